Source: an optimization exercise on an open RTL-to-GDS flow (aim: small area, a short achievable clock period and few clock cycles per item). Production flows keep margins and buffers that such runs may drop.
Where RTL was checked, it was by simulation tests only, not by an equivalence proof against the original.
Order is by start time. A run may have started before the one above it ended, and the first run may already hold edits.
The series may have gaps, and a smaller design here may also do less where the tests do not look.
Only the layout flow was run in run 1; the RTL was not checked for function there.
No activity file was given, so power comes from the tool's default toggle rates.

==> flow/design.v <==
package shabc_pkg;
  localparam int WORD_W     = 32;
  localparam int HASH_WORDS = 8;
  localparam int MSG_WORDS  = 16;
  localparam int ROUNDS     = 64;
  localparam int ROUND_W    = $clog2(ROUNDS);
  localparam int MSG_IDX_W  = $clog2(MSG_WORDS);
  localparam int HASH_IDX_W = $clog2(HASH_WORDS);
  localparam logic [MSG_IDX_W-1:0]  LAST_MSG_INDEX  = MSG_IDX_W'(MSG_WORDS - 1);
  localparam logic [HASH_IDX_W-1:0] LAST_HASH_INDEX = HASH_IDX_W'(HASH_WORDS - 1);
  localparam logic [ROUND_W-1:0]    LAST_ROUND      = ROUND_W'(ROUNDS - 1);
  typedef logic [WORD_W-1:0] word_t;
  typedef enum logic {
    CMD_LOAD_HASH = 1'b0,
    CMD_MSG_WORD  = 1'b1
  } command_t;
  typedef enum logic [1:0] {
    ST_IDLE,
    ST_ROUND,
    ST_FINAL,
    ST_OUT
  } state_t;
  typedef struct packed {
    logic                 command;
    logic [3:0]           word_index;
    logic [WORD_W-1:0]    data_word;
  } in_item_t;
  typedef struct packed {
    logic [WORD_W-1:0]    digest_word;
    logic [2:0]           digest_index;
    logic                 last_word;
  } out_item_t;
  typedef struct packed {
    logic                 load;
    logic                 step;
    logic [ROUND_W-1:0]   round;
  } dp_ctrl_t;
  function automatic word_t round_k(input logic [ROUND_W-1:0] r);
    case (r)
      6'd0: round_k = 32'h428A2F98;
      6'd1: round_k = 32'h71374491;
      6'd2: round_k = 32'hB5C0FBCF;
      6'd3: round_k = 32'hE9B5DBA5;
      6'd4: round_k = 32'h3956C25B;
      6'd5: round_k = 32'h59F111F1;
      6'd6: round_k = 32'h923F82A4;
      6'd7: round_k = 32'hAB1C5ED5;
      6'd8: round_k = 32'hD807AA98;
      6'd9: round_k = 32'h12835B01;
      6'd10: round_k = 32'h243185BE;
      6'd11: round_k = 32'h550C7DC3;
      6'd12: round_k = 32'h72BE5D74;
      6'd13: round_k = 32'h80DEB1FE;
      6'd14: round_k = 32'h9BDC06A7;
      6'd15: round_k = 32'hC19BF174;
      6'd16: round_k = 32'hE49B69C1;
      6'd17: round_k = 32'hEFBE4786;
      6'd18: round_k = 32'h0FC19DC6;
      6'd19: round_k = 32'h240CA1CC;
      6'd20: round_k = 32'h2DE92C6F;
      6'd21: round_k = 32'h4A7484AA;
      6'd22: round_k = 32'h5CB0A9DC;
      6'd23: round_k = 32'h76F988DA;
      6'd24: round_k = 32'h983E5152;
      6'd25: round_k = 32'hA831C66D;
      6'd26: round_k = 32'hB00327C8;
      6'd27: round_k = 32'hBF597FC7;
      6'd28: round_k = 32'hC6E00BF3;
      6'd29: round_k = 32'hD5A79147;
      6'd30: round_k = 32'h06CA6351;
      6'd31: round_k = 32'h14292967;
      6'd32: round_k = 32'h27B70A85;
      6'd33: round_k = 32'h2E1B2138;
      6'd34: round_k = 32'h4D2C6DFC;
      6'd35: round_k = 32'h53380D13;
      6'd36: round_k = 32'h650A7354;
      6'd37: round_k = 32'h766A0ABB;
      6'd38: round_k = 32'h81C2C92E;
      6'd39: round_k = 32'h92722C85;
      6'd40: round_k = 32'hA2BFE8A1;
      6'd41: round_k = 32'hA81A664B;
      6'd42: round_k = 32'hC24B8B70;
      6'd43: round_k = 32'hC76C51A3;
      6'd44: round_k = 32'hD192E819;
      6'd45: round_k = 32'hD6990624;
      6'd46: round_k = 32'hF40E3585;
      6'd47: round_k = 32'h106AA070;
      6'd48: round_k = 32'h19A4C116;
      6'd49: round_k = 32'h1E376C08;
      6'd50: round_k = 32'h2748774C;
      6'd51: round_k = 32'h34B0BCB5;
      6'd52: round_k = 32'h391C0CB3;
      6'd53: round_k = 32'h4ED8AA4A;
      6'd54: round_k = 32'h5B9CCA4F;
      6'd55: round_k = 32'h682E6FF3;
      6'd56: round_k = 32'h748F82EE;
      6'd57: round_k = 32'h78A5636F;
      6'd58: round_k = 32'h84C87814;
      6'd59: round_k = 32'h8CC70208;
      6'd60: round_k = 32'h90BEFFFA;
      6'd61: round_k = 32'hA4506CEB;
      6'd62: round_k = 32'hBEF9A3F7;
      6'd63: round_k = 32'hC67178F2;
      default: round_k = '0;
    endcase
  endfunction
endpackage
module shabc_round (
  input  logic                  clk,
  input  shabc_pkg::dp_ctrl_t   ctrl,
  input  logic [shabc_pkg::HASH_WORDS-1:0][shabc_pkg::WORD_W-1:0] hash_in,
  input  logic [shabc_pkg::MSG_WORDS-1:0][shabc_pkg::WORD_W-1:0] block_in,
  output logic [shabc_pkg::HASH_WORDS-1:0][shabc_pkg::WORD_W-1:0] vars
);
  function automatic shabc_pkg::word_t rotr(input shabc_pkg::word_t x, input int n);
    rotr = (x >> n) | (x << (shabc_pkg::WORD_W - n));
  endfunction
  logic [shabc_pkg::HASH_WORDS-1:0][shabc_pkg::WORD_W-1:0] v;
  logic [shabc_pkg::MSG_WORDS-1:0][shabc_pkg::WORD_W-1:0]  w;
  shabc_pkg::word_t s_lo0, s_lo1, s_up0, s_up1, ch, maj, t1, t2, w_new, k;
  always_comb begin
    k     = shabc_pkg::round_k(ctrl.round);
    s_lo0 = rotr(w[1], 7) ^ rotr(w[1], 18) ^ (w[1] >> 3);
    s_lo1 = rotr(w[14], 17) ^ rotr(w[14], 19) ^ (w[14] >> 10);
    w_new = s_lo1 + w[9] + s_lo0 + w[0];
    s_up0 = rotr(v[0], 2) ^ rotr(v[0], 13) ^ rotr(v[0], 22);
    s_up1 = rotr(v[4], 6) ^ rotr(v[4], 11) ^ rotr(v[4], 25);
    ch    = (v[4] & v[5]) ^ (~v[4] & v[6]);
    maj   = (v[0] & v[1]) ^ (v[0] & v[2]) ^ (v[1] & v[2]);
    t1    = v[7] + s_up1 + ch + k + w[0];
    t2    = s_up0 + maj;
  end
  always_ff @(posedge clk) begin
    if (ctrl.load) begin
      v <= hash_in;
      w <= block_in;
    end else if (ctrl.step) begin
      v <= {v[6:4], v[3] + t1, v[2:0], t1 + t2};
      w <= {w_new, w[shabc_pkg::MSG_WORDS-1:1]};
    end
  end
  assign vars = v;
endmodule
module sha256_block_compress (
  input  logic                  clk,
  input  logic                  rst,
  input  logic                  start,
  output logic                  busy,
  input  logic [36:0]           item,
  output logic [35:0]           result,
  output logic                  result_strobe
);
  shabc_pkg::in_item_t  item_s;
  shabc_pkg::out_item_t result_s;
  assign item_s = shabc_pkg::in_item_t'(item);
  assign result = result_s;
  shabc_pkg::state_t   state, state_next;
  logic [shabc_pkg::ROUND_W-1:0] count;
  logic [shabc_pkg::HASH_WORDS-1:0][shabc_pkg::WORD_W-1:0] hash;
  logic [shabc_pkg::HASH_WORDS-1:0][shabc_pkg::WORD_W-1:0] vars;
  logic [shabc_pkg::MSG_WORDS-1:0][shabc_pkg::WORD_W-1:0]  msg, msg_next;
  shabc_pkg::dp_ctrl_t  ctrl;
  logic accept, go, out_last;
  logic [shabc_pkg::HASH_IDX_W-1:0] out_idx;
  assign accept   = start && !busy;
  assign go       = accept && (item_s.command == shabc_pkg::CMD_MSG_WORD)
                    && (item_s.word_index == shabc_pkg::LAST_MSG_INDEX);
  assign out_idx  = count[shabc_pkg::HASH_IDX_W-1:0];
  assign out_last = (out_idx == shabc_pkg::LAST_HASH_INDEX);
  always_comb begin
    msg_next = msg;
    msg_next[item_s.word_index] = item_s.data_word;
  end
  always_comb begin
    state_next = state;
    case (state)
      shabc_pkg::ST_IDLE:  if (go) state_next = shabc_pkg::ST_ROUND;
      shabc_pkg::ST_ROUND: if (count == shabc_pkg::LAST_ROUND) state_next = shabc_pkg::ST_FINAL;
      shabc_pkg::ST_FINAL: state_next = shabc_pkg::ST_OUT;
      shabc_pkg::ST_OUT:   if (out_last) state_next = shabc_pkg::ST_IDLE;
      default:             state_next = shabc_pkg::ST_IDLE;
    endcase
  end
  always_comb begin
    busy       = (state != shabc_pkg::ST_IDLE);
    ctrl.load  = go;
    ctrl.step  = (state == shabc_pkg::ST_ROUND);
    ctrl.round = count;
  end
  always_ff @(posedge clk) begin
    if (rst) begin
      state         <= shabc_pkg::ST_IDLE;
      count         <= '0;
      hash          <= '0;
      result_strobe <= 1'b0;
    end else begin
      state         <= state_next;
      result_strobe <= (state == shabc_pkg::ST_OUT);
      if (state == shabc_pkg::ST_ROUND) begin
        count <= count + 1'b1;
      end else if (state == shabc_pkg::ST_OUT) begin
        count <= out_last ? '0 : count + 1'b1;
      end
      if (accept && item_s.command == shabc_pkg::CMD_LOAD_HASH && !item_s.word_index[3]) begin
        hash[item_s.word_index[shabc_pkg::HASH_IDX_W-1:0]] <= item_s.data_word;
      end else if (state == shabc_pkg::ST_FINAL) begin
        for (int i = 0; i < shabc_pkg::HASH_WORDS; i++) begin
          hash[i] <= hash[i] + vars[i];
        end
      end
    end
  end
  always_ff @(posedge clk) begin
    if (accept && item_s.command == shabc_pkg::CMD_MSG_WORD) begin
      msg <= msg_next;
    end
    if (state == shabc_pkg::ST_OUT) begin
      result_s.digest_word  <= hash[out_idx];
      result_s.digest_index <= out_idx;
      result_s.last_word    <= out_last;
    end
  end
  shabc_round u_round (
    .clk      (clk),
    .ctrl     (ctrl),
    .hash_in  (hash),
    .block_in (msg_next),
    .vars     (vars)
  );
endmodule
==> flow/run.sh <==
#!/bin/bash
# synth_recipe.tcl (not shown) runs the flow's synth.tcl, then flattens the netlist and writes it again
# the make line also repeats each setting of config.mk as NAME=value (left out here)
make -C /OpenROAD-flow-scripts/flow DESIGN_CONFIG=/design/flow/config.mk WORK_HOME=/design/flow/orfs CLKGATE_MAP_FILE= SYNTH_SCRIPT=/design/flow/synth_recipe.tcl finish
==> flow/config.mk <==
export PLATFORM = sky130hd
export DESIGN_NAME = sha256_block_compress
export DESIGN_NICKNAME = sha256_block_compress
export VERILOG_FILES = /design/flow/design.v
export SDC_FILE = /design/flow/constraint.sdc
export NUM_CORES = 4
export LEC_CHECK = 0
export CAP_MARGIN = 20
export CORE_MARGIN = 2
export CORE_UTILIZATION = 40
export SLEW_MARGIN = 20
==> flow/constraint.sdc <==
create_clock -name core_clock -period 9.0 [get_ports {clk}]
set_input_delay 1.8000 -clock core_clock [delete_from_list [all_inputs] [get_ports {clk}]]
set_output_delay 1.8000 -clock core_clock [all_outputs]
set_load 0.01 [all_outputs]
==> implementation parameters, run 1 <==
Parameter                              Value

Global routing
  Global routing usage on met1    0.479
  Met2 track utilization from global routing    0.554
  Total global routing track utilization    0.366
  Pin count of the biggest net entering global routing    171
  Initial antenna violation count    56
  Via count of the first global-routing pass    77,800
  Fraction of met3 tracks used by global routing    0.0807
  Overflow after GRT    0
  Wire length of the first global-routing pass    637,000 um
  Most crowded layer after global routing    met2

Die
  Floorplan die width    498 um
  Total die area    248,000 um2
  Top-level port count    78
  Initial Util    0.402
  Number of standard-cell rows in the floorplan    181
  Y dimension of the die    498 um
  Placeable core region    243,000 um2

Logic synthesis
  Post-synthesis sequential area ratio    0.465
  Post-synth net total    10,500
  Share of synthesized area spent on multiplexers    0.0654
  Fraction of synthesis flops using an asynchronous set or reset pin    0
  Adder and majority gate portion of the synthesized area    0.0916
  Combinational family with the most area after synthesis    compound AO/OA/AOI/OAI gates
  Count of flip-flops with a built-in enable after synthesis    1,316
  Most common flop cell mapped by yosys    sky130_fd_sc_hd__edfxtp_1
  Synthesized netlist cell count    9,874
  Yosys warning count    2
  Number of distinct library cell variants in the gate-level netlist after synthesis    97
  Synthesized area per cell    9.91 um2
  Yosys top cell by area    sky130_fd_sc_hd__edfxtp_1
  Simple-gate share of the synthesized area    0.138
  Dominant cells by area after synthesis    sky130_fd_sc_hd__edfxtp_1, sky130_fd_sc_hd__nand2_1, sky130_fd_sc_hd__dfxtp_1, sky130_fd_sc_hd__ha_1, sky130_fd_sc_hd__mux2_2
  Area of the mapped netlist    97,800 um2
  Area share of the largest cell type after synthesis    0.404
  Number of synthesized register bits    1,613
  Post-synthesis xor/xnor area fraction    0.0510
  Area fraction in compound gates after synthesis    0.151

Clock tree
  Count of instances resized after the clock tree is built    0
  TritonCTS Buffers    188
  Maximum buffer depth of the clock tree    3
  CTS sink cnt    1,613
  Master cell of the clock root buffer    sky130_fd_sc_hd__clkbuf_16
  Maximum level of the CTS H-tree    4
  Insertion delay of the later-clocked pin in the worst-skew pair    880 ps
  Number of buffers inserted by hold repair at cts    0
  Clock tree from TritonCTS    done
  Register clock-pin slew on the reported worst setup and hold paths    60 ps
  Post-CTS setup-driven buffer insertion count    0

STA
  Final number of setup-violating endpoints    0
  Hold violation count in the final report    0
  Transition at the pin with the smallest max-transition slack    1270 ps
  Highest Clock Rate    116 MHz
  Clock period minus final worst setup slack    8630 ps
  Number of pins with negative max-slew slack in the final report    0
  Setup TNS    0 ps
  Slack of the critical path    368 ps
  Setup skew after layout    52.1 ps
  RSZ-0062 raised after global routing    false
  Fin crit share    0.959
  Max transition margin    0.153

Final layout
  Ratio of cells with drive above 1 in the final layout    0.110
  Total number of nets in the final design    10,500
  Synthesis-to-layout area growth    11.8%
  Non-Filler Instances    13,200
  Post-route cell area    109,000 um2

Placed design
  # port buffers    77
  Area post-placement    103,000 um2
  Sum of net half-perimeters after detailed placement    334,000 um
  Last weighted congestion value of the routability-driven placer    1.02
  Post-Place Setup Slack    549 ps
  Total placed cells including tap cells    12,800

Routing
  Via-per-instance ratio    6.18
  First-iteration detailed-routing DRC count    10,900
  Total via count after detailed routing    81,600
  Routed wire length    466,000 um
  Antenna violation net count after detailed routing    0
  Routed length per instance    35.3 um
  Number of optimization iterations in the first detailed-route pass    7
  DRC violations left    0

Setup path
  Top cell family by delay on the critical path    compound AO/OA/AOI/OAI gates
  Max FO, Critical Path    6
  CP arrival    9210 ps
  Slowest cell on the critical path    sky130_fd_sc_hd__a311oi_1
  Worst setup startpoint    u_round.v[155]$_DFFE_PP_
  Worst setup SP type    flop
  Register-to-Register Setup Slack    370 ps
  Type of the worst setup path    reg2reg
  Critical Path Sink Type    flop
  Maximum cell stage delay along the critical path    580 ps
  Total buffers and inverters traversed by the critical path    6
  Reg2Reg Launch Point    u_round.v[155]$_DFFE_PP_
  CP dominant cell by count    sky130_fd_sc_hd__a21oi_1
  CP required    9580 ps

Worst hold path
  Start point of the worst hold path    u_round.w[423]$_DFFE_PP_
  Class of the tightest hold or removal check    reg2reg

Run status
  Outcome    finished clean

Job
  Number of max-capacitance violations reported    0
[worst reg2reg max path, delay by kind of cell (launching register included)]
kind | cells | cell delay, ps
flops | 1 | 460
xor+xnor | 4 | 900
simple gates | 1 | 230
fa+ha+maj | 5 | 2130
compound gates | 17 | 4000
buf+inv | 6 | 630
[cell usage after synthesis (22+ instances only)]
cell type,instances
sky130_fd_sc_hd__a2111oi_0,27
sky130_fd_sc_hd__a211o_1,23
sky130_fd_sc_hd__a211oi_1,119
sky130_fd_sc_hd__a21o_1,215
sky130_fd_sc_hd__a21oi_1,665
sky130_fd_sc_hd__a221oi_1,58
sky130_fd_sc_hd__a22o_1,96
sky130_fd_sc_hd__a22oi_1,36
sky130_fd_sc_hd__a31oi_1,57
sky130_fd_sc_hd__a32o_1,29
sky130_fd_sc_hd__and2_1,48
sky130_fd_sc_hd__and3_1,38
sky130_fd_sc_hd__buf_1,40
sky130_fd_sc_hd__clkbuf_1,544
sky130_fd_sc_hd__dfxtp_1,297
sky130_fd_sc_hd__edfxtp_1,1316
sky130_fd_sc_hd__fa_1,195
sky130_fd_sc_hd__ha_1,401
sky130_fd_sc_hd__inv_1,388
sky130_fd_sc_hd__mux2_2,379
sky130_fd_sc_hd__mux2i_1,69
sky130_fd_sc_hd__mux4_2,64
sky130_fd_sc_hd__nand2_1,2298
sky130_fd_sc_hd__nand2b_1,71
sky130_fd_sc_hd__nand3_1,95
sky130_fd_sc_hd__nor2_1,463
sky130_fd_sc_hd__nor2b_1,42
sky130_fd_sc_hd__nor3_1,98
sky130_fd_sc_hd__nor4_1,22
sky130_fd_sc_hd__o211ai_1,42
sky130_fd_sc_hd__o21a_1,66
sky130_fd_sc_hd__o21ai_0,559
sky130_fd_sc_hd__o21bai_1,44
sky130_fd_sc_hd__o22ai_1,66
sky130_fd_sc_hd__o31ai_1,27
sky130_fd_sc_hd__or3_1,29
sky130_fd_sc_hd__xnor2_1,357
sky130_fd_sc_hd__xor2_1,206
[per-layer routing]
metal | vias up | share of wire
met5 | - | 0.00024
met4 | 16 | 0.071
met3 | 995 | 0.096
met2 | 4608 | 0.44
met1 | 40900 | 0.40
li1 | 35100 | -
[area by class of cell]
type	instances	area [um2]
fill	23200	134000
multi-input combinational	7279	48900
sequential	1613	45500
clock buffer	249	5050
tap	3202	4010
timing repair buffer	355	3140
inverter	391	1470
clock inverter	95	1250
antenna	18	45.0
[flip-flops by register name, indices dropped and copies added, names as in the netlist]
register       cells
msg              512
u_round.w        512
hash             256
u_round.v        256
result_s          36
u_round.k         32
count              6
state              2
result_strobe      1
[path summary, 6_finish.rpt]
path	end	cells after the start
setup / recovery	u_round.v[159]$_DFFE_PP_	33
setup reg to reg	u_round.v[159]$_DFFE_PP_	33
hold / removal	u_round.w[391]$_DFFE_PP_	2
hold reg to reg	u_round.w[391]$_DFFE_PP_	2
[per-stage QoR]
stage | hold slack, ps | utilization
global placement | 490 | 0.423
detailed placement | 490 | 0.423
global route | 520 | 0.449
floorplan | 435 | -
CTS | 482 | 0.449
finish | 499 | 0.450
[logic make-up (layout without fill, tap and decap cells)]
logic type | Yosys count | count (layout)
and+or+nand+nor | 3290 | 3290
AOI/OAI and AO/OA | 2311 | 2311
DFF | 1613 | 1613
buffers and inverters | 982 | 1090
adders and majority gates | 600 | 600
xor gates and xnor gates | 566 | 566
muxes | 512 | 512
other | 0 | 18
[cells in the final DEF (no fill, tap or decap), drive strengths merged, types with 49 or more instances in the layout]
master | Yosys | final
nand2 | 2298 | 2298
edfxtp | 1316 | 1316
a21oi | 665 | 665
o21ai | 567 | 567
nor2 | 463 | 463
ha | 401 | 401
inv | 388 | 387
mux2 | 379 | 379
xnor2 | 358 | 358
dfxtp | 297 | 297
buf | 46 | 281
clkbuf | 545 | 249
a21o | 218 | 218
xor2 | 206 | 206
fa | 195 | 195
a211oi | 120 | 120
nor3 | 98 | 98
a22o | 96 | 96
nand3 | 95 | 95
clkinv | 3 | 76
clkdlybuf4s50 | 0 | 74
nand2b | 72 | 72
mux2i | 69 | 69
o21a | 66 | 66
o22ai | 66 | 66
mux4 | 64 | 64
a221oi | 58 | 58
a31oi | 57 | 57
and2 | 49 | 49
Power of run 1 is left out: the tool's default activity adds up to more than one toggle a clock period on the data nets, which glitch-free logic cannot reach.
==> run 2: changes to the inputs <==
==> flow/design.v (replaced) <==
package shabc_pkg;
  localparam int WORD_W     = 32;
  localparam int HASH_WORDS = 8;
  localparam int MSG_WORDS  = 16;
  localparam int ROUNDS     = 64;
  localparam int ROUND_W    = $clog2(ROUNDS);
  localparam int MSG_IDX_W  = $clog2(MSG_WORDS);
  localparam int HASH_IDX_W = $clog2(HASH_WORDS);
  localparam logic [MSG_IDX_W-1:0]  LAST_MSG_INDEX  = MSG_IDX_W'(MSG_WORDS - 1);
  localparam logic [HASH_IDX_W-1:0] LAST_HASH_INDEX = HASH_IDX_W'(HASH_WORDS - 1);
  localparam logic [ROUND_W-1:0]    LAST_ROUND      = ROUND_W'(ROUNDS - 1);
  typedef logic [WORD_W-1:0] word_t;
  typedef enum logic {
    CMD_LOAD_HASH = 1'b0,
    CMD_MSG_WORD  = 1'b1
  } command_t;
  typedef enum logic [1:0] {
    ST_IDLE,
    ST_ROUND,
    ST_FINAL,
    ST_OUT
  } state_t;
  typedef struct packed {
    logic                 command;
    logic [3:0]           word_index;
    logic [WORD_W-1:0]    data_word;
  } in_item_t;
  typedef struct packed {
    logic [WORD_W-1:0]    digest_word;
    logic [2:0]           digest_index;
    logic                 last_word;
  } out_item_t;
  typedef struct packed {
    logic                 load;
    logic                 step;
    logic [ROUND_W-1:0]   round;
  } dp_ctrl_t;
  function automatic word_t round_k(input logic [ROUND_W-1:0] r);
    case (r)
      6'd0: round_k = 32'h428A2F98;
      6'd1: round_k = 32'h71374491;
      6'd2: round_k = 32'hB5C0FBCF;
      6'd3: round_k = 32'hE9B5DBA5;
      6'd4: round_k = 32'h3956C25B;
      6'd5: round_k = 32'h59F111F1;
      6'd6: round_k = 32'h923F82A4;
      6'd7: round_k = 32'hAB1C5ED5;
      6'd8: round_k = 32'hD807AA98;
      6'd9: round_k = 32'h12835B01;
      6'd10: round_k = 32'h243185BE;
      6'd11: round_k = 32'h550C7DC3;
      6'd12: round_k = 32'h72BE5D74;
      6'd13: round_k = 32'h80DEB1FE;
      6'd14: round_k = 32'h9BDC06A7;
      6'd15: round_k = 32'hC19BF174;
      6'd16: round_k = 32'hE49B69C1;
      6'd17: round_k = 32'hEFBE4786;
      6'd18: round_k = 32'h0FC19DC6;
      6'd19: round_k = 32'h240CA1CC;
      6'd20: round_k = 32'h2DE92C6F;
      6'd21: round_k = 32'h4A7484AA;
      6'd22: round_k = 32'h5CB0A9DC;
      6'd23: round_k = 32'h76F988DA;
      6'd24: round_k = 32'h983E5152;
      6'd25: round_k = 32'hA831C66D;
      6'd26: round_k = 32'hB00327C8;
      6'd27: round_k = 32'hBF597FC7;
      6'd28: round_k = 32'hC6E00BF3;
      6'd29: round_k = 32'hD5A79147;
      6'd30: round_k = 32'h06CA6351;
      6'd31: round_k = 32'h14292967;
      6'd32: round_k = 32'h27B70A85;
      6'd33: round_k = 32'h2E1B2138;
      6'd34: round_k = 32'h4D2C6DFC;
      6'd35: round_k = 32'h53380D13;
      6'd36: round_k = 32'h650A7354;
      6'd37: round_k = 32'h766A0ABB;
      6'd38: round_k = 32'h81C2C92E;
      6'd39: round_k = 32'h92722C85;
      6'd40: round_k = 32'hA2BFE8A1;
      6'd41: round_k = 32'hA81A664B;
      6'd42: round_k = 32'hC24B8B70;
      6'd43: round_k = 32'hC76C51A3;
      6'd44: round_k = 32'hD192E819;
      6'd45: round_k = 32'hD6990624;
      6'd46: round_k = 32'hF40E3585;
      6'd47: round_k = 32'h106AA070;
      6'd48: round_k = 32'h19A4C116;
      6'd49: round_k = 32'h1E376C08;
      6'd50: round_k = 32'h2748774C;
      6'd51: round_k = 32'h34B0BCB5;
      6'd52: round_k = 32'h391C0CB3;
      6'd53: round_k = 32'h4ED8AA4A;
      6'd54: round_k = 32'h5B9CCA4F;
      6'd55: round_k = 32'h682E6FF3;
      6'd56: round_k = 32'h748F82EE;
      6'd57: round_k = 32'h78A5636F;
      6'd58: round_k = 32'h84C87814;
      6'd59: round_k = 32'h8CC70208;
      6'd60: round_k = 32'h90BEFFFA;
      6'd61: round_k = 32'hA4506CEB;
      6'd62: round_k = 32'hBEF9A3F7;
      6'd63: round_k = 32'hC67178F2;
      default: round_k = '0;
    endcase
  endfunction
endpackage
module shabc_round (
  input  logic [7:0][31:0] v_in,
  input  logic [31:0]      hkw,
  output logic [7:0][31:0] v_out
);
  function automatic logic [31:0] rotr(input logic [31:0] x, input int n);
    rotr = (x >> n) | (x << (32 - n));
  endfunction
  function automatic logic [63:0] csa(input logic [31:0] x, input logic [31:0] y,
                                      input logic [31:0] z);
    logic [31:0] s, c;
    s   = x ^ y ^ z;
    c   = (x & y) | (x & z) | (y & z);
    csa = {c[30:0], 1'b0, s};
  endfunction
  function automatic logic [31:0] ks_add(input logic [31:0] x, input logic [31:0] y);
    logic [31:0] g, p, p0;
    g  = x & y;
    p  = x ^ y;
    p0 = p;
    for (int d = 1; d < 32; d = d * 2) begin
      for (int i = 31; i >= d; i--) begin
        g[i] = g[i] | (p[i] & g[i-d]);
        p[i] = p[i] & p[i-d];
      end
    end
    ks_add = p0 ^ {g[30:0], 1'b0};
  endfunction
  logic [31:0] a, b, c, d, e, f, g;
  logic [31:0] s0, s1, ch, maj;
  logic [63:0] y1, y2, y3, y4, y5;
  always_comb begin
    a = v_in[0]; b = v_in[1]; c = v_in[2]; d = v_in[3];
    e = v_in[4]; f = v_in[5]; g = v_in[6];
    s0  = rotr(a, 2) ^ rotr(a, 13) ^ rotr(a, 22);
    s1  = rotr(e, 6) ^ rotr(e, 11) ^ rotr(e, 25);
    ch  = (e & f) ^ (~e & g);
    maj = (a & b) ^ (a & c) ^ (b & c);
    y1 = csa(d, hkw, ch);
    y2 = csa(y1[31:0], y1[63:32], s1);
    y3 = csa(hkw, ch, maj);
    y4 = csa(y3[31:0], y3[63:32], s1);
    y5 = csa(y4[31:0], y4[63:32], s0);
    v_out = {g, f, e, ks_add(y2[31:0], y2[63:32]), c, b, a, ks_add(y5[31:0], y5[63:32])};
  end
endmodule
module sha256_block_compress (
  input  logic        clk,
  input  logic        rst,
  input  logic        start,
  output logic        busy,
  input  logic [36:0] item,
  output logic [35:0] result,
  output logic        result_strobe
);
  logic        cmd;
  logic [3:0]  idx;
  logic [31:0] data;
  assign cmd  = item[36];
  assign idx  = item[35:32];
  assign data = item[31:0];
  logic [7:0][31:0]  hash;
  logic [7:0][31:0]  v, v_rnd;
  logic [15:0][31:0] msg, win;
  logic [31:0]       hkw;
  logic              run, fin, ob;
  logic [5:0]        kcnt;    
  logic [2:0]        oidx;
  function automatic logic [31:0] rotr(input logic [31:0] x, input int n);
    rotr = (x >> n) | (x << (32 - n));
  endfunction
  logic is_load, is_go, load_blk, go_blk, msg_blk, accept, go, do_load, do_msg;
  assign is_load  = !cmd && !idx[3];
  assign is_go    = cmd && (idx == 4'd15);
  assign load_blk = run || fin || (ob && (idx[2:0] > oidx));
  assign go_blk   = run || fin;
  assign msg_blk  = run && (kcnt < 6'd15) && ({2'b00, idx} > kcnt + 6'd1);
  assign busy     = (is_load && load_blk) || (is_go && go_blk) || (cmd && msg_blk);
  assign accept   = start && !busy;
  assign go       = accept && is_go;
  assign do_load  = accept && is_load;
  assign do_msg   = accept && cmd;
  logic [3:0]  ridx;
  logic [31:0] w_msg, w_sched, w_next, k_t;
  assign ridx    = 4'(kcnt + 6'd1);
  assign w_msg   = msg[ridx];
  assign w_sched = (rotr(win[1], 17) ^ rotr(win[1], 19) ^ (win[1] >> 10))
                 + win[6]
                 + (rotr(win[14], 7) ^ rotr(win[14], 18) ^ (win[14] >> 3))
                 + win[15];
  assign w_next  = (kcnt < 6'd15) ? w_msg : w_sched;
  assign k_t     = shabc_pkg::round_k(kcnt);
  shabc_round u_round (
    .v_in  (v),
    .hkw   (hkw),
    .v_out (v_rnd)
  );
  always_ff @(posedge clk) begin
    if (rst) begin
      run  <= 1'b0;
      fin  <= 1'b0;
      ob   <= 1'b0;
      kcnt <= '0;
      oidx <= '0;
    end else begin
      fin <= run && (kcnt == 6'd0);
      if (go) begin
        run  <= 1'b1;
        kcnt <= 6'd1;
      end else if (run) begin
        if (kcnt == 6'd0) run  <= 1'b0;
        else              kcnt <= kcnt + 6'd1;
      end
      if (fin) begin
        ob   <= 1'b1;
        oidx <= '0;
      end else if (ob) begin
        oidx <= oidx + 3'd1;
        if (oidx == 3'd7) ob <= 1'b0;
      end
    end
  end
  always_ff @(posedge clk) begin
    if (rst) begin
      hash <= '0;
    end else if (do_load) begin
      hash[idx[2:0]] <= data;
    end else if (fin) begin
      for (int i = 0; i < 8; i++) hash[i] <= hash[i] + v[i];
    end
  end
  always_ff @(posedge clk) begin
    if (do_msg) msg[idx] <= data;
  end
  always_ff @(posedge clk) begin
    v   <= go ? hash : v_rnd;
    hkw <= (go ? hash[7] : v[6]) + k_t + (go ? msg[0] : win[0]);
    win[15:2] <= win[14:1];
    win[1]    <= go ? msg[0] : win[0];
    win[0]    <= go ? msg[1] : w_next;
  end
  assign result_strobe = ob;
  assign result        = {hash[oidx], oidx, (oidx == 3'd7)};
endmodule
==> run 2 against run 1 <==
Sequential cell count fell by 33. Critical path depth fell by 7. Still clean. Design area fell by 8.5%. Synthesized area fell by 8.1%. Core utilization fell by 0.28 points. Count of clock-buffer cells in the layout fell by 3. Die area fell by 8.0%. Setup slack improved by 1100 ps. Sequential share of layout area fell by 4.8 points. Global-route usage fell by 7.8 points. Fmax rose by 14%. Largest cell class unchanged. Critical endpoint is now hkw[30]$_DFF_P_.
==> implementation parameters, run 2 <==
Parameter                              Value

Final layout
  Registers with the most flip-flops    msg x512, win x512
  Ratio of cells with drive above 1 in the final layout    0.148 (+0.0378)
  Register Area    36,800 um2 (-19%)
  Commonest cells after routing, fill and taps aside    sky130_fd_sc_hd__nand2_1, sky130_fd_sc_hd__dfxtp_1, sky130_fd_sc_hd__a21oi_1
  Post-route cell area    100,000 um2 (-8.5%)
  Core Util, Final    0.447 (-0.00283)
  Fill cell count    21,100 (-9.1%)
  Total number of nets in the final design    9,290 (-11%)
  Leading cell type in the layout, fill and taps excluded    sky130_fd_sc_hd__nand2_1
  Area occupied by multi-input gates    49,700 um2 (+1.6%)
  Synthesis-to-layout area growth    11.3%

Clock tree
  Maximum level of the CTS H-tree    4 (unchanged)
  Number of buffers inserted by hold repair at cts    0 (unchanged)
  Insertion delay of the later-clocked pin in the worst-skew pair    890 ps (about the same)
  Register clock-pin slew on the reported worst setup and hold paths    60 ps (about the same)
  CTS sink cnt    1,580 (-2.0%)
  Maximum buffer depth of the clock tree    3 (unchanged)
  Clock tree from TritonCTS    done
  Post-CTS setup-driven buffer insertion count    0 (unchanged)
  TritonCTS Buffers    174 (-7.4%)
  Master cell of the clock root buffer    sky130_fd_sc_hd__clkbuf_16
  Count of instances resized after the clock tree is built    0 (unchanged)

Die
  Floorplan die width    478 um (-4.1%)
  Placeable core region    224,000 um2 (-7.9%)
  Number of standard-cell rows in the floorplan    174 (-3.9%)
  Y dimension of the die    478 um (-4.1%)
  Top-level port count    78 (unchanged)
  Initial Util    0.401 (-0.000784)
  Total die area    229,000 um2 (-8.0%)

Logic synthesis
  Dominant cells by area after synthesis    sky130_fd_sc_hd__dfxtp_1, sky130_fd_sc_hd__edfxtp_1, sky130_fd_sc_hd__mux2_2, sky130_fd_sc_hd__mux4_2, sky130_fd_sc_hd__ha_1
  Post-synth net total    9,397 (-11%)
  Top-count cell post-synth    sky130_fd_sc_hd__nand2_1
  Yosys warning count    2 (unchanged)
  Most common flop cell mapped by yosys    sky130_fd_sc_hd__dfxtp_1
  Fraction of synthesis flops using an asynchronous set or reset pin    0 (unchanged)
  Ranking of synthesized cells by instance count    sky130_fd_sc_hd__nand2_1, sky130_fd_sc_hd__dfxtp_1, sky130_fd_sc_hd__a21oi_1
  Synthesized netlist cell count    8,687 (-12%)
  Count of flip-flops with a built-in enable after synthesis    512 (-61%)
  Synthesized area per cell    10.3 um2 (+4.5%)
  Area share of the largest cell type after synthesis    0.238 (-0.166)
  Number of synthesized register bits    1,580 (-2.0%)
  Number of distinct library cell variants in the gate-level netlist after synthesis    105 (+8.2%)
  Post-synthesis sequential area ratio    0.409 (-0.0560)
  Yosys top cell by area    sky130_fd_sc_hd__dfxtp_1
  Area of the mapped netlist    89,900 um2 (-8.1%)

STA
  Highest Clock Rate    132 MHz (+14%)
  Hold violation count in the final report    0 (unchanged)
  Final number of setup-violating endpoints    0 (unchanged)
  Clock period minus final worst setup slack    7570 ps (-1060 ps)
  Max transition margin    0.151 (-0.00244)
  Transition at the pin with the smallest max-transition slack    1270 ps (+4.31 ps)
  Setup TNS    0 ps (unchanged)
  Setup skew after layout    92.2 ps (+40.1 ps)
  Fin crit share    0.841 (-0.118)
  RSZ-0062 raised after global routing    false
  Number of pins with negative max-slew slack in the final report    0 (unchanged)

Global routing
  Wire length of the first global-routing pass    483,000 um (-24%)
  Total global routing track utilization    0.287 (-0.0784)
  Initial antenna violation count    24 (-57%)
  Pin count of the biggest net entering global routing    154 (-9.9%)
  Via count of the first global-routing pass    66,800 (-14%)
  Overflow after GRT    0 (unchanged)

Placed design
  Last weighted congestion value of the routability-driven placer    1.01 (-1.2%)
  Area post-placement    94,000 um2 (-8.7%)
  # port buffers    77 (unchanged)
  Sum of net half-perimeters after detailed placement    249,000 um (-25%)

Setup path
  Max FO, Critical Path    27 (+21)
  CP arrival    8260 ps (-950 ps)
  Critical Path Sink Type    flop
  Type of the worst setup path    in2reg
  CP required    9690 ps (+110 ps)
  Worst setup SP type    input port

Routing
  Antenna violation net count after detailed routing    0 (unchanged)
  DRC violations left    0 (unchanged)
  Number of optimization iterations in the first detailed-route pass    9 (+2)
  First-iteration detailed-routing DRC count    9,202 (-15%)
  Routed wire length    338,000 um (-27%)
  Routed length per instance    28.8 um (-18%)
  Total via count after detailed routing    71,100 (-13%)
  Via-per-instance ratio    6.06 (-2.0%)

Job
  Number of max-capacitance violations reported    0 (unchanged)

Run status
  Outcome    finished clean

Worst hold path
  Class of the tightest hold or removal check    reg2reg
[run 2: cell count changes after synthesis, sizes merged, moves of 61 or more]
cell | previous run | this run
nand2 | 2298 | 1083
edfxtp | 1316 | 512
dfxtp | 297 | 1068
o21ai | 567 | 352
mux4 | 64 | 235
a21oi | 665 | 521
clkbuf | 545 | 415
mux2 | 379 | 497
a221oi | 58 | 155
a22o | 96 | 2
buf | 46 | 111
fa | 195 | 256
[run 2: worst max-delay path, cell delays in order]
cell and delay, ps:
sky130_fd_sc_hd__clkdlybuf4s50_1 590, sky130_fd_sc_hd__ha_4 370, sky130_fd_sc_hd__nor2b_1 130, sky130_fd_sc_hd__o21a_1 130
sky130_fd_sc_hd__o221a_2 180, sky130_fd_sc_hd__a21oi_2 50, sky130_fd_sc_hd__o211ai_2 280, sky130_fd_sc_hd__or2_4 400
sky130_fd_sc_hd__buf_4 350, sky130_fd_sc_hd__nand2_1 100, sky130_fd_sc_hd__nand2_1 100, sky130_fd_sc_hd__inv_1 60
sky130_fd_sc_hd__fa_1 490, sky130_fd_sc_hd__inv_1 50, sky130_fd_sc_hd__ha_1 370, sky130_fd_sc_hd__nand3_1 90
sky130_fd_sc_hd__nor2_1 150, sky130_fd_sc_hd__a211oi_1 100, sky130_fd_sc_hd__nor4_1 410, sky130_fd_sc_hd__o21ai_0 360
sky130_fd_sc_hd__o31ai_1 610, sky130_fd_sc_hd__a21oi_1 210, sky130_fd_sc_hd__a21oi_1 190, sky130_fd_sc_hd__a21oi_1 150
sky130_fd_sc_hd__o311a_1 370, sky130_fd_sc_hd__xnor2_1 130
[run 2: routing by layer]
layer | global-route usage | up-vias | routed length, um
met3 | 0.0560 | 756 | 31800
met1 | 0.403 | 35500 | 143000
met2 | 0.418 | 3705 | 142000
li1 | - | 31100 | -
met5 | 0 | - | 96
met4 | 0.152 | 16 | 20300
[run 2: cell families (layout without fill, tap and decap cells)]
family,after synthesis,count (layout),share of synthesized area
buffers and inverters,974,1014,0.0415
AOI/OAI and AO/OA,1955,1955,0.145
and+or+nand+nor,2114,2114,0.103
adders and majority gates,672,672,0.115
xor gates and xnor gates,559,559,0.0545
muxes,833,833,0.132
DFF,1580,1580,0.409
other,0,8,0
[run 2: final cells by class]
| type | instances | share of cell area |
|---|---|---|
| sequential | 1580 | 0.368 |
| clock buffer | 246 | 0.0495 |
| tap | 2992 | 0.0374 |
| antenna | 8 | 0.000200 |
| timing repair buffer | 243 | 0.0215 |
| clock inverter | 77 | 0.0102 |
| multi-input combinational | 6133 | 0.497 |
| inverter | 448 | 0.0169 |
[run 2: per-stage QoR]
stage          std cells  hold WS (ps)  worst slack (ps)
6_report           11700           315              1430
5_1_grt            11700           311              1130
4_1_cts            11700           315              1620
3_5_place_dp       11400           312               779
3_3_place_gp       11400           310               804
2_1_floorplan       8687           310             -1920
[run 2: worst paths after layout]
kind | startpoint | end | slack, ps | cells after the start
setup / recovery | item[33] | hkw[30]$_DFF_P_ | 1430 | 26
setup reg to reg | kcnt[0]$_SDFFE_PP0P_ | hkw[30]$_DFF_P_ | 1570 | 28
hold / removal | win[184]$_DFF_P_ | win[216]$_DFF_P_ | 320 | 0
hold reg to reg | win[184]$_DFF_P_ | win[216]$_DFF_P_ | 320 | 0
Testbench counts for the RTL of run 2, summed over its fixed seeds: cycles 23,277, blocks 320.
Power of run 2 is left out for the same reason.
==> run 3: changes to the inputs <==
--- a/flow/design.v
+++ b/flow/design.v
@@ -172,3 +172,4 @@
   logic [31:0]       hkw;
-  logic              run, fin, ob;
+  logic              act, com, fin, ob;
+  logic [15:0]       fresh;    
   logic [5:0]        kcnt;    
@@ -179,2 +180,4 @@
   logic is_load, is_go, load_blk, go_blk, msg_blk, accept, go, do_load, do_msg;
+  logic run;
+  assign run      = act && com;
   assign is_load  = !cmd && !idx[3];
@@ -199,2 +202,12 @@
   assign k_t     = shabc_pkg::round_k(kcnt);
+  logic [31:0] hkw_run, hkw_start;
+  assign hkw_run   = v[6] + k_t + win[0];
+  assign hkw_start = hash[7] + shabc_pkg::round_k(6'd0) + msg[0];
+  logic spec_ok, spec_go, start_now;
+  assign spec_ok   = !do_load
+                   && !(do_msg && ({2'b00, idx} <= kcnt + 6'd1))
+                   && (kcnt < 6'd14) && fresh[ridx];
+  assign spec_go   = !act && !fin && !do_load && !(do_msg && idx < 4'd2)
+                   && fresh[0] && fresh[1];
+  assign start_now = go ? !(act && spec_ok) : spec_go;
   shabc_round u_round (
@@ -206,15 +219,27 @@
     if (rst) begin
-      run  <= 1'b0;
-      fin  <= 1'b0;
-      ob   <= 1'b0;
-      kcnt <= '0;
-      oidx <= '0;
+      act   <= 1'b0;
+      com   <= 1'b0;
+      fin   <= 1'b0;
+      ob    <= 1'b0;
+      kcnt  <= '0;
+      oidx  <= '0;
+      fresh <= '0;
     end else begin
       fin <= run && (kcnt == 6'd0);
-      if (go) begin
-        run  <= 1'b1;
+      if (go) fresh <= '0;
+      else if (do_msg) fresh[idx] <= 1'b1;
+      if (go) com <= 1'b1;
+      else if (run && kcnt == 6'd0) com <= 1'b0;
+      if (start_now) begin
+        act  <= 1'b1;
         kcnt <= 6'd1;
       end else if (run) begin
-        if (kcnt == 6'd0) run  <= 1'b0;
+        if (kcnt == 6'd0) act  <= 1'b0;
         else              kcnt <= kcnt + 6'd1;
+      end else if (act) begin
+        if (spec_ok) kcnt <= kcnt + 6'd1;
+        else begin
+          act  <= 1'b0;
+          kcnt <= 6'd0;
+        end
       end
@@ -229,2 +254,4 @@
   end
+  logic hadd;
+  assign hadd = fin || (run && (kcnt >= 6'd62 || kcnt == 6'd0));
   always_ff @(posedge clk) begin
@@ -234,4 +261,7 @@
       hash[idx[2:0]] <= data;
-    end else if (fin) begin
-      for (int i = 0; i < 8; i++) hash[i] <= hash[i] + v[i];
+    end else if (hadd) begin
+      hash[3:1] <= hash[2:0];
+      hash[0]   <= hash[3] + v[0];
+      hash[7:5] <= hash[6:4];
+      hash[4]   <= hash[7] + v[4];
     end
@@ -242,7 +272,7 @@
   always_ff @(posedge clk) begin
-    v   <= go ? hash : v_rnd;
-    hkw <= (go ? hash[7] : v[6]) + k_t + (go ? msg[0] : win[0]);
+    v   <= start_now ? hash : v_rnd;
+    hkw <= start_now ? hkw_start : hkw_run;
     win[15:2] <= win[14:1];
-    win[1]    <= go ? msg[0] : win[0];
-    win[0]    <= go ? msg[1] : w_next;
+    win[1]    <= start_now ? msg[0] : win[0];
+    win[0]    <= start_now ? msg[1] : w_next;
   end
==> run 3 against run 2 <==
Non-clock buffer count is 35 lower. Die area decreased by 7.6%. Setup slack gained 780 ps. Critical endpoint is now busy. Count of clock-buffer cells in the layout up 2. Still clean. Routed wire length down 16%. Clock skew decreased by 24 ps. Synthesized area down 7.6%. First-iteration DRC count fell by 18%. Fmax increased by 12%. Critical path type is now reg2out.
==> implementation parameters, run 3 <==
Parameter                              Value

Global routing
  Via count of the first global-routing pass    58,900 (-12%)
  Overflow after GRT    0 (unchanged)
  Wire length of the first global-routing pass    408,000 um (-16%)
  Pin count of the biggest net entering global routing    159 (+3.2%)
  Total global routing track utilization    0.262 (-0.0253)
  Initial antenna violation count    12 (-50%)

STA
  Highest Clock Rate    147 MHz (+12%)
  Setup skew after layout    68.5 ps (-23.7 ps)
  Max transition margin    0.222 (+0.0713)
  Clock period minus final worst setup slack    6780 ps (-784 ps)
  Setup TNS    0 ps (unchanged)
  Hold violation count in the final report    0 (unchanged)
  RSZ-0062 raised after global routing    false
  Number of pins with negative max-slew slack in the final report    0 (unchanged)
  Transition at the pin with the smallest max-transition slack    1160 ps (-107 ps)
  Final number of setup-violating endpoints    0 (unchanged)
  Fin crit share    0.754 (-0.0872)

Logic synthesis
  Area of the mapped netlist    83,100 um2 (-7.6%)
  Synthesized netlist cell count    7,867 (-9.4%)
  Post-synth net total    8,444 (-10%)
  Number of synthesized register bits    1,565 (-0.95%)
  Synthesized area per cell    10.6 um2 (+2.0%)
  Top-count cell post-synth    sky130_fd_sc_hd__dfxtp_1
  Count of flip-flops with a built-in enable after synthesis    512 (unchanged)
  Number of distinct library cell variants in the gate-level netlist after synthesis    91 (-13%)
  Area share of the largest cell type after synthesis    0.254 (+0.0160)
  Dominant cells by area after synthesis    sky130_fd_sc_hd__dfxtp_1, sky130_fd_sc_hd__edfxtp_1, sky130_fd_sc_hd__mux4_2, sky130_fd_sc_hd__mux2_2, sky130_fd_sc_hd__fa_1
  Yosys warning count    2 (unchanged)
  Most common flop cell mapped by yosys    sky130_fd_sc_hd__dfxtp_1
  Fraction of synthesis flops using an asynchronous set or reset pin    0 (unchanged)
  Ranking of synthesized cells by instance count    sky130_fd_sc_hd__dfxtp_1, sky130_fd_sc_hd__nand2_1, sky130_fd_sc_hd__nor2_1
  Post-synthesis sequential area ratio    0.439 (+0.0301)
  Yosys top cell by area    sky130_fd_sc_hd__dfxtp_1

Clock tree
  Post-CTS setup-driven buffer insertion count    0 (unchanged)
  Insertion delay of the later-clocked pin in the worst-skew pair    870 ps (-20 ps)
  Master cell of the clock root buffer    sky130_fd_sc_hd__clkbuf_16
  Register clock-pin slew on the reported worst setup and hold paths    70 ps (about the same)
  Maximum level of the CTS H-tree    4 (unchanged)
  CTS sink cnt    1,565 (-0.95%)
  TritonCTS Buffers    168 (-3.4%)
  Count of instances resized after the clock tree is built    0 (unchanged)
  Number of buffers inserted by hold repair at cts    0 (unchanged)
  Clock tree from TritonCTS    done
  Maximum buffer depth of the clock tree    3 (unchanged)

Setup path
  Reg2Reg Launch Point    kcnt[0]$_SDFFE_PP0P_
  Max FO, Critical Path    40 (+48%)
  Maximum cell stage delay along the critical path    700 ps (+90 ps)
  Type of the worst setup path    reg2out
  Critical Path Sink Type    output pin
  CP dominant cell by count    sky130_fd_sc_hd__ha_1
  Worst-path cell chain    buf_4 > ha_1 > nand2_1 > xnor2_4 > ha_1 > nand4_1 > and3_1 > o21ai_1 > nor3_1 > a211o_1 > clkdlybuf4s50_1
  CP required    7200 ps (-2490 ps)
  Worst setup startpoint    kcnt[2]$_SDFFE_PP0P_
  Worst setup SP type    flop
  CP arrival    4980 ps (-3280 ps)
  Slowest cell on the critical path    sky130_fd_sc_hd__dfxtp_2

Routing
  Via-per-instance ratio    5.96 (-1.7%)
  Antenna violation net count after detailed routing    0 (unchanged)
  Number of optimization iterations in the first detailed-route pass    7 (-2)
  First-iteration detailed-routing DRC count    7,573 (-18%)
  Routed wire length    283,000 um (-16%)
  DRC violations left    0 (unchanged)
  Total via count after detailed routing    62,800 (-12%)
  Routed length per instance    26.9 um (-6.7%)

Job
  Number of max-capacitance violations reported    0 (unchanged)

Final layout
  Registers with the most flip-flops    msg x512, win x512, hash x256
  Commonest cells after routing, fill and taps aside    sky130_fd_sc_hd__dfxtp_1, sky130_fd_sc_hd__nand2_1, sky130_fd_sc_hd__nor2_1
  Fill cell count    19,100 (-9.6%)
  Synthesis-to-layout area growth    11.1%
  Ratio of cells with drive above 1 in the final layout    0.148 (-0.000344)
  Total number of nets in the final design    8,269 (-11%)
  Leading cell type in the layout, fill and taps excluded    sky130_fd_sc_hd__dfxtp_1

Placed design
  Last weighted congestion value of the routability-driven placer    0.950 (-6.0%)
  Sum of net half-perimeters after detailed placement    197,000 um (-21%)
  # port buffers    77 (unchanged)

Run status
  Outcome    finished clean

Die
  Placeable core region    207,000 um2 (-7.8%)
  Top-level port count    78 (unchanged)
  Total die area    211,000 um2 (-7.6%)
  Floorplan die width    460 um (-3.9%)
  Initial Util    0.402 (+0.000561)
  Number of standard-cell rows in the floorplan    167 (-4.0%)
  Y dimension of the die    460 um (-3.9%)

Worst hold path
  Class of the tightest hold or removal check    reg2reg
  Start point of the worst hold path    win[147]$_DFF_P_
run 3: changes by cell type after synthesis, moves of 64 or more:
cell,delta
sky130_fd_sc_hd__a211oi_1,-106
sky130_fd_sc_hd__a22oi_1,+139
sky130_fd_sc_hd__xnor2_1,-89
sky130_fd_sc_hd__mux2_1,+64
sky130_fd_sc_hd__a21o_1,-106
sky130_fd_sc_hd__nand2_1,-86
sky130_fd_sc_hd__a221oi_1,+82
sky130_fd_sc_hd__ha_1,-129
sky130_fd_sc_hd__a21oi_1,-237
sky130_fd_sc_hd__o21ai_1,+128
sky130_fd_sc_hd__nor2_1,+185
sky130_fd_sc_hd__o21ai_0,-146
sky130_fd_sc_hd__nor2b_1,-68
run 3: path summary, 6_finish.rpt:
check                                        end  slack [ps]  depth (start not counted)
worst min-delay path            win[179]$_DFF_P_         320                          0
worst max-delay path                        busy        2220                         11
worst min register to register  win[179]$_DFF_P_         320                          0
worst max register to register   hkw[30]$_DFF_P_        2360                         21
run 3: stage by stage:
stage | area, um2 | cells | util | setup WS [ps] | hold slack, ps
3_3_place_gp | 86300 | 10200 | 0.418 | 2390 | 310
5_1_grt | 92300 | 10500 | 0.446 | 2110 | 325
6_report | 92300 | 10500 | 0.446 | 2220 | 320
4_1_cts | 92300 | 10500 | 0.446 | 2250 | 324
2_1_floorplan | 83100 | 7867 | - | 1460 | 310
3_5_place_dp | 86400 | 10200 | 0.418 | 2310 | 312
run 3: cell type report:
| type | count | area [um2] | share of cell area |
|---|---|---|---|
| diodes | 2 | 5.00 | 0.0000542 |
| clock buffers | 248 | 4930 | 0.0534 |
| clock inverters | 64 | 956 | 0.0104 |
| inverters | 470 | 1770 | 0.0192 |
| multi-input cells | 5279 | 42900 | 0.465 |
| flip-flops and latches | 1565 | 36500 | 0.395 |
| well taps | 2704 | 3380 | 0.0367 |
| repair buffers | 208 | 1870 | 0.0202 |
run 3: worst max-delay path, delay by kind of cell (launching register included):
kind                       cells  cell delay [ps]
DFF                            1              700
xor gates and xnor gates       1              290
AOI/OAI and AO/OA              2              410
buffers and inverters          2             1080
and+or+nand+nor                4              720
adders and majority gates      2              900
run 3: kinds of logic after synthesis:
family | synth area share
multiplexers | 0.138
AO/OA/AOI/OAI | 0.129
AND/OR/NAND/NOR | 0.0977
adder cells (fa/ha/maj) | 0.104
XOR/XNOR | 0.0456
buffers and inverters | 0.0471
flip-flops | 0.439
run 3: layer usage:
layer | vias up | part of all wire | wire [um] | track usage
met5 | - | 0.000095 | 27 | 0
met4 | 4 | 0.057 | 16100 | 0.130
li1 | 27600 | - | - | -
met1 | 31400 | 0.41 | 117000 | 0.357
met3 | 593 | 0.094 | 26700 | 0.0527
met2 | 3188 | 0.44 | 124000 | 0.396
Testbench counts for the RTL of run 3, summed over its fixed seeds: cycles 22,094, blocks 320.
Power of run 3 is left out for the same reason.
==> run 4: changes to the inputs <==
--- a/flow/design.v
+++ b/flow/design.v
@@ -162,2 +162,4 @@
 );
+  logic        cq_v;
+  logic [36:0] cq;
   logic        cmd;
@@ -165,5 +167,5 @@
   logic [31:0] data;
-  assign cmd  = item[36];
-  assign idx  = item[35:32];
-  assign data = item[31:0];
+  assign cmd  = cq[36];
+  assign idx  = cq[35:32];
+  assign data = cq[31:0];
   logic [7:0][31:0]  hash;
@@ -174,3 +176,3 @@
   logic [15:0]       fresh;    
-  logic [5:0]        kcnt;    
+  logic [5:0]        kcnt;     
   logic [2:0]        oidx;
@@ -179,4 +181,3 @@
   endfunction
-  logic is_load, is_go, load_blk, go_blk, msg_blk, accept, go, do_load, do_msg;
-  logic run;
+  logic is_load, is_go, accept, go, do_load, do_msg, run;
   assign run      = act && com;
@@ -184,7 +185,3 @@
   assign is_go    = cmd && (idx == 4'd15);
-  assign load_blk = run || fin || (ob && (idx[2:0] > oidx));
-  assign go_blk   = run || fin;
-  assign msg_blk  = run && (kcnt < 6'd15) && ({2'b00, idx} > kcnt + 6'd1);
-  assign busy     = (is_load && load_blk) || (is_go && go_blk) || (cmd && msg_blk);
-  assign accept   = start && !busy;
+  assign accept   = cq_v && !busy;
   assign go       = accept && is_go;
@@ -193,3 +190,3 @@
   logic [3:0]  ridx;
-  logic [31:0] w_msg, w_sched, w_next, k_t;
+  logic [31:0] w_msg, w_sched, w_next, k_t;    
   assign ridx    = 4'(kcnt + 6'd1);
@@ -201,3 +198,2 @@
   assign w_next  = (kcnt < 6'd15) ? w_msg : w_sched;
-  assign k_t     = shabc_pkg::round_k(kcnt);
   logic [31:0] hkw_run, hkw_start;
@@ -217,4 +213,54 @@
   );
+  logic        cq_v_d, act_d, com_d, fin_d, ob_d, busy_d, run_d;
+  logic [36:0] cq_d;
+  logic [5:0]  kcnt_d;
+  logic [2:0]  oidx_d;
+  logic [15:0] fresh_d;
+  always_comb begin
+    cq_d    = (start && !busy) ? item : cq;
+    cq_v_d  = (start && !busy) || (cq_v && !accept);
+    fin_d   = run && (kcnt == 6'd0);
+    fresh_d = fresh;
+    if (go) fresh_d = '0;
+    else if (do_msg) fresh_d[idx] = 1'b1;
+    com_d   = go || (com && !(run && kcnt == 6'd0));
+    act_d   = act;
+    kcnt_d  = kcnt;
+    if (start_now) begin
+      act_d  = 1'b1;
+      kcnt_d = 6'd1;
+    end else if (run) begin
+      if (kcnt == 6'd0) act_d  = 1'b0;
+      else              kcnt_d = kcnt + 6'd1;
+    end else if (act) begin
+      if (spec_ok) kcnt_d = kcnt + 6'd1;
+      else begin
+        act_d  = 1'b0;
+        kcnt_d = 6'd0;
+      end
+    end else begin
+      kcnt_d = 6'd0;
+    end
+    ob_d   = ob;
+    oidx_d = oidx;
+    if (fin) begin
+      ob_d   = 1'b1;
+      oidx_d = '0;
+    end else if (ob) begin
+      oidx_d = oidx + 3'd1;
+      if (oidx == 3'd7) ob_d = 1'b0;
+    end
+    run_d  = go || (run && kcnt != 6'd0);
+    busy_d = cq_v_d && (
+        (!cq_d[36] && !cq_d[35] && (run_d || fin_d || (ob_d && (cq_d[34:32] > oidx_d))))
+     || ( cq_d[36] && (cq_d[35:32] == 4'd15) && (run_d || fin_d))
+     || ( cq_d[36] && go && (cq_d[35:32] > 4'd2))
+     || ( cq_d[36] && run && (kcnt != 6'd0) && (kcnt < 6'd14)
+          && ({2'b00, cq_d[35:32]} > kcnt + 6'd2)));
+  end
   always_ff @(posedge clk) begin
+    cq   <= cq_d;
+    kcnt <= kcnt_d;
     if (rst) begin
+      cq_v  <= 1'b0;
       act   <= 1'b0;
@@ -223,31 +269,14 @@
       ob    <= 1'b0;
-      kcnt  <= '0;
       oidx  <= '0;
       fresh <= '0;
+      busy  <= 1'b0;
     end else begin
-      fin <= run && (kcnt == 6'd0);
-      if (go) fresh <= '0;
-      else if (do_msg) fresh[idx] <= 1'b1;
-      if (go) com <= 1'b1;
-      else if (run && kcnt == 6'd0) com <= 1'b0;
-      if (start_now) begin
-        act  <= 1'b1;
-        kcnt <= 6'd1;
-      end else if (run) begin
-        if (kcnt == 6'd0) act  <= 1'b0;
-        else              kcnt <= kcnt + 6'd1;
-      end else if (act) begin
-        if (spec_ok) kcnt <= kcnt + 6'd1;
-        else begin
-          act  <= 1'b0;
-          kcnt <= 6'd0;
-        end
-      end
-      if (fin) begin
-        ob   <= 1'b1;
-        oidx <= '0;
-      end else if (ob) begin
-        oidx <= oidx + 3'd1;
-        if (oidx == 3'd7) ob <= 1'b0;
-      end
+      cq_v  <= cq_v_d;
+      act   <= act_d;
+      com   <= com_d;
+      fin   <= fin_d;
+      ob    <= ob_d;
+      oidx  <= oidx_d;
+      fresh <= fresh_d;
+      busy  <= busy_d;
     end
@@ -274,2 +303,3 @@
     hkw <= start_now ? hkw_start : hkw_run;
+    k_t <= start_now ? shabc_pkg::round_k(6'd1) : shabc_pkg::round_k(kcnt + 6'd1);
     win[15:2] <= win[14:1];
==> run 4 against run 3 <==
Sequential share of layout area grew 1.1 points. Routed wire length grew 13%. Via count grew 9.0%. Clock skew grew 9.4 ps. Critical path depth shrank 7. Critical path type unchanged. Sequential cell count grew 71.
==> implementation parameters, run 4 <==
Parameter                              Value

Die
  Initial Util    0.403 (+0.00106)
  Y dimension of the die    464 um (+0.93%)
  Placeable core region    210,000 um2 (+1.6%)
  Top-level port count    78 (unchanged)
  Floorplan die width    464 um (+0.93%)
  Number of standard-cell rows in the floorplan    168 (+0.60%)
  Total die area    215,000 um2 (+1.9%)

Logic synthesis
  Number of synthesized register bits    1,636 (+4.5%)
  Number of distinct library cell variants in the gate-level netlist after synthesis    94 (+3.3%)
  Dominant cells by area after synthesis    sky130_fd_sc_hd__dfxtp_1, sky130_fd_sc_hd__edfxtp_1, sky130_fd_sc_hd__nand2_1, sky130_fd_sc_hd__mux4_2, sky130_fd_sc_hd__fa_1
  Synthesized netlist cell count    8,742 (+11%)
  Post-synth net total    9,321 (+10%)
  Fraction of synthesis flops using an asynchronous set or reset pin    0 (unchanged)
  Post-synthesis sequential area ratio    0.451 (+0.0125)
  Area share of the largest cell type after synthesis    0.258 (+0.00453)
  Most common flop cell mapped by yosys    sky130_fd_sc_hd__dfxtp_1
  Yosys warning count    2 (unchanged)
  Area of the mapped netlist    84,600 um2 (+1.9%)
  Yosys top cell by area    sky130_fd_sc_hd__dfxtp_1
  Top-count cell post-synth    sky130_fd_sc_hd__nand2_1
  Synthesized area per cell    9.68 um2 (-8.3%)
  Ranking of synthesized cells by instance count    sky130_fd_sc_hd__nand2_1, sky130_fd_sc_hd__dfxtp_1, sky130_fd_sc_hd__o21ai_0
  Count of flip-flops with a built-in enable after synthesis    544 (+6.3%)

STA
  Number of pins with negative max-slew slack in the final report    0 (unchanged)
  Max transition margin    0.174 (-0.0483)
  Highest Clock Rate    174 MHz (+18%)
  Clock period minus final worst setup slack    5760 ps (-1020 ps)
  Setup skew after layout    77.9 ps (+9.44 ps)
  Transition at the pin with the smallest max-transition slack    1230 ps (+72.4 ps)
  Hold violation count in the final report    0 (unchanged)
  Hold Worst Slack    314 ps (-5.42 ps)
  Fin crit share    0.640 (-0.114)
  Slack of the critical path    3240 ps (+1020 ps)
  Final number of setup-violating endpoints    0 (unchanged)
  RSZ-0062 raised after global routing    false

Clock tree
  Maximum level of the CTS H-tree    4 (unchanged)
  Register clock-pin slew on the reported worst setup and hold paths    60 ps (about the same)
  CTS sink cnt    1,636 (+4.5%)
  Master cell of the clock root buffer    sky130_fd_sc_hd__clkbuf_16
  Insertion delay of the later-clocked pin in the worst-skew pair    890 ps (+20 ps)
  Count of instances resized after the clock tree is built    0 (unchanged)
  Clock tree from TritonCTS    done
  Post-CTS setup-driven buffer insertion count    0 (unchanged)
  TritonCTS Buffers    177 (+5.4%)
  Number of buffers inserted by hold repair at cts    0 (unchanged)
  Maximum buffer depth of the clock tree    3 (unchanged)

Setup path
  Reg2Reg Launch Point    v[2]$_DFF_P_
  Max FO, Critical Path    24 (-40%)
  Critical Path Sink Type    output pin
  Worst setup startpoint    oidx[0]$_SDFF_PP0_
  Worst-path cell chain    buf_4 > mux4_2 > mux2_2 > clkdlybuf4s50_1
  Maximum cell stage delay along the critical path    780 ps (+80 ps)
  CP required    7200 ps (about the same)
  Worst setup SP type    flop
  CP arrival    3960 ps (-1020 ps)
  Type of the worst setup path    reg2out
  Slowest cell on the critical path    sky130_fd_sc_hd__dfxtp_4

Final layout
  Leading cell type in the layout, fill and taps excluded    sky130_fd_sc_hd__nand2_1
  Registers with the most flip-flops    msg x512, win x512, hash x256
  Ratio of cells with drive above 1 in the final layout    0.0993 (-0.0485)
  Fill cell count    19,900 (+4.2%)
  Commonest cells after routing, fill and taps aside    sky130_fd_sc_hd__nand2_1, sky130_fd_sc_hd__dfxtp_1, sky130_fd_sc_hd__o21ai_0
  Total number of nets in the final design    9,124 (+10%)
  Synthesis-to-layout area growth    11.3%

Placed design
  Last weighted congestion value of the routability-driven placer    0.987 (+3.9%)
  Post-Place Setup Slack    3480 ps (+1170 ps)
  Sum of net half-perimeters after detailed placement    217,000 um (+10%)
  # port buffers    77 (unchanged)

Routing
  Antenna violation net count after detailed routing    0 (unchanged)
  Routed wire length    321,000 um (+13%)
  DRC violations left    0 (unchanged)
  Via-per-instance ratio    5.95 (-0.11%)
  Total via count after detailed routing    68,500 (+9.0%)
  First-iteration detailed-routing DRC count    9,377 (+24%)
  Routed length per instance    27.9 um (+3.9%)
  Number of optimization iterations in the first detailed-route pass    8 (+1)

Global routing
  Wire length of the first global-routing pass    460,000 um (+13%)
  Total global routing track utilization    0.292 (+0.0294)
  Overflow after GRT    0 (unchanged)
  Initial antenna violation count    18 (+6)
  Via count of the first global-routing pass    64,000 (+8.8%)
  Pin count of the biggest net entering global routing    174 (+9.4%)

Job
  Number of max-capacitance violations reported    0 (unchanged)

Run status
  Outcome    finished clean

Worst hold path
  Start point of the worst hold path    win[441]$_DFF_P_
  Class of the tightest hold or removal check    reg2reg
## run 4: changes by cell type after synthesis, moves of 32 or more
| cell | change |
|---|---|
| sky130_fd_sc_hd__o21ai_0 | +657 |
| sky130_fd_sc_hd__buf_1 | -32 |
| sky130_fd_sc_hd__o21ai_1 | -121 |
| sky130_fd_sc_hd__and2_1 | -32 |
| sky130_fd_sc_hd__a22oi_1 | -121 |
| sky130_fd_sc_hd__dfxtp_1 | +39 |
| sky130_fd_sc_hd__edfxtp_1 | +32 |
| sky130_fd_sc_hd__a21oi_1 | +320 |
| sky130_fd_sc_hd__nand2_1 | +503 |
| sky130_fd_sc_hd__nor3_1 | +138 |
| sky130_fd_sc_hd__a221oi_1 | -210 |
| sky130_fd_sc_hd__mux2_1 | -63 |
| sky130_fd_sc_hd__mux2_2 | -351 |
| sky130_fd_sc_hd__nand3_1 | +38 |
## run 4: cell type report
type / instances / area (um2) / share of cell area
diodes: 8 / 20.0 / 0.000213
clock buffers: 244 / 5110 / 0.0543
clock inverters: 83 / 946 / 0.0100
inverters: 452 / 1700 / 0.0181
multi-input cells: 6083 / 42900 / 0.455
flip-flops and latches: 1636 / 38200 / 0.406
well taps: 2805 / 3510 / 0.0373
repair buffers: 195 / 1790 / 0.0190
## run 4: critical path, delay by kind of cell (launching register included)
kind / cells / cell delay, ps
buf+inv: 2 / 1220
mux: 2 / 1010
flops: 1 / 780
## run 4: metrics by stage
| step | utilization | instances | instance area [um2] | setup TNS (ps) |
|---|---|---|---|---|
| after detailed placement | 0.419 | 11200 | 88100 | 0 |
| after global routing | 0.448 | 11500 | 94100 | 0 |
| after floorplan | - | 8742 | 85100 | -529650 |
| final | 0.448 | 11500 | 94100 | 0 |
| after global placement | 0.419 | 11200 | 88000 | 0 |
| after CTS | 0.448 | 11500 | 94100 | 0 |
## run 4: worst paths after layout
path	to	slack, ps	cells after the start
worst max-delay path	result[27]	3240	4
worst min-delay path	win[473]$_DFF_P_	310	0
worst max register to register	v[30]$_DFF_P_	3360	19
worst min register to register	win[473]$_DFF_P_	310	0
## run 4: kinds of logic (layout without fill, tap and decap cells)
group,count (synthesis),after routing,share of synthesized area
adders and majority gates,541,541,0.102
muxes,375,375,0.0798
buffers and inverters,1023,974,0.0467
other,0,8,0
xor gates and xnor gates,456,456,0.0474
AOI/OAI and AO/OA,2085,2085,0.145
DFF,1636,1636,0.451
and+or+nand+nor,2626,2626,0.127
## run 4: per-layer routing
layer  part of all wire  track usage  up-vias  routed length (um)
li1                   -            -    30000                   -
met1               0.40        0.391    33600              127000
met2               0.42        0.426     4120              136000
met3               0.11       0.0718      830               36300
met4              0.068        0.171       16               21700
met5            0.00032            0        -                 102
Testbench counts for the RTL of run 4, summed over its fixed seeds: cycles 22,102, blocks 320.
Power of run 4 is left out for the same reason.
==> run 5: changes to the inputs <==
--- a/flow/design.v
+++ b/flow/design.v
@@ -308,4 +308,7 @@
   end
-  assign result_strobe = ob;
-  assign result        = {hash[oidx], oidx, (oidx == 3'd7)};
+  always_ff @(posedge clk) begin
+    if (rst) result_strobe <= 1'b0;
+    else     result_strobe <= ob;
+    result <= {hash[oidx], oidx, (oidx == 3'd7)};
+  end
 endmodule
--- a/flow/config.mk
+++ b/flow/config.mk
@@ -10,2 +10,3 @@
 export CORE_UTILIZATION = 40
+export SETUP_SLACK_MARGIN = 4.0
 export SLEW_MARGIN = 20
==> run 5 against run 4 <==
Still clean. Clock skew fell by 14 ps. Count of clock-buffer cells in the layout fell by 1. Fmax rose by 14%. Routed wire length rose by 1.6%. Critical path depth rose by 3. Sequential share of layout area rose by 0.26 points. Setup slack improved by 720 ps. Core utilization rose by 0.36 points. Synthesized cell count rose by 0.37%. Sequential cell count rose by 37.
==> implementation parameters, run 5 <==
Parameter                              Value

Logic synthesis
  Number of distinct library cell variants in the gate-level netlist after synthesis    82 (-13%)
  Fraction of synthesis flops using an asynchronous set or reset pin    0 (unchanged)
  Synthesized area per cell    9.71 um2 (+0.36%)
  Yosys warning count    2 (unchanged)
  Post-synthesis sequential area ratio    0.457 (+0.00544)
  Number of synthesized register bits    1,673 (+2.3%)
  Area of the mapped netlist    85,200 um2 (+0.73%)
  Count of flip-flops with a built-in enable after synthesis    544 (unchanged)
  Yosys top cell by area    sky130_fd_sc_hd__dfxtp_1
  Synthesized netlist cell count    8,774 (+0.37%)
  Most common flop cell mapped by yosys    sky130_fd_sc_hd__dfxtp_1
  Ranking of synthesized cells by instance count    sky130_fd_sc_hd__nand2_1, sky130_fd_sc_hd__dfxtp_1, sky130_fd_sc_hd__o21ai_0
  Area share of the largest cell type after synthesis    0.265 (+0.00683)
  Top-count cell post-synth    sky130_fd_sc_hd__nand2_1
  Post-synth net total    9,353 (+0.34%)
  Dominant cells by area after synthesis    sky130_fd_sc_hd__dfxtp_1, sky130_fd_sc_hd__edfxtp_1, sky130_fd_sc_hd__nand2_1, sky130_fd_sc_hd__mux4_2, sky130_fd_sc_hd__fa_1

STA
  Max transition margin    0.166 (-0.00758)
  Slack of the critical path    3960 ps (+715 ps)
  RSZ-0062 raised after global routing    true
  Number of pins with negative max-slew slack in the final report    0 (unchanged)
  Hold Worst Slack    301 ps (-13.4 ps)
  Highest Clock Rate    198 MHz (+14%)
  Transition at the pin with the smallest max-transition slack    1250 ps (+15.7 ps)
  Final number of setup-violating endpoints    0 (unchanged)
  Fin crit share    0.560 (-0.0795)
  Setup skew after layout    63.9 ps (-14.1 ps)
  Clock period minus final worst setup slack    5040 ps (-715 ps)
  Hold violation count in the final report    0 (unchanged)

Setup path
  Reg2Reg Launch Point    cq[32]$_DFF_P_
  Worst setup startpoint    cq[32]$_DFF_P_
  Critical Path Sink Type    flop
  CP dominant cell by count    sky130_fd_sc_hd__nand4_1
  Total buffers and inverters traversed by the critical path    2 (unchanged)
  Max FO, Critical Path    45 (+88%)
  Slowest cell on the critical path    sky130_fd_sc_hd__nand4_1
  Worst-path cell chain    buf_4 > ha_1 > nand4_1 > nand4_1 > o21a_4 > buf_12 > o311ai_0
  Capture point of the worst reg-to-reg path    k_t[17]$_SDFF_PP1_
  Type of the worst setup path    reg2reg
  Maximum cell stage delay along the critical path    980 ps (+200 ps)
  Register-to-Register Setup Slack    3960 ps (+600 ps)
  CP required    9590 ps (+2390 ps)
  Worst setup SP type    flop
  Top cell family by delay on the critical path    simple AND/OR/NAND/NOR gates
  Worst reg2reg path depth    7 (-12)
  CP arrival    5630 ps (+1670 ps)

Routing
  DRC violations left    0 (unchanged)
  Antenna violation net count after detailed routing    0 (unchanged)
  First-iteration detailed-routing DRC count    9,517 (+1.5%)
  Routed length per instance    28.2 um (+1.0%)
  Routed wire length    326,000 um (+1.6%)
  Total via count after detailed routing    69,500 (+1.4%)
  Number of optimization iterations in the first detailed-route pass    9 (+1)
  Via-per-instance ratio    6.00 (+0.82%)

Die
  Top-level port count    78 (unchanged)
  Initial Util    0.402 (-0.000684)
  Floorplan die width    466 um (+0.36%)
  Total die area    217,000 um2 (+0.72%)
  Number of standard-cell rows in the floorplan    169 (+0.60%)
  Y dimension of the die    466 um (+0.36%)
  Placeable core region    212,000 um2 (+0.90%)

Clock tree
  Insertion delay of the later-clocked pin in the worst-skew pair    870 ps (-20 ps)
  Maximum buffer depth of the clock tree    3 (unchanged)
  TritonCTS Buffers    178 (+0.56%)
  Register clock-pin slew on the reported worst setup and hold paths    60 ps (about the same)
  Clock tree from TritonCTS    done
  Maximum level of the CTS H-tree    4 (unchanged)
  Master cell of the clock root buffer    sky130_fd_sc_hd__clkbuf_16
  CTS sink cnt    1,673 (+2.3%)

Global routing
  Total global routing track utilization    0.293 (+0.00166)
  Overflow after GRT    0 (unchanged)
  Initial antenna violation count    13 (-5)
  Via count of the first global-routing pass    64,800 (+1.2%)
  Wire length of the first global-routing pass    464,000 um (+0.93%)
  Pin count of the biggest net entering global routing    203 (+17%)

Placed design
  Sum of net half-perimeters after detailed placement    221,000 um (+1.7%)
  Post-Place Setup Slack    3150 ps (-328 ps)
  Total placed cells including tap cells    11,200 (+0.33%)
  Last weighted congestion value of the routability-driven placer    1.00 (+1.8%)
  # port buffers    77 (unchanged)

Final layout
  Fill cell count    20,100 (+1.0%)
  Registers with the most flip-flops    msg x512, win x512, hash x256
  Area occupied by multi-input gates    43,000 um2 (+0.46%)
  Total number of nets in the final design    9,174 (+0.55%)
  Commonest cells after routing, fill and taps aside    sky130_fd_sc_hd__nand2_1, sky130_fd_sc_hd__dfxtp_1, sky130_fd_sc_hd__o21ai_0
  Synthesis-to-layout area growth    12.3%
  Leading cell type in the layout, fill and taps excluded    sky130_fd_sc_hd__nand2_1
  Ratio of cells with drive above 1 in the final layout    0.111 (+0.0115)
  Register Area    39,100 um2 (+2.3%)
  Non-Filler Instances    11,600 (+0.60%)

Worst hold path
  Worst min-delay path endpoint    win[417]$_DFF_P_
  Class of the tightest hold or removal check    reg2reg
  Number of instances on the worst hold path    0 (unchanged)
  Start point of the worst hold path    win[385]$_DFF_P_

Job
  Number of max-capacitance violations reported    0 (unchanged)

Run status
  Outcome    finished clean
==> run 5: what timing repair did <==
action	in CTS	in global routing
endpoints found under the setup margin	378	79
setup buffers	11	12
endpoints found under the hold margin	0	0
gates cloned	4	0
resized for setup	69	126
pin swaps	7	17
hold buffers	0	0
==> run 5: how the worst max path moves through the flow <==
stage,endpoint,slack [ps],cells past startpoint
2_1_floorplan,win[29]$_DFF_P_,-1580,9
3_3_place_gp,v[30]$_DFF_P_,2890,16
3_5_place_dp,win[29]$_DFF_P_,3150,11
4_1_cts,win[29]$_DFF_P_,3960,18
5_1_grt,v[31]$_DFF_P_,3950,18
6_report,k_t[17]$_SDFF_PP1_,3960,7
==> run 5: final cells by class <==
cell class | count | area share
sequential | 1673 | 0.409
clock inverter | 87 | 0.0119
timing repair buffer | 220 | 0.0221
multi-input combinational | 6067 | 0.450
antenna | 9 | 0.000235
inverter | 455 | 0.0179
tap | 2821 | 0.0369
clock buffer | 243 | 0.0528
==> run 5: cell families after synthesis <==
logic type	count (synthesis)	share of synthesized area
AOI/OAI and AO/OA	2084	0.144
xor gates and xnor gates	451	0.0463
adders and majority gates	540	0.101
buffers and inverters	1037	0.0470
DFF	1673	0.457
muxes	371	0.0786
and+or+nand+nor	2618	0.126
==> run 5: worst register-to-register path: cells and delay by family, from the launching register on <==
family	cells	cell delay, ps
AO/OA/AOI/OAI	2	1000
adder cells (fa/ha/maj)	1	530
buffers and inverters	2	1010
flip-flops	1	330
AND/OR/NAND/NOR	2	1900
==> run 5: through the flow <==
stage	cell area (um2)	utilization	TNS, ps
2_1_floorplan	85600	-	-552190
3_3_place_gp	88600	0.418	0
3_5_place_dp	88600	0.418	0
4_1_cts	95200	0.449	0
5_1_grt	95700	0.452	0
6_report	95700	0.452	0
==> run 5: routing by layer <==
layer	global-route usage	vias up	share of wire
met5	0	-	0.00018
met4	0.168	10	0.063
met3	0.0771	857	0.12
met2	0.422	4297	0.42
met1	0.397	34100	0.40
li1	-	30200	-
Testbench counts for the RTL of run 5, summed over its fixed seeds: cycles 22,110, blocks 320.
Power of run 5 is left out for the same reason.
==> run 6: changes to the inputs <==
--- a/flow/config.mk
+++ b/flow/config.mk
@@ -10,2 +10,3 @@
 export CORE_UTILIZATION = 40
+export CTS_BUF_LIST = sky130_fd_sc_hd__clkbuf_4 sky130_fd_sc_hd__clkbuf_8
 export SETUP_SLACK_MARGIN = 4.0
==> run 6 against run 5 <==
Sequential share of layout area hardly changed. Non-clock buffer count is 1 lower. Setup slack better by 68 ps. Routed wire length is 0.17% higher. Critical path type unchanged. Critical endpoint is now win[29]$_DFF_P_.
==> implementation parameters, run 6 <==
Parameter                              Value

STA
  Highest Clock Rate    201 MHz (+1.4%)
  Setup skew after layout    75.8 ps (+11.9 ps)
  Hold violation count in the final report    0 (unchanged)
  Final number of setup-violating endpoints    0 (unchanged)
  Transition at the pin with the smallest max-transition slack    1200 ps (-45.5 ps)
  Max transition margin    0.197 (+0.0303)
  RSZ-0062 raised after global routing    true
  Clock period minus final worst setup slack    4980 ps (-68.1 ps)
  Fin crit share    0.553 (-0.00757)
  Number of pins with negative max-slew slack in the final report    0 (unchanged)

Logic synthesis
  Most common flop cell mapped by yosys    sky130_fd_sc_hd__dfxtp_1
  Post-synthesis sequential area ratio    0.457 (unchanged)
  Dominant cells by area after synthesis    sky130_fd_sc_hd__dfxtp_1, sky130_fd_sc_hd__edfxtp_1, sky130_fd_sc_hd__nand2_1, sky130_fd_sc_hd__mux4_2, sky130_fd_sc_hd__fa_1
  Number of distinct library cell variants in the gate-level netlist after synthesis    82 (unchanged)
  Area share of the largest cell type after synthesis    0.265 (unchanged)
  Fraction of synthesis flops using an asynchronous set or reset pin    0 (unchanged)
  Number of synthesized register bits    1,673 (unchanged)
  Yosys top cell by area    sky130_fd_sc_hd__dfxtp_1
  Top-count cell post-synth    sky130_fd_sc_hd__nand2_1
  Synthesized netlist cell count    8,774 (unchanged)
  Count of flip-flops with a built-in enable after synthesis    544 (unchanged)
  Ranking of synthesized cells by instance count    sky130_fd_sc_hd__nand2_1, sky130_fd_sc_hd__dfxtp_1, sky130_fd_sc_hd__o21ai_0
  Area of the mapped netlist    85,200 um2 (unchanged)
  Post-synth net total    9,353 (unchanged)
  Synthesized area per cell    9.71 um2 (unchanged)
  Yosys warning count    2 (unchanged)

Final layout
  Fill cell count    20,200 (+0.84%)
  Commonest cells after routing, fill and taps aside    sky130_fd_sc_hd__nand2_1, sky130_fd_sc_hd__dfxtp_1, sky130_fd_sc_hd__o21ai_0
  Leading cell type in the layout, fill and taps excluded    sky130_fd_sc_hd__nand2_1
  Registers with the most flip-flops    msg x512, win x512, hash x256
  Post-route cell area    95,700 um2 (about the same)
  Synthesis-to-layout area growth    12.3% (about the same)
  Core Util, Final    0.452 (about the same)
  Non-Filler Instances    11,800 (+1.6%)
  Ratio of cells with drive above 1 in the final layout    0.131 (+0.0203)
  Total number of nets in the final design    9,294 (+1.3%)

Global routing
  Fraction of met3 tracks used by global routing    0.0749 (-0.00229)
  Pin count of the biggest net entering global routing    203 (unchanged)
  Via count of the first global-routing pass    65,600 (+1.2%)
  Initial antenna violation count    15 (+2)
  Wire length of the first global-routing pass    465,000 um (+0.23%)
  Most crowded layer after global routing    met2
  Total global routing track utilization    0.294 (+0.000368)
  Met2 track utilization from global routing    0.424 (+0.00169)
  Overflow after GRT    0 (unchanged)
  Global routing usage on met1    0.400 (+0.00242)

Die
  Floorplan die width    466 um (unchanged)
  Top-level port count    78 (unchanged)
  Total die area    217,000 um2 (unchanged)
  Initial Util    0.402 (unchanged)
  Number of standard-cell rows in the floorplan    169 (unchanged)
  Placeable core region    212,000 um2 (unchanged)
  Y dimension of the die    466 um (unchanged)

Clock tree
  Clock tree from TritonCTS    done
  Maximum level of the CTS H-tree    5 (+1)
  Maximum buffer depth of the clock tree    4 (+1)
  Insertion delay of the later-clocked pin in the worst-skew pair    1100 ps (+230 ps)
  TritonCTS Buffers    299 (+68%)
  CTS sink cnt    1,673 (unchanged)
  Master cell of the clock root buffer    sky130_fd_sc_hd__clkbuf_8
  Register clock-pin slew on the reported worst setup and hold paths    70 ps (about the same)

Routing
  First-iteration detailed-routing DRC count    8,994 (-5.5%)
  Routed length per instance    27.8 um (-1.4%)
  Number of optimization iterations in the first detailed-route pass    8 (-1)
  Total via count after detailed routing    70,000 (+0.76%)
  DRC violations left    0 (unchanged)
  Via-per-instance ratio    5.95 (-0.80%)
  Routed wire length    327,000 um (+0.17%)
  Antenna violation net count after detailed routing    0 (unchanged)

Setup path
  CP arrival    5970 ps (+340 ps)
  Critical Path Sink Type    flop
  Type of the worst setup path    reg2reg
  Max FO, Critical Path    3 (-93%)
  Worst setup SP type    flop
  CP required    9990 ps (+400 ps)

Placed design
  Sum of net half-perimeters after detailed placement    221,000 um (unchanged)
  # port buffers    77 (unchanged)
  Total placed cells including tap cells    11,200 (unchanged)
  Last weighted congestion value of the routability-driven placer    1.00 (unchanged)
  Area post-placement    88,600 um2 (unchanged)

Run status
  Outcome    finished clean

Job
  Number of max-capacitance violations reported    0 (unchanged)

Worst hold path
  Class of the tightest hold or removal check    reg2reg
-- run 6: repair_timing --
item                                    CTS  global route
pin swaps                                 7            15
cloned                                    3             0
setup buffers                            10            12
gates resized for setup                  76           117
hold buffers                              0             0
endpoints found under the setup margin  377           255
-- run 6: area by class of cell --
type | count | area, um2 | share of cell area
sequential | 1673 | 39100 | 0.409
tap | 2821 | 3530 | 0.0369
timing repair buffer | 219 | 2090 | 0.0219
antenna | 12 | 30.0 | 0.000314
clock inverter | 68 | 619 | 0.00647
clock buffer | 442 | 5550 | 0.0580
multi-input combinational | 6067 | 43100 | 0.450
inverter | 455 | 1710 | 0.0179
-- run 6: worst paths after layout --
path / startpoint / endpoint / slack (ps) / cells past startpoint
max reg2reg: win[52]$_DFF_P_ / win[29]$_DFF_P_ / 4020 / 18
min: win[285]$_DFF_P_ / win[317]$_DFF_P_ / 300 / 0
max: win[52]$_DFF_P_ / win[29]$_DFF_P_ / 4020 / 18
min reg2reg: win[285]$_DFF_P_ / win[317]$_DFF_P_ / 300 / 0
-- run 6: cell families (layout without fill, tap and decap cells) --
logic type / Yosys count / count (layout) / synth area share
AOI/OAI and AO/OA: 2084 / 2087 / 0.144
xor gates and xnor gates: 451 / 451 / 0.0463
adders and majority gates: 540 / 540 / 0.101
buffers and inverters: 1037 / 1184 / 0.0470
DFF: 1673 / 1673 / 0.457
muxes: 371 / 371 / 0.0786
other: 0 / 12 / 0
and+or+nand+nor: 2618 / 2618 / 0.126
-- run 6: metrics by stage --
stage               TNS (ps)  hold WS [ps]  worst slack [ps]
CTS                        0           299              3940
global route               0           300              3830
detailed placement         0           312              3150
floorplan            -552190           310             -1580
finish                     0           303              4020
global placement           0           310              2890
-- run 6: metal layers --
metal	share of wire	routed length, um	up-vias
li1	-	-	30400
met1	0.40	130000	34200
met2	0.42	137000	4415
met3	0.12	39100	890
met4	0.064	20800	4
met5	0.000080	26	-
-- run 6: worst max-delay path, cell delays in order, from the launching register on --
cell,delay (ps)
sky130_fd_sc_hd__dfxtp_4,410
sky130_fd_sc_hd__xnor2_2,160
sky130_fd_sc_hd__xnor2_1,170
sky130_fd_sc_hd__fa_1,530
sky130_fd_sc_hd__inv_1,110
sky130_fd_sc_hd__fa_1,500
sky130_fd_sc_hd__inv_1,40
sky130_fd_sc_hd__ha_1,220
sky130_fd_sc_hd__fa_1,470
sky130_fd_sc_hd__a21o_1,190
sky130_fd_sc_hd__nand4_1,80
sky130_fd_sc_hd__nand2_1,140
sky130_fd_sc_hd__o311ai_4,370
sky130_fd_sc_hd__nand2_2,130
sky130_fd_sc_hd__a21o_1,230
sky130_fd_sc_hd__a41o_1,350
sky130_fd_sc_hd__a2111oi_4,370
sky130_fd_sc_hd__a41oi_1,80
sky130_fd_sc_hd__a211oi_1,280
Power of run 6 is left out for the same reason.
==> run 7: changes to the inputs <==
--- a/flow/design.v
+++ b/flow/design.v
@@ -162,8 +162,6 @@
 );
-  logic        cq_v;
+  logic        cq_v, cq_ld, cq_go, cq_mw;
   logic [36:0] cq;
-  logic        cmd;
   logic [3:0]  idx;
   logic [31:0] data;
-  assign cmd  = cq[36];
   assign idx  = cq[35:32];
@@ -173,6 +171,6 @@
   logic [15:0][31:0] msg, win;
-  logic [31:0]       hkw;
-  logic              act, com, fin, ob;
-  logic [15:0]       fresh;    
-  logic [5:0]        kcnt;     
+  logic [31:0]       hkw, k_t;    
+  logic              act, com, fin, ob, ooo;
+  logic [3:0]        nexp;
+  logic [5:0]        kcnt;        
   logic [2:0]        oidx;
@@ -181,12 +179,11 @@
   endfunction
-  logic is_load, is_go, accept, go, do_load, do_msg, run;
-  assign run      = act && com;
-  assign is_load  = !cmd && !idx[3];
-  assign is_go    = cmd && (idx == 4'd15);
-  assign accept   = cq_v && !busy;
-  assign go       = accept && is_go;
-  assign do_load  = accept && is_load;
-  assign do_msg   = accept && cmd;
+  logic accept, go, do_load, do_msg, run, inord;
+  assign run     = act && com;
+  assign accept  = cq_v && !busy;
+  assign go      = accept && cq_go;
+  assign do_load = accept && cq_ld;
+  assign do_msg  = accept && cq_mw;
+  assign inord   = !ooo && (idx == nexp);
   logic [3:0]  ridx;
-  logic [31:0] w_msg, w_sched, w_next, k_t;    
+  logic [31:0] w_msg, w_sched, w_next;
   assign ridx    = 4'(kcnt + 6'd1);
@@ -201,9 +198,8 @@
   assign hkw_start = hash[7] + shabc_pkg::round_k(6'd0) + msg[0];
-  logic spec_ok, spec_go, start_now;
-  assign spec_ok   = !do_load
-                   && !(do_msg && ({2'b00, idx} <= kcnt + 6'd1))
-                   && (kcnt < 6'd14) && fresh[ridx];
-  assign spec_go   = !act && !fin && !do_load && !(do_msg && idx < 4'd2)
-                   && fresh[0] && fresh[1];
-  assign start_now = go ? !(act && spec_ok) : spec_go;
+  logic spec_ok, cont, begin_now;
+  assign spec_ok   = !do_load && !(do_msg && !inord) && !ooo
+                   && (kcnt < 6'd14) && ({2'b00, ridx} < {2'b00, nexp});
+  assign cont      = com ? (kcnt != 6'd0) : spec_ok;
+  assign begin_now = go || com
+                   || (!fin && !do_load && !(do_msg && !inord) && !ooo && (nexp >= 4'd2));
   shabc_round u_round (
@@ -213,3 +209,3 @@
   );
-  logic        cq_v_d, act_d, com_d, fin_d, ob_d, busy_d, run_d;
+  logic        cq_v_d, cq_ld_d, cq_go_d, cq_mw_d, act_d, com_d, fin_d, ob_d, busy_d;
   logic [36:0] cq_d;
@@ -217,50 +213,41 @@
   logic [2:0]  oidx_d;
-  logic [15:0] fresh_d;
+  logic [3:0]  i_d;
   always_comb begin
-    cq_d    = (start && !busy) ? item : cq;
-    cq_v_d  = (start && !busy) || (cq_v && !accept);
-    fin_d   = run && (kcnt == 6'd0);
-    fresh_d = fresh;
-    if (go) fresh_d = '0;
-    else if (do_msg) fresh_d[idx] = 1'b1;
-    com_d   = go || (com && !(run && kcnt == 6'd0));
-    act_d   = act;
-    kcnt_d  = kcnt;
-    if (start_now) begin
-      act_d  = 1'b1;
-      kcnt_d = 6'd1;
-    end else if (run) begin
-      if (kcnt == 6'd0) act_d  = 1'b0;
-      else              kcnt_d = kcnt + 6'd1;
-    end else if (act) begin
-      if (spec_ok) kcnt_d = kcnt + 6'd1;
-      else begin
-        act_d  = 1'b0;
-        kcnt_d = 6'd0;
-      end
+    if (start && !busy) begin
+      cq_d    = item;
+      cq_ld_d = !item[36] && !item[35];
+      cq_go_d = item[36] && (item[35:32] == 4'd15);
+      cq_mw_d = item[36];
     end else begin
-      kcnt_d = 6'd0;
-    end
-    ob_d   = ob;
-    oidx_d = oidx;
-    if (fin) begin
-      ob_d   = 1'b1;
-      oidx_d = '0;
-    end else if (ob) begin
-      oidx_d = oidx + 3'd1;
-      if (oidx == 3'd7) ob_d = 1'b0;
+      cq_d    = cq;
+      cq_ld_d = cq_ld;
+      cq_go_d = cq_go;
+      cq_mw_d = cq_mw;
     end
-    run_d  = go || (run && kcnt != 6'd0);
+    cq_v_d = (start && !busy) || (cq_v && busy);
+    i_d    = cq_d[35:32];
+    fin_d  = run && (kcnt == 6'd0);
+    com_d  = go || (com && !fin_d);
+    act_d  = act ? cont : begin_now;
+    kcnt_d = act ? (cont ? kcnt + 6'd1 : 6'd0) : (begin_now ? 6'd1 : 6'd0);
+    ob_d   = fin || (ob && (oidx != 3'd7));
+    oidx_d = fin ? 3'd0 : oidx + 3'd1;
     busy_d = cq_v_d && (
-        (!cq_d[36] && !cq_d[35] && (run_d || fin_d || (ob_d && (cq_d[34:32] > oidx_d))))
-     || ( cq_d[36] && (cq_d[35:32] == 4'd15) && (run_d || fin_d))
-     || ( cq_d[36] && go && (cq_d[35:32] > 4'd2))
-     || ( cq_d[36] && run && (kcnt != 6'd0) && (kcnt < 6'd14)
-          && ({2'b00, cq_d[35:32]} > kcnt + 6'd2)));
+        (cq_ld_d && (com_d || fin_d || (ob_d && (i_d[2:0] > oidx_d))))
+     || (cq_go_d && (com_d || fin_d))
+     || (cq_mw_d && go && (i_d > 4'd1))
+     || (cq_mw_d && com && !act && (i_d > 4'd2))
+     || (cq_mw_d && run && (kcnt != 6'd0) && (kcnt < 6'd14)
+         && ({2'b00, i_d} > kcnt + 6'd2)));
   end
   always_ff @(posedge clk) begin
-    cq   <= cq_d;
-    kcnt <= kcnt_d;
+    cq    <= cq_d;
+    cq_ld <= cq_ld_d;
+    cq_go <= cq_go_d;
+    cq_mw <= cq_mw_d;
+    kcnt  <= kcnt_d;
+    oidx  <= oidx_d;
     if (rst) begin
       cq_v  <= 1'b0;
+      busy  <= 1'b0;
       act   <= 1'b0;
@@ -269,7 +256,7 @@
       ob    <= 1'b0;
-      oidx  <= '0;
-      fresh <= '0;
-      busy  <= 1'b0;
+      nexp  <= '0;
+      ooo   <= 1'b0;
     end else begin
       cq_v  <= cq_v_d;
+      busy  <= busy_d;
       act   <= act_d;
@@ -278,5 +265,9 @@
       ob    <= ob_d;
-      oidx  <= oidx_d;
-      fresh <= fresh_d;
-      busy  <= busy_d;
+      if (go) begin
+        nexp <= '0;
+        ooo  <= 1'b0;
+      end else if (do_msg) begin
+        if (inord) nexp <= nexp + 4'd1;
+        else       ooo  <= 1'b1;
+      end
     end
@@ -301,8 +292,8 @@
   always_ff @(posedge clk) begin
-    v   <= start_now ? hash : v_rnd;
-    hkw <= start_now ? hkw_start : hkw_run;
-    k_t <= start_now ? shabc_pkg::round_k(6'd1) : shabc_pkg::round_k(kcnt + 6'd1);
+    v         <= act ? v_rnd : hash;
+    hkw       <= act ? hkw_run : hkw_start;
+    k_t       <= act ? shabc_pkg::round_k(kcnt + 6'd1) : shabc_pkg::round_k(6'd1);
     win[15:2] <= win[14:1];
-    win[1]    <= start_now ? msg[0] : win[0];
-    win[0]    <= start_now ? msg[1] : w_next;
+    win[1]    <= act ? win[0] : msg[0];
+    win[0]    <= act ? w_next : msg[1];
   end
--- a/flow/config.mk
+++ b/flow/config.mk
@@ -10,3 +10,2 @@
 export CORE_UTILIZATION = 40
-export CTS_BUF_LIST = sky130_fd_sc_hd__clkbuf_4 sky130_fd_sc_hd__clkbuf_8
 export SETUP_SLACK_MARGIN = 4.0
==> run 7 against run 6 <==
Still clean. Die area fell by 0.50%. Via count fell by 6.1%. Critical path depth rose by 1. Synthesized cell count fell by 8.3%. Count of clock-buffer cells in the layout fell by 198. Critical endpoint is now v[30]$_DFF_P_. Largest cell class unchanged.
==> implementation parameters, run 7 <==
Parameter                              Value

Run status
  Outcome    finished clean

Logic synthesis
  Dominant cells by area after synthesis    sky130_fd_sc_hd__dfxtp_1, sky130_fd_sc_hd__edfxtp_1, sky130_fd_sc_hd__fa_1, sky130_fd_sc_hd__mux4_2, sky130_fd_sc_hd__mux2_2
  Fraction of synthesis flops using an asynchronous set or reset pin    0 (unchanged)
  Ranking of synthesized cells by instance count    sky130_fd_sc_hd__dfxtp_1, sky130_fd_sc_hd__nand2_1, sky130_fd_sc_hd__o21ai_0
  Area of the mapped netlist    84,800 um2 (-0.50%)
  Yosys top cell by area    sky130_fd_sc_hd__dfxtp_1
  Most common flop cell mapped by yosys    sky130_fd_sc_hd__dfxtp_1
  Yosys warning count    2 (unchanged)
  Area share of the largest cell type after synthesis    0.264 (-0.000790)
  Post-synth net total    8,626 (-7.8%)
  Number of synthesized register bits    1,664 (-0.54%)
  Number of distinct library cell variants in the gate-level netlist after synthesis    81 (-1.2%)
  Count of flip-flops with a built-in enable after synthesis    544 (unchanged)
  Post-synthesis sequential area ratio    0.457 (about the same)
  Synthesized netlist cell count    8,044 (-8.3%)
  Synthesized area per cell    10.5 um2 (+8.5%)
  Top-count cell post-synth    sky130_fd_sc_hd__dfxtp_1

Clock tree
  Register clock-pin slew on the reported worst setup and hold paths    70 ps (about the same)
  Maximum level of the CTS H-tree    4 (-1)
  Insertion delay of the later-clocked pin in the worst-skew pair    870 ps (-230 ps)
  CTS sink cnt    1,664 (-0.54%)
  Clock tree from TritonCTS    done
  Maximum buffer depth of the clock tree    3 (-1)
  Master cell of the clock root buffer    sky130_fd_sc_hd__clkbuf_16
  Number of buffers inserted by hold repair at cts    0 (unchanged)
  TritonCTS Buffers    180 (-40%)

Placed design
  Last weighted congestion value of the routability-driven placer    0.988 (-1.7%)
  Post-Place Setup Slack    3180 ps (+32.9 ps)
  # port buffers    77 (unchanged)
  Sum of net half-perimeters after detailed placement    223,000 um (+1.0%)

STA
  Hold violation count in the final report    0 (unchanged)
  Setup TNS    0 ps (unchanged)
  Highest Clock Rate    193 MHz (-3.7%)
  Slack of the critical path    3830 ps (-193 ps)
  Clock period minus final worst setup slack    5170 ps (+193 ps)
  RSZ-0062 raised after global routing    true
  Transition at the pin with the smallest max-transition slack    1180 ps (-26.4 ps)
  Number of pins with negative max-slew slack in the final report    0 (unchanged)
  Fin crit share    0.574 (+0.0214)
  Setup skew after layout    70.4 ps (-5.32 ps)
  Final number of setup-violating endpoints    0 (unchanged)
  Max transition margin    0.209 (+0.0119)

Global routing
  Wire length of the first global-routing pass    457,000 um (-1.7%)
  Overflow after GRT    0 (unchanged)
  Pin count of the biggest net entering global routing    159 (-22%)
  Initial antenna violation count    25 (+10)
  Via count of the first global-routing pass    63,300 (-3.5%)
  Total global routing track utilization    0.289 (-0.00435)

Die
  Placeable core region    211,000 um2 (-0.20%)
  Top-level port count    78 (unchanged)
  Total die area    216,000 um2 (-0.50%)
  Y dimension of the die    464 um (-0.25%)
  Floorplan die width    464 um (-0.25%)
  Number of standard-cell rows in the floorplan    169 (unchanged)
  Initial Util    0.401 (-0.00121)

Power
  Switching share of power    0.303
  IR Drop Worst-Case VDD    0.187 mV
  Share of power burned in the clock network    0.393
  Internal    13.9 mW
  Cell area power density    208 nW/um2
  Net Switching    6.04 mW
  Static Leakage    37.9 nW
  Portion of total power attributed to combinational logic    0.192
  Share of total power in sequential cells    0.415

Routing
  Routed length per instance    29.3 um (+5.2%)
  Via-per-instance ratio    6.02 (+1.0%)
  Number of optimization iterations in the first detailed-route pass    6 (-2)
  Antenna violation net count after detailed routing    0 (unchanged)
  Routed wire length    320,000 um (-2.2%)
  Total via count after detailed routing    65,700 (-6.1%)
  DRC violations left    0 (unchanged)
  First-iteration detailed-routing DRC count    8,539 (-5.1%)

Final layout
  Commonest cells after routing, fill and taps aside    sky130_fd_sc_hd__dfxtp_1, sky130_fd_sc_hd__nand2_1, sky130_fd_sc_hd__o21ai_0
  Leading cell type in the layout, fill and taps excluded    sky130_fd_sc_hd__dfxtp_1
  Fill cell count    19,900 (-1.5%)
  Synthesis-to-layout area growth    12.7%
  Ratio of cells with drive above 1 in the final layout    0.154 (+0.0226)
  Total number of nets in the final design    8,522 (-8.3%)
  Registers with the most flip-flops    msg x512, win x512, hash x256

Setup path
  Max FO, Critical Path    3 (unchanged)
  Type of the worst setup path    reg2reg
  CP arrival    5900 ps (-70 ps)
  Critical Path Sink Type    flop
  Worst setup SP type    flop
  CP required    9730 ps (-260 ps)

Worst hold path
  Class of the tightest hold or removal check    reg2reg

Job
  Number of max-capacitance violations reported    0 (unchanged)
-- run 7: layout make-up --
| class | instances | area [um2] | share of cell area |
|---|---|---|---|
| diodes | 12 | 30.0 | 0.000314 |
| repair buffers | 247 | 2120 | 0.0222 |
| well taps | 2821 | 3530 | 0.0369 |
| inverters | 470 | 1770 | 0.0185 |
| multi-input cells | 5377 | 43000 | 0.450 |
| clock buffers | 244 | 5100 | 0.0534 |
| flip-flops and latches | 1664 | 38900 | 0.407 |
| clock inverters | 90 | 1170 | 0.0122 |
-- run 7: logic make-up (layout without fill, tap and decap cells) --
| family | count (synthesis) | in the layout | share of synthesized area |
|---|---|---|---|
| XOR/XNOR | 442 | 442 | 0.0456 |
| adder cells (fa/ha/maj) | 543 | 543 | 0.102 |
| buffers and inverters | 1003 | 1051 | 0.0445 |
| flip-flops | 1664 | 1664 | 0.457 |
| AND/OR/NAND/NOR | 1770 | 1770 | 0.0885 |
| multiplexers | 654 | 654 | 0.115 |
| other | 0 | 12 | 0 |
| AO/OA/AOI/OAI | 1968 | 1968 | 0.147 |
-- run 7: per-stage QoR --
stage	util	hold slack [ps]	power, mW	area, um2	cells
floorplan	-	310	10.6	84800	8044
global placement	0.419	310	12.0	88600	10600
detailed placement	0.419	312	12.0	88600	10600
CTS	0.450	310	19.8	95200	10900
global route	0.452	323	20.6	95600	10900
finish	0.452	307	19.9	95600	10900
-- run 7: critical path, cell delays in order, from the launching register on --
cell and delay [ps]:
sky130_fd_sc_hd__dfxtp_4 350, sky130_fd_sc_hd__mux2i_4 190, sky130_fd_sc_hd__fa_1 510, sky130_fd_sc_hd__inv_2 40, sky130_fd_sc_hd__fa_1 510, sky130_fd_sc_hd__inv_1 50, sky130_fd_sc_hd__fa_1 510, sky130_fd_sc_hd__inv_2 50
sky130_fd_sc_hd__ha_4 210, sky130_fd_sc_hd__a211o_1 290, sky130_fd_sc_hd__a211oi_2 230, sky130_fd_sc_hd__o22ai_2 150, sky130_fd_sc_hd__a221o_2 420, sky130_fd_sc_hd__a211oi_4 270, sky130_fd_sc_hd__buf_6 160, sky130_fd_sc_hd__o31ai_4 90
sky130_fd_sc_hd__a2111oi_4 450, sky130_fd_sc_hd__o41ai_2 140, sky130_fd_sc_hd__xor2_1 150, sky130_fd_sc_hd__mux2_2 270
-- run 7: layer usage --
| layer | part of all wire | wire length [um] | up-vias | track usage |
|---|---|---|---|---|
| met5 | 0.00036 | 116 | - | 0 |
| met4 | 0.050 | 16100 | 18 | 0.132 |
| met3 | 0.10 | 32700 | 751 | 0.0656 |
| met2 | 0.44 | 140000 | 3735 | 0.438 |
| met1 | 0.41 | 131000 | 32800 | 0.393 |
| li1 | - | - | 28400 | - |
-- run 7: power groups by stage --
stage                     sequential [mW]  combinational (mW)  clock, mW
after floorplan                      8.30                2.33          0
after global placement               8.43                3.55          0
after detailed placement             8.44                3.56          0
after CTS                            8.27                3.63       7.92
after global routing                 8.29                4.07       8.22
final                                8.28                3.82       7.83
-- run 7: what timing repair did --
action / in CTS / in global routing
setup endpoints to repair: 96 / 49
resized for setup: 80 / 76
setup buffers: 8 / 18
pin swaps: 16 / 15
hold endpoints to repair: 0 / 0
-- run 7: final timing paths --
path               startpoint          endpoint  slack, ps  depth (start not counted)
max            v[130]$_DFF_P_     v[30]$_DFF_P_       3830                         19
min          win[431]$_DFF_P_  win[463]$_DFF_P_        310                          0
max reg2reg    v[130]$_DFF_P_     v[30]$_DFF_P_       3830                         19
min reg2reg  win[431]$_DFF_P_  win[463]$_DFF_P_        310                          0
Testbench counts for the RTL of run 7, summed over its fixed seeds: cycles 22,110, blocks 320.
==> run 8: changes to the inputs <==
--- a/flow/config.mk
+++ b/flow/config.mk
@@ -9,3 +9,5 @@
 export CORE_MARGIN = 2
-export CORE_UTILIZATION = 40
+export CORE_UTILIZATION = 55
+export CTS_CLUSTER_DIAMETER = 80
+export CTS_CLUSTER_SIZE = 24
 export SETUP_SLACK_MARGIN = 4.0
==> run 8 against run 7 <==
Cell count down 8.6%. Register-to-register slack worse by 70 ps. Critical path depth down 3. Fmax down 1.3%. Still clean.
==> implementation parameters, run 8 <==
Parameter                              Value

Run status
  Outcome    finished clean

Final layout
  Commonest cells after routing, fill and taps aside    sky130_fd_sc_hd__dfxtp_1, sky130_fd_sc_hd__nand2_1, sky130_fd_sc_hd__o21ai_0
  Synthesis-to-layout area growth    8.50%
  Area occupied by multi-input gates    43,000 um2 (about the same)
  Registers with the most flip-flops    msg x512, win x512, hash x256
  Fill cell count    13,000 (-35%)
  Core Util, Final    0.599 (+0.147)
  Total number of nets in the final design    8,440 (-0.96%)
  Ratio of cells with drive above 1 in the final layout    0.142 (-0.0121)
  Leading cell type in the layout, fill and taps excluded    sky130_fd_sc_hd__dfxtp_1
  Register Area    38,900 um2 (about the same)

Power
  Internal    11.8 mW (-15%)
  Static Leakage    36.6 nW (-3.6%)
  Switching share of power    0.332 (+0.0292)
  Portion of total power attributed to combinational logic    0.218 (+0.026)
  Share of power burned in the clock network    0.308 (-0.085)
  Share of total power in sequential cells    0.474 (+0.059)
  Net Switching    5.86 mW (-3.0%)
  IR Drop Worst-Case VDD    0.184 mV (-1.4%)
  Cell area power density    192 nW/um2 (-8.0%)

Setup path
  Total buffers and inverters traversed by the critical path    1 (-3)
  Type of the worst setup path    reg2reg
  Worst reg2reg path depth    16 (-3)
  Capturing element of the worst setup path    v[30]$_DFF_P_
  CP dominant cell by count    sky130_fd_sc_hd__fa_1
  Critical Path Sink Type    flop
  Worst setup startpoint    v[131]$_DFF_P_
  Register-to-Register Setup Slack    3760 ps (-70 ps)
  Slowest cell on the critical path    sky130_fd_sc_hd__fa_1
  Max FO, Critical Path    6 (+3)
  Number of logic stages on the critical path including buffering    16 (-3)
  Top cell family by delay on the critical path    compound AO/OA/AOI/OAI gates
  Capture point of the worst reg-to-reg path    v[30]$_DFF_P_
  Maximum cell stage delay along the critical path    460 ps (-50 ps)
  CP required    9660 ps (-70 ps)
  CP arrival    5900 ps (about the same)
  Worst setup SP type    flop
  Worst-path cell chain    mux2i_2 > fa_1 > inv_1 > fa_1 > fa_1 > ha_1 > o21a_1 > a211oi_2 > o22ai_2 > a221o_2 > a211oi_4 > o31ai_4 > a2111oi_4 > o41ai_2 > xor2_1 > mux2_2
  Reg2Reg Launch Point    v[131]$_DFF_P_

Worst hold path
  Class of the tightest hold or removal check    reg2reg

Logic synthesis
  Number of synthesized register bits    1,664 (unchanged)
  Dominant cells by area after synthesis    sky130_fd_sc_hd__dfxtp_1, sky130_fd_sc_hd__edfxtp_1, sky130_fd_sc_hd__fa_1, sky130_fd_sc_hd__mux4_2, sky130_fd_sc_hd__mux2_2
  Most common flop cell mapped by yosys    sky130_fd_sc_hd__dfxtp_1
  Post-synth net total    8,626 (unchanged)
  Area share of the largest cell type after synthesis    0.264 (unchanged)
  Number of distinct library cell variants in the gate-level netlist after synthesis    81 (unchanged)
  Synthesized area per cell    10.5 um2 (unchanged)
  Synthesized netlist cell count    8,044 (unchanged)
  Area of the mapped netlist    84,800 um2 (unchanged)
  Ranking of synthesized cells by instance count    sky130_fd_sc_hd__dfxtp_1, sky130_fd_sc_hd__nand2_1, sky130_fd_sc_hd__o21ai_0
  Yosys warning count    2 (unchanged)
  Count of flip-flops with a built-in enable after synthesis    544 (unchanged)
  Yosys top cell by area    sky130_fd_sc_hd__dfxtp_1
  Fraction of synthesis flops using an asynchronous set or reset pin    0 (unchanged)
  Post-synthesis sequential area ratio    0.457 (unchanged)
  Top-count cell post-synth    sky130_fd_sc_hd__dfxtp_1

Clock tree
  Number of buffers inserted by hold repair at cts    0 (unchanged)
  Insertion delay of the later-clocked pin in the worst-skew pair    830 ps (-40 ps)
  CTS sink cnt    1,664 (unchanged)
  Master cell of the clock root buffer    sky130_fd_sc_hd__clkbuf_16
  Register clock-pin slew on the reported worst setup and hold paths    90 ps (+20 ps)
  Maximum buffer depth of the clock tree    3 (unchanged)
  Maximum level of the CTS H-tree    3 (-1)
  TritonCTS Buffers    103 (-43%)
  Clock tree from TritonCTS    done

Global routing
  Pin count of the biggest net entering global routing    147 (-7.5%)
  Wire length of the first global-routing pass    447,000 um (-2.3%)
  Total global routing track utilization    0.393 (+0.103)
  Initial antenna violation count    19 (-24%)
  Via count of the first global-routing pass    61,800 (-2.4%)
  Overflow after GRT    0 (unchanged)

Job
  Number of max-capacitance violations reported    0 (unchanged)

STA
  Fin crit share    0.582 (+0.00769)
  Transition at the pin with the smallest max-transition slack    1270 ps (+86.6 ps)
  Number of pins with negative max-slew slack in the final report    0 (unchanged)
  Setup TNS    0 ps (unchanged)
  Final number of setup-violating endpoints    0 (unchanged)
  Hold violation count in the final report    0 (unchanged)
  Highest Clock Rate    191 MHz (-1.3%)
  Setup skew after layout    81.4 ps (+11.0 ps)
  Clock period minus final worst setup slack    5240 ps (+69.2 ps)
  Max transition margin    0.135 (-0.0739)
  RSZ-0062 raised after global routing    true

Die
  Top-level port count    78 (unchanged)
  Floorplan die width    397 um (-15%)
  Placeable core region    154,000 um2 (-27%)
  Number of standard-cell rows in the floorplan    144 (-15%)
  Y dimension of the die    397 um (-15%)
  Total die area    157,000 um2 (-27%)
  Initial Util    0.552 (+0.151)

Routing
  Routed length per instance    31.4 um (+7.2%)
  Number of optimization iterations in the first detailed-route pass    6 (unchanged)
  Antenna violation net count after detailed routing    0 (unchanged)
  Via-per-instance ratio    6.54 (+8.8%)
  Routed wire length    313,000 um (-2.0%)
  DRC violations left    0 (unchanged)
  First-iteration detailed-routing DRC count    9,229 (+8.1%)
  Total via count after detailed routing    65,300 (-0.58%)

Placed design
  Last weighted congestion value of the routability-driven placer    1.01 (+1.8%)
  # port buffers    77 (unchanged)
  Sum of net half-perimeters after detailed placement    219,000 um (-1.9%)
-- run 8: cell counts after synthesis --
Identical to the previous run, type by type.
-- run 8: layout make-up --
type / instances / share of cell area
Inverter: 470 / 0.0193
Clock inverter: 58 / 0.0102
Sequential cell: 1664 / 0.422
Timing Repair Buffer: 242 / 0.0228
Clock buffer: 119 / 0.0294
Antenna cell: 14 / 0.000381
Tap cell: 2044 / 0.0278
Multi-Input combinational cell: 5377 / 0.468
-- run 8: timing repair --
action / in CTS / in global routing
endpoints found under the setup margin: 52 / 61
resized for setup: 65 / 89
setup buffers: 10 / 19
pin swaps: 20 / 22
-- run 8: metal layers --
metal / wire length (um) / global-route usage / part of all wire
met1: 125000 / 0.548 / 0.40
met2: 133000 / 0.568 / 0.43
met3: 39400 / 0.113 / 0.13
met4: 15300 / 0.172 / 0.049
met5: 82 / 0 / 0.00026
-- run 8: worst min-delay path by stage --
stage | startpoint | end | slack, ps | depth (start not counted)
after floorplan | win[68]$_DFF_P_ | win[100]$_DFF_P_ | 310 | 0
after global placement | win[127]$_DFF_P_ | win[159]$_DFF_P_ | 310 | 0
after detailed placement | win[124]$_DFF_P_ | win[156]$_DFF_P_ | 310 | 0
after CTS | win[256]$_DFF_P_ | win[288]$_DFF_P_ | 320 | 0
after global routing | win[406]$_DFF_P_ | win[438]$_DFF_P_ | 320 | 0
final | win[440]$_DFF_P_ | win[472]$_DFF_P_ | 310 | 0
-- run 8: per-stage QoR --
stage | worst slack (ps) | hold slack (ps) | instances | area, um2 | power [mW]
floorplan | 409 | 310 | 8044 | 84800 | 10.6
global placement | 3340 | 310 | 9768 | 87500 | 12.0
detailed placement | 3240 | 312 | 9768 | 87500 | 12.0
CTS | 3830 | 322 | 9955 | 91500 | 17.4
global route | 3650 | 320 | 9974 | 92000 | 18.2
finish | 3760 | 305 | 9988 | 92000 | 17.6
-- run 8: power by group through the flow --
stage | logic [mW] | clock network, mW | registers [mW]
CTS | 3.61 | 5.48 | 8.34
floorplan | 2.33 | 0 | 8.30
global route | 4.09 | 5.72 | 8.37
global placement | 3.50 | 0 | 8.51
detailed placement | 3.52 | 0 | 8.51
finish | 3.85 | 5.44 | 8.35
-- run 8: logic make-up after synthesis --
family | synth area share
XOR/XNOR | 0.0456
AO/OA/AOI/OAI | 0.147
buffers and inverters | 0.0445
multiplexers | 0.115
AND/OR/NAND/NOR | 0.0885
flip-flops | 0.457
adder cells (fa/ha/maj) | 0.102
==> run 9: changes to the inputs <==
--- a/flow/design.v
+++ b/flow/design.v
@@ -110,2 +110,5 @@
   input  logic [31:0]      hkw,
+  input  logic             rnd_en,
+  input  logic [31:0]      a_alt,
+  input  logic [31:0]      e_alt,
   output logic [7:0][31:0] v_out
@@ -122,3 +125,4 @@
   endfunction
-  function automatic logic [31:0] ks_add(input logic [31:0] x, input logic [31:0] y);
+  function automatic logic [31:0] ks_add(input logic [31:0] x, input logic [31:0] y,
+                                         input logic sel, input logic [31:0] alt);
     logic [31:0] g, p, p0;
@@ -133,3 +137,3 @@
     end
-    ks_add = p0 ^ {g[30:0], 1'b0};
+    ks_add = (sel ? p0 : alt) ^ ({g[30:0], 1'b0} & {32{sel}});
   endfunction
@@ -150,3 +154,4 @@
     y5 = csa(y4[31:0], y4[63:32], s0);
-    v_out = {g, f, e, ks_add(y2[31:0], y2[63:32]), c, b, a, ks_add(y5[31:0], y5[63:32])};
+    v_out = {g, f, e, ks_add(y2[31:0], y2[63:32], rnd_en, e_alt), c, b, a,
+             ks_add(y5[31:0], y5[63:32], rnd_en, a_alt)};
   end
@@ -163,2 +168,4 @@
   logic        cq_v, cq_ld, cq_go, cq_mw;
+  logic [7:0]  cq_lsel;    
+  logic [15:0] cq_msel;    
   logic [36:0] cq;
@@ -186,5 +193,4 @@
   assign inord   = !ooo && (idx == nexp);
-  logic [3:0]  ridx;
+  logic [3:0]  ridx;       
   logic [31:0] w_msg, w_sched, w_next;
-  assign ridx    = 4'(kcnt + 6'd1);
   assign w_msg   = msg[ridx];
@@ -207,2 +213,5 @@
     .hkw   (hkw),
+    .rnd_en(act),
+    .a_alt (hash[0]),
+    .e_alt (hash[4]),
     .v_out (v_rnd)
@@ -211,2 +220,4 @@
   logic [36:0] cq_d;
+  logic [7:0]  cq_lsel_d;
+  logic [15:0] cq_msel_d;
   logic [5:0]  kcnt_d;
@@ -216,11 +227,15 @@
     if (start && !busy) begin
-      cq_d    = item;
-      cq_ld_d = !item[36] && !item[35];
-      cq_go_d = item[36] && (item[35:32] == 4'd15);
-      cq_mw_d = item[36];
+      cq_d      = item;
+      cq_ld_d   = !item[36] && !item[35];
+      cq_go_d   = item[36] && (item[35:32] == 4'd15);
+      cq_mw_d   = item[36];
+      cq_lsel_d = (!item[36] && !item[35]) ? 8'(1) << item[34:32] : 8'd0;
+      cq_msel_d = item[36] ? 16'(1) << item[35:32] : 16'd0;
     end else begin
-      cq_d    = cq;
-      cq_ld_d = cq_ld;
-      cq_go_d = cq_go;
-      cq_mw_d = cq_mw;
+      cq_d      = cq;
+      cq_ld_d   = cq_ld;
+      cq_go_d   = cq_go;
+      cq_mw_d   = cq_mw;
+      cq_lsel_d = cq_lsel;
+      cq_msel_d = cq_msel;
     end
@@ -247,2 +262,5 @@
     cq_mw <= cq_mw_d;
+    cq_lsel <= cq_lsel_d;
+    cq_msel <= cq_msel_d;
+    ridx  <= 4'(kcnt_d + 6'd1);
     kcnt  <= kcnt_d;
@@ -279,4 +297,2 @@
       hash <= '0;
-    end else if (do_load) begin
-      hash[idx[2:0]] <= data;
     end else if (hadd) begin
@@ -286,2 +302,5 @@
       hash[4]   <= hash[7] + v[4];
+    end else begin
+      for (int i = 0; i < 8; i++)
+        if (accept && cq_lsel[i]) hash[i] <= data;
     end
@@ -289,6 +308,8 @@
   always_ff @(posedge clk) begin
-    if (do_msg) msg[idx] <= data;
+    for (int j = 0; j < 16; j++)
+      if (accept && cq_msel[j]) msg[j] <= data;
   end
   always_ff @(posedge clk) begin
-    v         <= act ? v_rnd : hash;
+    for (int i = 0; i < 8; i++)
+      v[i] <= (act || i == 0 || i == 4) ? v_rnd[i] : hash[i];
     hkw       <= act ? hkw_run : hkw_start;
==> run 9 against run 8 <==
Still clean on timing, DRC and antenna. Cell count decreased by 14%. Setup slack improved by 370 ps. Fmax grew 7.5%. Design area shrank 7.5%. Via count decreased by 18%. Register-to-register slack improved by 370 ps. Highest routed layer unchanged.
==> implementation parameters, run 9 <==
Parameter                              Value

Setup path
  Reg2Reg Launch Point    v[129]$_DFF_P_
  Max FO, Critical Path    6 (unchanged)
  CP arrival    5560 ps (-340 ps)
  Type of the worst setup path    reg2reg
  Worst setup startpoint    v[129]$_DFF_P_
  Worst setup SP type    flop
  CP required    9690 ps (+30 ps)
  Critical Path Sink Type    flop

Power
  Cell area power density    198 nW/um2 (+3.3%)
  Overall power of the completed layout    16.9 mW (-4.4%)
  IR Drop Worst-Case VDD    0.217 mV (+18%)
  Static Leakage    33.4 nW (-8.6%)

Clock tree
  Master cell of the clock root buffer    sky130_fd_sc_hd__clkbuf_16
  Maximum level of the CTS H-tree    3 (unchanged)
  Number of buffers inserted by hold repair at cts    0 (unchanged)
  CTS sink cnt    1,692 (+1.7%)
  Insertion delay of the later-clocked pin in the worst-skew pair    790 ps (-40 ps)
  Clock tree from TritonCTS    done
  Register clock-pin slew on the reported worst setup and hold paths    100 ps (about the same)
  TritonCTS Buffers    98 (-4.9%)
  Maximum buffer depth of the clock tree    3 (unchanged)

STA
  Setup TNS    0 ps (unchanged)
  Hold violation count in the final report    0 (unchanged)
  Final number of setup-violating endpoints    0 (unchanged)
  Transition at the pin with the smallest max-transition slack    1270 ps (+1.26 ps)
  Highest Clock Rate    205 MHz (+7.5%)
  Clock period minus final worst setup slack    4870 ps (-367 ps)
  Setup skew after layout    71.9 ps (-9.49 ps)
  Number of pins with negative max-slew slack in the final report    0 (unchanged)
  RSZ-0062 raised after global routing    true
  Fin crit share    0.541 (-0.0408)
  Max transition margin    0.145 (+0.0103)

Routing
  First-iteration detailed-routing DRC count    6,342 (-31%)
  Routed length per instance    28.6 um (-8.8%)
  Total via count after detailed routing    53,400 (-18%)
  Number of optimization iterations in the first detailed-route pass    8 (+2)
  Via-per-instance ratio    6.22 (-4.9%)
  Antenna violation net count after detailed routing    0 (unchanged)
  DRC violations left    0 (unchanged)
  Routed wire length    245,000 um (-22%)

Global routing
  Total global routing track utilization    0.335 (-0.0581)
  Overflow after GRT    0 (unchanged)
  Via count of the first global-routing pass    51,100 (-17%)
  Met2 track utilization from global routing    0.497 (-0.0712)
  Wire length of the first global-routing pass    357,000 um (-20%)
  Fraction of met3 tracks used by global routing    0.0683 (-0.0443)
  Global routing usage on met1    0.488 (-0.0598)
  Pin count of the biggest net entering global routing    146 (-0.68%)
  Initial antenna violation count    10 (-9)
  Most crowded layer after global routing    met2

Logic synthesis
  Post-synthesis xor/xnor area fraction    0.0492 (+0.00355)
  Dominant cells by area after synthesis    sky130_fd_sc_hd__dfxtp_1, sky130_fd_sc_hd__edfxtp_1, sky130_fd_sc_hd__mux4_2, sky130_fd_sc_hd__fa_1, sky130_fd_sc_hd__ha_1
  Simple-gate share of the synthesized area    0.0689 (-0.0196)
  Yosys top cell by area    sky130_fd_sc_hd__dfxtp_1
  Synthesized netlist cell count    6,723 (-16%)
  Area of the mapped netlist    78,700 um2 (-7.2%)
  Most common flop cell mapped by yosys    sky130_fd_sc_hd__dfxtp_1
  Adder and majority gate portion of the synthesized area    0.109 (+0.00666)
  Top-count cell post-synth    sky130_fd_sc_hd__dfxtp_1
  Post-synth net total    7,298 (-15%)
  Combinational family with the most area after synthesis    compound AO/OA/AOI/OAI gates
  Number of distinct library cell variants in the gate-level netlist after synthesis    92 (+14%)
  Ranking of synthesized cells by instance count    sky130_fd_sc_hd__dfxtp_1, sky130_fd_sc_hd__edfxtp_1, sky130_fd_sc_hd__nand2_1
  Synthesized area per cell    11.7 um2 (+11%)
  Share of synthesized area spent on multiplexers    0.109 (-0.00535)
  Count of flip-flops with a built-in enable after synthesis    568 (+4.4%)
  Area fraction in compound gates after synthesis    0.118 (-0.0290)
  Number of synthesized register bits    1,692 (+1.7%)
  Fraction of synthesis flops using an asynchronous set or reset pin    0 (unchanged)
  Post-synthesis sequential area ratio    0.503 (+0.0457)
  Area share of the largest cell type after synthesis    0.286 (+0.0216)
  Yosys warning count    2 (unchanged)

Final layout
  Leading cell type in the layout, fill and taps excluded    sky130_fd_sc_hd__dfxtp_1
  Total number of nets in the final design    7,191 (-15%)
  Commonest cells after routing, fill and taps aside    sky130_fd_sc_hd__dfxtp_1, sky130_fd_sc_hd__edfxtp_1, sky130_fd_sc_hd__nand2_1
  Fill cell count    11,600 (-10%)
  Ant diodes    0 (-14)
  Registers with the most flip-flops    msg x512, win x512, hash x256
  Ratio of cells with drive above 1 in the final layout    0.136 (-0.00555)
  Synthesis-to-layout area growth    8.17%

Placed design
  Last weighted congestion value of the routability-driven placer    0.987 (-1.8%)
  Sum of net half-perimeters after detailed placement    177,000 um (-19%)
  # port buffers    77 (unchanged)

Die
  Top-level port count    78 (unchanged)
  Total die area    146,000 um2 (-7.1%)
  Floorplan die width    382 um (-3.6%)
  Placeable core region    142,000 um2 (-7.7%)
  Number of standard-cell rows in the floorplan    138 (-4.2%)
  Y dimension of the die    382 um (-3.6%)
  Initial Util    0.555 (+0.00260)

Worst hold path
  Class of the tightest hold or removal check    reg2reg
  Start point of the worst hold path    win[106]$_DFF_P_

Run status
  Outcome    finished clean

Job
  Number of max-capacitance violations reported    0 (unchanged)
==> run 9: cell types whose count changed in the layout (fill, tap and decap cells not counted), sizes merged, moves of 30 or more <==
cell / previous run / this run
a311oi: 19 / 64
buf: 165 / 124
a211oi: 66 / 99
nor2b: 72 / 25
a21oi: 421 / 467
nor2: 546 / 335
a32oi: 32 / 2
o21ai: 674 / 219
mux2: 387 / 268
a22o: 135 / 4
nand2: 826 / 466
==> run 9: where the power goes <==
group | internal [mW] | switching, mW | leakage (nW)
sequential | 8.15 | 0.290 | 14.5
combinational | 1.32 | 1.99 | 17.2
clock | 2.26 | 2.84 | 1.62
==> run 9: per-layer routing <==
| metal | vias up | share of wire |
|---|---|---|
| li1 | 23800 | - |
| met1 | 26800 | 0.43 |
| met2 | 2442 | 0.44 |
| met3 | 371 | 0.094 |
| met4 | 6 | 0.038 |
| met5 | - | 0.00017 |
==> run 9: stage by stage <==
step	util	cells	area [um2]	hold slack [ps]	worst slack (ps)
floorplan	-	6723	78700	310	4380
detailed placement	0.574	8398	81400	312	3390
global placement	0.574	8398	81400	310	3360
global route	0.600	8578	85100	322	3890
CTS	0.599	8572	84900	312	3980
finish	0.600	8578	85100	330	4130
==> run 9: worst max-delay path: stages (launching register included) <==
cell and delay, ps:
sky130_fd_sc_hd__dfxtp_1 570, sky130_fd_sc_hd__mux2i_1 360, sky130_fd_sc_hd__inv_1 90, sky130_fd_sc_hd__fa_1 400, sky130_fd_sc_hd__fa_1 470, sky130_fd_sc_hd__ha_1 330
sky130_fd_sc_hd__a211oi_1 490, sky130_fd_sc_hd__o21ai_0 370, sky130_fd_sc_hd__nand3_1 310, sky130_fd_sc_hd__a31oi_2 250, sky130_fd_sc_hd__a211oi_1 350, sky130_fd_sc_hd__nor3_2 130
sky130_fd_sc_hd__a311oi_1 320, sky130_fd_sc_hd__xnor2_1 90, sky130_fd_sc_hd__mux2_2 260
==> run 9: path summary, 6_finish.rpt <==
path | to | slack (ps) | cells past startpoint
min reg2reg | win[138]$_DFF_P_ | 330 | 0
min | win[138]$_DFF_P_ | 330 | 0
max | v[158]$_DFF_P_ | 4130 | 14
max reg2reg | v[158]$_DFF_P_ | 4130 | 14
==> run 9: area by class of cell <==
class,count,area (um2),area share
tap,1890,2360,0.0278
clock buffer,119,2560,0.0301
clock inverter,53,813,0.00956
multi-input combinational,4155,36200,0.426
timing repair buffer,201,1780,0.0209
sequential,1692,39600,0.466
inverter,468,1760,0.0206
==> run 9: timing repair <==
item	in CTS	in global routing
setup buffers	2	2
pin swaps	6	9
resized for setup	27	38
setup endpoints to repair	17	97
cloned	0	0
==> run 9: kinds of logic after synthesis <==
logic type	count (synthesis)
XOR/XNOR	442
adder cells (fa/ha/maj)	536
AO/OA/AOI/OAI	1433
buffers and inverters	876
AND/OR/NAND/NOR	1201
multiplexers	543
flip-flops	1692
Testbench counts for the RTL of run 9, summed over its fixed seeds: cycles 22,110, blocks 320.
==> run 10: changes to the inputs <==
--- a/flow/design.v
+++ b/flow/design.v
@@ -201,5 +201,7 @@
   assign w_next  = (kcnt < 6'd15) ? w_msg : w_sched;
-  logic [31:0] hkw_run, hkw_start;
-  assign hkw_run   = v[6] + k_t + win[0];
-  assign hkw_start = hash[7] + shabc_pkg::round_k(6'd0) + msg[0];
+  logic [31:0] hkw_next, hkw_h, hkw_k, hkw_w;
+  assign hkw_h    = act ? v[6]   : hash[7];
+  assign hkw_k    = act ? k_t    : shabc_pkg::round_k(6'd0);
+  assign hkw_w    = act ? win[0] : msg[0];
+  assign hkw_next = hkw_h + hkw_k + hkw_w;
   logic spec_ok, cont, begin_now;
@@ -314,3 +316,3 @@
       v[i] <= (act || i == 0 || i == 4) ? v_rnd[i] : hash[i];
-    hkw       <= act ? hkw_run : hkw_start;
+    hkw       <= hkw_next;
     k_t       <= act ? shabc_pkg::round_k(kcnt + 6'd1) : shabc_pkg::round_k(6'd1);
@@ -318,3 +320,3 @@
     win[1]    <= act ? win[0] : msg[0];
-    win[0]    <= act ? w_next : msg[1];
+    win[0]    <= w_next;    
   end
==> run 10 against run 9 <==
Still clean. Sequential cell count is the same. Sequential share of layout area grew 1.5 points. Die area shrank 3.0%. Combinational power grew 2%. Routed wire length shrank 5.3%. Synthesized area shrank 3.0%. Highest routed layer is now met4. Cell count shrank 5.8%. Critical path type unchanged.
==> implementation parameters, run 10 <==
Parameter                              Value

Run status
  Outcome    finished clean

STA
  Fin crit share    0.563 (+0.0217)
  Highest Clock Rate    197 MHz (-3.8%)
  Max transition margin    0.209 (+0.0643)
  RSZ-0062 raised after global routing    true
  Clock period minus final worst setup slack    5070 ps (+195 ps)
  Setup TNS    0 ps (unchanged)
  Number of pins with negative max-slew slack in the final report    0 (unchanged)
  Setup skew after layout    40.1 ps (-31.8 ps)
  Transition at the pin with the smallest max-transition slack    1190 ps (-80.3 ps)
  Final number of setup-violating endpoints    0 (unchanged)
  Hold violation count in the final report    0 (unchanged)

Logic synthesis
  Synthesized netlist cell count    6,331 (-5.8%)
  Dominant cells by area after synthesis    sky130_fd_sc_hd__dfxtp_1, sky130_fd_sc_hd__edfxtp_1, sky130_fd_sc_hd__mux4_2, sky130_fd_sc_hd__fa_1, sky130_fd_sc_hd__mux2_2
  Top-count cell post-synth    sky130_fd_sc_hd__dfxtp_1
  Most common flop cell mapped by yosys    sky130_fd_sc_hd__dfxtp_1
  Fraction of synthesis flops using an asynchronous set or reset pin    0 (unchanged)
  Area of the mapped netlist    76,300 um2 (-3.0%)
  Number of synthesized register bits    1,692 (unchanged)
  Yosys warning count    2 (unchanged)
  Post-synthesis sequential area ratio    0.518 (+0.0156)
  Ranking of synthesized cells by instance count    sky130_fd_sc_hd__dfxtp_1, sky130_fd_sc_hd__edfxtp_1, sky130_fd_sc_hd__nand2_1
  Area share of the largest cell type after synthesis    0.295 (+0.00889)
  Synthesized area per cell    12.1 um2 (+3.0%)
  Count of flip-flops with a built-in enable after synthesis    568 (unchanged)
  Yosys top cell by area    sky130_fd_sc_hd__dfxtp_1
  Number of distinct library cell variants in the gate-level netlist after synthesis    77 (-16%)
  Post-synth net total    6,844 (-6.2%)

Setup path
  CP arrival    5710 ps (+150 ps)
  Max FO, Critical Path    6 (unchanged)
  CP required    9650 ps (-40 ps)
  Critical Path Sink Type    flop
  Type of the worst setup path    reg2reg
  Worst setup SP type    flop

Final layout
  Commonest cells after routing, fill and taps aside    sky130_fd_sc_hd__dfxtp_1, sky130_fd_sc_hd__edfxtp_1, sky130_fd_sc_hd__nand2_1
  Leading cell type in the layout, fill and taps excluded    sky130_fd_sc_hd__dfxtp_1
  Core Util, Final    0.600 (-0.000821)
  Synthesis-to-layout area growth    8.16% (about the same)
  Fill cell count    11,100 (-4.3%)
  Total number of nets in the final design    6,736 (-6.3%)
  Register Area    39,700 um2 (+0.14%)
  Area occupied by multi-input gates    34,300 um2 (-5.4%)
  Ratio of cells with drive above 1 in the final layout    0.150 (+0.0137)
  Post-route cell area    82,500 um2 (-3.0%)
  Registers with the most flip-flops    msg x512, win x512, hash x256

Clock tree
  Maximum buffer depth of the clock tree    3 (unchanged)
  TritonCTS Buffers    92 (-6.1%)
  Master cell of the clock root buffer    sky130_fd_sc_hd__clkbuf_16
  CTS sink cnt    1,692 (unchanged)
  Register clock-pin slew on the reported worst setup and hold paths    100 ps (about the same)
  Maximum level of the CTS H-tree    3 (unchanged)
  Insertion delay of the later-clocked pin in the worst-skew pair    760 ps (-30 ps)
  Clock tree from TritonCTS    done

Power
  Static Leakage    31.8 nW (-4.6%)
  IR Drop Worst-Case VDD    0.332 mV (+53%)
  Cell area power density    202 nW/um2 (+2.2%)
  Overall power of the completed layout    16.7 mW (-0.90%)

Global routing
  Overflow after GRT    0 (unchanged)
  Initial antenna violation count    8 (-2)
  Wire length of the first global-routing pass    336,000 um (-5.7%)
  Total global routing track utilization    0.327 (-0.00789)
  Pin count of the biggest net entering global routing    120 (-18%)
  Via count of the first global-routing pass    48,100 (-5.8%)

Worst hold path
  Class of the tightest hold or removal check    reg2reg

Die
  Floorplan die width    376 um (-1.5%)
  Placeable core region    138,000 um2 (-2.9%)
  Initial Util    0.554 (-0.000716)
  Total die area    142,000 um2 (-3.0%)
  Top-level port count    78 (unchanged)
  Y dimension of the die    376 um (-1.5%)
  Number of standard-cell rows in the floorplan    136 (-1.4%)

Job
  Number of max-capacitance violations reported    0 (unchanged)

Routing
  Antenna violation net count after detailed routing    0 (unchanged)
  First-iteration detailed-routing DRC count    5,929 (-6.5%)
  Total via count after detailed routing    50,400 (-5.5%)
  Routed length per instance    28.8 um (+0.58%)
  Routed wire length    233,000 um (-5.3%)
  Via-per-instance ratio    6.24 (+0.31%)
  Number of optimization iterations in the first detailed-route pass    5 (-3)
  DRC violations left    0 (unchanged)

Placed design
  Sum of net half-perimeters after detailed placement    163,000 um (-7.8%)
  # port buffers    77 (unchanged)
  Last weighted congestion value of the routability-driven placer    0.948 (-4.0%)
  Area post-placement    78,900 um2 (-3.0%)
## run 10: kinds of logic after synthesis
family | synth area share
AND/OR/NAND/NOR | 0.0628
buffers and inverters | 0.0397
adder cells (fa/ha/maj) | 0.102
multiplexers | 0.118
AO/OA/AOI/OAI | 0.109
XOR/XNOR | 0.0494
flip-flops | 0.518
## run 10: worst max-delay path, cell delays in order (launching register included)
cell and delay, ps:
sky130_fd_sc_hd__dfxtp_1 720, sky130_fd_sc_hd__xor2_1 200, sky130_fd_sc_hd__xnor2_2 400, sky130_fd_sc_hd__fa_1 530, sky130_fd_sc_hd__fa_1 490, sky130_fd_sc_hd__inv_1 40
sky130_fd_sc_hd__ha_1 340, sky130_fd_sc_hd__a21o_1 190, sky130_fd_sc_hd__a21o_1 190, sky130_fd_sc_hd__a221o_1 410, sky130_fd_sc_hd__o41ai_4 520, sky130_fd_sc_hd__o22ai_2 190
sky130_fd_sc_hd__o41a_1 340, sky130_fd_sc_hd__xnor2_1 130, sky130_fd_sc_hd__mux2_2 250
## run 10: through the flow
stage                     setup WS (ps)  instances  hold slack (ps)
after global routing               3840       8079              332
after CTS                          3850       8070              324
final                              3930       8081              322
after global placement             3120       7913              309
after floorplan                    4210       6331              310
after detailed placement           3170       7913              312
## run 10: per-layer routing
metal | wire, um | vias to the layer above | track usage
met3 | 19300 | 314 | 0.0500
met1 | 103000 | 25600 | 0.489
met5 | 0 | - | 0
met2 | 103000 | 2202 | 0.495
met4 | 7200 | 0 | 0.0893
li1 | - | 22300 | -
## run 10: repair_timing
item,4_1_cts,5_1_grt
resized for setup,43,85
setup endpoints to repair,42,142
pin swaps,0,9
cloned,0,1
hold buffers,0,0
setup buffers,1,8
## run 10: path summary, 6_finish.rpt
| check | depth (start not counted) | slack [ps] | to | from |
|---|---|---|---|---|
| min | 0 | 320 | win[101]$_DFF_P_ | win[69]$_DFF_P_ |
| max | 14 | 3930 | v[31]$_DFF_P_ | v[155]$_DFF_P_ |
| max reg2reg | 14 | 3930 | v[31]$_DFF_P_ | v[155]$_DFF_P_ |
| min reg2reg | 0 | 320 | win[101]$_DFF_P_ | win[69]$_DFF_P_ |
## run 10: power breakdown
part	leakage [nW]	switching, mW	internal [mW]	total, mW
combinational	15.8	2.08	1.32	3.40
clock	1.50	2.71	2.17	4.87
sequential	14.5	0.275	8.15	8.43
total	31.8	5.06	11.6	16.7
## run 10: final cells by class
type	count	share of cell area
antenna	2	0.0000606
clock buffer	112	0.0294
clock inverter	44	0.00794
inverter	411	0.0187
multi-input combinational	3835	0.415
sequential	1692	0.481
tap	1794	0.0272
timing repair buffer	191	0.0210
Testbench counts for the RTL of run 10, summed over its fixed seeds: cycles 22,110, blocks 320.
==> run 11: changes to the inputs <==
--- a/flow/config.mk
+++ b/flow/config.mk
@@ -12,3 +12,3 @@
 export CTS_CLUSTER_SIZE = 24
-export SETUP_SLACK_MARGIN = 4.0
+export SETUP_SLACK_MARGIN = 4.6
 export SLEW_MARGIN = 20
==> run 11 against run 10 <==
Still clean. Via count rose by 0.72%. Synthesized cell count is the same. Synthesized area unchanged. Sequential power is essentially flat.
==> implementation parameters, run 11 <==
Parameter                              Value

Logic synthesis
  Top-count cell post-synth    sky130_fd_sc_hd__dfxtp_1
  Synthesized netlist cell count    6,331 (unchanged)
  Synthesized area per cell    12.1 um2 (unchanged)
  Most common flop cell mapped by yosys    sky130_fd_sc_hd__dfxtp_1
  Dominant cells by area after synthesis    sky130_fd_sc_hd__dfxtp_1, sky130_fd_sc_hd__edfxtp_1, sky130_fd_sc_hd__mux4_2, sky130_fd_sc_hd__fa_1, sky130_fd_sc_hd__mux2_2
  Yosys top cell by area    sky130_fd_sc_hd__dfxtp_1
  Number of distinct library cell variants in the gate-level netlist after synthesis    77 (unchanged)
  Post-synth net total    6,844 (unchanged)
  Area share of the largest cell type after synthesis    0.295 (unchanged)
  Post-synthesis sequential area ratio    0.518 (unchanged)
  Number of synthesized register bits    1,692 (unchanged)
  Yosys warning count    2 (unchanged)
  Fraction of synthesis flops using an asynchronous set or reset pin    0 (unchanged)
  Area of the mapped netlist    76,300 um2 (unchanged)
  Count of flip-flops with a built-in enable after synthesis    568 (unchanged)
  Ranking of synthesized cells by instance count    sky130_fd_sc_hd__dfxtp_1, sky130_fd_sc_hd__edfxtp_1, sky130_fd_sc_hd__nand2_1

Power
  Net Switching    5.26 mW (+4.0%)
  Internal    11.8 mW (+1.3%)
  Portion of total power attributed to combinational logic    0.218 (+0.014)
  Switching share of power    0.308 (+0.00556)
  Share of power burned in the clock network    0.287 (-0.005)
  Cell area power density    202 nW/um2 (-0.35%)
  IR Drop Worst-Case VDD    0.193 mV (-42%)
  Static Leakage    32.6 nW (+2.2%)
  Share of total power in sequential cells    0.495 (-0.010)

Setup path
  Critical Path Sink Type    flop
  Capture point of the worst reg-to-reg path    v[31]$_DFF_P_
  Type of the worst setup path    reg2reg
  CP required    9660 ps (about the same)
  Slowest cell on the critical path    sky130_fd_sc_hd__xnor2_1
  Top cell family by delay on the critical path    adder cells
  Worst setup SP type    flop
  Worst reg2reg path depth    13 (-1)
  Register-to-Register Setup Slack    4290 ps (+350 ps)
  Worst-path cell chain    xor2_1 > xnor2_1 > fa_1 > fa_1 > inv_1 > ha_1 > and4_1 > a221o_1 > o41ai_4 > o22ai_2 > o41a_1 > xnor2_1 > mux2_2
  Total buffers and inverters traversed by the critical path    1 (unchanged)
  CP arrival    5370 ps (-340 ps)
  Max FO, Critical Path    6 (unchanged)
  Reg2Reg Launch Point    v[130]$_DFF_P_
  Maximum cell stage delay along the critical path    670 ps (-50 ps)

Final layout
  Fill cell count    11,100 (-0.55%)
  Ratio of cells with drive above 1 in the final layout    0.191 (+0.0411)
  Synthesis-to-layout area growth    10.9%
  Commonest cells after routing, fill and taps aside    sky130_fd_sc_hd__dfxtp_1, sky130_fd_sc_hd__edfxtp_1, sky130_fd_sc_hd__nand2_1
  Register Area    39,900 um2 (+0.48%)
  Registers with the most flip-flops    msg x512, win x512, hash x256
  Leading cell type in the layout, fill and taps excluded    sky130_fd_sc_hd__dfxtp_1
  Area occupied by multi-input gates    35,300 um2 (+3.2%)
  Total number of nets in the final design    6,816 (+1.2%)
  Non-Filler Instances    8,167 (+1.1%)

Routing
  Routed wire length    236,000 um (+1.7%)
  Total via count after detailed routing    50,800 (+0.72%)
  Routed length per instance    28.9 um (+0.59%)
  First-iteration detailed-routing DRC count    5,765 (-2.8%)
  DRC violations left    0 (unchanged)
  Via-per-instance ratio    6.22 (-0.34%)
  Antenna violation net count after detailed routing    0 (unchanged)
  Number of optimization iterations in the first detailed-route pass    6 (+1)

Worst hold path
  Start point of the worst hold path    win[120]$_DFF_P_
  Number of instances on the worst hold path    0 (unchanged)
  Class of the tightest hold or removal check    reg2reg
  Worst min-delay path endpoint    win[152]$_DFF_P_

Die
  Initial Util    0.554 (unchanged)
  Floorplan die width    376 um (unchanged)
  Number of standard-cell rows in the floorplan    136 (unchanged)
  Top-level port count    78 (unchanged)
  Total die area    142,000 um2 (unchanged)
  Placeable core region    138,000 um2 (unchanged)
  Y dimension of the die    376 um (unchanged)

STA
  RSZ-0062 raised after global routing    true
  Hold Worst Slack    324 ps (+1.74 ps)
  Fin crit share    0.524 (-0.0391)
  Number of pins with negative max-slew slack in the final report    0 (unchanged)
  Final number of setup-violating endpoints    0 (unchanged)
  Setup TNS    0 ps (unchanged)
  Clock period minus final worst setup slack    4710 ps (-352 ps)
  Highest Clock Rate    212 MHz (+7.5%)
  Transition at the pin with the smallest max-transition slack    1140 ps (-48.4 ps)
  Setup skew after layout    68.8 ps (+28.7 ps)
  Hold violation count in the final report    0 (unchanged)
  Max transition margin    0.242 (+0.0323)

Run status
  Outcome    finished clean

Placed design
  # port buffers    77 (unchanged)
  Total placed cells including tap cells    7,915 (+0.025%)
  Last weighted congestion value of the routability-driven placer    0.973 (+2.7%)
  Sum of net half-perimeters after detailed placement    163,000 um (-0.15%)

Clock tree
  Master cell of the clock root buffer    sky130_fd_sc_hd__clkbuf_16
  TritonCTS Buffers    94 (+2.2%)
  Register clock-pin slew on the reported worst setup and hold paths    100 ps (about the same)
  Insertion delay of the later-clocked pin in the worst-skew pair    790 ps (+30 ps)
  Maximum level of the CTS H-tree    3 (unchanged)
  Clock tree from TritonCTS    done
  Maximum buffer depth of the clock tree    3 (unchanged)
  CTS sink cnt    1,692 (unchanged)

Global routing
  Overflow after GRT    0 (unchanged)
  Via count of the first global-routing pass    49,000 (+1.8%)
  Initial antenna violation count    15 (+7)
  Wire length of the first global-routing pass    341,000 um (+1.5%)
  Total global routing track utilization    0.331 (+0.00454)
  Pin count of the biggest net entering global routing    130 (+8.3%)

Job
  Number of max-capacitance violations reported    0 (unchanged)
-- run 11: cell counts after synthesis --
Identical to the previous run, type by type.
-- run 11: layout make-up --
type / count / area share
Sequential cell: 1692 / 0.471
Multi-Input combinational cell: 3837 / 0.418
Clock buffer: 118 / 0.0291
Timing Repair Buffer: 267 / 0.0290
Tap cell: 1794 / 0.0265
Inverter: 411 / 0.0183
Clock inverter: 42 / 0.00800
Antenna cell: 6 / 0.000177
-- run 11: logic make-up after synthesis --
family / Yosys count / share of synthesized area
AO/OA/AOI/OAI: 1281 / 0.109
buffers and inverters: 805 / 0.0397
multiplexers: 583 / 0.118
AND/OR/NAND/NOR: 1067 / 0.0628
XOR/XNOR: 429 / 0.0494
flip-flops: 1692 / 0.518
adder cells (fa/ha/maj): 474 / 0.102
-- run 11: worst register-to-register path, cell delays in order, from the launching register on --
cell	delay, ps
sky130_fd_sc_hd__dfxtp_4	410
sky130_fd_sc_hd__xor2_1	180
sky130_fd_sc_hd__xnor2_1	670
sky130_fd_sc_hd__fa_1	560
sky130_fd_sc_hd__fa_1	490
sky130_fd_sc_hd__inv_1	40
sky130_fd_sc_hd__ha_1	320
sky130_fd_sc_hd__and4_1	170
sky130_fd_sc_hd__a221o_1	390
sky130_fd_sc_hd__o41ai_4	430
sky130_fd_sc_hd__o22ai_2	170
sky130_fd_sc_hd__o41a_1	350
sky130_fd_sc_hd__xnor2_1	140
sky130_fd_sc_hd__mux2_2	270
-- run 11: layer usage --
metal  GRT usage  vias to the layer above  share of wire
met1       0.499                    25600           0.44
met5           0                        -        0.00024
met2       0.495                     2312           0.44
li1            -                    22500              -
met4      0.0935                        8          0.030
met3      0.0548                      362          0.088
-- run 11: power by group through the flow --
stage / combinational [mW] / clock, mW / sequential [mW]
3_3_place_gp: 3.20 / 0 / 8.62
5_1_grt: 4.01 / 5.25 / 8.47
6_report: 3.72 / 4.90 / 8.44
4_1_cts: 3.45 / 4.99 / 8.44
3_5_place_dp: 3.22 / 0 / 8.63
2_1_floorplan: 2.23 / 0 / 8.45
-- run 11: worst max path at each step --
| stage | from | end | slack, ps | cells after the start |
|---|---|---|---|---|
| global route | v[34]$_DFF_P_ | v[31]$_DFF_P_ | 4200 | 19 |
| detailed placement | v[2]$_DFF_P_ | v[31]$_DFF_P_ | 3430 | 18 |
| finish | v[130]$_DFF_P_ | v[31]$_DFF_P_ | 4290 | 13 |
| CTS | v[44]$_DFF_P_ | v[31]$_DFF_P_ | 4320 | 18 |
| floorplan | v[149]$_DFF_P_ | v[31]$_DFF_P_ | 4550 | 15 |
| global placement | v[2]$_DFF_P_ | v[31]$_DFF_P_ | 3570 | 18 |
-- run 11: through the flow --
stage	worst slack (ps)	utilization	total power, mW	instance area (um2)
2_1_floorplan	4550	-	10.7	76400
3_3_place_gp	3570	0.574	11.8	79000
3_5_place_dp	3430	0.574	11.8	79000
4_1_cts	4320	0.607	16.9	83600
5_1_grt	4200	0.615	17.7	84600
6_report	4290	0.615	17.1	84600
-- run 11: timing repair --
action,CTS,global route
hold buffers,0,0
pin swaps,33,51
setup buffers,48,30
gates resized for setup,290,155
cloned,2,6
endpoints found under the setup margin,271,245
==> run 12: changes to the inputs <==
--- a/flow/design.v
+++ b/flow/design.v
@@ -201,7 +201,5 @@
   assign w_next  = (kcnt < 6'd15) ? w_msg : w_sched;
-  logic [31:0] hkw_next, hkw_h, hkw_k, hkw_w;
-  assign hkw_h    = act ? v[6]   : hash[7];
-  assign hkw_k    = act ? k_t    : shabc_pkg::round_k(6'd0);
-  assign hkw_w    = act ? win[0] : msg[0];
-  assign hkw_next = hkw_h + hkw_k + hkw_w;
+  logic [31:0] hkw_run, hkw_start;
+  assign hkw_run   = v[6] + k_t + win[0];
+  assign hkw_start = hash[7] + shabc_pkg::round_k(6'd0) + msg[0];
   logic spec_ok, cont, begin_now;
@@ -316,3 +314,3 @@
       v[i] <= (act || i == 0 || i == 4) ? v_rnd[i] : hash[i];
-    hkw       <= hkw_next;
+    hkw       <= act ? hkw_run : hkw_start;
     k_t       <= act ? shabc_pkg::round_k(kcnt + 6'd1) : shabc_pkg::round_k(6'd1);
@@ -320,3 +318,3 @@
     win[1]    <= act ? win[0] : msg[0];
-    win[0]    <= w_next;    
+    win[0]    <= act ? w_next : msg[1];
   end
==> run 12 against run 11 <==
Count of clock-buffer cells in the layout up 1. Largest cell class unchanged. First-iteration DRC count increased by 7.0%. Synthesized area rose by 3.1%. Power is 0.66% higher. Combinational power about the same. Setup slack better by 140 ps. Clock power is 3% higher. Non-clock buffer count shrank 2.
==> implementation parameters, run 12 <==
Parameter                              Value

Setup path
  Register-to-Register Setup Slack    4430 ps (+140 ps)
  Max FO, Critical Path    5 (-1)
  Type of the worst setup path    reg2reg
  Capture point of the worst reg-to-reg path    win[31]$_DFF_P_
  Maximum cell stage delay along the critical path    520 ps (-150 ps)
  Worst setup SP type    flop
  Worst reg2reg path depth    18 (+5)
  Reg2Reg Launch Point    win[52]$_DFF_P_
  Worst-path cell chain    buf_12 > xnor2_1 > xnor2_1 > fa_1 > inv_1 > fa_1 > inv_1 > ha_1 > a211oi_4 > o21ai_2 > nor4bb_4 > o221a_2 > o41ai_4 > o211ai_1 > buf_4 > a41oi_4 > mux2i_4 > nand3_2
  CP required    9660 ps (about the same)
  Slowest cell on the critical path    sky130_fd_sc_hd__fa_1
  Critical Path Sink Type    flop
  Top cell family by delay on the critical path    adder cells
  Total buffers and inverters traversed by the critical path    4 (+3)
  CP arrival    5230 ps (-140 ps)

Global routing
  Wire length of the first global-routing pass    362,000 um (+6.1%)
  Pin count of the biggest net entering global routing    168 (+29%)
  Via count of the first global-routing pass    51,600 (+5.4%)
  Overflow after GRT    0 (unchanged)
  Total global routing track utilization    0.341 (+0.00968)
  Initial antenna violation count    9 (-6)

Placed design
  # port buffers    77 (unchanged)
  Last weighted congestion value of the routability-driven placer    1.01 (+4.3%)
  Sum of net half-perimeters after detailed placement    178,000 um (+9.1%)

Die
  Floorplan die width    382 um (+1.5%)
  Total die area    146,000 um2 (+3.1%)
  Initial Util    0.555 (+0.000716)
  Top-level port count    78 (unchanged)
  Placeable core region    142,000 um2 (+3.0%)
  Number of standard-cell rows in the floorplan    138 (+1.5%)
  Y dimension of the die    382 um (+1.5%)

Logic synthesis
  Post-synthesis sequential area ratio    0.503 (-0.0156)
  Synthesized netlist cell count    6,723 (+6.2%)
  Fraction of synthesis flops using an asynchronous set or reset pin    0 (unchanged)
  Synthesized area per cell    11.7 um2 (-2.9%)
  Count of flip-flops with a built-in enable after synthesis    568 (unchanged)
  Dominant cells by area after synthesis    sky130_fd_sc_hd__dfxtp_1, sky130_fd_sc_hd__edfxtp_1, sky130_fd_sc_hd__mux4_2, sky130_fd_sc_hd__fa_1, sky130_fd_sc_hd__ha_1
  Area share of the largest cell type after synthesis    0.286 (-0.00889)
  Number of distinct library cell variants in the gate-level netlist after synthesis    92 (+19%)
  Post-synth net total    7,298 (+6.6%)
  Yosys top cell by area    sky130_fd_sc_hd__dfxtp_1
  Most common flop cell mapped by yosys    sky130_fd_sc_hd__dfxtp_1
  Ranking of synthesized cells by instance count    sky130_fd_sc_hd__dfxtp_1, sky130_fd_sc_hd__edfxtp_1, sky130_fd_sc_hd__nand2_1
  Top-count cell post-synth    sky130_fd_sc_hd__dfxtp_1
  Area of the mapped netlist    78,700 um2 (+3.1%)
  Yosys warning count    2 (unchanged)
  Number of synthesized register bits    1,692 (unchanged)

Job
  Number of max-capacitance violations reported    0 (unchanged)

STA
  Number of pins with negative max-slew slack in the final report    0 (unchanged)
  Final number of setup-violating endpoints    0 (unchanged)
  Clock period minus final worst setup slack    4570 ps (-144 ps)
  RSZ-0062 raised after global routing    true
  Transition at the pin with the smallest max-transition slack    1220 ps (+81.4 ps)
  Hold violation count in the final report    0 (unchanged)
  Max transition margin    0.181 (-0.0601)
  Setup skew after layout    85.4 ps (+16.6 ps)
  Setup TNS    0 ps (unchanged)
  Fin crit share    0.508 (-0.0160)
  Hold Worst Slack    279 ps (-44.1 ps)
  Highest Clock Rate    219 MHz (+3.1%)

Routing
  Routed length per instance    29.0 um (about the same)
  Via-per-instance ratio    6.22 (about the same)
  Routed wire length    250,000 um (+6.0%)
  First-iteration detailed-routing DRC count    6,170 (+7.0%)
  Total via count after detailed routing    53,800 (+5.9%)
  Number of optimization iterations in the first detailed-route pass    6 (unchanged)
  Antenna violation net count after detailed routing    0 (unchanged)
  DRC violations left    0 (unchanged)

Clock tree
  Maximum buffer depth of the clock tree    3 (unchanged)
  Register clock-pin slew on the reported worst setup and hold paths    90 ps (about the same)
  Number of buffers inserted by hold repair at cts    0 (unchanged)
  TritonCTS Buffers    97 (+3.2%)
  Insertion delay of the later-clocked pin in the worst-skew pair    800 ps (about the same)
  CTS sink cnt    1,692 (unchanged)
  Master cell of the clock root buffer    sky130_fd_sc_hd__clkbuf_16
  Clock tree from TritonCTS    done
  Maximum level of the CTS H-tree    3 (unchanged)

Power
  Static Leakage    33.9 nW (+4.2%)
  IR Drop Worst-Case VDD    0.219 mV (+13%)
  Cell area power density    198 nW/um2 (-1.7%)

Worst hold path
  Class of the tightest hold or removal check    reg2reg
  Worst min-delay path endpoint    win[101]$_DFF_P_
  Start point of the worst hold path    win[69]$_DFF_P_
  Number of instances on the worst hold path    0 (unchanged)

Final layout
  Ratio of cells with drive above 1 in the final layout    0.171 (-0.0203)
  Total number of nets in the final design    7,257 (+6.5%)
  Core Util, Final    0.611 (-0.00368)
  Commonest cells after routing, fill and taps aside    sky130_fd_sc_hd__dfxtp_1, sky130_fd_sc_hd__edfxtp_1, sky130_fd_sc_hd__nand2_1
  Synthesis-to-layout area growth    10.1%
  Leading cell type in the layout, fill and taps excluded    sky130_fd_sc_hd__dfxtp_1
  Registers with the most flip-flops    msg x512, win x512, hash x256

Run status
  Outcome    finished clean
==> run 12: metrics by stage <==
stage	setup slack, ps	instance area (um2)	std cells	power [mW]
floorplan	4580	78700	6723	10.7
global placement	3440	81400	8400	11.8
detailed placement	3440	81400	8400	11.8
CTS	4240	85800	8616	17.0
global route	4250	86600	8640	17.8
finish	4430	86600	8647	17.2
==> run 12: power by group <==
| part | switching [mW] | total (mW) | internal [mW] |
|---|---|---|---|
| clock network | 2.81 | 5.05 | 2.24 |
| logic | 2.16 | 3.70 | 1.54 |
| registers | 0.290 | 8.44 | 8.15 |
==> run 12: worst max path at each step <==
stage	slack (ps)	end	cells after the start	start
after floorplan	4580	v[29]$_DFF_P_	19	v[5]$_DFF_P_
after global placement	3440	win[31]$_DFF_P_	17	win[456]$_DFF_P_
after detailed placement	3440	win[31]$_DFF_P_	17	win[456]$_DFF_P_
after CTS	4240	win[25]$_DFF_P_	18	win[52]$_DFF_P_
after global routing	4250	win[31]$_DFF_P_	18	win[456]$_DFF_P_
final	4430	win[31]$_DFF_P_	18	win[52]$_DFF_P_
==> run 12: final cells by class <==
cell class / count / area (um2)
clock inverter: 48 / 761
sequential: 1692 / 39800
inverter: 468 / 1760
timing repair buffer: 265 / 2290
fill: 11500 / 55200
clock buffer: 119 / 2540
antenna: 7 / 17.5
tap: 1890 / 2360
multi-input combinational: 4158 / 37100
==> run 12: timing repair <==
action,4_1_cts,5_1_grt
resized for setup,202,135
pin swaps,30,31
setup buffers,46,24
cloned,3,0
endpoints found under the setup margin,156,161
==> run 12: kinds of logic after synthesis <==
group                    synth area share
AO/OA/AOI/OAI                       0.118
XOR/XNOR                           0.0492
adder cells (fa/ha/maj)             0.109
buffers and inverters              0.0426
flip-flops                          0.503
multiplexers                        0.109
AND/OR/NAND/NOR                    0.0689
==> run 12: worst register-to-register path, delay by kind of cell (launching register included) <==
kind / cells / cell delay [ps]
fa+ha+maj: 3 / 1370
compound gates: 6 / 1320
buf+inv: 4 / 390
mux: 1 / 390
flops: 1 / 380
xor+xnor: 2 / 280
simple gates: 2 / 280
==> run 12: metal layers <==
layer | routed length, um | GRT usage | part of all wire | up-vias
li1 | - | - | - | 23900
met1 | 107000 | 0.495 | 0.43 | 27000
met2 | 110000 | 0.507 | 0.44 | 2514
met3 | 25100 | 0.0785 | 0.10 | 386
met4 | 8960 | 0.108 | 0.036 | 2
met5 | 13 | 0 | 0.000052 | -
Testbench counts for the RTL of run 12, summed over its fixed seeds: cycles 22,110, blocks 320.
==> run 13: changes to the inputs <==
--- a/flow/design.v
+++ b/flow/design.v
@@ -196,10 +196,14 @@
   assign w_msg   = msg[ridx];
+  logic [31:0] pre_s, pre_c, pre_s_d, pre_maj, s0_pre;
+  assign s0_pre  = rotr(win[13], 7) ^ rotr(win[13], 18) ^ (win[13] >> 3);
+  assign pre_s_d = win[5] ^ s0_pre ^ win[14];
+  assign pre_maj = (win[5] & s0_pre) | (win[5] & win[14]) | (s0_pre & win[14]);
   assign w_sched = (rotr(win[1], 17) ^ rotr(win[1], 19) ^ (win[1] >> 10))
-                 + win[6]
-                 + (rotr(win[14], 7) ^ rotr(win[14], 18) ^ (win[14] >> 3))
-                 + win[15];
+                 + pre_s + pre_c;
   assign w_next  = (kcnt < 6'd15) ? w_msg : w_sched;
-  logic [31:0] hkw_run, hkw_start;
-  assign hkw_run   = v[6] + k_t + win[0];
-  assign hkw_start = hash[7] + shabc_pkg::round_k(6'd0) + msg[0];
+  logic [31:0] hkw_next, hkw_h, hkw_k, hkw_w;
+  assign hkw_h    = act ? v[6]   : hash[7];
+  assign hkw_k    = act ? k_t    : shabc_pkg::round_k(6'd0);
+  assign hkw_w    = act ? win[0] : msg[0];
+  assign hkw_next = hkw_h + hkw_k + hkw_w;
   logic spec_ok, cont, begin_now;
@@ -314,7 +318,9 @@
       v[i] <= (act || i == 0 || i == 4) ? v_rnd[i] : hash[i];
-    hkw       <= act ? hkw_run : hkw_start;
+    hkw       <= hkw_next;
     k_t       <= act ? shabc_pkg::round_k(kcnt + 6'd1) : shabc_pkg::round_k(6'd1);
     win[15:2] <= win[14:1];
+    pre_s     <= pre_s_d;
+    pre_c     <= {pre_maj[30:0], 1'b0};
     win[1]    <= act ? win[0] : msg[0];
-    win[0]    <= act ? w_next : msg[1];
+    win[0]    <= w_next;    
   end
==> run 13 against run 12 <==
Fmax fell by 0.37%. Sequential power increased by 2%. Cell count fell by 1.4%. Hold slack improved by 41 ps. Critical path depth did not move. Global-route usage shrank 0.13 points. Still clean.
==> implementation parameters, run 13 <==
Parameter                              Value

Run status
  Outcome    finished clean

STA
  Setup skew after layout    64.7 ps (-20.7 ps)
  Clock period minus final worst setup slack    4590 ps (+17.1 ps)
  Highest Clock Rate    218 MHz (-0.37%)
  Setup TNS    0 ps (unchanged)
  Hold violation count in the final report    0 (unchanged)
  Final number of setup-violating endpoints    0 (unchanged)
  Fin crit share    0.510 (+0.00190)
  Number of pins with negative max-slew slack in the final report    0 (unchanged)
  Transition at the pin with the smallest max-transition slack    1180 ps (-36.1 ps)
  RSZ-0062 raised after global routing    true
  Hold Worst Slack    321 ps (+41.4 ps)
  Max transition margin    0.189 (+0.00738)
  Slack of the critical path    4410 ps (-17.1 ps)

Routing
  Routed length per instance    29.3 um (+1.1%)
  Number of optimization iterations in the first detailed-route pass    6 (unchanged)
  First-iteration detailed-routing DRC count    6,067 (-1.7%)
  Via-per-instance ratio    6.14 (-1.3%)
  DRC violations left    0 (unchanged)
  Antenna violation net count after detailed routing    0 (unchanged)
  Total via count after detailed routing    52,400 (-2.6%)
  Routed wire length    250,000 um (-0.32%)

Logic synthesis
  Area share of the largest cell type after synthesis    0.296 (+0.0105)
  Number of distinct library cell variants in the gate-level netlist after synthesis    89 (-3.3%)
  Yosys warning count    2 (unchanged)
  Post-synth net total    7,090 (-2.9%)
  Ranking of synthesized cells by instance count    sky130_fd_sc_hd__dfxtp_1, sky130_fd_sc_hd__inv_1, sky130_fd_sc_hd__edfxtp_1
  Area of the mapped netlist    78,000 um2 (-0.88%)
  Synthesized netlist cell count    6,577 (-2.2%)
  Most common flop cell mapped by yosys    sky130_fd_sc_hd__dfxtp_1
  Dominant cells by area after synthesis    sky130_fd_sc_hd__dfxtp_1, sky130_fd_sc_hd__edfxtp_1, sky130_fd_sc_hd__mux4_2, sky130_fd_sc_hd__fa_1, sky130_fd_sc_hd__mux2_2
  Count of flip-flops with a built-in enable after synthesis    568 (unchanged)
  Yosys top cell by area    sky130_fd_sc_hd__dfxtp_1
  Fraction of synthesis flops using an asynchronous set or reset pin    0 (unchanged)
  Top-count cell post-synth    sky130_fd_sc_hd__dfxtp_1
  Synthesized area per cell    11.9 um2 (+1.3%)
  Post-synthesis sequential area ratio    0.515 (+0.0124)
  Number of synthesized register bits    1,723 (+1.8%)

Die
  Total die area    145,000 um2 (-0.87%)
  Placeable core region    141,000 um2 (-0.49%)
  Initial Util    0.553 (-0.00217)
  Y dimension of the die    381 um (-0.43%)
  Top-level port count    78 (unchanged)
  Floorplan die width    381 um (-0.43%)
  Number of standard-cell rows in the floorplan    138 (unchanged)

Clock tree
  Insertion delay of the later-clocked pin in the worst-skew pair    780 ps (-20 ps)
  Master cell of the clock root buffer    sky130_fd_sc_hd__clkbuf_16
  Clock tree from TritonCTS    done
  Maximum buffer depth of the clock tree    3 (unchanged)
  Maximum level of the CTS H-tree    3 (unchanged)
  Register clock-pin slew on the reported worst setup and hold paths    90 ps (about the same)
  TritonCTS Buffers    97 (unchanged)
  CTS sink cnt    1,723 (+1.8%)

Final layout
  Fill cell count    11,300 (-1.4%)
  Non-Filler Instances    8,528 (-1.4%)
  Leading cell type in the layout, fill and taps excluded    sky130_fd_sc_hd__dfxtp_1
  Registers with the most flip-flops    msg x512, win x480, hash x256
  Most flop-heavy register    msg
  Synthesis-to-layout area growth    10.5%
  Commonest cells after routing, fill and taps aside    sky130_fd_sc_hd__dfxtp_1, sky130_fd_sc_hd__inv_1, sky130_fd_sc_hd__edfxtp_1
  Total number of nets in the final design    7,081 (-2.4%)
  Post-route cell area    86,200 um2 (-0.50%)
  Number of flip-flops under the largest register name    512
  Ratio of cells with drive above 1 in the final layout    0.178 (+0.00718)

Setup path
  Critical Path Sink Type    flop
  Worst reg2reg path depth    18 (unchanged)
  Worst setup startpoint    v[44]$_DFF_P_
  Worst setup SP type    flop
  Reg2Reg Launch Point    v[44]$_DFF_P_
  Max FO, Critical Path    4 (-1)
  Type of the worst setup path    reg2reg
  CP required    9620 ps (-40 ps)
  CP arrival    5210 ps (-20 ps)

Worst hold path
  Start point of the worst hold path    win[297]$_DFF_P_
  Class of the tightest hold or removal check    reg2reg
  Number of instances on the worst hold path    0 (unchanged)

Placed design
  Sum of net half-perimeters after detailed placement    173,000 um (-2.3%)
  Last weighted congestion value of the routability-driven placer    0.989 (-2.5%)
  Post-Place Setup Slack    3700 ps (+253 ps)
  Total placed cells including tap cells    8,258 (-1.7%)
  Area post-placement    80,600 um2 (-0.94%)
  # port buffers    77 (unchanged)

Global routing
  Wire length of the first global-routing pass    359,000 um (-1.0%)
  Via count of the first global-routing pass    50,300 (-2.6%)
  Total global routing track utilization    0.340 (-0.00134)
  Overflow after GRT    0 (unchanged)
  Pin count of the biggest net entering global routing    95 (-43%)
  Initial antenna violation count    16 (+7)

Job
  Number of max-capacitance violations reported    0 (unchanged)

Power
  IR Drop Worst-Case VDD    0.248 mV (+13%)
  Static Leakage    34.0 nW (about the same)
  Cell area power density    199 nW/um2 (+0.57%)
[run 13: changes by cell type in the layout (fill, tap and decap cells not counted), moves of 17 or more]
cell and change:
sky130_fd_sc_hd__dfxtp_2 -20, sky130_fd_sc_hd__nand3_1 -18, sky130_fd_sc_hd__buf_4 +19, sky130_fd_sc_hd__nor2_1 -76, sky130_fd_sc_hd__o21ai_1 -22, sky130_fd_sc_hd__ha_1 -63, sky130_fd_sc_hd__a21oi_1 -60, sky130_fd_sc_hd__a21o_1 -22
sky130_fd_sc_hd__dfxtp_1 +42, sky130_fd_sc_hd__inv_1 +128, sky130_fd_sc_hd__nor3_1 -17, sky130_fd_sc_hd__and2_1 +17, sky130_fd_sc_hd__nand2_1 -30, sky130_fd_sc_hd__xnor2_2 -17
[run 13: layer usage]
| metal | GRT usage | up-vias | part of all wire |
|---|---|---|---|
| li1 | - | 23100 | - |
| met1 | 0.512 | 26300 | 0.43 |
| met2 | 0.494 | 2592 | 0.43 |
| met3 | 0.0691 | 379 | 0.10 |
| met4 | 0.103 | 2 | 0.036 |
| met5 | 0 | - | 0.000052 |
[run 13: repair_timing]
action,CTS,global route
hold buffers,0,0
gates cloned,2,5
setup endpoints to repair,259,186
pin swaps,21,38
setup buffers,44,49
gates resized for setup,229,132
[run 13: logic make-up (layout without fill, tap and decap cells)]
logic type / count (synthesis) / count (layout) / share of synthesized area
other: 0 / 3 / 0
AND/OR/NAND/NOR: 1067 / 1068 / 0.0625
adder cells (fa/ha/maj): 474 / 474 / 0.0999
multiplexers: 577 / 577 / 0.115
XOR/XNOR: 418 / 419 / 0.0471
buffers and inverters: 1000 / 1056 / 0.0499
flip-flops: 1723 / 1723 / 0.515
AO/OA/AOI/OAI: 1318 / 1318 / 0.111
[run 13: final timing paths]
check	end	slack [ps]
max	v[29]$_DFF_P_	4410
min	win[329]$_DFF_P_	320
max reg2reg	v[29]$_DFF_P_	4410
min reg2reg	win[329]$_DFF_P_	320
[run 13: report_power, final]
group | switching, mW | internal, mW
Combinational | 2.18 | 1.40
Clock | 2.83 | 2.20
Sequential | 0.271 | 8.31
[run 13: through the flow]
step	util	power, mW
finish	0.611	17.2
global route	0.611	17.8
CTS	0.603	17.0
detailed placement	0.572	11.9
global placement	0.572	11.9
floorplan	-	10.7
[run 13: cell type report]
| cell class | count | area (um2) | area share |
|---|---|---|---|
| diodes | 3 | 7.51 | 0.0000871 |
| clock buffers | 120 | 2540 | 0.0295 |
| clock inverters | 46 | 703 | 0.00816 |
| inverters | 594 | 2240 | 0.0260 |
| multi-input cells | 3856 | 35200 | 0.408 |
| flip-flops and latches | 1723 | 40400 | 0.469 |
| well taps | 1890 | 2360 | 0.0274 |
| repair buffers | 296 | 2730 | 0.0317 |
[run 13: worst max-delay path: stages, from the launching register on]
cell	delay, ps
sky130_fd_sc_hd__dfxtp_1	380
sky130_fd_sc_hd__a21o_1	150
sky130_fd_sc_hd__o21ai_2	100
sky130_fd_sc_hd__fa_1	520
sky130_fd_sc_hd__inv_1	50
sky130_fd_sc_hd__fa_1	500
sky130_fd_sc_hd__inv_1	50
sky130_fd_sc_hd__fa_1	480
sky130_fd_sc_hd__inv_1	40
sky130_fd_sc_hd__ha_1	340
sky130_fd_sc_hd__nand2_1	80
sky130_fd_sc_hd__or4_4	570
sky130_fd_sc_hd__nand4_1	130
sky130_fd_sc_hd__o211ai_1	100
sky130_fd_sc_hd__buf_4	210
sky130_fd_sc_hd__a21boi_4	190
sky130_fd_sc_hd__a31oi_1	120
sky130_fd_sc_hd__xnor2_1	140
sky130_fd_sc_hd__mux2_2	260
Testbench counts for the RTL of run 13, summed over its fixed seeds: cycles 22,110, blocks 320.
==> run 14: changes to the inputs <==
--- a/flow/config.mk
+++ b/flow/config.mk
@@ -9,3 +9,3 @@
 export CORE_MARGIN = 2
-export CORE_UTILIZATION = 55
+export CORE_UTILIZATION = 65
 export CTS_CLUSTER_DIAMETER = 80
==> run 14 against run 13 <==
Combinational power down 6.1%. Routed wire length down 5.9%. Count of clock-buffer cells in the layout down 2. Largest cell class unchanged.
==> implementation parameters, run 14 <==
Parameter                              Value

Setup path
  Worst setup SP type    flop
  CP arrival    5270 ps (+60 ps)
  Slowest cell on the critical path    sky130_fd_sc_hd__dfxtp_1
  Max FO, Critical Path    6 (+2)
  Worst setup startpoint    v[157]$_DFF_P_
  Reg2Reg Launch Point    v[157]$_DFF_P_
  Type of the worst setup path    reg2reg
  Critical Path Sink Type    flop
  Worst-path cell chain    xnor2_1 > fa_1 > inv_1 > fa_1 > inv_2 > ha_4 > o21ai_2 > o21a_2 > or4_4 > nand4_1 > o211ai_1 > buf_4 > a21boi_4 > a31oi_4 > xnor2_1 > mux2_2
  Register-to-Register Setup Slack    4340 ps (-70 ps)
  CP required    9610 ps (about the same)
  Maximum cell stage delay along the critical path    730 ps (+160 ps)

Worst hold path
  Start point of the worst hold path    win[244]$_DFF_P_
  Class of the tightest hold or removal check    reg2reg

STA
  Highest Clock Rate    215 MHz (-1.5%)
  Max transition margin    0.175 (-0.0134)
  Transition at the pin with the smallest max-transition slack    1230 ps (+46.6 ps)
  Number of pins with negative max-slew slack in the final report    0 (unchanged)
  Final number of setup-violating endpoints    0 (unchanged)
  Setup skew after layout    49.0 ps (-15.7 ps)
  Hold violation count in the final report    0 (unchanged)
  Fin crit share    0.517 (+0.00759)
  Setup TNS    0 ps (unchanged)
  RSZ-0062 raised after global routing    true
  Clock period minus final worst setup slack    4660 ps (+68.3 ps)

Die
  Initial Util    0.653 (+0.0998)
  Total die area    123,000 um2 (-15%)
  Y dimension of the die    350 um (-7.9%)
  Floorplan die width    350 um (-7.9%)
  Top-level port count    78 (unchanged)
  Number of standard-cell rows in the floorplan    127 (-8.0%)
  Placeable core region    119,000 um2 (-15%)

Routing
  Routed length per instance    28.8 um (-1.8%)
  Antenna violation net count after detailed routing    0 (unchanged)
  DRC violations left    0 (unchanged)
  First-iteration detailed-routing DRC count    6,408 (+5.6%)
  Via-per-instance ratio    6.45 (+4.9%)
  Routed wire length    235,000 um (-5.9%)
  Total via count after detailed routing    52,700 (+0.50%)
  Number of optimization iterations in the first detailed-route pass    6 (unchanged)

Clock tree
  Maximum buffer depth of the clock tree    3 (unchanged)
  CTS sink cnt    1,723 (unchanged)
  Insertion delay of the later-clocked pin in the worst-skew pair    750 ps (-30 ps)
  Clock tree from TritonCTS    done
  Maximum level of the CTS H-tree    3 (unchanged)
  TritonCTS Buffers    89 (-8.2%)
  Register clock-pin slew on the reported worst setup and hold paths    100 ps (about the same)
  Master cell of the clock root buffer    sky130_fd_sc_hd__clkbuf_16
  Number of buffers inserted by hold repair at cts    0 (unchanged)

Global routing
  Initial antenna violation count    3 (-13)
  Wire length of the first global-routing pass    344,000 um (-4.2%)
  Total global routing track utilization    0.382 (+0.0428)
  Via count of the first global-routing pass    51,400 (+2.2%)
  Overflow after GRT    0 (unchanged)
  Pin count of the biggest net entering global routing    156 (+64%)

Final layout
  Number of flip-flops under the largest register name    512 (unchanged)
  Total number of nets in the final design    7,013 (-0.96%)
  Core Util, Final    0.706 (+0.0952)
  Commonest cells after routing, fill and taps aside    sky130_fd_sc_hd__dfxtp_1, sky130_fd_sc_hd__inv_1, sky130_fd_sc_hd__edfxtp_1
  Fill cell count    8,610 (-24%)
  Leading cell type in the layout, fill and taps excluded    sky130_fd_sc_hd__dfxtp_1
  Registers with the most flip-flops    msg x512, win x480, hash x256
  Non-Filler Instances    8,169 (-4.2%)
  Synthesis-to-layout area growth    8.18%
  Most flop-heavy register    msg
  Ratio of cells with drive above 1 in the final layout    0.156 (-0.0220)

Power
  Overall power of the completed layout    16.6 mW (-3.6%)
  IR Drop Worst-Case VDD    0.206 mV (-17%)
  Static Leakage    33.4 nW (-1.7%)
  Cell area power density    196 nW/um2 (-1.5%)

Placed design
  Last weighted congestion value of the routability-driven placer    0.994 (+0.49%)
  Total placed cells including tap cells    7,968 (-3.5%)
  # port buffers    77 (unchanged)
  Sum of net half-perimeters after detailed placement    164,000 um (-5.5%)

Logic synthesis
  Synthesized netlist cell count    6,577 (unchanged)
  Dominant cells by area after synthesis    sky130_fd_sc_hd__dfxtp_1, sky130_fd_sc_hd__edfxtp_1, sky130_fd_sc_hd__mux4_2, sky130_fd_sc_hd__fa_1, sky130_fd_sc_hd__mux2_2
  Ranking of synthesized cells by instance count    sky130_fd_sc_hd__dfxtp_1, sky130_fd_sc_hd__inv_1, sky130_fd_sc_hd__edfxtp_1
  Post-synth net total    7,090 (unchanged)
  Yosys warning count    2 (unchanged)
  Number of distinct library cell variants in the gate-level netlist after synthesis    89 (unchanged)
  Fraction of synthesis flops using an asynchronous set or reset pin    0 (unchanged)
  Area of the mapped netlist    78,000 um2 (unchanged)
  Yosys top cell by area    sky130_fd_sc_hd__dfxtp_1
  Count of flip-flops with a built-in enable after synthesis    568 (unchanged)
  Most common flop cell mapped by yosys    sky130_fd_sc_hd__dfxtp_1
  Synthesized area per cell    11.9 um2 (unchanged)
  Post-synthesis sequential area ratio    0.515 (unchanged)
  Area share of the largest cell type after synthesis    0.296 (unchanged)
  Number of synthesized register bits    1,723 (unchanged)
  Top-count cell post-synth    sky130_fd_sc_hd__dfxtp_1

Job
  Number of max-capacitance violations reported    0 (unchanged)

Run status
  Outcome    finished clean
run 14: changes by cell type in the layout (fill, tap and decap cells not counted), moves of 6 or more:
cell                        previous run  this run
sky130_fd_sc_hd__buf_4               194       143
sky130_fd_sc_hd__clkbuf_16           100        93
sky130_fd_sc_hd__dfxtp_1            1069      1087
sky130_fd_sc_hd__dfxtp_2              40        34
sky130_fd_sc_hd__dfxtp_4              46        34
sky130_fd_sc_hd__ha_1                205       213
sky130_fd_sc_hd__ha_4                 18         7
sky130_fd_sc_hd__mux2i_4              18        11
sky130_fd_sc_hd__o21ai_2              20        12
sky130_fd_sc_hd__xor2_1              131       137
sky130_fd_sc_hd__xor2_2                8         1
run 14: worst paths after layout:
path	to	cells after the start
setup reg to reg	v[29]$_DFF_P_	16
setup / recovery	v[29]$_DFF_P_	16
hold reg to reg	win[276]$_DFF_P_	0
hold / removal	win[276]$_DFF_P_	0
run 14: logic make-up after synthesis:
kind of cell    Yosys count  share of synthesized area
mux                     577                      0.115
fa+ha+maj               474                     0.0999
xor+xnor                418                     0.0471
compound gates         1318                      0.111
simple gates           1067                     0.0625
flops                  1723                      0.515
buf+inv                1000                     0.0499
run 14: area by class of cell:
| class | count | area, um2 | share of cell area |
|---|---|---|---|
| clock inverter | 29 | 424 | 0.00503 |
| clock buffer | 118 | 2420 | 0.0287 |
| tap | 1612 | 2020 | 0.0239 |
| antenna | 1 | 2.50 | 0.0000297 |
| timing repair buffer | 238 | 2220 | 0.0264 |
| multi-input combinational | 3854 | 34700 | 0.411 |
| sequential | 1723 | 40300 | 0.478 |
| inverter | 594 | 2230 | 0.0264 |
run 14: metal layers:
metal | vias up | wire (um) | track usage
met5 | - | 23 | 0
met4 | 4 | 11000 | 0.154
met3 | 500 | 26800 | 0.0869
met2 | 2892 | 102000 | 0.562
met1 | 26300 | 95300 | 0.553
li1 | 23000 | - | -
run 14: where the power goes:
group          internal, mW  total, mW  switching [mW]
registers              8.31       8.60           0.285
clock network          2.00       4.62            2.62
logic                  1.34       3.36            2.03
total                  11.6       16.6            4.93
run 14: repair_timing:
item / in CTS / in global routing
gates resized for setup: 133 / 111
cloned: 2 / 2
pin swaps: 21 / 25
endpoints found under the hold margin: 0 / 0
setup buffers: 32 / 16
endpoints found under the setup margin: 106 / 102
run 14: per-stage QoR:
| stage | setup slack, ps | area, um2 | hold WS, ps |
|---|---|---|---|
| floorplan | 4620 | 78000 | 310 |
| global placement | 3830 | 80200 | 310 |
| detailed placement | 3850 | 80200 | 312 |
| CTS | 4420 | 83700 | 329 |
| global route | 4210 | 84400 | 332 |
| finish | 4340 | 84400 | 321 |
run 14: critical path: cells and delay by family, from the launching register on:
kind / cells / cell delay [ps]
xor gates and xnor gates: 2 / 500
buffers and inverters: 3 / 270
adders and majority gates: 3 / 1330
muxes: 1 / 260
DFF: 1 / 730
AOI/OAI and AO/OA: 5 / 700
and+or+nand+nor: 2 / 730
==> run 15: changes to the inputs <==
--- a/flow/config.mk
+++ b/flow/config.mk
@@ -9,3 +9,3 @@
 export CORE_MARGIN = 2
-export CORE_UTILIZATION = 65
+export CORE_UTILIZATION = 70
 export CTS_CLUSTER_DIAMETER = 80
==> run 15 against run 14 <==
Still clean. Cell count is 1.9% lower. Synthesized cell count unchanged. Critical path depth grew 3. Routed wire length up 1.7%. Fmax about the same. Power decreased by 0.94%. Sequential power is essentially flat. Sequential cell count stayed put. First-iteration DRC count grew 19%. Critical path type unchanged. Critical endpoint is now v[28]$_DFF_P_.
==> implementation parameters, run 15 <==
Parameter                              Value

Clock tree
  TritonCTS Buffers    85 (-4.5%)
  CTS sink cnt    1,723 (unchanged)
  Master cell of the clock root buffer    sky130_fd_sc_hd__clkbuf_16
  Clock tree from TritonCTS    done
  Maximum level of the CTS H-tree    3 (unchanged)
  Register clock-pin slew on the reported worst setup and hold paths    100 ps (about the same)
  Insertion delay of the later-clocked pin in the worst-skew pair    750 ps (about the same)
  Maximum buffer depth of the clock tree    3 (unchanged)
  Number of buffers inserted by hold repair at cts    0 (unchanged)

Die
  Placeable core region    111,000 um2 (-7.5%)
  Y dimension of the die    338 um (-3.6%)
  Number of standard-cell rows in the floorplan    122 (-3.9%)
  Top-level port count    78 (unchanged)
  Total die area    114,000 um2 (-7.1%)
  Initial Util    0.706 (+0.0530)
  Floorplan die width    338 um (-3.6%)

STA
  Final number of setup-violating endpoints    0 (unchanged)
  RSZ-0062 raised after global routing    true
  Highest Clock Rate    215 MHz (about the same)
  Max transition margin    0.188 (+0.0124)
  Transition at the pin with the smallest max-transition slack    1220 ps (-11.1 ps)
  Fin crit share    0.517 (about the same)
  Clock period minus final worst setup slack    4650 ps (-2.86 ps)
  Setup skew after layout    54.7 ps (+5.68 ps)
  Number of pins with negative max-slew slack in the final report    0 (unchanged)
  Hold violation count in the final report    0 (unchanged)
  Setup TNS    0 ps (unchanged)

Setup path
  Critical Path Sink Type    flop
  Worst setup SP type    flop
  CP arrival    5290 ps (+20 ps)
  Type of the worst setup path    reg2reg
  Register-to-Register Setup Slack    4350 ps (about the same)
  Reg2Reg Launch Point    v[43]$_DFF_P_
  Worst setup startpoint    v[43]$_DFF_P_
  CP required    9640 ps (+30 ps)
  Worst reg2reg path depth    19 (+3)
  Capture point of the worst reg-to-reg path    v[28]$_DFF_P_
  Max FO, Critical Path    4 (-2)

Logic synthesis
  Number of synthesized register bits    1,723 (unchanged)
  Share of synthesized area spent on multiplexers    0.115 (unchanged)
  Dominant cells by area after synthesis    sky130_fd_sc_hd__dfxtp_1, sky130_fd_sc_hd__edfxtp_1, sky130_fd_sc_hd__mux4_2, sky130_fd_sc_hd__fa_1, sky130_fd_sc_hd__mux2_2
  Yosys warning count    2 (unchanged)
  Most common flop cell mapped by yosys    sky130_fd_sc_hd__dfxtp_1
  Fraction of synthesis flops using an asynchronous set or reset pin    0 (unchanged)
  Top-count cell post-synth    sky130_fd_sc_hd__dfxtp_1
  Area share of the largest cell type after synthesis    0.296 (unchanged)
  Number of distinct library cell variants in the gate-level netlist after synthesis    89 (unchanged)
  Post-synthesis sequential area ratio    0.515 (unchanged)
  Area of the mapped netlist    78,000 um2 (unchanged)
  Adder and majority gate portion of the synthesized area    0.0999 (unchanged)
  Synthesized area per cell    11.9 um2 (unchanged)
  Post-synthesis xor/xnor area fraction    0.0471 (unchanged)
  Simple-gate share of the synthesized area    0.0625 (unchanged)
  Yosys top cell by area    sky130_fd_sc_hd__dfxtp_1
  Ranking of synthesized cells by instance count    sky130_fd_sc_hd__dfxtp_1, sky130_fd_sc_hd__inv_1, sky130_fd_sc_hd__edfxtp_1
  Count of flip-flops with a built-in enable after synthesis    568 (unchanged)
  Area fraction in compound gates after synthesis    0.111 (unchanged)
  Combinational family with the most area after synthesis    multiplexers
  Post-synth net total    7,090 (unchanged)
  Synthesized netlist cell count    6,577 (unchanged)

Placed design
  # port buffers    77 (unchanged)
  Last weighted congestion value of the routability-driven placer    1.03 (+4.1%)
  Sum of net half-perimeters after detailed placement    163,000 um (-0.47%)

Worst hold path
  Start point of the worst hold path    win[138]$_DFF_P_
  Worst min-delay path endpoint    win[170]$_DFF_P_
  Number of instances on the worst hold path    0 (unchanged)
  Class of the tightest hold or removal check    reg2reg

Job
  Number of max-capacitance violations reported    0 (unchanged)

Final layout
  Leading cell type in the layout, fill and taps excluded    sky130_fd_sc_hd__dfxtp_1
  Number of flip-flops under the largest register name    512 (unchanged)
  Synthesis-to-layout area growth    7.48%
  Total number of nets in the final design    6,994 (-0.27%)
  Most flop-heavy register    msg
  Registers with the most flip-flops    msg x512, win x480, hash x256
  Ratio of cells with drive above 1 in the final layout    0.152 (-0.00355)
  Fill cell count    7,187 (-17%)
  Commonest cells after routing, fill and taps aside    sky130_fd_sc_hd__dfxtp_1, sky130_fd_sc_hd__inv_1, sky130_fd_sc_hd__edfxtp_1

Run status
  Outcome    finished clean

Power
  IR Drop Worst-Case VDD    0.331 mV (+61%)
  Cell area power density    196 nW/um2 (-0.30%)
  Static Leakage    33.2 nW (-0.59%)
  Overall power of the completed layout    16.4 mW (-0.94%)

Global routing
  Via count of the first global-routing pass    52,400 (+2.0%)
  Total global routing track utilization    0.419 (+0.0370)
  Pin count of the biggest net entering global routing    108 (-31%)
  Wire length of the first global-routing pass    347,000 um (+0.98%)
  Overflow after GRT    0 (unchanged)
  Initial antenna violation count    14 (+11)

Routing
  Antenna violation net count after detailed routing    0 (unchanged)
  Total via count after detailed routing    53,700 (+2.0%)
  Routed wire length    239,000 um (+1.7%)
  DRC violations left    0 (unchanged)
  First-iteration detailed-routing DRC count    7,645 (+19%)
  Via-per-instance ratio    6.70 (+4.0%)
  Routed length per instance    29.8 um (+3.7%)
  Number of optimization iterations in the first detailed-route pass    8 (+2)
==> run 15: routing by layer <==
layer,vias up,share of wire,routed length (um),track usage
met5,-,0.00014,34,0
met4,6,0.057,13600,0.189
met3,703,0.12,29400,0.104
met2,3693,0.44,105000,0.629
met1,26400,0.38,91300,0.582
li1,22900,-,-,-
==> run 15: kinds of logic (layout without fill, tap and decap cells) <==
group                    after synthesis  in the layout
AO/OA/AOI/OAI                       1318           1318
adder cells (fa/ha/maj)              474            474
multiplexers                         577            577
AND/OR/NAND/NOR                     1067           1068
XOR/XNOR                             418            418
buffers and inverters               1000            947
flip-flops                          1723           1723
other                                  0              3
==> run 15: what timing repair did <==
item	CTS	global route
setup endpoints to repair	251	219
pin swaps	18	15
gates resized for setup	170	68
setup buffers	39	12
hold endpoints to repair	0	0
cloned	3	0
==> run 15: worst max-delay path by stage <==
stage	cells after the start	to	slack (ps)
after global placement	16	hkw[31]$_DFF_P_	3580
after detailed placement	16	hkw[31]$_DFF_P_	3500
final	19	v[28]$_DFF_P_	4350
after CTS	19	v[28]$_DFF_P_	4480
after floorplan	19	v[29]$_DFF_P_	4620
after global routing	14	v[31]$_DFF_P_	4190
==> run 15: power breakdown <==
| group | switching [mW] | internal (mW) |
|---|---|---|
| Clock | 2.57 | 1.88 |
| Combinational | 2.02 | 1.34 |
| Sequential | 0.298 | 8.31 |
==> run 15: per-stage QoR <==
step,util,setup WS [ps],instance area (um2),std cells,hold slack [ps]
floorplan,-,4620,78000,6577,310
global placement,0.723,3580,79800,7821,310
detailed placement,0.723,3500,79900,7822,312
CTS,0.754,4480,83300,7995,323
global route,0.758,4190,83800,8013,329
finish,0.759,4350,83800,8016,324
==> run 15: cell type report <==
type / count / area, um2 / share of cell area
antenna: 3 / 7.51 / 0.0000896
clock buffer: 112 / 2250 / 0.0268
clock inverter: 19 / 349 / 0.00416
inverter: 594 / 2240 / 0.0267
multi-input combinational: 3855 / 34700 / 0.414
sequential: 1723 / 40400 / 0.482
tap: 1488 / 1860 / 0.0222
timing repair buffer: 221 / 2050 / 0.0244
timing repair inverter: 1 / 5.00 / 0.0000597
==> run 15: critical path, cell delays in order, from the launching register on <==
cell                       delay, ps
sky130_fd_sc_hd__dfxtp_1         400
sky130_fd_sc_hd__a21o_1          150
sky130_fd_sc_hd__o21ai_2          70
sky130_fd_sc_hd__fa_1            510
sky130_fd_sc_hd__inv_1            60
sky130_fd_sc_hd__fa_1            510
sky130_fd_sc_hd__inv_1            50
sky130_fd_sc_hd__fa_1            490
sky130_fd_sc_hd__inv_1            70
sky130_fd_sc_hd__ha_4            270
sky130_fd_sc_hd__and3_4          180
sky130_fd_sc_hd__nand3_2          80
sky130_fd_sc_hd__or4_4           570
sky130_fd_sc_hd__nand4_1         130
sky130_fd_sc_hd__o211ai_1         90
sky130_fd_sc_hd__buf_4           160
sky130_fd_sc_hd__a21boi_4        250
sky130_fd_sc_hd__o21ai_2         110
sky130_fd_sc_hd__a21o_1          200
sky130_fd_sc_hd__a31o_2          230

[re-timing with driven ports]
In the flow no input, the clock included, has a driving cell. The finished layouts below were timed again as built, in two steps.
Step 1 (the two cells are an assumption about what drives the block):
set clk [get_ports {clk}]
set_driving_cell -lib_cell sky130_fd_sc_hd__clkbuf_16 $clk
set_driving_cell -lib_cell sky130_fd_sc_hd__buf_2 [delete_from_list [all_inputs] $clk]
Step 2, shift: input delay + t, output delay - t, t = (earliest + latest rising clock arrival at the registers) / 2. This alone moves slack from input paths to output paths.
Slacks: no drivers / after step 1 / after step 2; pairs: no drivers / after step 1.
run	t, ns	setup slack, ns	hold WS [ns]	worst slew at a driven data input, ns	cell pins on the clock port's net
run 1	0.962	0.368 / 0.368 / 0.368	0.499 / 0.499 / 0.499	0.15	1
run 2	0.931	1.432 / 1.434 / 0.503	0.315 / 0.315 / 0.315	0.14	1
run 3	0.922	2.216 / 2.128 / 2.113	0.320 / 0.320 / 0.320	0.16	1
run 4	0.940	3.240 / 3.151 / 3.358	0.314 / 0.314 / 0.314	0.05	1
run 5	0.940	3.956 / 3.956 / 3.509	0.301 / 0.301 / 0.301	0.05	1
run 6	1.159	4.024 / 4.024 / 3.584	0.303 / 0.303 / 0.303	0.04	1
run 7	0.930	3.831 / 3.831 / 3.831	0.307 / 0.307 / 0.307	0.05	1
run 8	0.875	3.762 / 3.762 / 3.337	0.305 / 0.305 / 0.305	0.05	1
run 9	0.839	4.129 / 4.129 / 4.129	0.330 / 0.330 / 0.330	0.04	1
run 10	0.825	3.934 / 3.934 / 3.934	0.322 / 0.322 / 0.322	0.08	1
run 11	0.828	4.285 / 4.285 / 4.285	0.324 / 0.324 / 0.324	0.07	1
run 12	0.838	4.429 / 4.429 / 4.429	0.279 / 0.279 / 0.279	0.04	1
run 13	0.843	4.412 / 4.412 / 4.412	0.321 / 0.321 / 0.321	0.06	1
run 14	0.806	4.344 / 4.344 / 4.344	0.321 / 0.321 / 0.321	0.07	1
run 15	0.801	4.347 / 4.347 / 4.347	0.324 / 0.324 / 0.324	0.06	1
After both steps setup and hold are still met in every run listed. The setup slack of run 2, which loses most, moves by +0.002 ns with the drivers and by -0.929 ns with both steps.
